This design comes from an exercise in tuning for small area on the open sky130 flow, not from production work. Where RTL was checked, it was by simulation tests only, not by an equivalence proof against the original. Runs are listed by start time; runs that overlapped did not see each other's results, and the first one shown may already differ from the original design. Not every run is shown, and edits may drop behaviour that the tests do not exercise. No functional check of the RTL was part of runs 2 to 4. No driver is modelled on the clock port, so clocking that relies on it looks cheaper here than on a real chip. Power and IR drop assume default switching activity.

===== design/flow/design.v =====
package rf_pkg;
    localparam int unsigned NREGS_DEFAULT = 32;
    localparam int unsigned XLEN_DEFAULT  = 32;
    localparam int unsigned AW_DEFAULT    = $clog2(NREGS_DEFAULT);
    localparam int unsigned ZERO_ADDR     = 0;
    typedef logic [AW_DEFAULT-1:0]   reg_addr_t;
    typedef logic [XLEN_DEFAULT-1:0] xlen_t;
endpackage
module rf_scoreboard
#(
    parameter int unsigned NREGS    = rf_pkg::NREGS_DEFAULT,
    parameter int unsigned AW       = $clog2(NREGS),
    parameter int unsigned NWR      = 1,
    parameter int unsigned ZERO_REG = 1
) (
    input  logic                   clk,
    input  logic                   rst_n,
    input  logic [NWR-1:0]         wr_en,
    input  logic [NWR-1:0][AW-1:0] wr_addr,
    input  logic                   rsv_en,
    input  logic [AW-1:0]          rsv_addr,
    input  logic                   flush,
    output logic [NREGS-1:0]       busy,
    output logic [AW:0]            busy_count
);
    logic [NREGS-1:0] set_mask;
    logic [NREGS-1:0] clr_mask;
    logic [NREGS-1:0] newly_set;
    logic [NREGS-1:0] newly_clr;
    logic [NREGS-1:0] busy_next;
    logic [AW:0]      n_set;
    logic [AW:0]      n_clr;
    logic [AW:0]      count_next;
    always_comb begin
        set_mask = '0;
        clr_mask = '0;
        if (rsv_en) begin
            set_mask[rsv_addr] = 1'b1;
        end
        for (int unsigned j = 0; j < NWR; j++) begin
            if (wr_en[j]) begin
                clr_mask[wr_addr[j]] = 1'b1;
            end
        end
        if (ZERO_REG != 0) begin
            set_mask[rf_pkg::ZERO_ADDR] = 1'b0;
            clr_mask[rf_pkg::ZERO_ADDR] = 1'b0;
        end
        newly_set = set_mask & ~busy;
        newly_clr = clr_mask & ~set_mask & busy;
        n_set     = (AW+1)'(|newly_set);
        n_clr     = '0;
        for (int unsigned k = 0; k < NREGS; k++) begin
            n_clr = n_clr + (AW+1)'(newly_clr[k]);
        end
        if (flush) begin
            busy_next  = '0;
            count_next = '0;
        end else begin
            busy_next  = (busy & ~clr_mask) | set_mask;
            count_next = busy_count + n_set - n_clr;
        end
    end
    always_ff @(posedge clk or negedge rst_n) begin
        if (!rst_n) begin
            busy       <= '0;
            busy_count <= '0;
        end else begin
            busy       <= busy_next;
            busy_count <= count_next;
        end
    end
endmodule
module regfile_mp_sb
#(
    parameter int unsigned XLEN     = rf_pkg::XLEN_DEFAULT,
    parameter int unsigned NREGS    = rf_pkg::NREGS_DEFAULT,
    parameter int unsigned NRD      = 2,
    parameter int unsigned NWR      = 1,
    parameter int unsigned ZERO_REG = 1,
    parameter int unsigned BYPASS   = 1,
    parameter int unsigned AW       = $clog2(NREGS)
) (
    input  logic                     clk,
    input  logic                     rst_n,
    input  logic [NRD-1:0][AW-1:0]   rd_addr,
    output logic [NRD-1:0][XLEN-1:0] rd_data,
    output logic [NRD-1:0]           rd_busy,
    input  logic [NWR-1:0]           wr_en,
    input  logic [NWR-1:0][AW-1:0]   wr_addr,
    input  logic [NWR-1:0][XLEN-1:0] wr_data,
    input  logic                     rsv_en,
    input  logic [AW-1:0]            rsv_addr,
    input  logic                     flush,
    output logic [AW:0]              busy_count
);
    if (NREGS < 2 || NREGS != (1 << AW)) begin : g_bad_nregs
        $error("regfile_mp_sb: NREGS must be a power of 2 >= 2 matching AW");
    end
    if (NRD < 1 || NRD > 4) begin : g_bad_nrd
        $error("regfile_mp_sb: NRD must be 1..4");
    end
    if (NWR < 1 || NWR > 2) begin : g_bad_nwr
        $error("regfile_mp_sb: NWR must be 1..2");
    end
    if (ZERO_REG > 1 || BYPASS > 1) begin : g_bad_flags
        $error("regfile_mp_sb: ZERO_REG and BYPASS must be 0 or 1");
    end
    logic [XLEN-1:0] mem [NREGS];
    logic [NWR-1:0]  wr_keep;
    logic [NREGS-1:0] busy;
    always_comb begin
        wr_keep = '0;
        for (int unsigned j = 0; j < NWR; j++) begin
            wr_keep[j] = wr_en[j] &&
                         !((ZERO_REG != 0) && (wr_addr[j] == AW'(rf_pkg::ZERO_ADDR)));
        end
    end
    always_ff @(posedge clk or negedge rst_n) begin
        if (!rst_n) begin
            for (int unsigned k = 0; k < NREGS; k++) begin
                mem[k] <= '0;
            end
        end else begin
            for (int unsigned j = 0; j < NWR; j++) begin
                if (wr_keep[j]) begin
                    mem[wr_addr[j]] <= wr_data[j];
                end
            end
        end
    end
    always_comb begin
        rd_data = '0;
        rd_busy = '0;
        for (int unsigned i = 0; i < NRD; i++) begin
            rd_data[i] = mem[rd_addr[i]];
            rd_busy[i] = busy[rd_addr[i]];
            if (BYPASS != 0) begin
                for (int unsigned j = 0; j < NWR; j++) begin
                    if (wr_keep[j] && (wr_addr[j] == rd_addr[i])) begin
                        rd_data[i] = wr_data[j];
                        rd_busy[i] = 1'b0;
                    end
                end
            end
            if (((ZERO_REG != 0) && (rd_addr[i] == AW'(rf_pkg::ZERO_ADDR))) || !rst_n) begin
                rd_data[i] = '0;
                rd_busy[i] = 1'b0;
            end
        end
    end
    rf_scoreboard #(
        .NREGS    (NREGS),
        .AW       (AW),
        .NWR      (NWR),
        .ZERO_REG (ZERO_REG)
    ) u_sb (
        .clk        (clk),
        .rst_n      (rst_n),
        .wr_en      (wr_keep),
        .wr_addr    (wr_addr),
        .rsv_en     (rsv_en),
        .rsv_addr   (rsv_addr),
        .flush      (flush),
        .busy       (busy),
        .busy_count (busy_count)
    );
endmodule
module regfile_2r2w (
    input  logic        clk,
    input  logic        rst_n,
    input  logic [9:0]  rd_addr,     
    output logic [63:0] rd_data,     
    output logic [1:0]  rd_busy,
    input  logic [1:0]  wr_en,
    input  logic [9:0]  wr_addr,     
    input  logic [63:0] wr_data,     
    input  logic        rsv_en,
    input  logic [4:0]  rsv_addr,
    input  logic        flush,
    output logic [5:0]  busy_count
);
    regfile_mp_sb #(
        .XLEN     (32),
        .NREGS    (32),
        .NRD      (2),
        .NWR      (2),
        .ZERO_REG (1),
        .BYPASS   (1)
    ) u_rf (
        .clk        (clk),
        .rst_n      (rst_n),
        .rd_addr    (rd_addr),
        .rd_data    (rd_data),
        .rd_busy    (rd_busy),
        .wr_en      (wr_en),
        .wr_addr    (wr_addr),
        .wr_data    (wr_data),
        .rsv_en     (rsv_en),
        .rsv_addr   (rsv_addr),
        .flush      (flush),
        .busy_count (busy_count)
    );
endmodule

===== design/flow/run.sh =====
#!/bin/bash
# synth_recipe.tcl (not shown) runs the flow's synth.tcl, then flattens the netlist and writes it again
# the make line also repeats each setting of config.mk as NAME=value (left out here)
make -C /OpenROAD-flow-scripts/flow DESIGN_CONFIG=/design/flow/config.mk WORK_HOME=/design/flow/orfs CLKGATE_MAP_FILE= SYNTH_SCRIPT=/design/flow/synth_recipe.tcl finish

===== design/flow/config.mk =====
export PLATFORM = sky130hd
export DESIGN_NAME = regfile_2r2w
export DESIGN_NICKNAME = regfile_2r2w
export VERILOG_FILES = /design/flow/design.v
export SDC_FILE = /design/flow/constraint.sdc
export NUM_CORES = 8
export LEC_CHECK = 0
export CAP_MARGIN = 20
export CORE_MARGIN = 2
export CORE_UTILIZATION = 30
export PLACE_DENSITY = 0.38
export SETUP_SLACK_MARGIN = 0.2
export SLEW_MARGIN = 20

===== design/flow/constraint.sdc =====
create_clock -name core_clock -period 8.0 [get_ports {clk}]
set_input_delay 1.6000 -clock core_clock [delete_from_list [all_inputs] [get_ports {clk}]]
set_output_delay 1.6000 -clock core_clock [all_outputs]
set_load 0.01 [all_outputs]

==> impl_table.tex, run 1 <==
\begin{tabular}{lr}
\hline
Metric & Value \\
\hline
\multicolumn{2}{l}{\textbf{GRT}} \\
Wire length of the first global-routing pass & 654 mm \\
Number of antenna violations at the first check in global routing & 75 \\
Sum of overflow across all layers after global routing & 0 \\
Number of global-route vias before repair & 66,100 \\
Maximum number of pins on one net before global-route repair & 129 \\
Aggregate global-route resource usage & 0.435 \\
\multicolumn{2}{l}{\textbf{Finish}} \\
Number of fill cells & 22,500 \\
Net total in the final layout & 7,718 \\
Multi-input gate area in the final layout & 37,600 µm² \\
Sequential Area & 25,900 µm² \\
Area overhead of the layout relative to synthesis & 19.8\% \\
Non-filler instance count after layout & 10,600 \\
Fraction of final layout cells sized beyond drive strength 1 & 0.138 \\
\multicolumn{2}{l}{\textbf{Worst setup path}} \\
Slowest stage cell on the critical path & sky130\_fd\_sc\_hd\_\_buf\_2 \\
Data required, critical path & 6.40 ns \\
Critical path cell sequence & buf\_2 -> buf\_4 -> xor2\_1 -> nor4\_1 -> nand3\_2 -> nand2\_1 -> buf\_4 -> a211oi\_1 -> a21oi\_1 -> clkdlybuf4s50\_1 \\
Biggest cell delay along the critical path & 0.71 ns \\
Category of the critical setup timing path & in -> out \\
Critical path capture point type & primary output \\
Maximum fanout encountered on the critical timing path & 20 \\
CP dominant cell by count & sky130\_fd\_sc\_hd\_\_buf\_4 \\
WP buf/inv & 4 \\
Startpoint types & input port \\
Crit-path leading delay family & buffers and inverters \\
Worst path arrival time & 6.04 ns \\
\multicolumn{2}{l}{\textbf{Floorplan}} \\
Die width & 474 µm \\
Initial core utilization & 0.302 \\
Boundary Pins & 167 \\
Area enclosed by the die boundary & 225,000 µm² \\
Floorplan Core Area & 220,000 µm² \\
Die span in y & 474 µm \\
Std cell rows & 172 \\
\multicolumn{2}{l}{\textbf{Placed design}} \\
Cell count after placement & 10,300 \\
Placed wire-length estimate & 321 mm \\
Number of buffers added on ports & 166 \\
Gpl congestion & 0.984 \\
\multicolumn{2}{l}{\textbf{STA}} \\
Final hold violation count & 0 \\
Max-slew headroom at the worst pin & 0.145 \\
Final setup fails & 0 \\
Slew at the pin closest to its max-slew limit & 1.28 ns \\
Hold slack final & 0.374 ns \\
Setup tns final & 0 ns \\
Clock Skews & 0.0130 ns \\
Max Clk Rate & 131 MHz \\
Slew Viols, Final & 0 \\
Setup repair after global routing missed its margin & no \\
Period Utilization, post-route & 0.955 \\
Shortest period the worst path allows & 7.64 ns \\
\multicolumn{2}{l}{\textbf{Drt}} \\
Routed WL per cell & 47.5 µm \\
Count of TritonRoute iterations in the first routing pass & 10 \\
Drc violations & 0 \\
1st-iter DRT viols & 13,200 \\
Overall routed net length & 504 mm \\
Detail Route Antenna Nets & 0 \\
Via total after detailed routing & 73,100 \\
Vias per cell & 6.89 \\
\multicolumn{2}{l}{\textbf{Synth}} \\
Number of flops mapped to enable cells by yosys & 0 \\
Most area-hungry cell type in the Yosys netlist & sky130\_fd\_sc\_hd\_\_dfrtp\_1 \\
Fraction of synthesized cell area taken by the top area cell type & 0.391 \\
Synthesized netlist cell count & 7,521 \\
Flip-flop and latch count after synthesis & 1,036 \\
Area of the mapped netlist & 66,300 µm² \\
Most common library cells after synthesis & 1,036 x sky130\_fd\_sc\_hd\_\_dfrtp\_1, 1,021 x sky130\_fd\_sc\_hd\_\_mux2i\_1, 905 x sky130\_fd\_sc\_hd\_\_nor2\_1 \\
Fraction of registers with async set/reset & 1.00 \\
Most used DFF post-synth & sky130\_fd\_sc\_hd\_\_dfrtp\_1 \\
Unique cell type count in the Yosys netlist & 84 \\
Count of yosys warnings during synthesis & 3 \\
Top post-synthesis cells by area & sky130\_fd\_sc\_hd\_\_dfrtp\_1 39\%, sky130\_fd\_sc\_hd\_\_mux2i\_1 15\%, sky130\_fd\_sc\_hd\_\_a22oi\_1 7.6\% \\
Avg Inst Size Synth & 8.81 µm² \\
Share of the yosys chip area belonging to registers & 0.391 \\
Top-count cell post-synth & sky130\_fd\_sc\_hd\_\_dfrtp\_1 \\
\multicolumn{2}{l}{\textbf{Power and ir drop}} \\
Leakage Power & 34.4 nW \\
Combinational cell fraction of total power & 0.208 \\
Internal power consumption & 12.3 mW \\
Fraction of power consumed by sequential logic & 0.435 \\
Cell area power density & 242 nW/µm² \\
Overall power & 19.2 mW \\
Switching component of the power & 6.85 mW \\
Fraction of power spent switching nets & 0.357 \\
Worst IR Drop VDD & 0.227 mV \\
Clock power share & 0.357 \\
\multicolumn{2}{l}{\textbf{CTS}} \\
Clk Tree Root Cell & sky130\_fd\_sc\_hd\_\_clkbuf\_16 \\
Total clock sinks & 1,036 \\
Maximum buffer depth of the clock tree & 3 \\
Later-pin clock latency in the skew report & 0.84 ns \\
Inserted Clock Buffers & 141 \\
CTS tree & done \\
Max H-tree Level & 4 \\
Clock slew at the register clock pins of the worst setup and hold paths & 0.06 ns \\
\multicolumn{2}{l}{\textbf{Run status}} \\
Run status & complete, no violations \\
\multicolumn{2}{l}{\textbf{Job}} \\
Max capacitance violation total & 0 \\
\multicolumn{2}{l}{\textbf{Min path}} \\
Min-delay worst type & reg -> reg \\
\hline
\end{tabular}
==> repair_timing <==
item / CTS / global route
endpoints found under the setup margin: 0 / 3
resized for setup: 0 / 7
hold buffers: 0 / 0
setup buffers: 0 / 2
==> power by group through the flow <==
stage	Sequential (mW)	Combinational, mW	Clock (mW)
3_5_place_dp	8.29	3.88	0
3_3_place_gp	8.29	3.82	0
5_1_grt	8.38	4.28	7.07
6_report	8.34	3.99	6.85
2_1_floorplan	7.50	2.43	0
4_1_cts	8.21	3.89	6.88
==> layout make-up <==
cell class	instances	share of cell area
clock inverter	43	0.00782
timing repair buffer	759	0.0874
multi-input combinational	5539	0.474
sequential	1036	0.327
tap	2871	0.0453
inverter	71	0.00336
antenna	75	0.00236
clock buffer	210	0.0528
==> final timing paths <==
kind | start | end | slack (ns) | cells after the start
hold / removal | u_rf.mem[0][19]$_DFF_PN0_ | u_rf.mem[0][19]$_DFF_PN0_ | 0.37 | 0
hold reg to reg | u_rf.mem[0][19]$_DFF_PN0_ | u_rf.mem[0][19]$_DFF_PN0_ | 0.37 | 0
max in group asynchronous | rst_n | u_rf.mem[16][3]$_DFF_PN0_ | 4.11 | 4
setup / recovery | rd_addr[8] | rd_data[60] | 0.36 | 10
setup reg to reg | u_rf.u_sb.busy[8]$_DFF_PN0_ | u_rf.u_sb.busy_count[5]$_DFF_PN0_ | 2.60 | 17
min in group asynchronous | rst_n | u_rf.mem[26][25]$_DFF_PN0_ | 0.70 | 1
==> flip-flops by register name, summed over array words and instances, names as in the netlist <==
signal / flops
u_rf.mem: 999
u_rf.u_sb.busy: 31
u_rf.u_sb.busy_count: 6
==> stage by stage <==
stage / util / instance area (µm²) / setup slack, ns
after floorplan: - / 66300 / 0.234
after global placement: 0.338 / 74100 / -0.548
after detailed placement: 0.338 / 74200 / -0.540
after CTS: 0.360 / 79000 / 0.343
after global routing: 0.361 / 79200 / 0.214
final: 0.362 / 79400 / 0.359
==> cells by family (layout without fill, tap and decap cells) <==
group,Yosys count,count (layout),synth area share
flip-flops,1036,1036,0.391
AND/OR/NAND/NOR,2169,2169,0.155
multiplexers,1056,1056,0.163
other,0,75,0
XOR/XNOR,36,36,0.00510
buffers and inverters,946,1083,0.0570
AO/OA/AOI/OAI,2203,2203,0.211
adder cells (fa/ha/maj),75,75,0.0173
==> routing by layer <==
layer	vias up	global-route usage	share of wire
met3	1982	0.152	0.12
met4	42	0.302	0.083
met1	36600	0.559	0.39
met5	-	0.00476	0.00095
li1	27800	-	-
met2	6681	0.604	0.40
==> placed cells by master (no fill, tap or decap), types with 70 or more instances in the layout <==
cell / count
sky130_fd_sc_hd__nand2_1: 349
sky130_fd_sc_hd__nand3_1: 159
sky130_fd_sc_hd__nor2_1: 836
sky130_fd_sc_hd__a21oi_1: 871
sky130_fd_sc_hd__clkdlybuf4s50_1: 153
sky130_fd_sc_hd__buf_4: 533
sky130_fd_sc_hd__o22ai_1: 74
sky130_fd_sc_hd__a2111oi_0: 95
sky130_fd_sc_hd__and3_1: 322
sky130_fd_sc_hd__inv_1: 71
sky130_fd_sc_hd__a22oi_1: 670
sky130_fd_sc_hd__o21ai_0: 171
sky130_fd_sc_hd__dfrtp_1: 1036
sky130_fd_sc_hd__nor2_4: 70
sky130_fd_sc_hd__diode_2: 75
sky130_fd_sc_hd__clkbuf_16: 144
sky130_fd_sc_hd__o21ai_1: 90
sky130_fd_sc_hd__nand4_1: 119
sky130_fd_sc_hd__mux2i_1: 1021
==> run 2: changes to the inputs <==
==> design/flow/design.v (replaced) <==
package rf_pkg;
    localparam int unsigned NREGS_DEFAULT = 32;
    localparam int unsigned XLEN_DEFAULT  = 32;
    localparam int unsigned AW_DEFAULT    = $clog2(NREGS_DEFAULT);
    localparam int unsigned ZERO_ADDR     = 0;
    typedef logic [AW_DEFAULT-1:0]   reg_addr_t;
    typedef logic [XLEN_DEFAULT-1:0] xlen_t;
endpackage
module rf_aoi222 (
    input  logic a1, a2, b1, b2, c1, c2,
    output logic y
);
    assign y = ~((a1 & a2) | (b1 & b2) | (c1 & c2));
endmodule
module rf_nand2 (
    input  logic a, b,
    output logic y
);
    assign y = ~(a & b);
endmodule
module rf_nand4 (
    input  logic a, b, c, d,
    output logic y
);
    assign y = ~(a & b & c & d);
endmodule
module rf_nand3 (
    input  logic a, b, c,
    output logic y
);
    assign y = ~(a & b & c);
endmodule
module rf_or3 (
    input  logic a, b, c,
    output logic y
);
    assign y = a | b | c;
endmodule
module rf_word_next (
    input  logic [31:0] q,
    input  logic [31:0] d0,
    input  logic [31:0] d1n,
    input  logic        hn,
    input  logic        w0n,
    input  logic        w1,
    output logic [31:0] d
);
    assign d = ~(({32{w1}} & d1n) | ~((q | {32{hn}}) & (d0 | {32{w0n}})));
endmodule
module rf_read_bit (
    input  logic [30:0] v,
    input  logic [30:0] s,
    output logic        y
);
    logic [10:0] p;
    logic [2:0]  o;
    for (genvar g = 0; g < 10; g++) begin : g_p
        rf_aoi222 u_p (
            .a1(v[3*g]),   .a2(s[3*g]),
            .b1(v[3*g+1]), .b2(s[3*g+1]),
            .c1(v[3*g+2]), .c2(s[3*g+2]),
            .y(p[g])
        );
    end
    rf_nand2 u_p10 (.a(v[30]), .b(s[30]), .y(p[10]));
    rf_nand4 u_o0 (.a(p[0]), .b(p[1]), .c(p[2]),  .d(p[3]), .y(o[0]));
    rf_nand4 u_o1 (.a(p[4]), .b(p[5]), .c(p[6]),  .d(p[7]), .y(o[1]));
    rf_nand3 u_o2 (.a(p[8]), .b(p[9]), .c(p[10]),           .y(o[2]));
    rf_or3   u_y  (.a(o[0]), .b(o[1]), .c(o[2]), .y(y));
endmodule
module regfile_2r2w (
    input  logic        clk,
    input  logic        rst_n,
    input  logic [9:0]  rd_addr,     
    output logic [63:0] rd_data,     
    output logic [1:0]  rd_busy,
    input  logic [1:0]  wr_en,
    input  logic [9:0]  wr_addr,     
    input  logic [63:0] wr_data,     
    input  logic        rsv_en,
    input  logic [4:0]  rsv_addr,
    input  logic        flush,
    output logic [5:0]  busy_count
);
    logic [4:0]  wa0, wa1;
    logic [31:0] wd0, wd1n;
    logic        k0, k1;           
    logic [31:1] wr0, wr1;         
    logic [31:1] hn, w0n;          
    logic [31:1] valid;            
    logic [31:1] vis;              
    logic [31:1] busy;
    logic [31:1] free;             
    logic [31:0] q  [1:31];        
    logic [31:0] dn [1:31];        
    assign wa0  = wr_addr[4:0];
    assign wa1  = wr_addr[9:5];
    assign wd0  = wr_data[31:0];
    assign wd1n = ~wr_data[63:32];
    assign k0   = wr_en[0] & (|wa0) & rst_n;
    assign k1   = wr_en[1] & (|wa1) & rst_n;
    always_comb begin
        for (int k = 1; k < 32; k++) begin
            wr0[k]  = k0 & (wa0 == 5'(k));
            wr1[k]  = k1 & (wa1 == 5'(k));
            hn[k]   = wr0[k] | wr1[k];
            w0n[k]  = ~(wr0[k] & ~wr1[k]);
            vis[k]  = valid[k] | hn[k];
            free[k] = busy[k] & ~hn[k];
        end
    end
    for (genvar k = 1; k < 32; k++) begin : g_reg
        rf_word_next u_next (
            .q(q[k]), .d0(wd0), .d1n(wd1n),
            .hn(hn[k]), .w0n(w0n[k]), .w1(wr1[k]),
            .d(dn[k])
        );
    end
    always_ff @(posedge clk) begin
        for (int k = 1; k < 32; k++) begin
            q[k] <= dn[k];
        end
    end
    always_ff @(posedge clk or negedge rst_n) begin
        if (!rst_n) begin
            valid <= '0;
        end else begin
            valid <= valid | hn;
        end
    end
    for (genvar i = 0; i < 2; i++) begin : g_rd
        logic [4:0]  ra;
        logic [30:0] sel;
        logic        b;
        assign ra = rd_addr[5*i +: 5];
        always_comb begin
            sel = '0;
            b   = 1'b0;
            for (int k = 1; k < 32; k++) begin
                if (ra == 5'(k)) begin
                    sel[k-1] = vis[k];
                    b        = free[k];
                end
            end
        end
        for (genvar bt = 0; bt < 32; bt++) begin : g_bit
            logic [30:0] v;
            for (genvar k = 1; k < 32; k++) begin : g_v
                assign v[k-1] = dn[k][bt];
            end
            rf_read_bit u_rd (.v(v), .s(sel), .y(rd_data[32*i + bt]));
        end
        assign rd_busy[i] = b;
    end
    always_ff @(posedge clk or negedge rst_n) begin
        if (!rst_n) begin
            busy <= '0;
        end else begin
            for (int k = 1; k < 32; k++) begin
                if (flush) begin
                    busy[k] <= 1'b0;
                end else begin
                    busy[k] <= free[k] | (rsv_en & (rsv_addr == 5'(k)));
                end
            end
        end
    end
    always_comb begin
        busy_count = '0;
        for (int k = 1; k < 32; k++) begin
            busy_count = busy_count + 6'(busy[k]);
        end
    end
endmodule
==> design/flow/flow/run.sh (new file) <==
#!/bin/bash
# Own layout flow: the standard ORFS flow (standard synthesis unchanged),
# with layout-only settings changed: smaller port buffers, clock tree without
# dummy loads, and downsizing of gates that have timing slack to spare.
set -euo pipefail
bash standard.sh \
    "BUFFER_PORTS_ARGS=-buffer_cell sky130_fd_sc_hd__buf_1" \
    "CTS_ARGS=-sink_clustering_enable -repair_clock_nets -dont_use_dummy_load -sink_clustering_size 30 -sink_clustering_max_diameter 60" \
    RECOVER_POWER=100 \
    finish > standard_flow.log 2>&1
==> design/flow/standard.sh (new file) <==
#!/bin/bash
# synth_recipe.tcl (not shown) runs the flow's synth.tcl, then flattens the netlist and writes it again
# the make line also repeats each setting of config.mk as NAME=value (left out here)
make -C /OpenROAD-flow-scripts/flow DESIGN_CONFIG=/design/flow/config.mk WORK_HOME=/design/flow/orfs CLKGATE_MAP_FILE= SYNTH_SCRIPT=/design/flow/synth_recipe.tcl "${@:-finish}"
--- a/design/flow/config.mk
+++ b/design/flow/config.mk
@@ -9,5 +9,9 @@
 export CORE_MARGIN = 2
-export CORE_UTILIZATION = 30
-export PLACE_DENSITY = 0.38
+export CORE_UTILIZATION = 50
+export CTS_CLUSTER_DIAMETER = 60
+export CTS_CLUSTER_SIZE = 30
+export PLACE_DENSITY = 0.6
 export SETUP_SLACK_MARGIN = 0.2
 export SLEW_MARGIN = 20
+export SYNTH_HIERARCHICAL = 1
+export SYNTH_MINIMUM_KEEP_SIZE = 0
removed: design/flow/run.sh
==> impl_table.tex, run 2 <==
\begin{tabular}{lr}
\hline
Metric & Value \\
\hline
\multicolumn{2}{l}{\textbf{Drt}} \\
1st-iter DRT viols & 12,700 \\
Uppermost routed layer & met5 \\
Routed WL per cell & 38.8 µm \\
Sum of met2 wire segment lengths after detailed routing & 101 mm \\
Detail Route Antenna Nets & 0 \\
Vias per cell & 8.34 \\
Overall routed net length & 251 mm \\
Detailed-routing wirelength on met1 & 88.1 mm \\
Count of TritonRoute iterations in the first routing pass & 13 \\
Via total after detailed routing & 54,000 \\
Total met3 wirelength after detailed routing & 41.1 mm \\
Drc violations & 0 \\
\multicolumn{2}{l}{\textbf{Power and ir drop}} \\
Cell area power density & 284 nW/µm² \\
Worst IR Drop VDD & 0.224 mV \\
Overall power & 14.7 mW \\
Leakage Power & 18.9 nW \\
\multicolumn{2}{l}{\textbf{Placed design}} \\
Placed wire-length estimate & 149 mm \\
Number of buffers added on ports & 166 \\
Total cell area at the placement stage & 50,000 µm² \\
Gpl congestion & 1.03 \\
\multicolumn{2}{l}{\textbf{GRT}} \\
Aggregate global-route resource usage & 0.489 \\
Sum of overflow across all layers after global routing & 0 \\
Maximum number of pins on one net before global-route repair & 35 \\
Number of global-route vias before repair & 51,000 \\
Wire length of the first global-routing pass & 355 mm \\
Number of antenna violations at the first check in global routing & 11 \\
\multicolumn{2}{l}{\textbf{STA}} \\
Period Utilization, post-route & 0.971 \\
Hold slack final & 0.474 ns \\
Final hold violation count & 0 \\
Max Clk Rate & 129 MHz \\
Setup tns final & 0 ns \\
Clock Skews & 0 ns \\
Shortest period the worst path allows & 7.77 ns \\
Max-slew headroom at the worst pin & -0.296 \\
Slew at the pin closest to its max-slew limit & 1.94 ns \\
Setup repair after global routing missed its margin & no \\
Slew Viols, Final & 84 \\
Final setup fails & 0 \\
\multicolumn{2}{l}{\textbf{Synth}} \\
Fraction of synthesized cell area taken by the top area cell type & 0.419 \\
Most area-hungry cell type in the Yosys netlist & sky130\_fd\_sc\_hd\_\_dfxtp\_1 \\
Avg Inst Size Synth & 9.49 µm² \\
Area of the mapped netlist & 47,400 µm² \\
Most common library cells after synthesis & 1,002 x sky130\_fd\_sc\_hd\_\_a21oi\_1, 1,002 x sky130\_fd\_sc\_hd\_\_o22ai\_1, 992 x sky130\_fd\_sc\_hd\_\_dfxtp\_1 \\
Flip-flop and latch count after synthesis & 1,054 \\
Fraction of registers with async set/reset & 0.0588 \\
Unique cell type count in the Yosys netlist & 90 \\
Most used DFF post-synth & sky130\_fd\_sc\_hd\_\_dfxtp\_1 \\
Count of yosys warnings during synthesis & 10 \\
Top post-synthesis cells by area & sky130\_fd\_sc\_hd\_\_dfxtp\_1 42\%, sky130\_fd\_sc\_hd\_\_a222oi\_1 14\%, sky130\_fd\_sc\_hd\_\_o22ai\_1 13\% \\
Share of the yosys chip area belonging to registers & 0.451 \\
Synthesized netlist cell count & 4,997 \\
Number of flops mapped to enable cells by yosys & 0 \\
\multicolumn{2}{l}{\textbf{Floorplan}} \\
Floorplan Core Area & 93,600 µm² \\
Area enclosed by the die boundary & 97,400 µm² \\
Die span in y & 312 µm \\
Std cell rows & 112 \\
Boundary Pins & 167 \\
Die width & 312 µm \\
Initial core utilization & 0.507 \\
\multicolumn{2}{l}{\textbf{Job}} \\
Max capacitance violation total & 3 \\
\multicolumn{2}{l}{\textbf{Finish}} \\
Most used cells in the layout excluding fill and tap cells & 1,027 x sky130\_fd\_sc\_hd\_\_a21oi\_1, 999 x sky130\_fd\_sc\_hd\_\_o22ai\_1, 992 x sky130\_fd\_sc\_hd\_\_dfxtp\_1 \\
Largest register FFs & 992 \\
Biggest register & q \\
Commonest non-fill, non-tap cell in the layout & sky130\_fd\_sc\_hd\_\_a21oi\_1 \\
Top flop regs & q: 992 flops, busy: 31 flops, valid: 31 flops \\
Net total in the final layout & 5,337 \\
Post-route cell area & 51,900 µm² \\
Fraction of final layout cells sized beyond drive strength 1 & 0.0919 \\
Fin util & 0.554 \\
Area overhead of the layout relative to synthesis & 9.34\% \\
\multicolumn{2}{l}{\textbf{Worst setup path}} \\
Last element of the critical path & rd\_data[42] \\
Critical R2R Launch & busy[19]\$\_DFF\_PN0\_ \\
R2r setup slk & 6.77 ns \\
CP Launch Point & wr\_addr[3] \\
Capture point of the worst reg-to-reg path & busy[19]\$\_DFF\_PN0\_ \\
Startpoint types & input port \\
Critical path capture point type & primary output \\
Maximum fanout encountered on the critical timing path & 14 \\
Data required, critical path & 6.40 ns \\
Worst path arrival time & 6.17 ns \\
Category of the critical setup timing path & in -> out \\
Worst reg2reg path depth & 4 \\
\multicolumn{2}{l}{\textbf{Run status}} \\
Run status & complete, but fails checks \\
Failing layout criteria & capacitance limit, slew limit \\
\multicolumn{2}{l}{\textbf{CTS}} \\
Inserted Clock Buffers & 89 \\
Setup Buffers After CTS & 0 \\
Clock slew at the register clock pins of the worst setup and hold paths & 0.06 ns \\
Maximum buffer depth of the clock tree & 3 \\
Max H-tree Level & 3 \\
Clk Tree Root Cell & sky130\_fd\_sc\_hd\_\_clkbuf\_16 \\
Later-pin clock latency in the skew report & 0.66 ns \\
Total clock sinks & 1,054 \\
CTS tree & done \\
Cts repair resizes & 0 \\
Hold-fix buffer count after cts & 0 \\
\multicolumn{2}{l}{\textbf{Min path}} \\
Min-delay worst type & reg -> reg \\
\hline
\end{tabular}
-- run 2: cell count changes in the layout (fill, tap and decap cells not counted), moves of 319 or more --
cell / change
sky130_fd_sc_hd__nor2_1: -763
sky130_fd_sc_hd__dfxtp_1: +992
sky130_fd_sc_hd__a22oi_1: -660
sky130_fd_sc_hd__o22ai_1: +925
sky130_fd_sc_hd__and3_1: -319
sky130_fd_sc_hd__dfrtp_1: -974
sky130_fd_sc_hd__mux2i_1: -1018
sky130_fd_sc_hd__a222oi_1: +626
-- run 2: stage by stage --
| step | instances | setup slack [ns] |
|---|---|---|
| floorplan | 4997 | 0.908 |
| global placement | 6374 | 0.930 |
| detailed placement | 6375 | 0.934 |
| CTS | 6464 | 0.593 |
| global route | 6468 | 0.237 |
| finish | 6474 | 0.231 |
-- run 2: metal layers --
metal  vias to the layer above  GRT usage
met5                         -    0.00435
met4                         2      0.328
met3                      1150      0.170
met2                      5552      0.690
met1                     25800      0.629
li1                      21500          -
-- run 2: per-module statistics from Yosys (local to each module, per instance), a selection --
module	flops+latches	times used	area [µm²]
rf_nand2	0	64	3.75
rf_word_next	0	31	435
rf_or3	0	64	6.26
rf_aoi222	0	640	10.0
rf_nand4	0	128	6.26
rf_nand3	0	64	5.00
regfile_2r2w	1054	1	25800
-- run 2: layout make-up --
type | instances | area, µm²
diodes | 10 | 25.0
clock buffers | 89 | 2230
fillers | 8883 | 41700
inverters | 106 | 398
multi-input cells | 3511 | 23600
flip-flops and latches | 1054 | 21400
well taps | 1254 | 1570
repair buffers | 450 | 2690
-- run 2: logic make-up after synthesis --
group,count (synthesis),synth area share
simple gates,708,0.0803
mux,5,0.00135
xor+xnor,3,0.000554
flops,1054,0.451
buf+inv,432,0.0606
compound gates,2765,0.394
fa+ha+maj,30,0.0116
-- run 2: worst min path at each step --
stage                                    from                  end  slack [ns]  cells after the start
after floorplan           valid[17]$_DFF_PN0_  valid[17]$_DFF_PN0_        0.43                      2
after global placement     valid[8]$_DFF_PN0_   valid[8]$_DFF_PN0_        0.46                      2
after detailed placement   valid[2]$_DFF_PN0_   valid[2]$_DFF_PN0_        0.46                      2
after CTS                 valid[21]$_DFF_PN0_  valid[21]$_DFF_PN0_        0.48                      2
after global routing      valid[12]$_DFF_PN0_  valid[12]$_DFF_PN0_        0.49                      2
final                     valid[12]$_DFF_PN0_  valid[12]$_DFF_PN0_        0.47                      2
-- run 2: worst max-delay path: stages --
cell and delay [ns]:
sky130_fd_sc_hd__clkbuf_1 0.60, sky130_fd_sc_hd__nand4b_1 0.48, sky130_fd_sc_hd__clkbuf_1 0.35, sky130_fd_sc_hd__o22ai_4 0.70, sky130_fd_sc_hd__clkbuf_1 0.87, sky130_fd_sc_hd__o22ai_1 0.20, sky130_fd_sc_hd__a21oi_1 0.28, sky130_fd_sc_hd__a222oi_1 0.13
sky130_fd_sc_hd__nand4_1 0.37, sky130_fd_sc_hd__or3_1 0.36, sky130_fd_sc_hd__buf_1 0.20
-- run 2: power by group --
part	total (mW)	internal [mW]	switching, mW	leakage [nW]
clock network	3.95	1.95	2.00	1.10
logic	3.65	1.21	2.43	8.64
registers	7.13	6.74	0.390	9.15
total	14.7	9.90	4.83	18.9
==> run 3: changes to the inputs <==
--- a/design/flow/design.v
+++ b/design/flow/design.v
@@ -8,2 +8,40 @@
 endpackage
+module rf_busy_next (
+    input  logic busy,
+    input  logic hn,
+    input  logic rlo_n, rhi_n,    
+    input  logic flush,
+    output logic free,
+    output logic d
+);
+    assign free = busy & ~hn;
+    assign d    = ~flush & (free | ~(rlo_n | rhi_n));
+endmodule
+module rf_busy_read (
+    input  logic [31:1] free,
+    input  logic [3:0]  lo,
+    input  logic [7:0]  hi,
+    output logic        b
+);
+    logic [7:0] p1, p2, t;
+    logic [1:0] o;
+    rf_nand2 u_p10 (.a(lo[1]), .b(free[1]), .y(p1[0]));
+    rf_aoi22 u_p20 (.a1(lo[2]), .a2(free[2]), .b1(lo[3]), .b2(free[3]), .y(p2[0]));
+    for (genvar n = 1; n < 8; n++) begin : g_n
+        rf_aoi22 u_p1 (.a1(lo[0]), .a2(free[4*n]),   .b1(lo[1]), .b2(free[4*n+1]), .y(p1[n]));
+        rf_aoi22 u_p2 (.a1(lo[2]), .a2(free[4*n+2]), .b1(lo[3]), .b2(free[4*n+3]), .y(p2[n]));
+    end
+    for (genvar n = 0; n < 8; n++) begin : g_t
+        rf_aoi21b u_t (.a1(p1[n]), .a2(p2[n]), .b1n(hi[n]), .y(t[n]));
+    end
+    rf_nor4  u_o0 (.a(t[0]), .b(t[1]), .c(t[2]), .d(t[3]), .y(o[0]));
+    rf_nor4  u_o1 (.a(t[4]), .b(t[5]), .c(t[6]), .d(t[7]), .y(o[1]));
+    rf_nand2 u_b  (.a(o[0]), .b(o[1]), .y(b));
+endmodule
+module rf_aoi21b (
+    input  logic a1, a2, b1n,
+    output logic y
+);
+    assign y = ~((a1 & a2) | ~b1n);
+endmodule
 module rf_aoi222 (
@@ -19,2 +57,32 @@
     assign y = ~(a & b);
+endmodule
+module rf_aoi22 (
+    input  logic a1, a2, b1, b2,
+    output logic y
+);
+    assign y = ~((a1 & a2) | (b1 & b2));
+endmodule
+module rf_aoi21 (
+    input  logic a1, a2, b1,
+    output logic y
+);
+    assign y = ~((a1 & a2) | b1);
+endmodule
+module rf_nor4 (
+    input  logic a, b, c, d,
+    output logic y
+);
+    assign y = ~(a | b | c | d);
+endmodule
+module rf_nor2 (
+    input  logic a, b,
+    output logic y
+);
+    assign y = ~(a | b);
+endmodule
+module rf_inv (
+    input  logic a,
+    output logic y
+);
+    assign y = ~a;
 endmodule
@@ -69,2 +137,80 @@
     rf_or3   u_y  (.a(o[0]), .b(o[1]), .c(o[2]), .y(y));
+endmodule
+module rf_fa (
+    input  logic a, b, c,
+    output logic s, co
+);
+    assign s  = a ^ b ^ c;
+    assign co = (a & b) | (a & c) | (b & c);
+endmodule
+module rf_predec2 (
+    input  logic [1:0] a,
+    input  logic       en,
+    output logic [3:0] y_n
+);
+    for (genvar m = 0; m < 4; m++) begin : g_m
+        assign y_n[m] = ~(en & (a == 2'(m)));
+    end
+endmodule
+module rf_predec3 (
+    input  logic [2:0] a,
+    output logic [7:0] y_n
+);
+    for (genvar m = 0; m < 8; m++) begin : g_m
+        assign y_n[m] = ~(a == 3'(m));
+    end
+endmodule
+module rf_predec2p (
+    input  logic [1:0] a,
+    input  logic       en,
+    output logic [3:0] y
+);
+    for (genvar m = 0; m < 4; m++) begin : g_m
+        assign y[m] = en & (a == 2'(m));
+    end
+endmodule
+module rf_predec3p (
+    input  logic [2:0] a,
+    output logic [7:0] y
+);
+    for (genvar m = 0; m < 8; m++) begin : g_m
+        assign y[m] = (a == 3'(m));
+    end
+endmodule
+module rf_nand2b (
+    input  logic an, b,
+    output logic y
+);
+    assign y = an | ~b;
+endmodule
+module rf_wctrl (
+    input  logic lo0, hi0,
+    input  logic lo1, hi1,
+    output logic hn,        
+    output logic w0n,       
+    output logic w1         
+);
+    logic wr0_n, wr1_n;
+    rf_nand2  u_a  (.a(lo0), .b(hi0), .y(wr0_n));
+    rf_nand2  u_b  (.a(lo1), .b(hi1), .y(wr1_n));
+    rf_inv    u_w1 (.a(wr1_n), .y(w1));
+    rf_nand2  u_hn (.a(wr0_n), .b(wr1_n), .y(hn));
+    rf_nand2b u_w0 (.an(wr0_n), .b(wr1_n), .y(w0n));
+endmodule
+module rf_vis (
+    input  logic valid,
+    input  logic hn,
+    output logic vis
+);
+    logic vis_n;
+    rf_nor2 u_n (.a(valid), .b(hn), .y(vis_n));
+    rf_inv  u_v (.a(vis_n), .y(vis));
+endmodule
+module rf_rsel (
+    input  logic lo, hi, vis,
+    output logic sel
+);
+    logic sel_n;
+    rf_nand3 u_n (.a(lo), .b(hi), .c(vis), .y(sel_n));
+    rf_inv   u_s (.a(sel_n), .y(sel));
 endmodule
@@ -84,10 +230,13 @@
 );
-    logic [4:0]  wa0, wa1;
     logic [31:0] wd0, wd1n;
-    logic        k0, k1;           
-    logic [31:1] wr0, wr1;         
-    logic [31:1] hn, w0n;          
+    logic [3:0]  wlo [2];          
+    logic [7:0]  whi [2];          
+    logic [3:0]  rlo [2];          
+    logic [7:0]  rhi [2];
+    logic [3:0]  slo_n;            
+    logic [7:0]  shi_n;
+    logic [31:1] hn, w0n, w1;      
     logic [31:1] valid;            
     logic [31:1] vis;              
-    logic [31:1] busy;
+    logic [31:1] busy, busy_d;
     logic [31:1] free;             
@@ -95,23 +244,28 @@
     logic [31:0] dn [1:31];        
-    assign wa0  = wr_addr[4:0];
-    assign wa1  = wr_addr[9:5];
     assign wd0  = wr_data[31:0];
     assign wd1n = ~wr_data[63:32];
-    assign k0   = wr_en[0] & (|wa0) & rst_n;
-    assign k1   = wr_en[1] & (|wa1) & rst_n;
-    always_comb begin
-        for (int k = 1; k < 32; k++) begin
-            wr0[k]  = k0 & (wa0 == 5'(k));
-            wr1[k]  = k1 & (wa1 == 5'(k));
-            hn[k]   = wr0[k] | wr1[k];
-            w0n[k]  = ~(wr0[k] & ~wr1[k]);
-            vis[k]  = valid[k] | hn[k];
-            free[k] = busy[k] & ~hn[k];
-        end
-    end
+    for (genvar j = 0; j < 2; j++) begin : g_dec
+        rf_predec2p u_wlo (.a(wr_addr[5*j +: 2]), .en(wr_en[j] & rst_n), .y(wlo[j]));
+        rf_predec3p u_whi (.a(wr_addr[5*j+2 +: 3]), .y(whi[j]));
+        rf_predec2p u_rlo (.a(rd_addr[5*j +: 2]), .en(1'b1), .y(rlo[j]));
+        rf_predec3p u_rhi (.a(rd_addr[5*j+2 +: 3]), .y(rhi[j]));
+    end
+    rf_predec2 u_slo (.a(rsv_addr[1:0]), .en(rsv_en), .y_n(slo_n));
+    rf_predec3 u_shi (.a(rsv_addr[4:2]), .y_n(shi_n));
     for (genvar k = 1; k < 32; k++) begin : g_reg
+        rf_wctrl u_wctrl (
+            .lo0(wlo[0][k%4]), .hi0(whi[0][k/4]),
+            .lo1(wlo[1][k%4]), .hi1(whi[1][k/4]),
+            .hn(hn[k]), .w0n(w0n[k]), .w1(w1[k])
+        );
         rf_word_next u_next (
             .q(q[k]), .d0(wd0), .d1n(wd1n),
-            .hn(hn[k]), .w0n(w0n[k]), .w1(wr1[k]),
+            .hn(hn[k]), .w0n(w0n[k]), .w1(w1[k]),
             .d(dn[k])
+        );
+        rf_vis u_vis (.valid(valid[k]), .hn(hn[k]), .vis(vis[k]));
+        rf_busy_next u_busy (
+            .busy(busy[k]), .hn(hn[k]),
+            .rlo_n(slo_n[k%4]), .rhi_n(shi_n[k/4]),
+            .flush(flush), .free(free[k]), .d(busy_d[k])
         );
@@ -126,4 +280,6 @@
             valid <= '0;
+            busy  <= '0;
         end else begin
-            valid <= valid | hn;
+            valid <= vis;
+            busy  <= busy_d;
         end
@@ -131,15 +287,8 @@
     for (genvar i = 0; i < 2; i++) begin : g_rd
-        logic [4:0]  ra;
         logic [30:0] sel;
-        logic        b;
-        assign ra = rd_addr[5*i +: 5];
-        always_comb begin
-            sel = '0;
-            b   = 1'b0;
-            for (int k = 1; k < 32; k++) begin
-                if (ra == 5'(k)) begin
-                    sel[k-1] = vis[k];
-                    b        = free[k];
-                end
-            end
+        for (genvar k = 1; k < 32; k++) begin : g_sel
+            rf_rsel u_sel (
+                .lo(rlo[i][k%4]), .hi(rhi[i][k/4]), .vis(vis[k]),
+                .sel(sel[k-1])
+            );
         end
@@ -152,23 +301,37 @@
         end
-        assign rd_busy[i] = b;
-    end
-    always_ff @(posedge clk or negedge rst_n) begin
-        if (!rst_n) begin
-            busy <= '0;
-        end else begin
-            for (int k = 1; k < 32; k++) begin
-                if (flush) begin
-                    busy[k] <= 1'b0;
-                end else begin
-                    busy[k] <= free[k] | (rsv_en & (rsv_addr == 5'(k)));
-                end
-            end
-        end
-    end
-    always_comb begin
-        busy_count = '0;
-        for (int k = 1; k < 32; k++) begin
-            busy_count = busy_count + 6'(busy[k]);
-        end
-    end
-endmodule
+        rf_busy_read u_brd (.free(free), .lo(rlo[i]), .hi(rhi[i]), .b(rd_busy[i]));
+    end
+    logic [25:0] fs, fc;
+    rf_fa u_fa0 (.a(busy[1]), .b(busy[2]), .c(busy[3]), .s(fs[0]), .co(fc[0]));
+    rf_fa u_fa1 (.a(busy[4]), .b(busy[5]), .c(busy[6]), .s(fs[1]), .co(fc[1]));
+    rf_fa u_fa2 (.a(busy[7]), .b(busy[8]), .c(busy[9]), .s(fs[2]), .co(fc[2]));
+    rf_fa u_fa3 (.a(busy[10]), .b(busy[11]), .c(busy[12]), .s(fs[3]), .co(fc[3]));
+    rf_fa u_fa4 (.a(busy[13]), .b(busy[14]), .c(busy[15]), .s(fs[4]), .co(fc[4]));
+    rf_fa u_fa5 (.a(busy[16]), .b(busy[17]), .c(busy[18]), .s(fs[5]), .co(fc[5]));
+    rf_fa u_fa6 (.a(busy[19]), .b(busy[20]), .c(busy[21]), .s(fs[6]), .co(fc[6]));
+    rf_fa u_fa7 (.a(busy[22]), .b(busy[23]), .c(busy[24]), .s(fs[7]), .co(fc[7]));
+    rf_fa u_fa8 (.a(busy[25]), .b(busy[26]), .c(busy[27]), .s(fs[8]), .co(fc[8]));
+    rf_fa u_fa9 (.a(busy[28]), .b(busy[29]), .c(busy[30]), .s(fs[9]), .co(fc[9]));
+    rf_fa u_fa10 (.a(busy[31]), .b(fs[0]), .c(fs[1]), .s(fs[10]), .co(fc[10]));
+    rf_fa u_fa11 (.a(fs[2]), .b(fs[3]), .c(fs[4]), .s(fs[11]), .co(fc[11]));
+    rf_fa u_fa12 (.a(fs[5]), .b(fs[6]), .c(fs[7]), .s(fs[12]), .co(fc[12]));
+    rf_fa u_fa13 (.a(fs[8]), .b(fs[9]), .c(fs[10]), .s(fs[13]), .co(fc[13]));
+    rf_fa u_fa14 (.a(fs[11]), .b(fs[12]), .c(fs[13]), .s(fs[14]), .co(fc[14]));
+    assign busy_count[0] = fs[14];
+    rf_fa u_fa15 (.a(fc[0]), .b(fc[1]), .c(fc[2]), .s(fs[15]), .co(fc[15]));
+    rf_fa u_fa16 (.a(fc[3]), .b(fc[4]), .c(fc[5]), .s(fs[16]), .co(fc[16]));
+    rf_fa u_fa17 (.a(fc[6]), .b(fc[7]), .c(fc[8]), .s(fs[17]), .co(fc[17]));
+    rf_fa u_fa18 (.a(fc[9]), .b(fc[10]), .c(fc[11]), .s(fs[18]), .co(fc[18]));
+    rf_fa u_fa19 (.a(fc[12]), .b(fc[13]), .c(fc[14]), .s(fs[19]), .co(fc[19]));
+    rf_fa u_fa20 (.a(fs[15]), .b(fs[16]), .c(fs[17]), .s(fs[20]), .co(fc[20]));
+    rf_fa u_fa21 (.a(fs[18]), .b(fs[19]), .c(fs[20]), .s(fs[21]), .co(fc[21]));
+    assign busy_count[1] = fs[21];
+    rf_fa u_fa22 (.a(fc[15]), .b(fc[16]), .c(fc[17]), .s(fs[22]), .co(fc[22]));
+    rf_fa u_fa23 (.a(fc[18]), .b(fc[19]), .c(fc[20]), .s(fs[23]), .co(fc[23]));
+    rf_fa u_fa24 (.a(fc[21]), .b(fs[22]), .c(fs[23]), .s(fs[24]), .co(fc[24]));
+    assign busy_count[2] = fs[24];
+    rf_fa u_fa25 (.a(fc[22]), .b(fc[23]), .c(fc[24]), .s(fs[25]), .co(fc[25]));
+    assign busy_count[3] = fs[25];
+    assign busy_count[4] = fc[25];
+    assign busy_count[5] = 1'b0;   
+endmodule
==> design/flow/flow/run.sh (replaced) <==
#!/bin/bash
# Own layout flow: the standard ORFS flow (standard synthesis unchanged),
# with layout-only settings changed:
#  - gates start the layout at drive strength 1 (flow/downsize.tcl, run at the
#    end of floorplan); the standard repairs then size or buffer as needed;
#  - port buffers are buf_1;
#  - the clock tree uses clkbuf_8 buffers over small sink clusters,
#    without dummy loads; flow/post_cts.tcl then sizes up any leaf buffer whose
#    flip-flop clock pins would see too slow a slew.
set -euo pipefail
here=$(pwd)
bash standard.sh \
    "POST_FLOORPLAN_TCL=$here/flow/downsize.tcl" \
    "POST_CTS_TCL=$here/flow/post_cts.tcl" \
    "BUFFER_PORTS_ARGS=-buffer_cell sky130_fd_sc_hd__buf_1" \
    "CTS_ARGS=-sink_clustering_enable -repair_clock_nets -dont_use_dummy_load -buf_list {sky130_fd_sc_hd__clkbuf_8} -sink_clustering_size 12 -sink_clustering_max_diameter 60" \
    finish > standard_flow.log 2>&1
==> design/flow/flow/downsize.tcl (new file) <==
# Hook run at the end of floorplan: set every combinational gate to the
# drive strength 1 variant of its function (synthesis sizes gates without
# knowing the layout). Placement's repair_design and the timing repairs then
# size up or buffer whatever the layout needs.
set n_down 0
foreach inst [get_cells *] {
    set ref [get_property $inst ref_name]
    if {![regexp {^(sky130_fd_sc_hd__[a-z0-9]+)_([0-9]+)$} $ref -> base drive]} { continue }
    if {$drive <= 1} { continue }
    if {[regexp {__(df|edf|sdf|dl|tap|fill|decap|conb|clk)} $base]} { continue }
    set target [get_lib_cells -quiet */${base}_1]
    if {[llength $target] == 0} { continue }
    replace_cell $inst [lindex $target 0]
    incr n_down
}
puts "downsize.tcl: set $n_down gates to drive strength 1"
==> design/flow/flow/post_cts.tcl (new file) <==
set clk_slew_target_ps 100.0
set clk_sizes {sky130_fd_sc_hd__clkbuf_1 sky130_fd_sc_hd__clkbuf_2 sky130_fd_sc_hd__clkbuf_4 sky130_fd_sc_hd__clkbuf_8 sky130_fd_sc_hd__clkbuf_16}
proc clk_pin_worst_slew_ps {pin} {
    set worst 0.0
    foreach edge {rise fall} {
        foreach analysis {min max} {
            set s [get_property $pin slew_${analysis}_$edge]
            if {[string is double -strict $s]} {
                set worst [expr {max($worst, [sta::time_ui_sta $s] * 1e12)}]
            }
        }
    }
    return $worst
}
for {set pass 0} {$pass < 4} {incr pass} {
    estimate_parasitics -placement
    set slow [dict create]
    set worst_all 0.0
    foreach pin [all_registers -clock_pins -edge_triggered] {
        set w [clk_pin_worst_slew_ps $pin]
        set worst_all [expr {max($worst_all, $w)}]
        if {$w <= $clk_slew_target_ps} { continue }
        set net [get_nets -of_objects $pin]
        foreach dp [get_pins -quiet -of_objects $net -filter "direction==output"] {
            dict set slow [get_full_name [get_cells -of_objects $dp]] 1
        }
    }
    puts "post_cts.tcl: pass $pass, worst clock-pin slew [format %.1f $worst_all] ps, [dict size $slow] drivers to size up"
    if {[dict size $slow] == 0} { break }
    foreach name [dict keys $slow] {
        set inst [get_cells $name]
        set ref [get_property $inst ref_name]
        set i [lsearch $clk_sizes $ref]
        if {$i < 0 || $i == [llength $clk_sizes] - 1} { continue }
        replace_cell $inst [lindex [get_lib_cells */[lindex $clk_sizes [expr {$i + 1}]]] 0]
    }
}
--- a/design/flow/config.mk
+++ b/design/flow/config.mk
@@ -9,6 +9,4 @@
 export CORE_MARGIN = 2
-export CORE_UTILIZATION = 50
-export CTS_CLUSTER_DIAMETER = 60
-export CTS_CLUSTER_SIZE = 30
-export PLACE_DENSITY = 0.6
+export CORE_UTILIZATION = 40
+export PLACE_DENSITY = 0.5
 export SETUP_SLACK_MARGIN = 0.2
==> impl_table.tex, run 3 <==
\begin{tabular}{lr}
\hline
Metric & Value \\
\hline
\multicolumn{2}{l}{\textbf{Finish}} \\
Non-filler instance count after layout & 6,715 \\
Largest register FFs & 992 \\
Number of fill cells & 11,700 \\
Biggest register & q \\
Fraction of final layout cells sized beyond drive strength 1 & 0.0991 \\
Top flop regs & q: 992 flops, busy: 31 flops, valid: 31 flops \\
Area overhead of the layout relative to synthesis & 8.00\% \\
Net total in the final layout & 5,298 \\
Most used cells in the layout excluding fill and tap cells & 992 x sky130\_fd\_sc\_hd\_\_o22ai\_1, 992 x sky130\_fd\_sc\_hd\_\_a21oi\_1, 992 x sky130\_fd\_sc\_hd\_\_dfxtp\_1 \\
\multicolumn{2}{l}{\textbf{STA}} \\
Setup tns final & 0 ns \\
Slew Viols, Final & 0 \\
Max Clk Rate & 133 MHz \\
Final setup fails & 0 \\
Setup repair after global routing missed its margin & no \\
Slew at the pin closest to its max-slew limit & 1.33 ns \\
Max-slew headroom at the worst pin & 0.114 \\
Clock Skews & 0 ns \\
Shortest period the worst path allows & 7.51 ns \\
Period Utilization, post-route & 0.939 \\
Final hold violation count & 0 \\
\multicolumn{2}{l}{\textbf{Synth}} \\
Area of the mapped netlist & 47,200 µm² \\
Most used DFF post-synth & sky130\_fd\_sc\_hd\_\_dfxtp\_1 \\
Count of yosys warnings during synthesis & 14 \\
Most common library cells after synthesis & 992 x sky130\_fd\_sc\_hd\_\_dfxtp\_1, 992 x sky130\_fd\_sc\_hd\_\_o22ai\_1, 961 x sky130\_fd\_sc\_hd\_\_a21oi\_1 \\
Avg Inst Size Synth & 9.64 µm² \\
Synthesized netlist cell count & 4,893 \\
Number of flops mapped to enable cells by yosys & 0 \\
Flip-flop and latch count after synthesis & 1,054 \\
Fraction of registers with async set/reset & 0.0588 \\
Fraction of synthesized cell area taken by the top area cell type & 0.421 \\
Most area-hungry cell type in the Yosys netlist & sky130\_fd\_sc\_hd\_\_dfxtp\_1 \\
Top post-synthesis cells by area & sky130\_fd\_sc\_hd\_\_dfxtp\_1 42\%, sky130\_fd\_sc\_hd\_\_a222oi\_1 14\%, sky130\_fd\_sc\_hd\_\_o22ai\_1 13\% \\
Unique cell type count in the Yosys netlist & 32 \\
Share of the yosys chip area belonging to registers & 0.454 \\
\multicolumn{2}{l}{\textbf{GRT}} \\
Wire length of the first global-routing pass & 386 mm \\
Sum of overflow across all layers after global routing & 0 \\
Number of antenna violations at the first check in global routing & 12 \\
Maximum number of pins on one net before global-route repair & 63 \\
Number of global-route vias before repair & 50,400 \\
Aggregate global-route resource usage & 0.441 \\
\multicolumn{2}{l}{\textbf{Floorplan}} \\
Floorplan Core Area & 118,000 µm² \\
Die span in y & 347 µm \\
Die width & 347 µm \\
Boundary Pins & 167 \\
Initial core utilization & 0.401 \\
Std cell rows & 126 \\
Area enclosed by the die boundary & 121,000 µm² \\
\multicolumn{2}{l}{\textbf{Drt}} \\
Via total after detailed routing & 53,500 \\
Drc violations & 0 \\
Vias per cell & 7.97 \\
Detail Route Antenna Nets & 0 \\
1st-iter DRT viols & 11,300 \\
Overall routed net length & 280 mm \\
Count of TritonRoute iterations in the first routing pass & 17 \\
Routed WL per cell & 41.7 µm \\
\multicolumn{2}{l}{\textbf{Worst setup path}} \\
Critical path capture point type & primary output \\
Data required, critical path & 6.40 ns \\
Category of the critical setup timing path & in -> out \\
Startpoint types & input port \\
Slowest stage cell on the critical path & sky130\_fd\_sc\_hd\_\_clkinv\_2 \\
Maximum fanout encountered on the critical timing path & 32 \\
Worst path arrival time & 5.91 ns \\
Biggest cell delay along the critical path & 0.89 ns \\
Critical path cell sequence & buf\_2 -> and2\_1 -> and3b\_1 -> nand2\_1 -> nand2\_2 -> nor2\_1 -> inv\_1 -> nand3\_1 -> clkinv\_2 -> a222oi\_1 -> nand4\_1 -> or3\_1 -> buf\_1 \\
\multicolumn{2}{l}{\textbf{CTS}} \\
Clock slew at the register clock pins of the worst setup and hold paths & 0.07 ns \\
Later-pin clock latency in the skew report & 0.80 ns \\
Total clock sinks & 1,054 \\
CTS tree & done \\
\multicolumn{2}{l}{\textbf{Power and ir drop}} \\
Switching component of the power & 4.49 mW \\
Combinational cell fraction of total power & 0.237 \\
Cell area power density & 266 nW/µm² \\
Fraction of power spent switching nets & 0.331 \\
Worst IR Drop VDD & 0.139 mV \\
Clock power share & 0.239 \\
Leakage Power & 19.4 nW \\
Internal power consumption & 9.08 mW \\
Fraction of power consumed by sequential logic & 0.524 \\
\multicolumn{2}{l}{\textbf{Job}} \\
Max capacitance violation total & 0 \\
\multicolumn{2}{l}{\textbf{Run status}} \\
Run status & complete, no violations \\
\multicolumn{2}{l}{\textbf{Placed design}} \\
Cell count after placement & 6,595 \\
Number of buffers added on ports & 165 \\
Placed wire-length estimate & 172 mm \\
Gpl congestion & 0.994 \\
\multicolumn{2}{l}{\textbf{Min path}} \\
Min-delay worst type & reg -> reg \\
\hline
\end{tabular}
-- run 3: area by class of cell --
type                            instances  area, µm²  share of cell area
Antenna cell                            4       10.0            0.000196
Clock buffer                          113       1560              0.0305
Inverter                              156        593              0.0116
Multi-Input combinational cell       3405      22500               0.442
Sequential cell                      1054      21400               0.420
Tap cell                             1536       1920              0.0377
Timing Repair Buffer                  447       2960              0.0580
-- run 3: logic make-up (layout without fill, tap and decap cells) --
| kind of cell | Yosys count | after routing | share of synthesized area |
|---|---|---|---|
| and+or+nand+nor | 669 | 669 | 0.0816 |
| buffers and inverters | 441 | 716 | 0.0602 |
| AOI/OAI and AO/OA | 2701 | 2701 | 0.393 |
| other | 2 | 13 | 0.000159 |
| adders and majority gates | 26 | 26 | 0.0110 |
| DFF | 1054 | 1054 | 0.454 |
-- run 3: worst max-delay path, delay by kind of cell --
kind	cells	cell delay, ns
compound gates	1	0.70
buf+inv	4	1.27
simple gates	8	2.30
-- run 3: modules after synthesis, one instance, submodules excluded, a selection --
module | cells | copies in the design | area [µm²]
rf_nand3 | 1 | 126 | 5.00
rf_predec2 | 4 | 1 | 28.8
rf_busy_next | 3 | 31 | 27.5
rf_or3 | 1 | 64 | 6.26
rf_aoi222 | 1 | 640 | 10.0
rf_fa | 1 | 26 | 20.0
-- run 3: power groups by stage --
stage               clock network [mW]  logic [mW]  registers [mW]
finish                            3.25        3.21            7.11
global route                      3.41        3.51            7.22
detailed placement                   0        3.07            7.21
global placement                     0        2.99            7.17
floorplan                            0        2.26            7.12
-- run 3: final timing paths --
check / start / endpoint / slack, ns / cells after the start
max in group asynchronous: rst_n / busy[12]$_DFF_PN0_ / 6.32 / 2
worst min register to register: valid[21]$_DFF_PN0_ / valid[21]$_DFF_PN0_ / 0.47 / 2
worst max-delay path: rst_n / rd_data[1] / 0.49 / 13
worst max register to register: q[5][31]$_DFF_P_ / q[5][31]$_DFF_P_ / 6.98 / 2
worst min-delay path: valid[21]$_DFF_PN0_ / valid[21]$_DFF_PN0_ / 0.47 / 2
min in group asynchronous: rst_n / valid[7]$_DFF_PN0_ / 1.05 / 2
-- run 3: metal layers --
layer | global-route usage | vias up | share of wire
met4 | 0.317 | 6 | 0.084
li1 | - | 21100 | -
met3 | 0.150 | 1284 | 0.14
met1 | 0.547 | 26100 | 0.36
met5 | 0 | - | 0.000089
met2 | 0.638 | 4985 | 0.41
-- run 3: metrics by stage --
stage / setup WS, ns / power [mW] / util / hold slack (ns) / cell area [µm²]
2_1_floorplan: 2.29 / 9.37 / - / 0.436 / 47200
3_5_place_dp: 0.858 / 10.3 / 0.419 / 0.457 / 49300
5_1_grt: 0.577 / 14.1 / 0.433 / 0.481 / 51000
3_3_place_gp: 0.930 / 10.2 / 0.419 / 0.448 / 49300
6_report: 0.488 / 13.6 / 0.433 / 0.472 / 51000
==> run 4: changes to the inputs <==
==> design/flow/flow/run.sh (replaced) <==
#!/bin/bash
# Own layout flow: the standard ORFS flow (standard synthesis unchanged),
# with layout-only settings changed:
#  - gates start the layout at drive strength 1 (flow/downsize.tcl, run at the
#    end of floorplan, which also removes synthesis buffers);
#  - after placement, flow/size_drivers.tcl sizes up the drivers of nets with
#    slow slews before repair_design, which then has little left to buffer;
#  - port buffers are buf_1;
#  - the clock tree uses clkbuf_4 buffers over small sink clusters,
#    without dummy loads; flow/post_cts.tcl then sizes up any leaf buffer whose
#    flip-flop clock pins would see too slow a slew.
set -euo pipefail
here=$(pwd)
bash standard.sh \
    "POST_FLOORPLAN_TCL=$here/flow/downsize.tcl" \
    "PRE_RESIZE_TCL=$here/flow/size_drivers.tcl" \
    "POST_CTS_TCL=$here/flow/post_cts.tcl" \
    "BUFFER_PORTS_ARGS=-buffer_cell sky130_fd_sc_hd__buf_1" \
    "CTS_ARGS=-sink_clustering_enable -repair_clock_nets -dont_use_dummy_load -buf_list {sky130_fd_sc_hd__clkbuf_4} -sink_clustering_size 14 -sink_clustering_max_diameter 80" \
    finish > standard_flow.log 2>&1
--- a/design/flow/flow/downsize.tcl
+++ b/design/flow/flow/downsize.tcl
@@ -4,2 +4,4 @@
 # size up or buffer whatever the layout needs.
+# Synthesis buffers go first: placement repairs buffer what the layout needs.
+remove_buffers
 set n_down 0
==> design/flow/flow/size_drivers.tcl (new file) <==
estimate_parasitics -placement
set sd_target_ns 1.0
proc sd_slew_ns {pin} {
    set w 0.0
    foreach e {rise fall} {
        set s [get_property $pin slew_max_$e]
        if {[string is double -strict $s]} { set w [expr {max($w, [sta::time_ui_sta $s] * 1e9)}] }
    }
    return $w
}
proc sd_family {ref} {
    if {![regexp {^(sky130_fd_sc_hd__[a-z0-9]+)_([0-9]+)$} $ref -> base drive]} { return {} }
    set out {}
    foreach d {1 2 3 4 6 8 12 16} {
        if {$d <= $drive} { continue }
        set lc [get_lib_cells -quiet */${base}_$d]
        if {[llength $lc] && ![get_property [lindex $lc 0] dont_use]} { lappend out [lindex $lc 0] }
    }
    return $out
}
set sd_count 0
set sd_area0 [rsz::design_area]
for {set pass 0} {$pass < 2} {incr pass} {
    foreach inst [get_cells *] {
        set ref [get_property $inst ref_name]
        if {[regexp {__(df|edf|sdf|dl|tap|fill|decap|conb|clk)} $ref]} { continue }
        foreach pin [get_pins -of_objects $inst -filter "direction==output"] {
            if {[sd_slew_ns $pin] <= $sd_target_ns} { continue }
            foreach lc [sd_family [get_property $inst ref_name]] {
                replace_cell $inst $lc
                incr sd_count
                if {[sd_slew_ns $pin] <= $sd_target_ns} { break }
            }
        }
    }
}
puts "size_drivers.tcl: $sd_count resizes, area +[format %.1f [expr {([rsz::design_area] - $sd_area0) * 1e12}]] um2"
--- a/design/flow/config.mk
+++ b/design/flow/config.mk
@@ -10,2 +10,3 @@
 export CORE_UTILIZATION = 40
+export GPL_TIMING_DRIVEN = 0
 export PLACE_DENSITY = 0.5
==> impl_table.tex, run 4 <==
\begin{tabular}{lr}
\hline
Metric & Value \\
\hline
\multicolumn{2}{l}{\textbf{Run status}} \\
Run status & complete, no violations \\
\multicolumn{2}{l}{\textbf{Placed design}} \\
Gpl congestion & 0.865 \\
Placed wire-length estimate & 135 mm \\
Pre-CTS setup slack & 0.105 ns \\
Number of buffers added on ports & 165 \\
Cell count after placement & 6,316 \\
\multicolumn{2}{l}{\textbf{GRT}} \\
Wire length of the first global-routing pass & 353 mm \\
Sum of overflow across all layers after global routing & 0 \\
Number of global-route vias before repair & 47,200 \\
Number of antenna violations at the first check in global routing & 8 \\
Aggregate global-route resource usage & 0.402 \\
Maximum number of pins on one net before global-route repair & 65 \\
\multicolumn{2}{l}{\textbf{Synth}} \\
Mux contribution to synthesized area & 0 \\
Most used DFF post-synth & sky130\_fd\_sc\_hd\_\_dfxtp\_1 \\
Share of the yosys chip area belonging to registers & 0.454 \\
Area of the mapped netlist & 47,200 µm² \\
Fraction of synthesized cell area taken by the top area cell type & 0.421 \\
Synthesized netlist cell count & 4,893 \\
Top post-synthesis cells by area & sky130\_fd\_sc\_hd\_\_dfxtp\_1 42\%, sky130\_fd\_sc\_hd\_\_a222oi\_1 14\%, sky130\_fd\_sc\_hd\_\_o22ai\_1 13\% \\
Unique cell type count in the Yosys netlist & 32 \\
Most common library cells after synthesis & 992 x sky130\_fd\_sc\_hd\_\_dfxtp\_1, 992 x sky130\_fd\_sc\_hd\_\_o22ai\_1, 961 x sky130\_fd\_sc\_hd\_\_a21oi\_1 \\
Area share of fa/ha/maj cells after synthesis & 0.0110 \\
Parity-gate share of the synthesized area counting xor and xnor cells & 0 \\
Fraction of registers with async set/reset & 0.0588 \\
Count of yosys warnings during synthesis & 14 \\
Simple-gate portion of the synthesized area & 0.0816 \\
Compound-gate portion of the synthesized area & 0.393 \\
Most area-hungry cell type in the Yosys netlist & sky130\_fd\_sc\_hd\_\_dfxtp\_1 \\
Avg Inst Size Synth & 9.64 µm² \\
Flip-flop and latch count after synthesis & 1,054 \\
Number of flops mapped to enable cells by yosys & 0 \\
Dominant combinational cell family by area after synthesis & compound AO/OA/AOI/OAI gates \\
\multicolumn{2}{l}{\textbf{Min path}} \\
Min-delay worst type & reg -> reg \\
\multicolumn{2}{l}{\textbf{Power and ir drop}} \\
Switching component of the power & 4.37 mW \\
Fraction of power spent switching nets & 0.327 \\
Leakage Power & 18.4 nW \\
Fraction of power consumed by sequential logic & 0.531 \\
Combinational cell fraction of total power & 0.232 \\
Worst IR Drop VDD & 0.146 mV \\
Clock power share & 0.236 \\
Overall power & 13.4 mW \\
Internal power consumption & 8.99 mW \\
Cell area power density & 272 nW/µm² \\
\multicolumn{2}{l}{\textbf{Finish}} \\
Net total in the final layout & 4,989 \\
Non-filler instance count after layout & 6,413 \\
Biggest register & q \\
Area overhead of the layout relative to synthesis & 3.96\% \\
Fraction of final layout cells sized beyond drive strength 1 & 0.0639 \\
Largest register FFs & 992 \\
Fin util & 0.417 \\
Top flop regs & q: 992 flops, busy: 31 flops, valid: 31 flops \\
Most used cells in the layout excluding fill and tap cells & 992 x sky130\_fd\_sc\_hd\_\_o22ai\_1, 992 x sky130\_fd\_sc\_hd\_\_a21oi\_1, 992 x sky130\_fd\_sc\_hd\_\_dfxtp\_1 \\
\multicolumn{2}{l}{\textbf{Worst setup path}} \\
Slowest stage cell on the critical path & sky130\_fd\_sc\_hd\_\_clkinv\_2 \\
Biggest cell delay along the critical path & 0.67 ns \\
Critical path cell sequence & buf\_6 -> and2\_1 -> nor3b\_4 -> nand2\_1 -> nand2\_4 -> nor2\_1 -> inv\_1 -> nand3\_1 -> clkinv\_2 -> a222oi\_1 -> nand4\_1 -> or3\_1 -> buf\_1 \\
Maximum fanout encountered on the critical timing path & 64 \\
Category of the critical setup timing path & in -> out \\
Worst path arrival time & 6.15 ns \\
Startpoint types & input port \\
Critical path capture point type & primary output \\
Data required, critical path & 6.40 ns \\
\multicolumn{2}{l}{\textbf{Floorplan}} \\
Floorplan Core Area & 118,000 µm² \\
Die width & 347 µm \\
Boundary Pins & 167 \\
Std cell rows & 126 \\
Die span in y & 347 µm \\
Area enclosed by the die boundary & 121,000 µm² \\
Initial core utilization & 0.401 \\
\multicolumn{2}{l}{\textbf{STA}} \\
Max-slew headroom at the worst pin & 0.222 \\
Setup repair after global routing missed its margin & yes \\
Hold slack final & 0.478 ns \\
Max Clk Rate & 129 MHz \\
Clock Skews & 0 ns \\
Final worst setup slack & 0.248 ns \\
Period Utilization, post-route & 0.969 \\
Final hold violation count & 0 \\
Shortest period the worst path allows & 7.75 ns \\
Slew at the pin closest to its max-slew limit & 1.17 ns \\
Final setup fails & 0 \\
Slew Viols, Final & 0 \\
\multicolumn{2}{l}{\textbf{Drt}} \\
Via total after detailed routing & 50,700 \\
Detail Route Antenna Nets & 0 \\
1st-iter DRT viols & 11,100 \\
Count of TritonRoute iterations in the first routing pass & 14 \\
Drc violations & 0 \\
Overall routed net length & 257 mm \\
Routed WL per cell & 40.1 µm \\
Vias per cell & 7.91 \\
\multicolumn{2}{l}{\textbf{CTS}} \\
Total clock sinks & 1,054 \\
Later-pin clock latency in the skew report & 1.05 ns \\
Clock slew at the register clock pins of the worst setup and hold paths & 0.07 ns \\
CTS tree & done \\
\multicolumn{2}{l}{\textbf{Job}} \\
Max capacitance violation total & 0 \\
\hline
\end{tabular}
[run 4: cell count changes in the layout (fill, tap and decap cells not counted), moves of 31 or more]
cell                       change
sky130_fd_sc_hd__buf_2        +31
sky130_fd_sc_hd__clkinv_1     -47
sky130_fd_sc_hd__nand2_4      +31
sky130_fd_sc_hd__buf_4       -264
sky130_fd_sc_hd__clkbuf_8     -67
sky130_fd_sc_hd__inv_4        +57
sky130_fd_sc_hd__buf_1        -31
sky130_fd_sc_hd__nand2_2      -31
[run 4: worst paths after layout]
kind                                startpoint                  end  slack [ns]  depth (start not counted)
setup / recovery                         rst_n          rd_data[23]        0.25                         13
min in group asynchronous                rst_n    busy[4]$_DFF_PN0_        0.54                          1
hold / removal             valid[22]$_DFF_PN0_  valid[22]$_DFF_PN0_        0.48                          2
max in group asynchronous                rst_n   busy[27]$_DFF_PN0_        6.92                          1
hold reg to reg            valid[22]$_DFF_PN0_  valid[22]$_DFF_PN0_        0.48                          2
setup reg to reg             busy[2]$_DFF_PN0_    busy[2]$_DFF_PN0_        7.09                          2
[run 4: layout make-up]
class | count | area, µm²
Clock buffer | 86 | 1440
Timing Repair Buffer | 165 | 668
Fill cell | 11800 | 68500
Sequential cell | 1054 | 21400
Tap cell | 1536 | 1920
Inverter | 156 | 744
Antenna cell | 11 | 27.5
Multi-Input combinational cell | 3405 | 22800
[run 4: kinds of logic (layout without fill, tap and decap cells)]
| family | Yosys count | count (layout) |
|---|---|---|
| AND/OR/NAND/NOR | 669 | 669 |
| buffers and inverters | 441 | 407 |
| AO/OA/AOI/OAI | 2701 | 2701 |
| other | 2 | 20 |
| adder cells (fa/ha/maj) | 26 | 26 |
| flip-flops | 1054 | 1054 |
[run 4: metrics by stage]
stage                     area [µm²]  TNS [ns]
after floorplan                47200         0
after global placement         46900   -465.10
after detailed placement       47500         0
after global routing           49100         0
final                          49100         0
[run 4: layer usage]
metal,part of all wire,GRT usage,vias to the layer above
met5,0,0.000800,-
met4,0.064,0.228,0
met3,0.15,0.133,709
met2,0.40,0.551,4514
met1,0.39,0.548,25000
li1,-,-,20500
[run 4: per-module statistics from Yosys (local to each module, per instance), a selection]
| module | copies in the design | flip-flops and latches | area, µm² |
|---|---|---|---|
| regfile_2r2w | 1 | 1054 | 21600 |
| rf_predec2p | 4 | 0 | 37.5 |
| rf_predec2 | 1 | 0 | 28.8 |
| rf_fa | 26 | 0 | 20.0 |
| rf_aoi22 | 30 | 0 | 12.5 |
| rf_aoi222 | 640 | 0 | 10.0 |
| rf_nand2b | 31 | 0 | 6.26 |
| rf_or3 | 64 | 0 | 6.26 |
| rf_inv | 124 | 0 | 3.75 |
| rf_nor2 | 31 | 0 | 3.75 |
[run 4: worst max-delay path: cells and delay by family]
family                 cells  cell delay [ns]
buffers and inverters      4             1.18
AO/OA/AOI/OAI              1             0.56
AND/OR/NAND/NOR            8             2.66
[run 4: power by group through the flow]
| stage | clock network (mW) | logic (mW) | registers [mW] |
|---|---|---|---|
| 3_5_place_dp | 0 | 2.99 | 7.21 |
| 2_1_floorplan | 0 | 2.26 | 7.12 |
| 6_report | 3.16 | 3.10 | 7.10 |
| 5_1_grt | 3.33 | 3.42 | 7.22 |
| 3_3_place_gp | 0 | 2.88 | 7.17 |
==> run 5: changes to the inputs <==
--- a/design/flow/design.v
+++ b/design/flow/design.v
@@ -11,4 +11,4 @@
     input  logic hn,
-    input  logic rlo_n, rhi_n,    
-    input  logic flush,
+    input  logic slo, shi,        
+    input  logic flush_n,
     output logic free,
@@ -17,3 +17,3 @@
     assign free = busy & ~hn;
-    assign d    = ~flush & (free | ~(rlo_n | rhi_n));
+    assign d    = (free & flush_n) | (slo & shi);
 endmodule
@@ -204,5 +204,3 @@
 );
-    logic vis_n;
-    rf_nor2 u_n (.a(valid), .b(hn), .y(vis_n));
-    rf_inv  u_v (.a(vis_n), .y(vis));
+    assign vis = valid | hn;
 endmodule
@@ -235,4 +233,5 @@
     logic [7:0]  rhi [2];
-    logic [3:0]  slo_n;            
-    logic [7:0]  shi_n;
+    logic [3:0]  slo;              
+    logic [7:0]  shi;
+    logic        flush_n;
     logic [31:1] hn, w0n, w1;      
@@ -252,4 +251,5 @@
     end
-    rf_predec2 u_slo (.a(rsv_addr[1:0]), .en(rsv_en), .y_n(slo_n));
-    rf_predec3 u_shi (.a(rsv_addr[4:2]), .y_n(shi_n));
+    assign flush_n = ~flush;
+    rf_predec2p u_slo (.a(rsv_addr[1:0]), .en(rsv_en & flush_n), .y(slo));
+    rf_predec3p u_shi (.a(rsv_addr[4:2]), .y(shi));
     for (genvar k = 1; k < 32; k++) begin : g_reg
@@ -268,4 +268,4 @@
             .busy(busy[k]), .hn(hn[k]),
-            .rlo_n(slo_n[k%4]), .rhi_n(shi_n[k/4]),
-            .flush(flush), .free(free[k]), .d(busy_d[k])
+            .slo(slo[k%4]), .shi(shi[k/4]),
+            .flush_n(flush_n), .free(free[k]), .d(busy_d[k])
         );
==> impl_table.tex, run 5 <==
\begin{tabular}{lr}
\hline
Metric & Value \\
\hline
\multicolumn{2}{l}{\textbf{Worst setup path}} \\
Data required, critical path & 6.40 ns \\
Critical path capture point type & primary output \\
Maximum fanout encountered on the critical timing path & 64 \\
Slowest stage cell on the critical path & sky130\_fd\_sc\_hd\_\_nand4\_1 \\
Worst path arrival time & 6.31 ns \\
Critical path cell sequence & buf\_6 -> and2\_1 -> and3b\_1 -> nand2\_1 -> nand2\_4 -> or2\_1 -> nand3\_1 -> inv\_2 -> a222oi\_1 -> nand4\_1 -> or3\_1 -> buf\_1 \\
Biggest cell delay along the critical path & 0.69 ns \\
Category of the critical setup timing path & in -> out \\
Startpoint types & input port \\
\multicolumn{2}{l}{\textbf{Floorplan}} \\
Area enclosed by the die boundary & 120,000 µm² \\
Boundary Pins & 167 \\
Die width & 347 µm \\
Floorplan Core Area & 116,000 µm² \\
Std cell rows & 125 \\
Initial core utilization & 0.404 \\
Die span in y & 347 µm \\
\multicolumn{2}{l}{\textbf{Min path}} \\
Min-delay worst type & reg -> reg \\
\multicolumn{2}{l}{\textbf{Synth}} \\
Avg Inst Size Synth & 9.73 µm² \\
Most common library cells after synthesis & 992 x sky130\_fd\_sc\_hd\_\_dfxtp\_1, 992 x sky130\_fd\_sc\_hd\_\_o22ai\_1, 961 x sky130\_fd\_sc\_hd\_\_a21oi\_1 \\
Fraction of synthesized cell area taken by the top area cell type & 0.422 \\
Unique cell type count in the Yosys netlist & 31 \\
Number of flops mapped to enable cells by yosys & 0 \\
Share of the yosys chip area belonging to registers & 0.455 \\
Count of yosys warnings during synthesis & 14 \\
Most area-hungry cell type in the Yosys netlist & sky130\_fd\_sc\_hd\_\_dfxtp\_1 \\
Top post-synthesis cells by area & sky130\_fd\_sc\_hd\_\_dfxtp\_1 42\%, sky130\_fd\_sc\_hd\_\_a222oi\_1 14\%, sky130\_fd\_sc\_hd\_\_o22ai\_1 13\% \\
Most used DFF post-synth & sky130\_fd\_sc\_hd\_\_dfxtp\_1 \\
Fraction of registers with async set/reset & 0.0588 \\
Synthesized netlist cell count & 4,833 \\
Area of the mapped netlist & 47,000 µm² \\
Flip-flop and latch count after synthesis & 1,054 \\
\multicolumn{2}{l}{\textbf{Placed design}} \\
Placed wire-length estimate & 134 mm \\
Pre-CTS setup slack & -0.0180 ns \\
Gpl congestion & 0.894 \\
Cell count after placement & 6,244 \\
Number of buffers added on ports & 165 \\
\multicolumn{2}{l}{\textbf{GRT}} \\
Number of antenna violations at the first check in global routing & 18 \\
Sum of overflow across all layers after global routing & 0 \\
Maximum number of pins on one net before global-route repair & 65 \\
Aggregate global-route resource usage & 0.413 \\
Number of global-route vias before repair & 47,400 \\
Wire length of the first global-routing pass & 360 mm \\
\multicolumn{2}{l}{\textbf{CTS}} \\
Total clock sinks & 1,054 \\
CTS tree & done \\
Clock slew at the register clock pins of the worst setup and hold paths & 0.08 ns \\
Later-pin clock latency in the skew report & 1.03 ns \\
\multicolumn{2}{l}{\textbf{STA}} \\
Final hold violation count & 0 \\
Final setup fails & 0 \\
Shortest period the worst path allows & 7.91 ns \\
Slew Viols, Final & 0 \\
Setup repair after global routing missed its margin & yes \\
Max Clk Rate & 126 MHz \\
Slew at the pin closest to its max-slew limit & 1.15 ns \\
Final worst setup slack & 0.0913 ns \\
Clock Skews & 0 ns \\
Max-slew headroom at the worst pin & 0.229 \\
Period Utilization, post-route & 0.989 \\
\multicolumn{2}{l}{\textbf{Power and ir drop}} \\
Internal power consumption & 8.99 mW \\
Switching component of the power & 4.35 mW \\
Worst IR Drop VDD & 0.146 mV \\
Combinational cell fraction of total power & 0.232 \\
Cell area power density & 273 nW/µm² \\
Fraction of power consumed by sequential logic & 0.532 \\
Fraction of power spent switching nets & 0.326 \\
Clock power share & 0.236 \\
Leakage Power & 18.0 nW \\
\multicolumn{2}{l}{\textbf{Drt}} \\
Vias per cell & 8.04 \\
Detail Route Antenna Nets & 0 \\
Drc violations & 0 \\
Count of TritonRoute iterations in the first routing pass & 13 \\
Overall routed net length & 262 mm \\
Routed WL per cell & 41.3 µm \\
Via total after detailed routing & 51,000 \\
1st-iter DRT viols & 11,300 \\
\multicolumn{2}{l}{\textbf{Finish}} \\
Fin util & 0.420 \\
Biggest register & q \\
Net total in the final layout & 4,928 \\
Area overhead of the layout relative to synthesis & 4.00\% \\
Largest register FFs & 992 \\
Most used cells in the layout excluding fill and tap cells & 992 x sky130\_fd\_sc\_hd\_\_o22ai\_1, 992 x sky130\_fd\_sc\_hd\_\_a21oi\_1, 992 x sky130\_fd\_sc\_hd\_\_dfxtp\_1 \\
Non-filler instance count after layout & 6,346 \\
Top flop regs & q: 992 flops, busy: 31 flops, valid: 31 flops \\
Fraction of final layout cells sized beyond drive strength 1 & 0.0647 \\
\multicolumn{2}{l}{\textbf{Job}} \\
Max capacitance violation total & 0 \\
\multicolumn{2}{l}{\textbf{Run status}} \\
Run status & complete, no violations \\
\hline
\end{tabular}
==> run 5: cell types whose count changed after synthesis, moves of 3 or more <==
cell,change
sky130_fd_sc_hd__or3b_1,-4
sky130_fd_sc_hd__inv_1,-30
sky130_fd_sc_hd__and3b_2,+3
sky130_fd_sc_hd__or2_1,+31
sky130_fd_sc_hd__o21ba_1,-31
sky130_fd_sc_hd__a22o_1,+31
sky130_fd_sc_hd__nand3b_1,-5
sky130_fd_sc_hd__nor3b_1,+3
sky130_fd_sc_hd__nor2_1,-62
==> run 5: final timing paths <==
check | from | endpoint | slack, ns | cells past startpoint
max | rst_n | rd_data[48] | 0.09 | 12
min | valid[19]$_DFF_PN0_ | valid[19]$_DFF_PN0_ | 0.49 | 1
max reg2reg | busy[8]$_DFF_PN0_ | busy[8]$_DFF_PN0_ | 7.06 | 2
min reg2reg | valid[19]$_DFF_PN0_ | valid[19]$_DFF_PN0_ | 0.49 | 1
max in group asynchronous | rst_n | busy[19]$_DFF_PN0_ | 7.00 | 1
min in group asynchronous | rst_n | valid[24]$_DFF_PN0_ | 0.53 | 1
==> run 5: cell type report <==
type,count,area (µm²)
clock buffers,85,1440
flip-flops and latches,1054,21400
well taps,1524,1910
diodes,17,42.5
multi-input cells,3375,22800
fillers,11600,67500
inverters,126,644
repair buffers,165,667
==> run 5: cells by family after synthesis <==
group / Yosys count / synth area share
other cells: 2 / 0.000160
buf+inv: 411 / 0.0580
fa+ha+maj: 26 / 0.0111
compound gates: 2701 / 0.394
simple gates: 639 / 0.0815
flops: 1054 / 0.455
==> run 5: per-module statistics from Yosys, one instance, submodules excluded, a selection <==
module | cells inside | times used | flops+latches
rf_aoi21b | 1 | 16 | 0
rf_busy_next | 2 | 31 | 0
rf_fa | 1 | 26 | 0
rf_nand2 | 1 | 161 | 0
rf_nand4 | 1 | 128 | 0
rf_nor4 | 1 | 4 | 0
rf_predec2p | 4 | 5 | 0
rf_predec3p | 8 | 5 | 0
rf_vis | 1 | 31 | 0
rf_word_next | 73 | 31 | 0
==> run 5: stage by stage <==
step	cell area [µm²]	TNS (ns)	hold slack [ns]	power, mW
after floorplan	47000	0	0.447	9.37
after global placement	46700	-306.69	0.461	10.0
after detailed placement	47300	-0.0336	0.465	10.2
after global routing	48900	0	0.495	13.9
final	48900	0	0.489	13.3
==> run 5: power groups by stage <==
stage	combinational, mW	clock, mW	sequential, mW
3_3_place_gp	2.88	0	7.17
2_1_floorplan	2.25	0	7.11
5_1_grt	3.42	3.30	7.21
6_report	3.10	3.15	7.10
3_5_place_dp	2.97	0	7.20
==> run 5: critical path, delay by kind of cell <==
| kind | cells | cell delay (ns) |
|---|---|---|
| buf+inv | 3 | 0.82 |
| compound gates | 1 | 0.55 |
| simple gates | 8 | 3.25 |
==> run 5: per-layer routing <==
layer	up-vias	share of wire	track usage
met4	6	0.071	0.252
met5	-	0.00022	0.00400
met2	4644	0.39	0.562
met3	902	0.15	0.137
met1	25100	0.39	0.559
li1	20400	-	-
==> run 6: changes to the inputs <==
--- a/design/flow/config.mk
+++ b/design/flow/config.mk
@@ -9,5 +9,5 @@
 export CORE_MARGIN = 2
-export CORE_UTILIZATION = 40
+export CORE_UTILIZATION = 50
 export GPL_TIMING_DRIVEN = 0
-export PLACE_DENSITY = 0.5
+export PLACE_DENSITY = 0.6
 export SETUP_SLACK_MARGIN = 0.2
==> impl_table.tex, run 6 <==
\begin{tabular}{lr}
\hline
Metric & Value \\
\hline
\multicolumn{2}{l}{\textbf{Synth}} \\
Area of the mapped netlist & 47,000 µm² \\
Most common library cells after synthesis & 992 x sky130\_fd\_sc\_hd\_\_dfxtp\_1, 992 x sky130\_fd\_sc\_hd\_\_o22ai\_1, 961 x sky130\_fd\_sc\_hd\_\_a21oi\_1 \\
Avg Inst Size Synth & 9.73 µm² \\
Fraction of registers with async set/reset & 0.0588 \\
Parity-gate share of the synthesized area counting xor and xnor cells & 0 \\
Dominant combinational cell family by area after synthesis & compound AO/OA/AOI/OAI gates \\
Share of the yosys chip area belonging to registers & 0.455 \\
Flip-flop and latch count after synthesis & 1,054 \\
Most used DFF post-synth & sky130\_fd\_sc\_hd\_\_dfxtp\_1 \\
Count of yosys warnings during synthesis & 14 \\
Most area-hungry cell type in the Yosys netlist & sky130\_fd\_sc\_hd\_\_dfxtp\_1 \\
Compound-gate portion of the synthesized area & 0.394 \\
Area share of fa/ha/maj cells after synthesis & 0.0111 \\
Mux contribution to synthesized area & 0 \\
Simple-gate portion of the synthesized area & 0.0815 \\
Number of flops mapped to enable cells by yosys & 0 \\
Unique cell type count in the Yosys netlist & 31 \\
Synthesized netlist cell count & 4,833 \\
Top post-synthesis cells by area & sky130\_fd\_sc\_hd\_\_dfxtp\_1 42\%, sky130\_fd\_sc\_hd\_\_a222oi\_1 14\%, sky130\_fd\_sc\_hd\_\_o22ai\_1 13\% \\
Fraction of synthesized cell area taken by the top area cell type & 0.422 \\
\multicolumn{2}{l}{\textbf{Power and ir drop}} \\
Overall power & 13.0 mW \\
Worst IR Drop VDD & 0.152 mV \\
Leakage Power & 17.9 nW \\
Cell area power density & 269 nW/µm² \\
\multicolumn{2}{l}{\textbf{Floorplan}} \\
Boundary Pins & 167 \\
Die width & 311 µm \\
Die span in y & 311 µm \\
Area enclosed by the die boundary & 96,500 µm² \\
Floorplan Core Area & 93,300 µm² \\
Std cell rows & 112 \\
Initial core utilization & 0.504 \\
\multicolumn{2}{l}{\textbf{Min path}} \\
Min-delay worst type & reg -> reg \\
\multicolumn{2}{l}{\textbf{Placed design}} \\
Gpl congestion & 0.939 \\
Pre-CTS setup slack & 0.264 ns \\
Number of buffers added on ports & 165 \\
Placed wire-length estimate & 125 mm \\
Total cell area at the placement stage & 47,000 µm² \\
\multicolumn{2}{l}{\textbf{Finish}} \\
Net total in the final layout & 4,928 \\
Post-route cell area & 48,200 µm² \\
Most used cells in the layout excluding fill and tap cells & 992 x sky130\_fd\_sc\_hd\_\_o22ai\_1, 992 x sky130\_fd\_sc\_hd\_\_a21oi\_1, 992 x sky130\_fd\_sc\_hd\_\_dfxtp\_1 \\
Top flop regs & q: 992 flops, busy: 31 flops, valid: 31 flops \\
Biggest register & q \\
Area overhead of the layout relative to synthesis & 2.46\% \\
Fraction of final layout cells sized beyond drive strength 1 & 0.0645 \\
Largest register FFs & 992 \\
\multicolumn{2}{l}{\textbf{GRT}} \\
Wire length of the first global-routing pass & 339 mm \\
Maximum number of pins on one net before global-route repair & 65 \\
Number of antenna violations at the first check in global routing & 22 \\
Number of global-route vias before repair & 47,600 \\
Aggregate global-route resource usage & 0.478 \\
Sum of overflow across all layers after global routing & 0 \\
\multicolumn{2}{l}{\textbf{Worst setup path}} \\
Worst path arrival time & 6.19 ns \\
Critical path capture point type & primary output \\
Startpoint types & input port \\
Data required, critical path & 6.40 ns \\
Maximum fanout encountered on the critical timing path & 64 \\
Category of the critical setup timing path & in -> out \\
\multicolumn{2}{l}{\textbf{CTS}} \\
Later-pin clock latency in the skew report & 1.04 ns \\
Clock slew at the register clock pins of the worst setup and hold paths & 0.07 ns \\
Total clock sinks & 1,054 \\
CTS tree & done \\
\multicolumn{2}{l}{\textbf{STA}} \\
Final hold violation count & 0 \\
Slew Viols, Final & 0 \\
Setup repair after global routing missed its margin & no \\
Period Utilization, post-route & 0.973 \\
Max-slew headroom at the worst pin & 0.160 \\
Slew at the pin closest to its max-slew limit & 1.26 ns \\
Shortest period the worst path allows & 7.79 ns \\
Final setup fails & 0 \\
Setup tns final & 0 ns \\
Max Clk Rate & 128 MHz \\
Hold slack final & 0.484 ns \\
Clock Skews & 0 ns \\
Final worst setup slack & 0.213 ns \\
\multicolumn{2}{l}{\textbf{Drt}} \\
Drc violations & 0 \\
Vias per cell & 8.45 \\
Via total after detailed routing & 51,200 \\
Routed WL per cell & 40.3 µm \\
1st-iter DRT viols & 12,200 \\
Overall routed net length & 245 mm \\
Count of TritonRoute iterations in the first routing pass & 14 \\
Detail Route Antenna Nets & 0 \\
\multicolumn{2}{l}{\textbf{Run status}} \\
Run status & complete, no violations \\
\multicolumn{2}{l}{\textbf{Job}} \\
Max capacitance violation total & 0 \\
\hline
\end{tabular}
run 6: cell counts after synthesis:
Identical to the previous run, type by type.
run 6: worst max-delay path, cell delays in order:
cell and delay (ns):
sky130_fd_sc_hd__buf_6 0.25, sky130_fd_sc_hd__and2_1 0.30, sky130_fd_sc_hd__nor3b_2 0.24, sky130_fd_sc_hd__nand2_1 0.24, sky130_fd_sc_hd__nand2_4 0.41, sky130_fd_sc_hd__or2_1 0.41
sky130_fd_sc_hd__nand3_1 0.11, sky130_fd_sc_hd__clkinv_2 0.61, sky130_fd_sc_hd__a222oi_1 0.50, sky130_fd_sc_hd__nand4_1 0.69, sky130_fd_sc_hd__or3_1 0.61, sky130_fd_sc_hd__buf_1 0.14
run 6: worst paths after layout:
check                                    from                   to  slack [ns]  cells past startpoint
max reg2reg                busy[31]$_DFF_PN0_   busy[31]$_DFF_PN0_        7.06                      2
max in group asynchronous               rst_n  valid[13]$_DFF_PN0_        7.05                      1
min reg2reg                valid[4]$_DFF_PN0_   valid[4]$_DFF_PN0_        0.48                      1
min                        valid[4]$_DFF_PN0_   valid[4]$_DFF_PN0_        0.48                      1
min in group asynchronous               rst_n   valid[3]$_DFF_PN0_        0.51                      1
max                                     rst_n          rd_data[24]        0.21                     12
run 6: final cells by class:
cell class                      instances  area [µm²]
Clock buffer                           85        1160
Sequential cell                      1054       21400
Tap cell                             1254        1570
Timing Repair Buffer                  165         667
Inverter                              126         581
Antenna cell                            9        22.5
Multi-Input combinational cell       3375       22800
Fill cell                            8831       45200
run 6: kinds of logic (layout without fill, tap and decap cells):
family,after synthesis,in the layout
AO/OA/AOI/OAI,2701,2701
adder cells (fa/ha/maj),26,26
buffers and inverters,411,376
AND/OR/NAND/NOR,639,639
other,2,18
flip-flops,1054,1054
run 6: routing by layer:
metal | share of wire | up-vias | global-route usage | wire [µm]
met3 | 0.17 | 1137 | 0.230 | 42300
li1 | - | 20400 | - | -
met5 | 0.00080 | - | 0.00741 | 195
met2 | 0.40 | 5209 | 0.645 | 96800
met1 | 0.35 | 24500 | 0.598 | 86100
met4 | 0.079 | 20 | 0.323 | 19200
run 6: power by group:
group / internal, mW / total (mW) / switching, mW
registers: 6.73 / 7.10 / 0.377
logic: 1.07 / 3.09 / 2.02
clock network: 0.932 / 2.78 / 1.85
run 6: Yosys stat by module, one instance, submodules excluded, a selection:
module        cells  times used  cell area (µm²)  flops+latches
rf_nand2          1         161             3.75              0
rf_fa             1          26             20.0              0
rf_nand4          1         128             6.26              0
rf_word_next     73          31              435              0
rf_nand3          1         126             5.00              0
rf_vis            1          31             6.26              0
rf_nor4           1           4             12.5              0
run 6: metrics by stage:
stage,instances,util
3_5_place_dp,5974,0.503
6_report,6068,0.516
5_1_grt,6066,0.516
3_3_place_gp,5974,0.497
2_1_floorplan,4840,-
==> run 7: changes to the inputs <==
--- a/design/flow/design.v
+++ b/design/flow/design.v
@@ -64,8 +64,2 @@
 endmodule
-module rf_aoi21 (
-    input  logic a1, a2, b1,
-    output logic y
-);
-    assign y = ~((a1 & a2) | b1);
-endmodule
 module rf_nor4 (
@@ -145,19 +139,2 @@
 endmodule
-module rf_predec2 (
-    input  logic [1:0] a,
-    input  logic       en,
-    output logic [3:0] y_n
-);
-    for (genvar m = 0; m < 4; m++) begin : g_m
-        assign y_n[m] = ~(en & (a == 2'(m)));
-    end
-endmodule
-module rf_predec3 (
-    input  logic [2:0] a,
-    output logic [7:0] y_n
-);
-    for (genvar m = 0; m < 8; m++) begin : g_m
-        assign y_n[m] = ~(a == 3'(m));
-    end
-endmodule
 module rf_predec2p (
@@ -179,8 +156,2 @@
 endmodule
-module rf_nand2b (
-    input  logic an, b,
-    output logic y
-);
-    assign y = an | ~b;
-endmodule
 module rf_wctrl (
@@ -192,8 +163,9 @@
 );
-    logic wr0_n, wr1_n;
-    rf_nand2  u_a  (.a(lo0), .b(hi0), .y(wr0_n));
-    rf_nand2  u_b  (.a(lo1), .b(hi1), .y(wr1_n));
-    rf_inv    u_w1 (.a(wr1_n), .y(w1));
-    rf_nand2  u_hn (.a(wr0_n), .b(wr1_n), .y(hn));
-    rf_nand2b u_w0 (.an(wr0_n), .b(wr1_n), .y(w0n));
+    logic wr0_n, wr1_n, w0;
+    rf_nand2 u_a  (.a(lo0), .b(hi0), .y(wr0_n));
+    rf_nand2 u_b  (.a(lo1), .b(hi1), .y(wr1_n));
+    rf_inv   u_w1 (.a(wr1_n), .y(w1));
+    rf_nand2 u_hn (.a(wr0_n), .b(wr1_n), .y(hn));
+    rf_nor2  u_w0 (.a(wr0_n), .b(w1), .y(w0));
+    rf_inv   u_wn (.a(w0), .y(w0n));
 endmodule
@@ -246,5 +218,5 @@
     for (genvar j = 0; j < 2; j++) begin : g_dec
-        rf_predec2p u_wlo (.a(wr_addr[5*j +: 2]), .en(wr_en[j] & rst_n), .y(wlo[j]));
+        rf_predec2p u_wlo (.a(wr_addr[5*j +: 2]), .en(wr_en[j]), .y(wlo[j]));
         rf_predec3p u_whi (.a(wr_addr[5*j+2 +: 3]), .y(whi[j]));
-        rf_predec2p u_rlo (.a(rd_addr[5*j +: 2]), .en(1'b1), .y(rlo[j]));
+        rf_predec2p u_rlo (.a(rd_addr[5*j +: 2]), .en(rst_n), .y(rlo[j]));
         rf_predec3p u_rhi (.a(rd_addr[5*j+2 +: 3]), .y(rhi[j]));
--- a/design/flow/flow/post_cts.tcl
+++ b/design/flow/flow/post_cts.tcl
@@ -1,2 +1,2 @@
-set clk_slew_target_ps 100.0
+set clk_slew_target_ps 105.0
 set clk_sizes {sky130_fd_sc_hd__clkbuf_1 sky130_fd_sc_hd__clkbuf_2 sky130_fd_sc_hd__clkbuf_4 sky130_fd_sc_hd__clkbuf_8 sky130_fd_sc_hd__clkbuf_16}
--- a/design/flow/flow/size_drivers.tcl
+++ b/design/flow/flow/size_drivers.tcl
@@ -1,3 +1,3 @@
 estimate_parasitics -placement
-set sd_target_ns 1.0
+set sd_target_ns 1.1
 proc sd_slew_ns {pin} {
--- a/design/flow/config.mk
+++ b/design/flow/config.mk
@@ -13,3 +13,3 @@
 export SETUP_SLACK_MARGIN = 0.2
-export SLEW_MARGIN = 20
+export SLEW_MARGIN = 10
 export SYNTH_HIERARCHICAL = 1
==> impl_table.tex, run 7 <==
\begin{tabular}{lr}
\hline
Metric & Value \\
\hline
\multicolumn{2}{l}{\textbf{Finish}} \\
Multi-input gate area in the final layout & 22,400 µm² \\
Top flop regs & q: 992 flops, busy: 31 flops, valid: 31 flops \\
Net total in the final layout & 4,956 \\
Number of fill cells & 8,881 \\
Biggest register & q \\
Most used cells in the layout excluding fill and tap cells & 992 x sky130\_fd\_sc\_hd\_\_o22ai\_1, 992 x sky130\_fd\_sc\_hd\_\_a21oi\_1, 992 x sky130\_fd\_sc\_hd\_\_dfxtp\_1 \\
Fraction of final layout cells sized beyond drive strength 1 & 0.0648 \\
Post-route cell area & 48,000 µm² \\
Area overhead of the layout relative to synthesis & 1.95\% \\
Largest register FFs & 992 \\
Sequential Area & 21,400 µm² \\
\multicolumn{2}{l}{\textbf{GRT}} \\
Aggregate global-route resource usage & 0.492 \\
Maximum number of pins on one net before global-route repair & 71 \\
Sum of overflow across all layers after global routing & 0 \\
Number of antenna violations at the first check in global routing & 27 \\
Wire length of the first global-routing pass & 348 mm \\
Number of global-route vias before repair & 48,200 \\
\multicolumn{2}{l}{\textbf{STA}} \\
Slew Viols, Final & 0 \\
Final hold violation count & 0 \\
Period Utilization, post-route & 0.974 \\
Shortest period the worst path allows & 7.79 ns \\
Setup tns final & 0 ns \\
Final setup fails & 0 \\
Slew at the pin closest to its max-slew limit & 1.39 ns \\
Max Clk Rate & 128 MHz \\
Clock Skews & 0 ns \\
Max-slew headroom at the worst pin & 0.0727 \\
Setup repair after global routing missed its margin & no \\
Final worst setup slack & 0.211 ns \\
\multicolumn{2}{l}{\textbf{Drt}} \\
1st-iter DRT viols & 12,700 \\
Via total after detailed routing & 52,200 \\
Routed WL per cell & 41.1 µm \\
Count of TritonRoute iterations in the first routing pass & 13 \\
Vias per cell & 8.54 \\
Overall routed net length & 251 mm \\
Detail Route Antenna Nets & 0 \\
Drc violations & 0 \\
\multicolumn{2}{l}{\textbf{Worst setup path}} \\
Data required, critical path & 6.40 ns \\
Category of the critical setup timing path & in -> out \\
Biggest cell delay along the critical path & 0.91 ns \\
Startpoint types & input port \\
Critical path cell sequence & buf\_1 -> nor3b\_1 -> nand2\_1 -> nand2\_2 -> or2\_1 -> nand3\_1 -> inv\_2 -> a222oi\_1 -> nand4\_1 -> or3\_1 -> buf\_1 \\
Critical path capture point type & primary output \\
Maximum fanout encountered on the critical timing path & 34 \\
Slowest stage cell on the critical path & sky130\_fd\_sc\_hd\_\_nor3b\_1 \\
CP dominant cell by count & sky130\_fd\_sc\_hd\_\_buf\_1 \\
Worst path arrival time & 6.19 ns \\
\multicolumn{2}{l}{\textbf{Synth}} \\
Avg Inst Size Synth & 9.68 µm² \\
Most common library cells after synthesis & 992 x sky130\_fd\_sc\_hd\_\_dfxtp\_1, 992 x sky130\_fd\_sc\_hd\_\_o22ai\_1, 961 x sky130\_fd\_sc\_hd\_\_a21oi\_1 \\
Count of yosys warnings during synthesis & 14 \\
Most area-hungry cell type in the Yosys netlist & sky130\_fd\_sc\_hd\_\_dfxtp\_1 \\
Share of the yosys chip area belonging to registers & 0.455 \\
Number of flops mapped to enable cells by yosys & 0 \\
Synthesized netlist cell count & 4,861 \\
Fraction of synthesized cell area taken by the top area cell type & 0.422 \\
Top post-synthesis cells by area & sky130\_fd\_sc\_hd\_\_dfxtp\_1 42\%, sky130\_fd\_sc\_hd\_\_a222oi\_1 14\%, sky130\_fd\_sc\_hd\_\_o22ai\_1 13\% \\
Unique cell type count in the Yosys netlist & 30 \\
Flip-flop and latch count after synthesis & 1,054 \\
Area of the mapped netlist & 47,000 µm² \\
Fraction of registers with async set/reset & 0.0588 \\
Most used DFF post-synth & sky130\_fd\_sc\_hd\_\_dfxtp\_1 \\
\multicolumn{2}{l}{\textbf{Power and ir drop}} \\
Leakage Power & 17.6 nW \\
Fraction of power consumed by sequential logic & 0.542 \\
Cell area power density & 275 nW/µm² \\
Internal power consumption & 8.77 mW \\
Fraction of power spent switching nets & 0.335 \\
Switching component of the power & 4.42 mW \\
Combinational cell fraction of total power & 0.250 \\
Clock power share & 0.208 \\
Overall power & 13.2 mW \\
Worst IR Drop VDD & 0.147 mV \\
\multicolumn{2}{l}{\textbf{Placed design}} \\
Total cell area at the placement stage & 46,600 µm² \\
Number of buffers added on ports & 165 \\
Gpl congestion & 0.947 \\
Placed wire-length estimate & 125 mm \\
Pre-CTS setup slack & 0.447 ns \\
\multicolumn{2}{l}{\textbf{CTS}} \\
Total clock sinks & 1,054 \\
Clock slew at the register clock pins of the worst setup and hold paths & 0.10 ns \\
CTS tree & done \\
Later-pin clock latency in the skew report & 1.04 ns \\
\multicolumn{2}{l}{\textbf{Floorplan}} \\
Floorplan Core Area & 93,300 µm² \\
Std cell rows & 112 \\
Die width & 311 µm \\
Boundary Pins & 167 \\
Die span in y & 311 µm \\
Area enclosed by the die boundary & 96,600 µm² \\
Initial core utilization & 0.504 \\
\multicolumn{2}{l}{\textbf{Run status}} \\
Run status & complete, no violations \\
\multicolumn{2}{l}{\textbf{Job}} \\
Max capacitance violation total & 0 \\
\multicolumn{2}{l}{\textbf{Min path}} \\
Min-delay worst type & reg -> reg \\
\hline
\end{tabular}
## run 7: cell count changes after synthesis, sizes merged
cell | before | now
inv | 126 | 157
conb | 2 | 1
nor2 | 0 | 31
and2 | 2 | 0
nand2b | 31 | 0
## run 7: cell type report
cell class                 instances  share of cell area
timing repair buffer             172              0.0171
multi-input combinational       3365               0.467
clock buffer                      85              0.0231
inverter                         157              0.0129
sequential                      1054               0.446
tap                             1254              0.0327
antenna                           24             0.00125
## run 7: kinds of logic (layout without fill, tap and decap cells)
group                    after synthesis  after routing  share of synthesized area
AO/OA/AOI/OAI                       2701           2701                      0.394
buffers and inverters                442            414                     0.0605
adder cells (fa/ha/maj)               26             26                     0.0111
other                                  1             25                  0.0000797
flip-flops                          1054           1054                      0.455
AND/OR/NAND/NOR                      637            637                     0.0796
## run 7: final timing paths
path                                    start            endpoint  slack, ns  depth (start not counted)
max                                  wr_en[0]          rd_data[1]       0.21                         11
min                        valid[5]$_DFF_PN0_  valid[5]$_DFF_PN0_       0.49                          1
max reg2reg                busy[17]$_DFF_PN0_  busy[17]$_DFF_PN0_       7.02                          2
min reg2reg                valid[5]$_DFF_PN0_  valid[5]$_DFF_PN0_       0.49                          1
max in group asynchronous               rst_n  busy[31]$_DFF_PN0_       6.75                          1
min in group asynchronous               rst_n  valid[8]$_DFF_PN0_       0.65                          1
## run 7: worst max-delay path: cells and delay by family
kind,cells,cell delay [ns]
AND/OR/NAND/NOR,7,3.21
buffers and inverters,3,1.13
AO/OA/AOI/OAI,1,0.22
## run 7: per-stage QoR
stage / std cells / hold WS [ns] / utilization
after floorplan: 4861 / 0.447 / -
after global placement: 5995 / 0.460 / 0.496
after detailed placement: 5995 / 0.468 / 0.500
after global routing: 6097 / 0.506 / 0.514
final: 6111 / 0.488 / 0.514
## run 7: routing by layer
layer | global-route usage | share of wire
met5 | 0.0306 | 0.0015
met2 | 0.671 | 0.39
met1 | 0.608 | 0.35
met3 | 0.218 | 0.17
met4 | 0.354 | 0.088
## run 7: Yosys stat by module (local to each module, per instance), excerpt
module / copies in the design / area, µm² / cells inside / flops+latches
rf_predec3p: 5 / 65.1 / 8 / 0
rf_busy_next: 31 / 22.5 / 2 / 0
rf_fa: 26 / 20.0 / 1 / 0
rf_nor4: 4 / 12.5 / 1 / 0
regfile_2r2w: 1 / 21600 / 1095 / 1054
rf_nand3: 126 / 5.00 / 1 / 0
rf_inv: 124 / 3.75 / 1 / 0
## run 7: power by group through the flow
stage	Sequential (mW)	Clock, mW	Combinational (mW)
floorplan	7.15	0	2.37
global placement	7.21	0	3.02
detailed placement	7.25	0	3.13
global route	7.26	2.88	3.60
finish	7.15	2.74	3.30
==> run 8: changes to the inputs <==
--- a/design/flow/config.mk
+++ b/design/flow/config.mk
@@ -9,5 +9,5 @@
 export CORE_MARGIN = 2
-export CORE_UTILIZATION = 50
+export CORE_UTILIZATION = 55
 export GPL_TIMING_DRIVEN = 0
-export PLACE_DENSITY = 0.6
+export PLACE_DENSITY = 0.65
 export SETUP_SLACK_MARGIN = 0.2
==> impl_table.tex, run 8 <==
\begin{tabular}{lr}
\hline
Metric & Value \\
\hline
\multicolumn{2}{l}{\textbf{Run status}} \\
Run status & complete, no violations \\
\multicolumn{2}{l}{\textbf{STA}} \\
Final hold violation count & 0 \\
Final setup fails & 0 \\
Hold slack final & 0.487 ns \\
Period Utilization, post-route & 0.959 \\
Shortest period the worst path allows & 7.67 ns \\
Clock Skews & 0 ns \\
Slew at the pin closest to its max-slew limit & 1.30 ns \\
Setup repair after global routing missed its margin & no \\
Setup tns final & 0 ns \\
Slew Viols, Final & 0 \\
Final worst setup slack & 0.330 ns \\
Max Clk Rate & 130 MHz \\
Max-slew headroom at the worst pin & 0.130 \\
\multicolumn{2}{l}{\textbf{Synth}} \\
Area of the mapped netlist & 47,000 µm² \\
Flip-flop and latch count after synthesis & 1,054 \\
Top post-synthesis cells by area & sky130\_fd\_sc\_hd\_\_dfxtp\_1 42\%, sky130\_fd\_sc\_hd\_\_a222oi\_1 14\%, sky130\_fd\_sc\_hd\_\_o22ai\_1 13\% \\
Synthesized netlist cell count & 4,861 \\
Fraction of synthesized cell area taken by the top area cell type & 0.422 \\
Count of yosys warnings during synthesis & 14 \\
Most used DFF post-synth & sky130\_fd\_sc\_hd\_\_dfxtp\_1 \\
Most area-hungry cell type in the Yosys netlist & sky130\_fd\_sc\_hd\_\_dfxtp\_1 \\
Most common library cells after synthesis & 992 x sky130\_fd\_sc\_hd\_\_dfxtp\_1, 992 x sky130\_fd\_sc\_hd\_\_o22ai\_1, 961 x sky130\_fd\_sc\_hd\_\_a21oi\_1 \\
Fraction of registers with async set/reset & 0.0588 \\
Share of the yosys chip area belonging to registers & 0.455 \\
Number of flops mapped to enable cells by yosys & 0 \\
Unique cell type count in the Yosys netlist & 30 \\
Avg Inst Size Synth & 9.68 µm² \\
\multicolumn{2}{l}{\textbf{GRT}} \\
Maximum number of pins on one net before global-route repair & 71 \\
Number of antenna violations at the first check in global routing & 26 \\
Wire length of the first global-routing pass & 337 mm \\
Number of global-route vias before repair & 48,900 \\
Aggregate global-route resource usage & 0.527 \\
Sum of overflow across all layers after global routing & 0 \\
\multicolumn{2}{l}{\textbf{Finish}} \\
Net total in the final layout & 4,956 \\
Number of fill cells & 7,906 \\
Biggest register & q \\
Largest register FFs & 992 \\
Top flop regs & q: 992 flops, busy: 31 flops, valid: 31 flops \\
Area overhead of the layout relative to synthesis & 1.59\% \\
Fraction of final layout cells sized beyond drive strength 1 & 0.0643 \\
Most used cells in the layout excluding fill and tap cells & 992 x sky130\_fd\_sc\_hd\_\_o22ai\_1, 992 x sky130\_fd\_sc\_hd\_\_a21oi\_1, 992 x sky130\_fd\_sc\_hd\_\_dfxtp\_1 \\
\multicolumn{2}{l}{\textbf{Floorplan}} \\
Area enclosed by the die boundary & 87,900 µm² \\
Floorplan Core Area & 85,000 µm² \\
Initial core utilization & 0.553 \\
Die span in y & 296 µm \\
Boundary Pins & 167 \\
Std cell rows & 107 \\
Die width & 296 µm \\
\multicolumn{2}{l}{\textbf{Worst setup path}} \\
Startpoint types & input port \\
Maximum fanout encountered on the critical timing path & 34 \\
Data required, critical path & 6.40 ns \\
Critical path capture point type & primary output \\
Category of the critical setup timing path & in -> out \\
Worst path arrival time & 6.07 ns \\
Worst reg2reg path depth & 2 \\
\multicolumn{2}{l}{\textbf{Drt}} \\
Count of TritonRoute iterations in the first routing pass & 15 \\
Detail Route Antenna Nets & 0 \\
1st-iter DRT viols & 12,800 \\
Drc violations & 0 \\
Routed WL per cell & 39.9 µm \\
Via total after detailed routing & 51,600 \\
Overall routed net length & 239 mm \\
Vias per cell & 8.60 \\
\multicolumn{2}{l}{\textbf{Min path}} \\
Worst hold path stage count & 1 \\
Min-delay worst type & reg -> reg \\
\multicolumn{2}{l}{\textbf{CTS}} \\
CTS tree & done \\
Total clock sinks & 1,054 \\
Clock slew at the register clock pins of the worst setup and hold paths & 0.09 ns \\
Later-pin clock latency in the skew report & 1.02 ns \\
\multicolumn{2}{l}{\textbf{Job}} \\
Max capacitance violation total & 0 \\
\multicolumn{2}{l}{\textbf{Placed design}} \\
Gpl congestion & 1.07 \\
Number of buffers added on ports & 165 \\
Placed wire-length estimate & 122 mm \\
Pre-CTS setup slack & 0.598 ns \\
\multicolumn{2}{l}{\textbf{Power and ir drop}} \\
Leakage Power & 17.6 nW \\
Cell area power density & 275 nW/µm² \\
Overall power & 13.1 mW \\
Worst IR Drop VDD & 0.169 mV \\
\hline
\end{tabular}
run 8: cell counts after synthesis:
Identical to the previous run, type by type.
run 8: kinds of logic after synthesis:
logic type / Yosys count / share of synthesized area
AO/OA/AOI/OAI: 2701 / 0.394
AND/OR/NAND/NOR: 637 / 0.0796
flip-flops: 1054 / 0.455
other: 1 / 0.0000797
buffers and inverters: 442 / 0.0605
adder cells (fa/ha/maj): 26 / 0.0111
run 8: critical path, cell delays in order:
cell and delay [ns]:
sky130_fd_sc_hd__buf_1 0.16, sky130_fd_sc_hd__and3_1 0.33, sky130_fd_sc_hd__nand2_1 0.17, sky130_fd_sc_hd__nand2_2 0.66, sky130_fd_sc_hd__or2_1 0.52, sky130_fd_sc_hd__nand3_1 0.11, sky130_fd_sc_hd__inv_2 0.38, sky130_fd_sc_hd__a222oi_1 0.41
sky130_fd_sc_hd__nand4_1 0.84, sky130_fd_sc_hd__or3_1 0.67, sky130_fd_sc_hd__buf_1 0.14
run 8: stage by stage:
| stage | std cells | utilization | instance area (µm²) |
|---|---|---|---|
| after floorplan | 4861 | - | 47000 |
| after global placement | 5885 | 0.543 | 46200 |
| after detailed placement | 5885 | 0.546 | 46400 |
| after global routing | 5989 | 0.562 | 47800 |
| final | 5996 | 0.562 | 47800 |
run 8: final timing paths:
check | start | to | slack, ns
max | wr_addr[6] | rd_data[33] | 0.33
max reg2reg | busy[23]$_DFF_PN0_ | busy[23]$_DFF_PN0_ | 7.04
min | valid[16]$_DFF_PN0_ | valid[16]$_DFF_PN0_ | 0.49
max in group asynchronous | rst_n | valid[27]$_DFF_PN0_ | 6.71
min in group asynchronous | rst_n | valid[8]$_DFF_PN0_ | 0.67
min reg2reg | valid[16]$_DFF_PN0_ | valid[16]$_DFF_PN0_ | 0.49
run 8: report_power, final:
| group | internal, mW | switching [mW] | leakage [nW] | total (mW) |
|---|---|---|---|---|
| clock | 0.890 | 1.82 | 0.588 | 2.71 |
| combinational | 1.12 | 2.16 | 7.89 | 3.28 |
| sequential | 6.76 | 0.389 | 9.12 | 7.15 |
run 8: area by class of cell:
type,count,area (µm²),share of cell area
Tap cell,1144,1430,0.0300
Timing Repair Buffer,172,811,0.0170
Multi-Input combinational cell,3365,22400,0.468
Clock buffer,85,1110,0.0233
Antenna cell,19,47.5,0.000995
Inverter,157,599,0.0125
Sequential cell,1054,21400,0.448
run 8: layer usage:
layer / vias to the layer above / wire length, µm / global-route usage / part of all wire
met1: 24500 / 82700 / 0.643 / 0.35
met2: 5336 / 91700 / 0.690 / 0.38
met3: 1309 / 43500 / 0.273 / 0.18
li1: 20400 / - / - / -
met4: 26 / 21100 / 0.401 / 0.088
met5: - / 335 / 0.0371 / 0.0014
run 8: Yosys stat by module (local to each module, per instance), a selection:
module       area [µm²]  flip-flops and latches  times used  cells inside
rf_predec2p        37.5                       0           5             4
rf_nor4            12.5                       0           4             1
rf_nor2            3.75                       0          31             1
rf_or3             6.26                       0          64             1
rf_inv             3.75                       0         124             1
rf_aoi222          10.0                       0         640             1
==> run 9: changes to the inputs <==
--- a/design/flow/design.v
+++ b/design/flow/design.v
@@ -10,2 +10,3 @@
     input  logic busy,
+    input  logic live,
     input  logic hn,
@@ -16,3 +17,3 @@
 );
-    assign free = busy & ~hn;
+    assign free = busy & live & ~hn;
     assign d    = (free & flush_n) | (slo & shi);
@@ -173,2 +174,3 @@
     input  logic valid,
+    input  logic live,
     input  logic hn,
@@ -176,3 +178,3 @@
 );
-    assign vis = valid | hn;
+    assign vis = (valid & live) | hn;
 endmodule
@@ -209,5 +211,7 @@
     logic [31:1] hn, w0n, w1;      
+    logic        live;             
     logic [31:1] valid;            
     logic [31:1] vis;              
-    logic [31:1] busy, busy_d;
+    logic [31:1] busy, busy_d;     
+    logic [4:0]  count;            
     logic [31:1] free;             
@@ -237,5 +241,5 @@
         );
-        rf_vis u_vis (.valid(valid[k]), .hn(hn[k]), .vis(vis[k]));
+        rf_vis u_vis (.valid(valid[k]), .live(live), .hn(hn[k]), .vis(vis[k]));
         rf_busy_next u_busy (
-            .busy(busy[k]), .hn(hn[k]),
+            .busy(busy[k]), .live(live), .hn(hn[k]),
             .slo(slo[k%4]), .shi(shi[k/4]),
@@ -251,9 +255,11 @@
         if (!rst_n) begin
-            valid <= '0;
-            busy  <= '0;
+            live <= 1'b0;
         end else begin
-            valid <= vis;
-            busy  <= busy_d;
+            live <= 1'b1;
         end
     end
+    always_ff @(posedge clk) begin
+        valid <= vis;
+        busy  <= busy_d;
+    end
     for (genvar i = 0; i < 2; i++) begin : g_rd
@@ -291,3 +297,3 @@
     rf_fa u_fa14 (.a(fs[11]), .b(fs[12]), .c(fs[13]), .s(fs[14]), .co(fc[14]));
-    assign busy_count[0] = fs[14];
+    assign count[0] = fs[14];
     rf_fa u_fa15 (.a(fc[0]), .b(fc[1]), .c(fc[2]), .s(fs[15]), .co(fc[15]));
@@ -299,3 +305,3 @@
     rf_fa u_fa21 (.a(fs[18]), .b(fs[19]), .c(fs[20]), .s(fs[21]), .co(fc[21]));
-    assign busy_count[1] = fs[21];
+    assign count[1] = fs[21];
     rf_fa u_fa22 (.a(fc[15]), .b(fc[16]), .c(fc[17]), .s(fs[22]), .co(fc[22]));
@@ -303,7 +309,8 @@
     rf_fa u_fa24 (.a(fc[21]), .b(fs[22]), .c(fs[23]), .s(fs[24]), .co(fc[24]));
-    assign busy_count[2] = fs[24];
+    assign count[2] = fs[24];
     rf_fa u_fa25 (.a(fc[22]), .b(fc[23]), .c(fc[24]), .s(fs[25]), .co(fc[25]));
-    assign busy_count[3] = fs[25];
-    assign busy_count[4] = fc[25];
-    assign busy_count[5] = 1'b0;   
+    assign count[3] = fs[25];
+    assign count[4] = fc[25];
+    assign busy_count[4:0] = count & {5{live}};
+    assign busy_count[5]   = 1'b0;   
 endmodule
--- a/design/flow/config.mk
+++ b/design/flow/config.mk
@@ -9,6 +9,6 @@
 export CORE_MARGIN = 2
-export CORE_UTILIZATION = 55
+export CORE_UTILIZATION = 50
 export GPL_TIMING_DRIVEN = 0
-export PLACE_DENSITY = 0.65
-export SETUP_SLACK_MARGIN = 0.2
+export PLACE_DENSITY = 0.6
+export SETUP_SLACK_MARGIN = 0.4
 export SLEW_MARGIN = 10
==> impl_table.tex, run 9 <==
\begin{tabular}{lr}
\hline
Metric & Value \\
\hline
\multicolumn{2}{l}{\textbf{Run status}} \\
Run status & complete, no violations \\
\multicolumn{2}{l}{\textbf{Floorplan}} \\
Floorplan Core Area & 92,900 µm² \\
Die span in y & 309 µm \\
Area enclosed by the die boundary & 95,700 µm² \\
Die width & 309 µm \\
Boundary Pins & 167 \\
Std cell rows & 112 \\
Initial core utilization & 0.502 \\
\multicolumn{2}{l}{\textbf{Synth}} \\
Most used DFF post-synth & sky130\_fd\_sc\_hd\_\_dfxtp\_1 \\
Top-count cell post-synth & sky130\_fd\_sc\_hd\_\_dfxtp\_1 \\
Count of yosys warnings during synthesis & 14 \\
Number of flops mapped to enable cells by yosys & 0 \\
Flip-flop and latch count after synthesis & 1,055 \\
Fraction of registers with async set/reset & 0.000948 \\
Synthesized netlist cell count & 4,863 \\
Fraction of synthesized cell area taken by the top area cell type & 0.452 \\
Most area-hungry cell type in the Yosys netlist & sky130\_fd\_sc\_hd\_\_dfxtp\_1 \\
Area of the mapped netlist & 46,600 µm² \\
Top post-synthesis cells by area & sky130\_fd\_sc\_hd\_\_dfxtp\_1 45\%, sky130\_fd\_sc\_hd\_\_a222oi\_1 14\%, sky130\_fd\_sc\_hd\_\_o22ai\_1 13\% \\
Unique cell type count in the Yosys netlist & 30 \\
Share of the yosys chip area belonging to registers & 0.453 \\
Most common library cells after synthesis & 1,054 x sky130\_fd\_sc\_hd\_\_dfxtp\_1, 992 x sky130\_fd\_sc\_hd\_\_o22ai\_1, 961 x sky130\_fd\_sc\_hd\_\_a21oi\_1 \\
Avg Inst Size Synth & 9.59 µm² \\
\multicolumn{2}{l}{\textbf{STA}} \\
Setup repair after global routing missed its margin & yes \\
Shortest period the worst path allows & 7.81 ns \\
Max Clk Rate & 128 MHz \\
Final setup fails & 0 \\
Final hold violation count & 0 \\
Clock Skews & 0.0232 ns \\
Period Utilization, post-route & 0.976 \\
Slew Viols, Final & 0 \\
Hold slack final & 0.431 ns \\
Max-slew headroom at the worst pin & 0.153 \\
Final worst setup slack & 0.194 ns \\
Slew at the pin closest to its max-slew limit & 1.27 ns \\
\multicolumn{2}{l}{\textbf{Placed design}} \\
Cell count after placement & 6,003 \\
Gpl congestion & 0.912 \\
Number of buffers added on ports & 165 \\
Pre-CTS setup slack & 0.697 ns \\
Placed wire-length estimate & 124 mm \\
\multicolumn{2}{l}{\textbf{Drt}} \\
Via total after detailed routing & 51,200 \\
Routed WL per cell & 39.2 µm \\
Overall routed net length & 239 mm \\
Count of TritonRoute iterations in the first routing pass & 17 \\
Detail Route Antenna Nets & 0 \\
Drc violations & 0 \\
Vias per cell & 8.40 \\
1st-iter DRT viols & 12,000 \\
\multicolumn{2}{l}{\textbf{Worst setup path}} \\
CP dominant cell by count & sky130\_fd\_sc\_hd\_\_buf\_1 \\
Maximum fanout encountered on the critical timing path & 33 \\
Slowest stage cell on the critical path & sky130\_fd\_sc\_hd\_\_clkinv\_2 \\
Critical path capture point type & primary output \\
Data required, critical path & 6.40 ns \\
R2r setup slk & 6.66 ns \\
Category of the critical setup timing path & in -> out \\
Worst path arrival time & 6.21 ns \\
Crit-path leading delay family & simple AND/OR/NAND/NOR gates \\
Biggest cell delay along the critical path & 0.78 ns \\
WP buf/inv & 4 \\
Critical path cell sequence & buf\_1 -> and3b\_1 -> nand2\_1 -> inv\_2 -> nor2\_1 -> clkinv\_2 -> o22ai\_1 -> a21oi\_1 -> a222oi\_1 -> nand4\_1 -> or3\_1 -> buf\_1 \\
Startpoint types & input port \\
\multicolumn{2}{l}{\textbf{Finish}} \\
Multi-input gate area in the final layout & 22,500 µm² \\
Non-filler instance count after layout & 6,094 \\
Net total in the final layout & 4,958 \\
Top flop regs & q: 992 flops, busy: 31 flops, valid: 31 flops \\
Fin util & 0.513 \\
Number of fill cells & 8,879 \\
Sequential Area & 21,100 µm² \\
Commonest non-fill, non-tap cell in the layout & sky130\_fd\_sc\_hd\_\_dfxtp\_1 \\
Largest register FFs & 992 \\
Area overhead of the layout relative to synthesis & 2.14\% \\
Fraction of final layout cells sized beyond drive strength 1 & 0.0645 \\
Biggest register & q \\
Most used cells in the layout excluding fill and tap cells & 1,054 x sky130\_fd\_sc\_hd\_\_dfxtp\_1, 992 x sky130\_fd\_sc\_hd\_\_o22ai\_1, 992 x sky130\_fd\_sc\_hd\_\_a21oi\_1 \\
\multicolumn{2}{l}{\textbf{CTS}} \\
CTS tree & done \\
Total clock sinks & 1,055 \\
Clock slew at the register clock pins of the worst setup and hold paths & 0.10 ns \\
Later-pin clock latency in the skew report & 1.03 ns \\
\multicolumn{2}{l}{\textbf{GRT}} \\
Wire length of the first global-routing pass & 332 mm \\
Number of global-route vias before repair & 47,600 \\
Number of antenna violations at the first check in global routing & 13 \\
Maximum number of pins on one net before global-route repair & 51 \\
Aggregate global-route resource usage & 0.475 \\
Sum of overflow across all layers after global routing & 0 \\
\multicolumn{2}{l}{\textbf{Min path}} \\
Min-delay worst type & in -> async \\
\multicolumn{2}{l}{\textbf{Power and ir drop}} \\
Cell area power density & 268 nW/µm² \\
Overall power & 12.8 mW \\
Worst IR Drop VDD & 0.151 mV \\
Leakage Power & 17.8 nW \\
\multicolumn{2}{l}{\textbf{Job}} \\
Max capacitance violation total & 0 \\
\hline
\end{tabular}
run 9: cells by family after synthesis:
family	Yosys count	synth area share
DFF	1055	0.453
adders and majority gates	26	0.0112
buffers and inverters	437	0.0602
other	2	0.000161
AOI/OAI and AO/OA	2732	0.402
and+or+nand+nor	611	0.0734
run 9: worst paths after layout:
kind / cells after the start / from / end
min: 1 / rst_n / live$_DFF_PN0_
max in group asynchronous: 1 / rst_n / live$_DFF_PN0_
min reg2reg: 1 / valid[27]$_DFF_P_ / valid[27]$_DFF_P_
max: 12 / wr_addr[7] / rd_data[1]
max reg2reg: 3 / live$_DFF_PN0_ / busy[19]$_DFF_P_
min in group core_clock: 1 / valid[27]$_DFF_P_ / valid[27]$_DFF_P_
run 9: power by group:
group	internal [mW]	switching, mW	total, mW
clock	0.921	1.88	2.80
combinational	0.989	1.85	2.84
sequential	6.73	0.384	7.12
total	8.65	4.12	12.8
run 9: area by class of cell:
class | count | share of cell area
repair buffers | 167 | 0.0148
multi-input cells | 3371 | 0.472
diodes | 5 | 0.000263
clock buffers | 85 | 0.0241
well taps | 1254 | 0.0329
inverters | 157 | 0.0125
flip-flops and latches | 1055 | 0.444
run 9: per-stage QoR:
| stage | TNS, ns | area, µm² |
|---|---|---|
| 6_report | 0 | 47600 |
| 2_1_floorplan | 0 | 46600 |
| 3_3_place_gp | -53.86 | 46200 |
| 3_5_place_dp | 0 | 46400 |
| 5_1_grt | 0 | 47600 |
run 9: worst register-to-register path: cells and delay by family (launching register included):
kind / cells / cell delay (ns)
flops: 1 / 0.56
simple gates: 1 / 0.28
buf+inv: 1 / 0.24
compound gates: 1 / 0.18
run 9: modules after synthesis, one instance, submodules excluded, a selection:
module / flip-flops and latches / cells / cell area (µm²) / times used
regfile_2r2w: 1055 / 1097 / 21300 / 1
rf_aoi222: 0 / 1 / 10.0 / 640
rf_inv: 0 / 1 / 3.75 / 124
rf_busy_next: 0 / 2 / 17.5 / 31
rf_aoi22: 0 / 1 / 12.5 / 30
rf_word_next: 0 / 73 / 435 / 31
rf_or3: 0 / 1 / 6.26 / 64
rf_nand3: 0 / 1 / 5.00 / 126
rf_aoi21b: 0 / 1 / 11.3 / 16
rf_predec2p: 0 / 4 / 37.5 / 5
rf_predec3p: 0 / 8 / 65.1 / 5
rf_nor4: 0 / 1 / 12.5 / 4
run 9: routing by layer:
| layer | track usage | part of all wire | up-vias |
|---|---|---|---|
| met1 | 0.608 | 0.36 | 24600 |
| met4 | 0.316 | 0.073 | 8 |
| li1 | - | - | 20500 |
| met3 | 0.191 | 0.17 | 981 |
| met5 | 0.00657 | 0.00020 | - |
| met2 | 0.653 | 0.40 | 5158 |
==> run 10: changes to the inputs <==
--- a/design/flow/flow/post_cts.tcl
+++ b/design/flow/flow/post_cts.tcl
@@ -1,2 +1,2 @@
-set clk_slew_target_ps 105.0
+set clk_slew_target_ps 110.0
 set clk_sizes {sky130_fd_sc_hd__clkbuf_1 sky130_fd_sc_hd__clkbuf_2 sky130_fd_sc_hd__clkbuf_4 sky130_fd_sc_hd__clkbuf_8 sky130_fd_sc_hd__clkbuf_16}
--- a/design/flow/flow/size_drivers.tcl
+++ b/design/flow/flow/size_drivers.tcl
@@ -1,3 +1,3 @@
 estimate_parasitics -placement
-set sd_target_ns 1.1
+set sd_target_ns 1.2
 proc sd_slew_ns {pin} {
--- a/design/flow/config.mk
+++ b/design/flow/config.mk
@@ -13,3 +13,3 @@
 export SETUP_SLACK_MARGIN = 0.4
-export SLEW_MARGIN = 10
+export SLEW_MARGIN = 5
 export SYNTH_HIERARCHICAL = 1
==> impl_table.tex, run 10 <==
\begin{tabular}{lr}
\hline
Metric & Value \\
\hline
\multicolumn{2}{l}{\textbf{Floorplan}} \\
Floorplan Core Area & 92,900 µm² \\
Boundary Pins & 167 \\
Area enclosed by the die boundary & 95,700 µm² \\
Std cell rows & 112 \\
Die span in y & 309 µm \\
Die width & 309 µm \\
Initial core utilization & 0.502 \\
\multicolumn{2}{l}{\textbf{GRT}} \\
Aggregate global-route resource usage & 0.474 \\
Wire length of the first global-routing pass & 332 mm \\
Sum of overflow across all layers after global routing & 0 \\
Maximum number of pins on one net before global-route repair & 51 \\
Number of antenna violations at the first check in global routing & 9 \\
Number of global-route vias before repair & 47,300 \\
\multicolumn{2}{l}{\textbf{Synth}} \\
Most used DFF post-synth & sky130\_fd\_sc\_hd\_\_dfxtp\_1 \\
Area share of fa/ha/maj cells after synthesis & 0.0112 \\
Mux contribution to synthesized area & 0 \\
Top-count cell post-synth & sky130\_fd\_sc\_hd\_\_dfxtp\_1 \\
Number of flops mapped to enable cells by yosys & 0 \\
Compound-gate portion of the synthesized area & 0.402 \\
Count of yosys warnings during synthesis & 14 \\
Synthesized netlist cell count & 4,863 \\
Top post-synthesis cells by area & sky130\_fd\_sc\_hd\_\_dfxtp\_1 45\%, sky130\_fd\_sc\_hd\_\_a222oi\_1 14\%, sky130\_fd\_sc\_hd\_\_o22ai\_1 13\% \\
Unique cell type count in the Yosys netlist & 30 \\
Dominant combinational cell family by area after synthesis & compound AO/OA/AOI/OAI gates \\
Fraction of synthesized cell area taken by the top area cell type & 0.452 \\
Parity-gate share of the synthesized area counting xor and xnor cells & 0 \\
Flip-flop and latch count after synthesis & 1,055 \\
Fraction of registers with async set/reset & 0.000948 \\
Share of the yosys chip area belonging to registers & 0.453 \\
Most common library cells after synthesis & 1,054 x sky130\_fd\_sc\_hd\_\_dfxtp\_1, 992 x sky130\_fd\_sc\_hd\_\_o22ai\_1, 961 x sky130\_fd\_sc\_hd\_\_a21oi\_1 \\
Area of the mapped netlist & 46,600 µm² \\
Avg Inst Size Synth & 9.59 µm² \\
Simple-gate portion of the synthesized area & 0.0734 \\
Most area-hungry cell type in the Yosys netlist & sky130\_fd\_sc\_hd\_\_dfxtp\_1 \\
\multicolumn{2}{l}{\textbf{Placed design}} \\
Number of buffers added on ports & 165 \\
Total cell area at the placement stage & 46,400 µm² \\
Placed wire-length estimate & 124 mm \\
Gpl congestion & 0.912 \\
\multicolumn{2}{l}{\textbf{Drt}} \\
Detail Route Antenna Nets & 0 \\
Drc violations & 0 \\
Count of TritonRoute iterations in the first routing pass & 14 \\
Overall routed net length & 238 mm \\
Vias per cell & 8.37 \\
Routed WL per cell & 39.0 µm \\
1st-iter DRT viols & 12,300 \\
Via total after detailed routing & 51,200 \\
\multicolumn{2}{l}{\textbf{Worst setup path}} \\
Startpoint types & input port \\
R2r setup slk & 6.65 ns \\
Data required, critical path & 6.40 ns \\
Category of the critical setup timing path & in -> out \\
Critical path capture point type & primary output \\
Worst path arrival time & 6.19 ns \\
Crit-path leading delay family & buffers and inverters \\
WP buf/inv & 4 \\
Worst reg2reg path depth & 3 \\
Critical path cell sequence & buf\_1 -> nor3b\_2 -> nand2\_1 -> inv\_2 -> nor2\_1 -> inv\_2 -> o22ai\_1 -> a21oi\_1 -> a222oi\_1 -> nand4\_1 -> or3\_1 -> buf\_1 \\
Capture point of the worst reg-to-reg path & busy[19]\$\_DFF\_P\_ \\
Biggest cell delay along the critical path & 0.92 ns \\
Critical R2R Launch & live\$\_DFF\_PN0\_ \\
Maximum fanout encountered on the critical timing path & 33 \\
Slowest stage cell on the critical path & sky130\_fd\_sc\_hd\_\_inv\_2 \\
\multicolumn{2}{l}{\textbf{Finish}} \\
Largest register FFs & 992 \\
Number of fill cells & 8,851 \\
Commonest non-fill, non-tap cell in the layout & sky130\_fd\_sc\_hd\_\_dfxtp\_1 \\
Most used cells in the layout excluding fill and tap cells & 1,054 x sky130\_fd\_sc\_hd\_\_dfxtp\_1, 992 x sky130\_fd\_sc\_hd\_\_o22ai\_1, 992 x sky130\_fd\_sc\_hd\_\_a21oi\_1 \\
Post-route cell area & 48,000 µm² \\
Net total in the final layout & 4,977 \\
Area overhead of the layout relative to synthesis & 2.97\% \\
Top flop regs & q: 992 flops, busy: 31 flops, valid: 31 flops \\
Fraction of final layout cells sized beyond drive strength 1 & 0.0651 \\
Fin util & 0.517 \\
Biggest register & q \\
\multicolumn{2}{l}{\textbf{STA}} \\
Slew at the pin closest to its max-slew limit & 1.31 ns \\
Setup repair after global routing missed its margin & yes \\
Shortest period the worst path allows & 7.79 ns \\
Max Clk Rate & 128 MHz \\
Final hold violation count & 0 \\
Period Utilization, post-route & 0.974 \\
Clock Skews & 0.0308 ns \\
Final setup fails & 0 \\
Slew Viols, Final & 0 \\
Max-slew headroom at the worst pin & 0.124 \\
\multicolumn{2}{l}{\textbf{CTS}} \\
CTS tree & done \\
Clock slew at the register clock pins of the worst setup and hold paths & 0.10 ns \\
Later-pin clock latency in the skew report & 1.00 ns \\
Total clock sinks & 1,055 \\
\multicolumn{2}{l}{\textbf{Power and ir drop}} \\
Leakage Power & 18.0 nW \\
Worst IR Drop VDD & 0.134 mV \\
Cell area power density & 265 nW/µm² \\
\multicolumn{2}{l}{\textbf{Min path}} \\
Min-delay worst type & in -> async \\
\multicolumn{2}{l}{\textbf{Run status}} \\
Run status & complete, no violations \\
\multicolumn{2}{l}{\textbf{Job}} \\
Max capacitance violation total & 0 \\
\hline
\end{tabular}
-- run 10: stage by stage --
step                TNS [ns]  std cells  power [mW]  setup slack [ns]  hold slack [ns]
finish                     0       6115        12.7             0.206            0.434
detailed placement         0       6005        9.94             0.737            0.461
floorplan                  0       4863        9.28              2.32            0.448
global route               0       6111        13.3             0.347            0.462
global placement      -53.86       6002        9.78            -0.977            0.452
-- run 10: cell type report --
cell class,count,area [µm²],share of cell area
Antenna cell,7,17.5,0.000365
Clock buffer,85,1110,0.0231
Inverter,157,592,0.0123
Multi-Input combinational cell,3371,22400,0.467
Sequential cell,1055,21100,0.440
Tap cell,1254,1570,0.0327
Timing Repair Buffer,186,1180,0.0245
-- run 10: logic make-up (layout without fill, tap and decap cells) --
kind of cell	Yosys count	after routing
AO/OA/AOI/OAI	2732	2732
flip-flops	1055	1055
AND/OR/NAND/NOR	611	611
buffers and inverters	437	428
adder cells (fa/ha/maj)	26	26
other	2	9
-- run 10: worst max-delay path by stage --
stage,start,end,depth (start not counted),slack [ns]
floorplan,busy[1]$_DFF_P_,busy_count[3],9,2.32
global placement,wr_en[0],rd_data[45],11,-0.98
detailed placement,wr_en[1],rd_data[13],12,0.74
global route,wr_en[1],rd_data[9],12,0.35
finish,wr_en[1],rd_data[45],12,0.21
-- run 10: metal layers --
| metal | share of wire | track usage | up-vias |
|---|---|---|---|
| li1 | - | - | 20500 |
| met1 | 0.36 | 0.614 | 24500 |
| met2 | 0.40 | 0.648 | 5149 |
| met3 | 0.17 | 0.180 | 1008 |
| met4 | 0.076 | 0.324 | 6 |
| met5 | 0.00027 | 0.0126 | - |
-- run 10: worst reg2reg max path, stage by stage, from the launching register on --
cell	delay [ns]
sky130_fd_sc_hd__dfrtp_2	0.56
sky130_fd_sc_hd__buf_12	0.24
sky130_fd_sc_hd__and3b_1	0.28
sky130_fd_sc_hd__a22o_1	0.18
-- run 10: per-module statistics from Yosys, one instance, submodules excluded, a selection --
module | flops+latches | area [µm²] | copies in the design
rf_fa | 0 | 20.0 | 26
rf_nand3 | 0 | 5.00 | 126
rf_aoi22 | 0 | 12.5 | 30
rf_word_next | 0 | 435 | 31
rf_vis | 0 | 7.51 | 31
rf_nor2 | 0 | 3.75 | 31
rf_aoi21b | 0 | 11.3 | 16
rf_or3 | 0 | 6.26 | 64
rf_inv | 0 | 3.75 | 124
rf_nor4 | 0 | 12.5 | 4
rf_busy_next | 0 | 17.5 | 31
regfile_2r2w | 1055 | 21300 | 1
-- run 10: power breakdown --
group,switching (mW),internal [mW]
clock,1.86,0.884
sequential,0.383,6.73
combinational,1.85,1.01
==> run 11: changes to the inputs <==
--- a/design/flow/flow/post_cts.tcl
+++ b/design/flow/flow/post_cts.tcl
@@ -1,2 +1,2 @@
-set clk_slew_target_ps 110.0
+set clk_slew_target_ps 105.0
 set clk_sizes {sky130_fd_sc_hd__clkbuf_1 sky130_fd_sc_hd__clkbuf_2 sky130_fd_sc_hd__clkbuf_4 sky130_fd_sc_hd__clkbuf_8 sky130_fd_sc_hd__clkbuf_16}
--- a/design/flow/flow/size_drivers.tcl
+++ b/design/flow/flow/size_drivers.tcl
@@ -1,3 +1,3 @@
 estimate_parasitics -placement
-set sd_target_ns 1.2
+set sd_target_ns 1.0
 proc sd_slew_ns {pin} {
--- a/design/flow/config.mk
+++ b/design/flow/config.mk
@@ -13,3 +13,3 @@
 export SETUP_SLACK_MARGIN = 0.4
-export SLEW_MARGIN = 5
+export SLEW_MARGIN = 10
 export SYNTH_HIERARCHICAL = 1
==> impl_table.tex, run 11 <==
\begin{tabular}{lr}
\hline
Metric & Value \\
\hline
\multicolumn{2}{l}{\textbf{Synth}} \\
Count of yosys warnings during synthesis & 14 \\
Most area-hungry cell type in the Yosys netlist & sky130\_fd\_sc\_hd\_\_dfxtp\_1 \\
Fraction of registers with async set/reset & 0.000948 \\
Share of the yosys chip area belonging to registers & 0.453 \\
Area of the mapped netlist & 46,600 µm² \\
Most common library cells after synthesis & 1,054 x sky130\_fd\_sc\_hd\_\_dfxtp\_1, 992 x sky130\_fd\_sc\_hd\_\_o22ai\_1, 961 x sky130\_fd\_sc\_hd\_\_a21oi\_1 \\
Avg Inst Size Synth & 9.59 µm² \\
Most used DFF post-synth & sky130\_fd\_sc\_hd\_\_dfxtp\_1 \\
Top post-synthesis cells by area & sky130\_fd\_sc\_hd\_\_dfxtp\_1 45\%, sky130\_fd\_sc\_hd\_\_a222oi\_1 14\%, sky130\_fd\_sc\_hd\_\_o22ai\_1 13\% \\
Unique cell type count in the Yosys netlist & 30 \\
Synthesized netlist cell count & 4,863 \\
Fraction of synthesized cell area taken by the top area cell type & 0.452 \\
Flip-flop and latch count after synthesis & 1,055 \\
Top-count cell post-synth & sky130\_fd\_sc\_hd\_\_dfxtp\_1 \\
Number of flops mapped to enable cells by yosys & 0 \\
\multicolumn{2}{l}{\textbf{STA}} \\
Shortest period the worst path allows & 7.74 ns \\
Slew Viols, Final & 0 \\
Final setup fails & 0 \\
Max Clk Rate & 129 MHz \\
Setup repair after global routing missed its margin & no \\
Hold slack final & 0.420 ns \\
Max-slew headroom at the worst pin & 0.179 \\
Slew at the pin closest to its max-slew limit & 1.23 ns \\
Clock Skews & 0.0700 ns \\
Final hold violation count & 0 \\
Period Utilization, post-route & 0.967 \\
\multicolumn{2}{l}{\textbf{Worst setup path}} \\
Worst path arrival time & 6.14 ns \\
Capture point of the worst reg-to-reg path & busy[20]\$\_DFF\_P\_ \\
Data required, critical path & 6.40 ns \\
Critical path capture point type & primary output \\
Critical Path Stages & 12 \\
Last element of the critical path & rd\_data[11] \\
Slowest stage cell on the critical path & sky130\_fd\_sc\_hd\_\_inv\_2 \\
Crit-path leading delay family & buffers and inverters \\
Biggest cell delay along the critical path & 0.86 ns \\
Maximum fanout encountered on the critical timing path & 33 \\
WP buf/inv & 4 \\
Critical R2R Launch & live\$\_DFF\_PN0\_ \\
Startpoint types & input port \\
CP Launch Point & wr\_en[1] \\
Worst reg2reg path depth & 3 \\
R2r setup slk & 6.63 ns \\
Category of the critical setup timing path & in -> out \\
Critical path cell sequence & buf\_1 -> nor3b\_2 -> nand2\_1 -> inv\_2 -> nor2\_1 -> inv\_2 -> o22ai\_1 -> a21oi\_1 -> a222oi\_1 -> nand4\_1 -> or3\_1 -> buf\_1 \\
\multicolumn{2}{l}{\textbf{Floorplan}} \\
Die span in y & 309 µm \\
Area enclosed by the die boundary & 95,700 µm² \\
Die width & 309 µm \\
Boundary Pins & 167 \\
Initial core utilization & 0.502 \\
Std cell rows & 112 \\
Floorplan Core Area & 92,900 µm² \\
\multicolumn{2}{l}{\textbf{GRT}} \\
Number of global-route vias before repair & 47,300 \\
Number of antenna violations at the first check in global routing & 8 \\
Wire length of the first global-routing pass & 332 mm \\
Sum of overflow across all layers after global routing & 0 \\
Aggregate global-route resource usage & 0.474 \\
Maximum number of pins on one net before global-route repair & 51 \\
\multicolumn{2}{l}{\textbf{Drt}} \\
Count of TritonRoute iterations in the first routing pass & 14 \\
Vias per cell & 8.39 \\
Drc violations & 0 \\
Routed WL per cell & 39.1 µm \\
1st-iter DRT viols & 12,700 \\
Detail Route Antenna Nets & 0 \\
Via total after detailed routing & 51,200 \\
Total met3 wirelength after detailed routing & 40.1 mm \\
Uppermost routed layer & met5 \\
Sum of met2 wire segment lengths after detailed routing & 94.1 mm \\
Detailed-routing wirelength on met1 & 85.5 mm \\
Overall routed net length & 238 mm \\
\multicolumn{2}{l}{\textbf{Min path}} \\
Min-delay worst type & in -> async \\
\multicolumn{2}{l}{\textbf{CTS}} \\
CTS tree & done \\
Total clock sinks & 1,055 \\
Later-pin clock latency in the skew report & 1.08 ns \\
Clock slew at the register clock pins of the worst setup and hold paths & 0.09 ns \\
\multicolumn{2}{l}{\textbf{Power and ir drop}} \\
Leakage Power & 17.8 nW \\
Cell area power density & 267 nW/µm² \\
Worst IR Drop VDD & 0.165 mV \\
\multicolumn{2}{l}{\textbf{Finish}} \\
Area overhead of the layout relative to synthesis & 2.24\% \\
Multi-input gate area in the final layout & 22,500 µm² \\
Net total in the final layout & 4,957 \\
Biggest register & q \\
Sequential Area & 21,100 µm² \\
Commonest non-fill, non-tap cell in the layout & sky130\_fd\_sc\_hd\_\_dfxtp\_1 \\
Non-filler instance count after layout & 6,099 \\
Most used cells in the layout excluding fill and tap cells & 1,054 x sky130\_fd\_sc\_hd\_\_dfxtp\_1, 992 x sky130\_fd\_sc\_hd\_\_o22ai\_1, 992 x sky130\_fd\_sc\_hd\_\_a21oi\_1 \\
Top flop regs & q: 992 flops, busy: 31 flops, valid: 31 flops \\
Fraction of final layout cells sized beyond drive strength 1 & 0.0643 \\
Number of fill cells & 8,889 \\
Largest register FFs & 992 \\
\multicolumn{2}{l}{\textbf{Placed design}} \\
Number of buffers added on ports & 165 \\
Gpl congestion & 0.912 \\
Cell count after placement & 6,003 \\
Placed wire-length estimate & 124 mm \\
\multicolumn{2}{l}{\textbf{Run status}} \\
Run status & complete, no violations \\
\multicolumn{2}{l}{\textbf{Job}} \\
Max capacitance violation total & 0 \\
\hline
\end{tabular}
run 11: kinds of logic after synthesis:
| kind of cell | Yosys count | synth area share |
|---|---|---|
| and+or+nand+nor | 611 | 0.0734 |
| AOI/OAI and AO/OA | 2732 | 0.402 |
| buffers and inverters | 437 | 0.0602 |
| adders and majority gates | 26 | 0.0112 |
| other | 2 | 0.000161 |
| DFF | 1055 | 0.453 |
run 11: worst min-delay path by stage:
| stage | slack [ns] | endpoint | cells past startpoint |
|---|---|---|---|
| final | 0.42 | live$_DFF_PN0_ | 1 |
| after global routing | 0.41 | live$_DFF_PN0_ | 1 |
| after detailed placement | 0.46 | valid[7]$_DFF_P_ | 1 |
| after global placement | 0.45 | valid[24]$_DFF_P_ | 1 |
| after floorplan | 0.45 | valid[16]$_DFF_P_ | 1 |
run 11: stage by stage:
step | TNS, ns | util | power, mW | setup slack (ns) | area, µm²
floorplan | 0 | - | 9.28 | 2.32 | 46600
global placement | -53.86 | 0.497 | 9.78 | -0.977 | 46200
detailed placement | 0 | 0.501 | 9.94 | 0.756 | 46500
global route | 0 | 0.513 | 13.3 | 0.404 | 47700
finish | 0 | 0.513 | 12.7 | 0.264 | 47700
run 11: layout make-up:
class,count,area share
Inverter,157,0.0129
Multi-Input combinational cell,3371,0.473
Timing Repair Buffer,166,0.0142
Sequential cell,1055,0.443
Tap cell,1254,0.0329
Clock buffer,85,0.0236
Antenna cell,11,0.000577
run 11: power by group:
| group | leakage [nW] | switching, mW | internal, mW |
|---|---|---|---|
| clock network | 0.593 | 1.87 | 0.900 |
| logic | 8.28 | 1.85 | 0.989 |
| registers | 8.88 | 0.381 | 6.73 |
| total | 17.8 | 4.09 | 8.62 |
run 11: layer usage:
layer	global-route usage	vias to the layer above
met5	0.00506	-
li1	-	20500
met2	0.650	5154
met3	0.196	1029
met4	0.321	4
met1	0.604	24500
run 11: worst register-to-register path, stage by stage, from the launching register on:
cell and delay [ns]:
sky130_fd_sc_hd__dfrtp_2 0.55, sky130_fd_sc_hd__buf_12 0.24, sky130_fd_sc_hd__and3b_1 0.28, sky130_fd_sc_hd__a22o_1 0.18
run 11: per-module statistics from Yosys, one instance, submodules excluded, excerpt:
module / cells / copies in the design / flip-flops and latches / area [µm²]
rf_nor4: 1 / 4 / 0 / 12.5
rf_nand4: 1 / 128 / 0 / 6.26
rf_nand2: 1 / 161 / 0 / 3.75
rf_vis: 1 / 31 / 0 / 7.51
rf_nand3: 1 / 126 / 0 / 5.00
rf_predec3p: 8 / 5 / 0 / 65.1
==> run 12: changes to the inputs <==
--- a/design/flow/flow/size_drivers.tcl
+++ b/design/flow/flow/size_drivers.tcl
@@ -1,3 +1,3 @@
 estimate_parasitics -placement
-set sd_target_ns 1.0
+set sd_target_ns 1.1
 proc sd_slew_ns {pin} {
--- a/design/flow/config.mk
+++ b/design/flow/config.mk
@@ -9,5 +9,5 @@
 export CORE_MARGIN = 2
-export CORE_UTILIZATION = 50
+export CORE_UTILIZATION = 55
 export GPL_TIMING_DRIVEN = 0
-export PLACE_DENSITY = 0.6
+export PLACE_DENSITY = 0.65
 export SETUP_SLACK_MARGIN = 0.4
==> impl_table.tex, run 12 <==
\begin{tabular}{lr}
\hline
Metric & Value \\
\hline
\multicolumn{2}{l}{\textbf{Run status}} \\
Run status & complete, no violations \\
\multicolumn{2}{l}{\textbf{Power and ir drop}} \\
Worst IR Drop VDD & 0.178 mV \\
Internal power consumption & 8.62 mW \\
Fraction of power consumed by sequential logic & 0.562 \\
Switching component of the power & 4.05 mW \\
Cell area power density & 267 nW/µm² \\
Overall power & 12.7 mW \\
Fraction of power spent switching nets & 0.320 \\
Clock power share & 0.215 \\
Leakage Power & 17.8 nW \\
Combinational cell fraction of total power & 0.224 \\
\multicolumn{2}{l}{\textbf{Worst setup path}} \\
Capture point of the worst reg-to-reg path & busy[15]\$\_DFF\_P\_ \\
Worst reg2reg path depth & 3 \\
Category of the critical setup timing path & in -> out \\
Startpoint types & input port \\
R2r setup slk & 6.63 ns \\
Critical path capture point type & primary output \\
Data required, critical path & 6.40 ns \\
Worst path arrival time & 6.06 ns \\
Critical R2R Launch & live\$\_DFF\_PN0\_ \\
Maximum fanout encountered on the critical timing path & 34 \\
\multicolumn{2}{l}{\textbf{Drt}} \\
Count of TritonRoute iterations in the first routing pass & 22 \\
Via total after detailed routing & 50,900 \\
1st-iter DRT viols & 12,100 \\
Overall routed net length & 228 mm \\
Vias per cell & 8.52 \\
Routed WL per cell & 38.2 µm \\
Detail Route Antenna Nets & 0 \\
Drc violations & 0 \\
\multicolumn{2}{l}{\textbf{Floorplan}} \\
Die width & 295 µm \\
Boundary Pins & 167 \\
Area enclosed by the die boundary & 87,100 µm² \\
Die span in y & 295 µm \\
Initial core utilization & 0.556 \\
Std cell rows & 106 \\
Floorplan Core Area & 83,800 µm² \\
\multicolumn{2}{l}{\textbf{Synth}} \\
Share of the yosys chip area belonging to registers & 0.453 \\
Top post-synthesis cells by area & sky130\_fd\_sc\_hd\_\_dfxtp\_1 45\%, sky130\_fd\_sc\_hd\_\_a222oi\_1 14\%, sky130\_fd\_sc\_hd\_\_o22ai\_1 13\% \\
Most area-hungry cell type in the Yosys netlist & sky130\_fd\_sc\_hd\_\_dfxtp\_1 \\
Fraction of registers with async set/reset & 0.000948 \\
Top-count cell post-synth & sky130\_fd\_sc\_hd\_\_dfxtp\_1 \\
Count of yosys warnings during synthesis & 14 \\
Area of the mapped netlist & 46,600 µm² \\
Avg Inst Size Synth & 9.59 µm² \\
Fraction of synthesized cell area taken by the top area cell type & 0.452 \\
Synthesized netlist cell count & 4,863 \\
Unique cell type count in the Yosys netlist & 30 \\
Flip-flop and latch count after synthesis & 1,055 \\
Most used DFF post-synth & sky130\_fd\_sc\_hd\_\_dfxtp\_1 \\
Number of flops mapped to enable cells by yosys & 0 \\
Most common library cells after synthesis & 1,054 x sky130\_fd\_sc\_hd\_\_dfxtp\_1, 992 x sky130\_fd\_sc\_hd\_\_o22ai\_1, 961 x sky130\_fd\_sc\_hd\_\_a21oi\_1 \\
\multicolumn{2}{l}{\textbf{Placed design}} \\
Total cell area at the placement stage & 46,300 µm² \\
Number of buffers added on ports & 165 \\
Placed wire-length estimate & 120 mm \\
Cell count after placement & 5,883 \\
Gpl congestion & 0.950 \\
Pre-CTS setup slack & 0.797 ns \\
\multicolumn{2}{l}{\textbf{STA}} \\
Max Clk Rate & 130 MHz \\
Setup repair after global routing missed its margin & no \\
Hold slack final & 0.480 ns \\
Slew Viols, Final & 0 \\
Slew at the pin closest to its max-slew limit & 1.29 ns \\
Period Utilization, post-route & 0.958 \\
Final hold violation count & 0 \\
Max-slew headroom at the worst pin & 0.139 \\
Final worst setup slack & 0.336 ns \\
Final setup fails & 0 \\
Shortest period the worst path allows & 7.66 ns \\
Clock Skews & 0.0381 ns \\
\multicolumn{2}{l}{\textbf{Finish}} \\
Net total in the final layout & 4,960 \\
Non-filler instance count after layout & 5,977 \\
Top flop regs & q: 992 flops, busy: 31 flops, valid: 31 flops \\
Multi-input gate area in the final layout & 22,500 µm² \\
Biggest register & q \\
Post-route cell area & 47,400 µm² \\
Most used cells in the layout excluding fill and tap cells & 1,054 x sky130\_fd\_sc\_hd\_\_dfxtp\_1, 992 x sky130\_fd\_sc\_hd\_\_o22ai\_1, 992 x sky130\_fd\_sc\_hd\_\_a21oi\_1 \\
Fraction of final layout cells sized beyond drive strength 1 & 0.0647 \\
Sequential Area & 21,100 µm² \\
Number of fill cells & 7,748 \\
Area overhead of the layout relative to synthesis & 1.73\% \\
Commonest non-fill, non-tap cell in the layout & sky130\_fd\_sc\_hd\_\_dfxtp\_1 \\
Largest register FFs & 992 \\
\multicolumn{2}{l}{\textbf{GRT}} \\
Sum of overflow across all layers after global routing & 0 \\
Number of global-route vias before repair & 46,600 \\
Wire length of the first global-routing pass & 319 mm \\
Number of antenna violations at the first check in global routing & 4 \\
Aggregate global-route resource usage & 0.497 \\
Maximum number of pins on one net before global-route repair & 52 \\
\multicolumn{2}{l}{\textbf{CTS}} \\
CTS tree & done \\
Clock slew at the register clock pins of the worst setup and hold paths & 0.09 ns \\
Later-pin clock latency in the skew report & 1.00 ns \\
Total clock sinks & 1,055 \\
\multicolumn{2}{l}{\textbf{Job}} \\
Max capacitance violation total & 0 \\
\multicolumn{2}{l}{\textbf{Min path}} \\
Min-delay worst type & in -> async \\
\hline
\end{tabular}
-- run 12: cell type report --
cell class,count,share of cell area
multi-input combinational,3371,0.473
timing repair buffer,168,0.0152
sequential,1055,0.445
inverter,157,0.0125
tap,1134,0.0299
clock buffer,86,0.0236
antenna,6,0.000316
-- run 12: Yosys stat by module (local to each module, per instance), excerpt --
module / copies in the design / flops+latches / area [µm²] / cells inside
regfile_2r2w: 1 / 1055 / 21300 / 1097
rf_word_next: 31 / 0 / 435 / 73
rf_predec2p: 5 / 0 / 37.5 / 4
rf_fa: 26 / 0 / 20.0 / 1
rf_busy_next: 31 / 0 / 17.5 / 2
rf_nor4: 4 / 0 / 12.5 / 1
rf_aoi222: 640 / 0 / 10.0 / 1
rf_vis: 31 / 0 / 7.51 / 1
rf_or3: 64 / 0 / 6.26 / 1
rf_inv: 124 / 0 / 3.75 / 1
rf_nand2: 161 / 0 / 3.75 / 1
-- run 12: cells by family after synthesis --
family,after synthesis,share of synthesized area
buf+inv,437,0.0602
other cells,2,0.000161
compound gates,2732,0.402
simple gates,611,0.0734
fa+ha+maj,26,0.0112
flops,1055,0.453
-- run 12: worst max-delay path by stage --
stage,from,endpoint,slack (ns),cells after the start
3_5_place_dp,wr_en[1],rd_data[45],0.80,12
3_3_place_gp,wr_en[0],rd_data[18],-0.76,11
2_1_floorplan,busy[1]$_DFF_P_,busy_count[3],2.32,9
6_report,wr_en[0],rd_data[44],0.34,11
5_1_grt,wr_addr[8],rd_data[44],0.41,12
-- run 12: power groups by stage --
stage / Clock (mW) / Combinational, mW / Sequential (mW)
floorplan: 0 / 2.15 / 7.13
global placement: 0 / 2.59 / 7.18
detailed placement: 0 / 2.71 / 7.22
global route: 2.87 / 3.13 / 7.22
finish: 2.72 / 2.84 / 7.12
-- run 12: metal layers --
| metal | part of all wire | vias up | wire length [µm] | track usage |
|---|---|---|---|---|
| li1 | - | 20500 | - | - |
| met1 | 0.36 | 24100 | 81000 | 0.641 |
| met2 | 0.39 | 5229 | 89500 | 0.668 |
| met3 | 0.17 | 1040 | 39900 | 0.208 |
| met4 | 0.077 | 4 | 17600 | 0.336 |
| met5 | 0.00035 | - | 80 | 0.0127 |
-- run 12: worst max-delay path, cell delays in order --
cell and delay (ns):
sky130_fd_sc_hd__buf_1 0.19, sky130_fd_sc_hd__nor3b_2 0.83, sky130_fd_sc_hd__nand2_1 0.19, sky130_fd_sc_hd__nand2_2 0.94
sky130_fd_sc_hd__a21o_1 0.18, sky130_fd_sc_hd__nand3_1 0.12, sky130_fd_sc_hd__inv_2 0.83, sky130_fd_sc_hd__a222oi_1 0.22
sky130_fd_sc_hd__nand4_1 0.37, sky130_fd_sc_hd__or3_1 0.33, sky130_fd_sc_hd__buf_1 0.19
-- run 12: metrics by stage --
step / util / setup TNS, ns
3_5_place_dp: 0.552 / 0
3_3_place_gp: 0.549 / -38.37
6_report: 0.566 / 0
2_1_floorplan: - / 0
5_1_grt: 0.566 / 0

## separate check: timing with driven ports
The results above use ideal ports. As a check the final layouts listed here were re-extracted and re-timed, cells and wires unchanged.
Step 1 assumes that a clkbuf_16 drives the clock port and a buf_2 every other input.
Step 2 adds t to the input delays and takes it off the output delays; t is the mean of the earliest and latest rising clock arrival at the registers after step 1. Input paths then give back, and output paths get back, about the clock's delay inside the block.
Three values: ideal ports, drivers, drivers and shift; two values: the first two.
run	shift t [ns]	setup slack, ns	worst register clock-pin slew, ns	worst data-port slew with drivers (ns)	cell pins on the clock port's net
run 1	0.938	0.359 / 0.326 / -0.377	0.07 / 0.07	0.09	1
run 2	0.752	0.231 / 0.195 / 0.195	0.10 / 0.10	0.12	1
run 3	0.888	0.488 / 0.445 / 0.445	0.09 / 0.09	0.07	1
run 4	1.172	0.248 / 0.218 / 0.218	0.11 / 0.11	0.09	1
run 5	1.163	0.091 / 0.061 / 0.061	0.11 / 0.11	0.10	1
run 6	1.093	0.213 / 0.182 / 0.182	0.11 / 0.11	0.17	1
run 7	1.151	0.211 / 0.054 / 0.054	0.11 / 0.11	0.23	1
run 8	1.033	0.330 / 0.307 / 0.307	0.10 / 0.10	0.14	1
run 9	1.091	0.194 / 0.124 / 0.124	0.11 / 0.11	0.10	1
run 10	1.077	0.206 / 0.176 / 0.176	0.11 / 0.11	0.13	1
run 11	1.110	0.264 / 0.241 / 0.241	0.11 / 0.11	0.09	1
run 12	1.062	0.336 / 0.279 / 0.279	0.11 / 0.11	0.08	1
With both steps, setup timing fails in run 1, where it was met with ideal ports. For run 1, which loses most, drivers alone change the setup slack by -0.033 ns; drivers and shift together by -0.736 ns.
